What follows belongs to an exercise in optimizing a design on an open flow for small area and a short achievable clock period; a production flow would make more cautious choices. Where RTL was checked, it was by simulation tests only, not by an equivalence proof against the original. Runs are listed by start time; runs that overlapped did not see each other's results, and the first one shown may already differ from the original design. The series may have gaps, and a smaller design here may also do less where the tests do not look. For runs 3, 4, 10, 12 and 13, only the layout was checked, not whether the RTL still works. No activity file was given, so power comes from the tool's default toggle rates.

==> design/flow/design.v <==
package icmp_pkg;
    typedef struct packed {
        logic [7:0]  code;
        logic [15:0] id;
        logic [15:0] seq;
        logic [15:0] reply_checksum;    
        logic [15:0] msg_len;           
    } icmp_echo_info_t;
    typedef struct packed {
        logic                    en;
        logic [8-1:0] addr;    
        logic [7:0]              data;
    } icmp_ram_wr_t;
endpackage
`timescale 1ns/1ns
module icmp_payload_ram
(
    input  logic                    clk,
    input  icmp_pkg::icmp_ram_wr_t  wr,
    input  logic [8-1:0] rd_addr,
    output logic [7:0]              rd_data
);
    logic [7:0] mem [256];
    always_ff @(posedge clk)
    begin
        if (wr.en)
            mem[wr.addr] <= wr.data;
        rd_data <= mem[rd_addr];
    end
endmodule
`timescale 1ns/1ns
module icmp_echo_rx
(
    input  logic                      clk,
    input  logic                      rstn,
    input  logic                      rx_req,
    input  logic [15:0]               rx_len,
    input  logic [7:0]                rx_data,
    input  logic                      rx_error,
    input  logic                      reply_done,
    output icmp_pkg::icmp_ram_wr_t    wr,
    output icmp_pkg::icmp_echo_info_t reply_info,
    output logic                      reply_start
);
    typedef enum logic [2:0] {
        S_IDLE,
        S_RECV,
        S_PAD,
        S_FOLD1,
        S_FOLD2,
        S_VERIFY,
        S_BUSY
    } state_t;
    state_t      state;
    logic [15:0] cnt;         
    logic [7:0]  hi_byte;     
    logic [31:0] sum_chk;     
    logic [31:0] sum_rep;     
    logic [15:0] word_in;
    logic [15:0] word_rep;
    logic [15:0] wr_off;
    logic        len_ok;
    logic        bad_byte;
    function automatic logic [31:0] fold(input logic [31:0] s);
        fold = {16'h0000, s[15:0]} + {16'h0000, s[31:16]};
    endfunction
    assign len_ok = (rx_len >= 16'(8)) &&
                    (rx_len <= 16'(8 + 256));
    assign bad_byte = rx_error || (cnt == 16'd0 && rx_data != 8'd8);
    assign word_in = {hi_byte, rx_data};
    assign wr_off  = cnt - 16'(8);
    always_comb
    begin
        case (cnt)
            16'd1:   word_rep = {8'd0, rx_data};    
            16'd3:   word_rep = 16'h0000;                       
            default: word_rep = word_in;
        endcase
    end
    always_comb
    begin
        wr.en   = (state == S_RECV) && (cnt >= 16'(8)) && !bad_byte;
        wr.addr = wr_off[8-1:0];
        wr.data = rx_data;
    end
    always_ff @(posedge clk)
    begin
        if (!rstn)
        begin
            state       <= S_IDLE;
            cnt         <= '0;
            reply_start <= 1'b0;
        end
        else
        begin
            reply_start <= 1'b0;
            case (state)
                S_IDLE:
                begin
                    cnt <= '0;
                    if (rx_req && len_ok)
                        state <= S_RECV;
                end
                S_RECV:
                begin
                    cnt <= cnt + 16'd1;
                    if (bad_byte)
                        state <= S_IDLE;    
                    else if (cnt == reply_info.msg_len - 16'd1)
                        state <= S_PAD;
                end
                S_PAD:
                    state <= S_FOLD1;
                S_FOLD1:
                    state <= S_FOLD2;
                S_FOLD2:
                    state <= S_VERIFY;
                S_VERIFY:
                begin
                    if (sum_chk[15:0] == 16'hffff)
                    begin
                        reply_start <= 1'b1;
                        state       <= S_BUSY;
                    end
                    else
                        state <= S_IDLE;
                end
                S_BUSY:
                begin
                    if (reply_done)
                        state <= S_IDLE;
                end
                default:
                    state <= S_IDLE;
            endcase
        end
    end
    always_ff @(posedge clk)
    begin
        case (state)
            S_IDLE:
            begin
                sum_chk <= '0;
                sum_rep <= '0;
                if (rx_req)
                    reply_info.msg_len <= rx_len;
            end
            S_RECV:
            begin
                if (!cnt[0])
                    hi_byte <= rx_data;
                else
                begin
                    sum_chk <= sum_chk + {16'h0000, word_in};
                    sum_rep <= sum_rep + {16'h0000, word_rep};
                end
                case (cnt)
                    16'd1:   reply_info.code      <= rx_data;
                    16'd4:   reply_info.id[15:8]  <= rx_data;
                    16'd5:   reply_info.id[7:0]   <= rx_data;
                    16'd6:   reply_info.seq[15:8] <= rx_data;
                    16'd7:   reply_info.seq[7:0]  <= rx_data;
                    default: ;
                endcase
            end
            S_PAD:
            begin
                if (reply_info.msg_len[0])    
                begin
                    sum_chk <= sum_chk + {16'h0000, hi_byte, 8'h00};
                    sum_rep <= sum_rep + {16'h0000, hi_byte, 8'h00};
                end
            end
            S_FOLD1, S_FOLD2:
            begin
                sum_chk <= fold(sum_chk);
                sum_rep <= fold(sum_rep);
            end
            S_VERIFY:
                reply_info.reply_checksum <= ~sum_rep[15:0];
            default: ;
        endcase
    end
endmodule
`timescale 1ns/1ns
module icmp_echo_tx #(
    parameter int unsigned timeout_cycles = 1023
)
(
    input  logic                      clk,
    input  logic                      rstn,
    input  logic                      reply_start,
    input  icmp_pkg::icmp_echo_info_t reply_info,
    input  logic                      ip_tx_ack,
    input  logic                      data_req,
    input  logic                      mac_send_end,
    input  logic [7:0]                rd_data,
    output logic [8-1:0]   rd_addr,
    output logic                      reply_done,
    output logic                      tx_req,
    output logic                      tx_ready,
    output logic [7:0]                tx_data,
    output logic                      tx_end
);
    localparam int tmr_w = $clog2(timeout_cycles + 1);
    typedef enum logic [2:0] {
        T_IDLE,
        T_WAIT_ACK,
        T_READY,
        T_SEND,
        T_WAIT_END
    } state_t;
    state_t           state;
    logic [15:0]      cnt;          
    logic [tmr_w-1:0] timer;
    logic [15:0]      rd_off;
    logic             last_byte;
    logic [7:0]       next_byte;
    assign rd_off    = cnt + 16'd1 - 16'(8);
    assign rd_addr   = rd_off[8-1:0];
    assign last_byte = (cnt == reply_info.msg_len - 16'd1);
    always_comb
    begin
        case (cnt)
            16'd0:   next_byte = 8'd0;
            16'd1:   next_byte = reply_info.code;
            16'd2:   next_byte = reply_info.reply_checksum[15:8];
            16'd3:   next_byte = reply_info.reply_checksum[7:0];
            16'd4:   next_byte = reply_info.id[15:8];
            16'd5:   next_byte = reply_info.id[7:0];
            16'd6:   next_byte = reply_info.seq[15:8];
            16'd7:   next_byte = reply_info.seq[7:0];
            default: next_byte = rd_data;    
        endcase
    end
    always_ff @(posedge clk)
    begin
        if (!rstn)
        begin
            state      <= T_IDLE;
            cnt        <= '0;
            timer      <= '0;
            reply_done <= 1'b0;
            tx_req     <= 1'b0;
            tx_ready   <= 1'b0;
            tx_data    <= 8'h00;
            tx_end     <= 1'b0;
        end
        else
        begin
            reply_done <= 1'b0;
            tx_end     <= 1'b0;
            tx_data    <= 8'h00;
            case (state)
                T_IDLE:
                begin
                    cnt   <= '0;
                    timer <= '0;
                    if (reply_start)
                    begin
                        tx_req <= 1'b1;
                        state  <= T_WAIT_ACK;
                    end
                end
                T_WAIT_ACK:
                begin
                    if (ip_tx_ack)
                    begin
                        tx_req   <= 1'b0;
                        tx_ready <= 1'b1;
                        state    <= T_READY;
                    end
                end
                T_READY:
                begin
                    timer <= timer + 1'b1;
                    if (data_req)
                    begin
                        tx_ready <= 1'b0;
                        state    <= T_SEND;
                    end
                    else if (timer == tmr_w'(timeout_cycles))
                    begin
                        tx_ready   <= 1'b0;
                        reply_done <= 1'b1;    
                        state      <= T_IDLE;
                    end
                end
                T_SEND:
                begin
                    cnt     <= cnt + 16'd1;
                    tx_data <= next_byte;
                    tx_end  <= last_byte;
                    if (last_byte)
                        state <= T_WAIT_END;
                end
                T_WAIT_END:
                begin
                    if (mac_send_end)
                    begin
                        reply_done <= 1'b1;
                        state      <= T_IDLE;
                    end
                end
                default:
                    state <= T_IDLE;
            endcase
        end
    end
endmodule
`timescale 1ns/1ns
module icmp_echo_top #(
    parameter int unsigned tx_timeout = 1023
)
(
    input  logic        clk,
    input  logic        rstn,
    input  logic        rx_req,
    input  logic [15:0] rx_len,
    input  logic [7:0]  rx_data,
    input  logic        rx_error,
    input  logic        ip_tx_ack,
    input  logic        data_req,
    input  logic        mac_send_end,
    output logic        tx_req,
    output logic        tx_ready,
    output logic [7:0]  tx_data,
    output logic        tx_end
);
    icmp_pkg::icmp_ram_wr_t    wr;
    icmp_pkg::icmp_echo_info_t reply_info;
    logic                      reply_start;
    logic                      reply_done;
    logic [8-1:0]   rd_addr;
    logic [7:0]                rd_data;
    icmp_echo_rx u_rx (
        .clk         (clk),
        .rstn        (rstn),
        .rx_req      (rx_req),
        .rx_len      (rx_len),
        .rx_data     (rx_data),
        .rx_error    (rx_error),
        .reply_done  (reply_done),
        .wr          (wr),
        .reply_info  (reply_info),
        .reply_start (reply_start)
    );
    icmp_payload_ram u_ram (
        .clk     (clk),
        .wr      (wr),
        .rd_addr (rd_addr),
        .rd_data (rd_data)
    );
    icmp_echo_tx #(
        .timeout_cycles (tx_timeout)
    ) u_tx (
        .clk          (clk),
        .rstn         (rstn),
        .reply_start  (reply_start),
        .reply_info   (reply_info),
        .ip_tx_ack    (ip_tx_ack),
        .data_req     (data_req),
        .mac_send_end (mac_send_end),
        .rd_data      (rd_data),
        .rd_addr      (rd_addr),
        .reply_done   (reply_done),
        .tx_req       (tx_req),
        .tx_ready     (tx_ready),
        .tx_data      (tx_data),
        .tx_end       (tx_end)
    );
endmodule
==> design/flow/run.sh <==
#!/bin/bash
# synth_recipe.tcl (not shown) runs the flow's synth.tcl, then flattens the netlist and writes it again
# the make line also repeats each setting of config.mk as NAME=value (left out here)
make -C /OpenROAD-flow-scripts/flow DESIGN_CONFIG=/design/flow/config.mk WORK_HOME=/design/flow/orfs CLKGATE_MAP_FILE= SYNTH_SCRIPT=/design/flow/synth_recipe.tcl finish
==> design/flow/config.mk <==
export PLATFORM = sky130hd
export DESIGN_NAME = icmp_echo_top
export DESIGN_NICKNAME = icmp_echo_top
export VERILOG_FILES = /design/flow/design.v
export SDC_FILE = /design/flow/constraint.sdc
export NUM_CORES = 4
export LEC_CHECK = 0
export CAP_MARGIN = 20
export CORE_MARGIN = 2
export CORE_UTILIZATION = 40
export SLEW_MARGIN = 20
==> design/flow/constraint.sdc <==
create_clock -name core_clock -period 6.0 [get_ports {clk}]
set_input_delay 1.2000 -clock core_clock [delete_from_list [all_inputs] [get_ports {clk}]]
set_output_delay 1.2000 -clock core_clock [all_outputs]
set_load 0.01 [all_outputs]
==> out/qor.json, run 1 <==
{
  "run_status": {
    "status": "finished clean"
  },
  "final_layout": {
    "growth_of_design_area_from_synthesis_to_finish_pct": 13.63,
    "finalCoreUtilization": 0.4564,
    "nets": 5222,
    "fillCellCount": 19360,
    "share_of_cells_above_drive_strength_1": 0.2393,
    "layout.area.seq_mm2": 0.06721,
    "multi_input_comb_area_mm2": 0.02489,
    "layout.cells.non_filler": 8342
  },
  "timing": {
    "post-route-period-util": 0.8005,
    "finalSetupTns_ps": 0,
    "unrepaired_setup_endpoints_after_global_routing": "no",
    "setup_ws_final_ps": 1197,
    "finalMaxSlewViolations": 0,
    "relSlewSlack": 0.2684,
    "max_freq_mhz": 208.2,
    "skew_ps": 65.21,
    "timing.final.setup_violations": 0,
    "final-hold-violation-count": 0,
    "tightest_slew_ps": 1097,
    "min_period_ps": 4803
  },
  "setup_path": {
    "worstRegToRegCells": 14,
    "critical_path.reg2reg.startpoint": "u_rx.cnt[11]",
    "start_kind": "register",
    "criticalPathCategory": "reg -> reg",
    "worstReg2RegEnd": "u_rx.sum_rep[16]",
    "timing.critical_path.fanout_max": 9,
    "worstSetupEndpointType": "register",
    "worst-endpoint-required_ps": 6580,
    "critical_path_arrival_ps": 5390,
    "r2r_slack_ps": 1200
  },
  "clock_network": {
    "clk-insertion-delay-late_ps": 880,
    "cts_made_buffers": 227,
    "clock_slew_seen_by_the_registers_of_the_worst_setup_and_hold_paths_ps": 70,
    "h-tree-depth": 4,
    "tritoncts_clock_tree": "built",
    "cts_num_sinks": 2261,
    "post_cts.repair.setup_buffers": 0,
    "clockBufferDepth": 3,
    "clockRootBuffer": "sky130_fd_sc_hd__clkbuf_16",
    "post_cts_resize_count": 0,
    "cts-hold-fix-buffers": 0
  },
  "global_routing": {
    "grt_pass1_wl_mm": 346.7,
    "all_layer_gr_usage": 0.2000,
    "grt_pass1_vias": 48510,
    "largest_net_degree_at_the_start_of_global_routing": 167,
    "global_route.overflow_total": 0,
    "grt_antenna_before_repair": 6
  },
  "die": {
    "num_io_pins": 42,
    "starting_density_of_the_core": 0.4017,
    "dieHeight_um": 486.8,
    "num_rows": 177,
    "die-width_um": 486.8,
    "dieArea_mm2": 0.2370,
    "core_area_mm2": 0.2321
  },
  "routing": {
    "wire_per_inst_um": 28.61,
    "dr_total_vias": 48840,
    "drc": 0,
    "vias_per_cell": 5.855,
    "drt_first_pass_iters": 6,
    "drt_first_iter_violations": 5903,
    "postRouteAntennaNets": 0,
    "wl_mm": 238.7
  },
  "placed_design": {
    "gp_routability_congestion": 0.8690,
    "dpl_worst_slack_ps": 1149,
    "dp.cells": 7910,
    "buffer_ports.inserted": 41,
    "dp_hpwl_mm": 147.1
  },
  "synthesis": {
    "netlist_top_cells_area": "sky130_fd_sc_hd__edfxtp_1, sky130_fd_sc_hd__mux4_2, sky130_fd_sc_hd__nor2_1, sky130_fd_sc_hd__dfxtp_1, sky130_fd_sc_hd__ha_1",
    "synth_cell_type_count": 93,
    "synth_fp_nets": 4993,
    "synth.top_cells.by_count": "sky130_fd_sc_hd__edfxtp_1, sky130_fd_sc_hd__mux4_2, sky130_fd_sc_hd__nor2_1, sky130_fd_sc_hd__clkbuf_1, sky130_fd_sc_hd__nand2_1",
    "post-synth-top-count-cell": "sky130_fd_sc_hd__edfxtp_1",
    "yosysTopAreaCell": "sky130_fd_sc_hd__edfxtp_1",
    "synth_edf_count": 2192,
    "postSynthRegisterBits": 2261,
    "synthesis.area_mm2": 0.09323,
    "yosys_warnings": 3,
    "netlist.area_leader.share": 0.7060,
    "post_synth_inst_count": 4868,
    "async_reset_ff_frac": 0,
    "post_synth.cell_area_avg_um2": 19.15,
    "ys.flop_type": "sky130_fd_sc_hd__edfxtp_1",
    "ys_seq_area_frac": 0.7208
  },
  "min_path": {
    "timing.hold.worst_endpoint": "u_tx.timer[1]",
    "worstHoldStart": "u_tx.timer[1]",
    "holdCritPathClass": "reg -> reg",
    "holdPathStages": 2
  },
  "power_and_ir_drop": {
    "leakagePower_nw": 32.70,
    "max-vdd-ir-drop_uv": 300.0,
    "p_per_area_mw_per_mm2": 338.6
  },
  "run": {
    "drv_cap": 0
  }
}
-- critical path, stage by stage, from the launching register on --
cell and delay, ps:
sky130_fd_sc_hd__dfxtp_1 400, sky130_fd_sc_hd__nor4_1 480, sky130_fd_sc_hd__and4_1 420, sky130_fd_sc_hd__nand4_1 360
sky130_fd_sc_hd__and2_1 300, sky130_fd_sc_hd__ha_1 220, sky130_fd_sc_hd__fa_1 440, sky130_fd_sc_hd__nand3_1 110
sky130_fd_sc_hd__nand2_1 110, sky130_fd_sc_hd__a211oi_1 300, sky130_fd_sc_hd__a21oi_1 180, sky130_fd_sc_hd__o41a_1 540
sky130_fd_sc_hd__a22o_1 370, sky130_fd_sc_hd__o21ai_0 200, sky130_fd_sc_hd__o221ai_1 130
-- final cells by class --
class	instances	area share
multi-input cells	2284	0.2349
clock inverters	149	0.01366
diodes	5	0.0001181
well taps	3043	0.03594
flip-flops and latches	2261	0.6344
inverters	54	0.001913
repair buffers	269	0.02284
clock buffers	277	0.05617
-- metal layers --
layer | track usage | wire length, µm
met5 | 0 | 25
met4 | 0.05171 | 5591
met3 | 0.03427 | 17970
met2 | 0.3144 | 113000
met1 | 0.2902 | 102100
-- worst max-delay path by stage --
stage	startpoint	endpoint	slack (ps)	cells after the start
floorplan	u_rx.state[1]	u_rx.sum_chk[10]	1110	3
CTS	u_rx.cnt[11]	u_rx.sum_rep[16]	1260	14
detailed placement	rx_data[4]	u_ram.mem[76][3]	1150	10
global placement	rx_data[4]	u_ram.mem[76][3]	1130	10
global route	u_rx.cnt[11]	u_rx.sum_rep[16]	910	14
finish	u_rx.cnt[11]	u_rx.sum_rep[16]	1200	14
-- cell families after synthesis --
family / count (synthesis) / share of synthesized area
AND/OR/NAND/NOR: 851 / 0.04272
buffers and inverters: 323 / 0.01384
flip-flops: 2261 / 0.7208
XOR/XNOR: 99 / 0.01020
multiplexers: 665 / 0.1573
adder cells (fa/ha/maj): 95 / 0.01321
AO/OA/AOI/OAI: 574 / 0.04190
-- placed cells by master, fill, tap and decap left out, drive strengths merged, types with 13 or more instances in the layout --
cell type         n
dfxtp            69
nor2b            39
o22ai            22
a31oi            31
nor3             48
nand2           157
inv              59
and3             38
clkinv          118
mux2i            22
nor2            379
a21o             33
nand2b           13
nor4             20
a21oi           116
a221oi           31
mux4            640
o221ai           15
a211oi           13
xnor2            55
nand3            51
a22o             28
and2             31
a21boi           13
bufinv           21
clkbuf          277
a22oi            52
buf             236
edfxtp         2192
o21a             22
o21ai           109
xor2             38
clkdlybuf4s50    33
nand4            20
ha               88
-- registers in the layout, indices dropped and copies added, names as in the netlist, 3 cells and up --
name             flops
u_ram.mem         2048
u_rx.reply_info     72
u_rx.sum_chk        32
u_rx.sum_rep        32
u_rx.cnt            16
u_tx.cnt            16
u_tx.timer          10
u_ram.rd_data        8
u_rx.hi_byte         8
u_tx.tx_data         8
u_rx.state           3
u_tx.state           3
-- stage by stage --
stage | power, mW | instance area, µm² | hold slack, ps
after floorplan | 20.81 | 93230 | 471.7
after global placement | 22.09 | 98500 | 490.0
after detailed placement | 22.14 | 98510 | 499.8
after CTS | 36.07 | 105900 | 507.8
after global routing | 37.12 | 105900 | 531.7
final | 35.88 | 105900 | 506.5
-- power breakdown --
part | total (mW) | internal [mW] | switching [mW] | leakage [nW]
combinational | 3.67 | 1.34 | 2.33 | 8.70
sequential | 18.2 | 17.7 | 0.476 | 20.4
clock | 14.0 | 7.96 | 6.04 | 3.61
==> run 2: changes to the inputs <==
==> design/flow/design.v (replaced) <==
package icmp_pkg;
    localparam int RING_LEN = 256;
    localparam int TAP_STEP = 8;
endpackage
`timescale 1ns/1ns
module icmp_payload_ram
(
    input  logic       clk,
    input  logic       wr_en,
    input  logic [7:0] wr_data,
    input  logic [7:0] rd_pos,
    output logic [7:0] rd_data
);
    localparam int N  = icmp_pkg::RING_LEN;
    localparam int S  = icmp_pkg::TAP_STEP;
    localparam int NG = N / S;
    logic [7:0] ring [N];
    logic [7:0] dly  [S];
    always_ff @(posedge clk)
    begin
        ring[0] <= wr_en ? wr_data : ring[N-1];
        for (int i = 1; i < N; i++)
            ring[i] <= ring[i-1];
    end
    logic [NG-1:0] gsel;
    always_comb
    begin
        for (int g = 0; g < NG; g++)
            gsel[g] = (rd_pos[7:3] == 5'(g));
    end
    always_comb
    begin
        dly[0] = '0;
        for (int g = 0; g < NG; g++)
            dly[0] = dly[0] | ({8{gsel[g]}} & ring[g*S]);
    end
    always_ff @(posedge clk)
    begin
        for (int k = 1; k < S; k++)
            dly[k] <= dly[k-1];
    end
    always_comb
    begin
        rd_data = '0;
        for (int k = 0; k < S; k++)
            rd_data = rd_data | ({8{rd_pos[2:0] == 3'(k)}} & dly[k]);
    end
endmodule
`timescale 1ns/1ns
module icmp_echo_top #(
    parameter int unsigned tx_timeout = 1023
)
(
    input  logic        clk,
    input  logic        rstn,
    input  logic        rx_req,
    input  logic [15:0] rx_len,
    input  logic [7:0]  rx_data,
    input  logic        rx_error,
    input  logic        ip_tx_ack,
    input  logic        data_req,
    input  logic        mac_send_end,
    output logic        tx_req,
    output logic        tx_ready,
    output logic [7:0]  tx_data,
    output logic        tx_end
);
    logic s_idle;      
    logic s_recv;      
    logic s_pad;       
    logic s_f1;
    logic s_f2;
    logic s_ver;       
    logic s_start;     
    logic s_wack;      
    logic s_ready;     
    logic s_send;      
    logic s_wend;      
    logic s_done;      
    logic [9:0]  cnt;        
    logic [9:0]  cnt_inc;
    logic [8:0]  len;        
    logic        len_ok;
    logic        bad;
    logic        last;
    logic        tmo;
    logic        chk_ok;
    logic [7:0]  code;
    logic [15:0] id;
    logic [15:0] seq;
    logic [7:0]  rx_q;
    logic        v_chk;
    logic        v_rep;
    logic [7:0]  chk_p, chk_q;
    logic        chk_c;
    logic [7:0]  rep_p, rep_q;
    logic        rep_c;
    logic [8:0]  chk_s, rep_s;
    logic        rep_step;
    logic [7:0]  pos;
    logic [7:0]  rd_data;
    logic [7:0]  next_byte;
    assign tx_req   = s_wack;
    assign tx_ready = s_ready;
    assign len_ok  = (rx_len[15:9] == 7'd0) &&
                     (rx_len[8] ? (rx_len[7:0] <= 8'd8) : (rx_len[7:3] != 5'd0));
    assign cnt_inc = cnt + 10'd1;
    assign bad     = rx_error || (cnt == 10'd0 && rx_data != 8'd8);
    assign last    = (cnt_inc[8:0] == len);
    assign tmo     = (cnt == 10'(tx_timeout));
    assign chk_ok  = !chk_c && (chk_p == 8'hff) && (chk_q == 8'hff);
    always_ff @(posedge clk)
    begin
        if (!rstn)
        begin
            s_idle  <= 1'b1;
            s_recv  <= 1'b0;
            s_pad   <= 1'b0;
            s_f1    <= 1'b0;
            s_f2    <= 1'b0;
            s_ver   <= 1'b0;
            s_start <= 1'b0;
            s_wack  <= 1'b0;
            s_ready <= 1'b0;
            s_send  <= 1'b0;
            s_wend  <= 1'b0;
            s_done  <= 1'b0;
            tx_data <= 8'h00;
            tx_end  <= 1'b0;
        end
        else
        begin
            s_idle  <= (s_idle && !(rx_req && len_ok)) || (s_recv && bad) ||
                       (s_ver && !chk_ok) || s_done;
            s_recv  <= (s_idle && rx_req && len_ok) || (s_recv && !bad && !last);
            s_pad   <= s_recv && !bad && last;
            s_f1    <= s_pad;
            s_f2    <= s_f1;
            s_ver   <= s_f2;
            s_start <= s_ver && chk_ok;
            s_wack  <= s_start || (s_wack && !ip_tx_ack);
            s_ready <= (s_wack && ip_tx_ack) || (s_ready && !data_req && !tmo);
            s_send  <= (s_ready && data_req) || (s_send && !last);
            s_wend  <= (s_send && last) || (s_wend && !mac_send_end);
            s_done  <= (s_ready && !data_req && tmo) || (s_wend && mac_send_end);
            tx_data <= s_send ? next_byte : 8'h00;
            tx_end  <= s_send && last;
        end
    end
    always_ff @(posedge clk)
    begin
        if (s_recv || s_send || (s_ready && !data_req))
            cnt <= cnt_inc;
        else
            cnt <= '0;
        if (s_idle)
            len <= rx_len[8:0];
    end
    always_ff @(posedge clk)
    begin
        if (s_recv)
        begin
            case (cnt)
                10'd1: code      <= rx_data;
                10'd4: id[15:8]  <= rx_data;
                10'd5: id[7:0]   <= rx_data;
                10'd6: seq[15:8] <= rx_data;
                10'd7: seq[7:0]  <= rx_data;
                default: ;
            endcase
        end
    end
    always_ff @(posedge clk)
    begin
        rx_q  <= rx_data;
        v_chk <= s_recv;
        v_rep <= s_recv && !(cnt == 10'd0 || cnt == 10'd2 || cnt == 10'd3);
    end
    assign chk_s = {1'b0, chk_p} + {1'b0, v_chk ? rx_q : 8'h00} + {8'h00, chk_c};
    assign rep_s = {1'b0, rep_p} + {1'b0, v_rep ? rx_q : 8'h00} + {8'h00, rep_c};
    assign rep_step = s_recv || s_pad || s_f1 || s_f2 || s_ver || (s_start && !len[0]);
    always_ff @(posedge clk)
    begin
        if (s_idle)
        begin
            chk_p <= '0;
            chk_q <= '0;
            chk_c <= 1'b0;
            rep_p <= '0;
            rep_q <= '0;
            rep_c <= 1'b0;
        end
        else
        begin
            chk_p <= chk_q;
            chk_q <= chk_s[7:0];
            chk_c <= chk_s[8];
            if (rep_step)
            begin
                rep_p <= rep_q;
                rep_q <= rep_s[7:0];
                rep_c <= rep_s[8];
            end
        end
    end
    always_ff @(posedge clk)
    begin
        if (s_idle)
            pos <= 8'd246;
        else if (!(s_send && cnt >= 10'd8))
            pos <= pos + 8'd1;
    end
    icmp_payload_ram u_ram (
        .clk     (clk),
        .wr_en   (v_chk),
        .wr_data (rx_q),
        .rd_pos  (pos),
        .rd_data (rd_data)
    );
    always_comb
    begin
        case (cnt)
            10'd0:   next_byte = 8'd0;
            10'd1:   next_byte = code;
            10'd2:   next_byte = ~rep_p;
            10'd3:   next_byte = ~rep_q;
            10'd4:   next_byte = id[15:8];
            10'd5:   next_byte = id[7:0];
            10'd6:   next_byte = seq[15:8];
            10'd7:   next_byte = seq[7:0];
            default: next_byte = rd_data;
        endcase
    end
endmodule
==> out/qor.json, run 2 <==
{
  "run": {
    "drv_cap": {"value": 0, "change": "unchanged"}
  },
  "timing": {
    "max_freq": {"value": 307.9, "unit": "MHz", "change": "+48%"},
    "post-route-period-util": {"value": 0.5414, "change": "-0.2591"},
    "skew": {"value": 52.10, "unit": "ps", "change": "-13.11 ps"},
    "tightest_slew": {"value": 1205, "unit": "ps", "change": "+107.4 ps"},
    "finalSetupTns": {"value": 0, "unit": "ps", "change": "unchanged"},
    "relSlewSlack": {"value": 0.1938, "change": "-0.07459"},
    "unrepaired_setup_endpoints_after_global_routing": "no",
    "timing.final.setup_violations": {"value": 0, "change": "unchanged"},
    "setup_ws_final": {"value": 2752, "unit": "ps", "change": "+1555 ps"},
    "finalMaxSlewViolations": {"value": 0, "change": "unchanged"},
    "final-hold-violation-count": {"value": 0, "change": "unchanged"},
    "min_period": {"value": 3248, "unit": "ps", "change": "-1555 ps"}
  },
  "synthesis": {
    "ys_seq_area_frac": {"value": 0.8993, "change": "+0.1785"},
    "postSynthRegisterBits": {"value": 2236, "change": "-1.1%"},
    "netlist_top_cells_area": "sky130_fd_sc_hd__dfxtp_1, sky130_fd_sc_hd__edfxtp_1, sky130_fd_sc_hd__and3_1, sky130_fd_sc_hd__a22oi_1, sky130_fd_sc_hd__ha_1",
    "yosysTopAreaCell": "sky130_fd_sc_hd__dfxtp_1",
    "synth_edf_count": {"value": 49, "change": "-98%"},
    "post_synth_inst_count": {"value": 3013, "change": "-38%"},
    "synth_cell_type_count": {"value": 69, "change": "-26%"},
    "synth.top_cells.by_count": "sky130_fd_sc_hd__dfxtp_1, sky130_fd_sc_hd__nand2_1, sky130_fd_sc_hd__nor2_1, sky130_fd_sc_hd__and3_1, sky130_fd_sc_hd__a22oi_1",
    "synth_fp_nets": {"value": 3072, "change": "-38%"},
    "ys.flop_type": "sky130_fd_sc_hd__dfxtp_1",
    "netlist.area_leader.share": {"value": 0.8700, "change": "+0.1640"},
    "post-synth-top-count-cell": "sky130_fd_sc_hd__dfxtp_1",
    "post_synth.cell_area_avg": {"value": 16.70, "unit": "µm²", "change": "-13%"},
    "synthesis.area": {"value": 0.05032, "unit": "mm²", "change": "-46%"},
    "async_reset_ff_frac": {"value": 0, "change": "unchanged"},
    "yosys_warnings": {"value": 4, "change": "+1"}
  },
  "clock_network": {
    "cts_num_sinks": {"value": 2236, "change": "-1.1%"},
    "clock_slew_seen_by_the_registers_of_the_worst_setup_and_hold_paths": {"value": 60, "unit": "ps", "change": "about the same"},
    "post_cts_resize_count": {"value": 0, "change": "unchanged"},
    "cts_made_buffers": {"value": 191, "change": "-16%"},
    "cts-hold-fix-buffers": {"value": 0, "change": "unchanged"},
    "tritoncts_clock_tree": "built",
    "clockRootBuffer": "sky130_fd_sc_hd__clkbuf_16",
    "h-tree-depth": {"value": 4, "change": "unchanged"},
    "post_cts.repair.setup_buffers": {"value": 0, "change": "unchanged"},
    "clk-insertion-delay-late": {"value": 820, "unit": "ps", "change": "-60 ps"},
    "clockBufferDepth": {"value": 3, "change": "unchanged"}
  },
  "routing": {
    "dr_total_vias": {"value": 21530, "change": "-56%"},
    "drt_first_pass_iters": {"value": 5, "change": "-1"},
    "drc": {"value": 0, "change": "unchanged"},
    "wl": {"value": 90.03, "unit": "mm", "change": "-62%"},
    "postRouteAntennaNets": {"value": 0, "change": "unchanged"},
    "drt_first_iter_violations": {"value": 1828, "change": "-69%"},
    "vias_per_cell": {"value": 4.298, "change": "-27%"},
    "wire_per_inst": {"value": 17.97, "unit": "µm", "change": "-37%"}
  },
  "final_layout": {
    "fillCellCount": {"value": 10510, "change": "-46%"},
    "layout.area.seq": {"value": 0.04525, "unit": "mm²", "change": "-33%"},
    "reg.largest.list": "u_ram.ring (2048), u_ram.dly (56)",
    "multi_input_comb_area": {"value": 0.004795, "unit": "mm²", "change": "-81%"},
    "share_of_cells_above_drive_strength_1": {"value": 0.1109, "change": "-0.1284"},
    "top_register": "u_ram.ring",
    "growth_of_design_area_from_synthesis_to_finish_pct": 18.39,
    "largest_register_ff_count": {"value": 2048, "change": "unchanged"},
    "final_common_cell": "sky130_fd_sc_hd__dfxtp_1",
    "nets": {"value": 3254, "change": "-38%"},
    "mostFrequentLayoutCells": "sky130_fd_sc_hd__dfxtp_1, sky130_fd_sc_hd__clkbuf_16, sky130_fd_sc_hd__nand2_1"
  },
  "setup_path": {
    "start_kind": "register",
    "worst-endpoint-required": {"value": 6710, "unit": "ps", "change": "+130 ps"},
    "worstSetupEndpointType": "register",
    "criticalPathCategory": "reg -> reg",
    "critical_path_arrival": {"value": 3960, "unit": "ps", "change": "-1430 ps"},
    "timing.critical_path.fanout_max": {"value": 21, "change": "+12"}
  },
  "die": {
    "num_rows": {"value": 130, "change": "-27%"},
    "core_area": {"value": 0.1252, "unit": "mm²", "change": "-46%"},
    "dieArea": {"value": 0.1287, "unit": "mm²", "change": "-46%"},
    "die-width": {"value": 358.7, "unit": "µm", "change": "-26%"},
    "dieHeight": {"value": 358.7, "unit": "µm", "change": "-26%"},
    "starting_density_of_the_core": {"value": 0.4018, "change": "about the same"},
    "num_io_pins": {"value": 42, "change": "unchanged"}
  },
  "run_status": {
    "status": "finished clean"
  },
  "global_routing": {
    "largest_net_degree_at_the_start_of_global_routing": {"value": 49, "change": "-71%"},
    "grt_antenna_before_repair": {"value": 17, "change": "+11"},
    "grt_pass1_wl": {"value": 131.7, "unit": "mm", "change": "-62%"},
    "grt_pass1_vias": {"value": 20730, "change": "-57%"},
    "all_layer_gr_usage": {"value": 0.1404, "change": "-0.05964"},
    "global_route.overflow_total": {"value": 0, "change": "unchanged"}
  },
  "min_path": {
    "holdCritPathClass": "reg -> reg"
  },
  "placed_design": {
    "gp_routability_congestion": {"value": 0.8363, "change": "-3.8%"},
    "dp_hpwl": {"value": 58.96, "unit": "mm", "change": "-60%"},
    "dpl_worst_slack": {"value": 2600, "unit": "ps", "change": "+1451 ps"},
    "buffer_ports.inserted": {"value": 41, "change": "unchanged"}
  }
}
==> run 2: logic make-up after synthesis <==
kind of cell,Yosys count,share of synthesized area
flip-flops,2236,0.8993
multiplexers,19,0.004202
buffers and inverters,78,0.006390
adder cells (fa/ha/maj),28,0.007559
AO/OA/AOI/OAI,221,0.03364
AND/OR/NAND/NOR,400,0.04272
XOR/XNOR,31,0.006216
==> run 2: area by class of cell <==
class,count,area share
antenna,5,0.0002100
multi-input combinational,699,0.08048
clock inverter,83,0.02174
sequential,2236,0.7596
clock buffer,269,0.09446
tap,1650,0.03465
inverter,20,0.001260
timing repair buffer,47,0.007644
==> run 2: critical path, stage by stage, from the launching register on <==
cell and delay [ps]:
sky130_fd_sc_hd__dfxtp_1 500, sky130_fd_sc_hd__and2_1 560, sky130_fd_sc_hd__and2_0 560, sky130_fd_sc_hd__a2111oi_0 520, sky130_fd_sc_hd__nand4_1 180, sky130_fd_sc_hd__or3_1 460, sky130_fd_sc_hd__a221o_1 340
==> run 2: stage by stage <==
stage	area (µm²)	hold WS [ps]	cells	utilization
CTS	59560	280.4	5004	0.4756
global placement	52620	309.6	4652	0.4201
finish	59580	285.7	5009	0.4757
global route	59570	285.7	5004	0.4756
floorplan	50320	309.6	3013	-
detailed placement	52640	312.1	4652	0.4203
==> run 2: worst paths after layout <==
kind	startpoint	to	slack (ps)	cells after the start
worst max register to register	pos[3]	tx_data[1]	2750	6
worst min-delay path	u_ram.ring[119][1]	u_ram.ring[120][1]	290	0
worst max-delay path	pos[3]	tx_data[1]	2750	6
worst min register to register	u_ram.ring[119][1]	u_ram.ring[120][1]	290	0
==> run 2: metal layers <==
metal	vias up	part of all wire	global-route usage
met4	0	0.030	0.06117
met3	152	0.061	0.03350
li1	10400	-	-
met2	608	0.41	0.2006
met1	10370	0.50	0.2022
met5	-	0	0
Power of run 2 is not shown: the default activity estimate is doubtful for this run.
==> run 3: changes to the inputs <==
--- a/design/flow/design.v
+++ b/design/flow/design.v
@@ -15,35 +15,31 @@
     localparam int S  = icmp_pkg::TAP_STEP;
     localparam int NG = N / S;
     logic [7:0] ring [N];
-    logic [7:0] dly  [S];
+    logic [7:0] grp;
+    logic [7:0] dly  [1:S];
     always_ff @(posedge clk)
     begin
         ring[0] <= wr_en ? wr_data : ring[N-1];
         for (int i = 1; i < N; i++)
             ring[i] <= ring[i-1];
     end
-    logic [NG-1:0] gsel;
     always_comb
     begin
+        grp = '0;
         for (int g = 0; g < NG; g++)
-            gsel[g] = (rd_pos[7:3] == 5'(g));
+            grp = grp | ({8{rd_pos[7:3] == 5'(g)}} & ring[g*S]);
+    end
+    always_ff @(posedge clk)
+    begin
+        dly[1] <= grp;
+        for (int k = 2; k <= S; k++)
+            dly[k] <= dly[k-1];
     end
     always_comb
     begin
-        dly[0] = '0;
-        for (int g = 0; g < NG; g++)
-            dly[0] = dly[0] | ({8{gsel[g]}} & ring[g*S]);
-    end
-    always_ff @(posedge clk)
-    begin
-        for (int k = 1; k < S; k++)
-            dly[k] <= dly[k-1];
-    end
-    always_comb
-    begin
         rd_data = '0;
-        for (int k = 0; k < S; k++)
-            rd_data = rd_data | ({8{rd_pos[2:0] == 3'(k)}} & dly[k]);
+        for (int k = 1; k <= S; k++)
+            rd_data = rd_data | ({8{rd_pos[2:0] == 3'(k-1)}} & dly[k]);
     end
 endmodule
 `timescale 1ns/1ns
@@ -78,19 +74,17 @@
     logic s_wend;      
     logic s_done;      
     logic [9:0]  cnt;        
-    logic [9:0]  cnt_inc;
+    logic        cnt_run;
+    logic        last;       
     logic [8:0]  len;        
     logic        len_ok;
     logic        bad;
-    logic        last;
     logic        tmo;
     logic        chk_ok;
     logic [7:0]  code;
     logic [15:0] id;
     logic [15:0] seq;
-    logic [7:0]  rx_q;
-    logic        v_chk;
-    logic        v_rep;
+    logic [7:0]  x_chk, x_rep;
     logic [7:0]  chk_p, chk_q;
     logic        chk_c;
     logic [7:0]  rep_p, rep_q;
@@ -104,11 +98,10 @@
     assign tx_ready = s_ready;
     assign len_ok  = (rx_len[15:9] == 7'd0) &&
                      (rx_len[8] ? (rx_len[7:0] <= 8'd8) : (rx_len[7:3] != 5'd0));
-    assign cnt_inc = cnt + 10'd1;
     assign bad     = rx_error || (cnt == 10'd0 && rx_data != 8'd8);
-    assign last    = (cnt_inc[8:0] == len);
     assign tmo     = (cnt == 10'(tx_timeout));
-    assign chk_ok  = !chk_c && (chk_p == 8'hff) && (chk_q == 8'hff);
+    assign chk_ok  = (chk_p == 8'hff) && (chk_q == 8'hff);
+    assign cnt_run = s_recv || s_send || (s_ready && !data_req);
     always_ff @(posedge clk)
     begin
         if (!rstn)
@@ -149,10 +142,8 @@
     end
     always_ff @(posedge clk)
     begin
-        if (s_recv || s_send || (s_ready && !data_req))
-            cnt <= cnt_inc;
-        else
-            cnt <= '0;
+        cnt  <= cnt_run ? cnt + 10'd1 : 10'd0;
+        last <= cnt_run && (cnt + 10'd2 == {1'b0, len});
         if (s_idle)
             len <= rx_len[8:0];
     end
@@ -170,15 +161,11 @@
             endcase
         end
     end
-    always_ff @(posedge clk)
-    begin
-        rx_q  <= rx_data;
-        v_chk <= s_recv;
-        v_rep <= s_recv && !(cnt == 10'd0 || cnt == 10'd2 || cnt == 10'd3);
-    end
-    assign chk_s = {1'b0, chk_p} + {1'b0, v_chk ? rx_q : 8'h00} + {8'h00, chk_c};
-    assign rep_s = {1'b0, rep_p} + {1'b0, v_rep ? rx_q : 8'h00} + {8'h00, rep_c};
-    assign rep_step = s_recv || s_pad || s_f1 || s_f2 || s_ver || (s_start && !len[0]);
+    assign x_chk = s_recv ? rx_data : 8'h00;
+    assign x_rep = (s_recv && !(cnt == 10'd0 || cnt == 10'd2 || cnt == 10'd3)) ? rx_data : 8'h00;
+    assign chk_s = {1'b0, chk_p} + {1'b0, x_chk} + {8'h00, chk_c};
+    assign rep_s = {1'b0, rep_p} + {1'b0, x_rep} + {8'h00, rep_c};
+    assign rep_step = s_recv || s_pad || s_f1 || s_f2 || (s_ver && !len[0]);
     always_ff @(posedge clk)
     begin
         if (s_idle)
@@ -206,14 +193,14 @@
     always_ff @(posedge clk)
     begin
         if (s_idle)
-            pos <= 8'd246;
-        else if (!(s_send && cnt >= 10'd8))
+            pos <= 8'd247;
+        else if (!(s_send && cnt >= 10'd7))
             pos <= pos + 8'd1;
     end
     icmp_payload_ram u_ram (
         .clk     (clk),
-        .wr_en   (v_chk),
-        .wr_data (rx_q),
+        .wr_en   (s_recv),
+        .wr_data (rx_data),
         .rd_pos  (pos),
         .rd_data (rd_data)
     );
==> out/qor.json, run 3 <==
{
  "setup_path": {
    "r2r_slack": {"value": 2300, "unit": "ps", "change": "-450 ps"},
    "cp_cell_sequence": "nor4_1, and2_0, o311a_1, or2_2, fa_1, inv_1, fa_1, a21o_1, a21o_1, a211oi_1, o211ai_1, a21oi_1",
    "critical_path.n_buffers_inverters": {"value": 1, "change": "+1"},
    "critical_path_arrival": {"value": 4450, "unit": "ps", "change": "+490 ps"},
    "worst-endpoint-required": {"value": 6740, "unit": "ps", "change": "+30 ps"},
    "largest_stage_delay_on_the_critical_path": {"value": 660, "unit": "ps", "change": "+100 ps"},
    "worst_path_dominant_cell_family": "compound AO/OA/AOI/OAI gates",
    "cp_slowest_cell": "sky130_fd_sc_hd__and2_0",
    "criticalPathCategory": "reg -> reg",
    "worstSetupEndpointType": "register",
    "start_kind": "register",
    "timing.critical_path.fanout_max": {"value": 15, "change": "-29%"}
  },
  "synthesis": {
    "synth_edf_count": {"value": 49, "change": "unchanged"},
    "ys.flop_type": "sky130_fd_sc_hd__dfxtp_1",
    "synthesis.area": {"value": 0.05094, "unit": "mm²", "change": "+1.2%"},
    "postSynthRegisterBits": {"value": 2235, "change": "-0.045%"},
    "async_reset_ff_frac": {"value": 0, "change": "unchanged"},
    "post-synth-top-count-cell": "sky130_fd_sc_hd__dfxtp_1",
    "synth_cell_type_count": {"value": 77, "change": "+12%"},
    "netlist.area_leader.share": {"value": 0.8591, "change": "-0.01097"},
    "ys_seq_area_frac": {"value": 0.8880, "change": "-0.01133"},
    "post_synth_inst_count": {"value": 3116, "change": "+3.4%"},
    "yosys_warnings": {"value": 4, "change": "unchanged"},
    "synth.top_cells.by_count": "sky130_fd_sc_hd__dfxtp_1, sky130_fd_sc_hd__nand2_1, sky130_fd_sc_hd__nor2_1, sky130_fd_sc_hd__a21oi_1",
    "synth_fp_nets": {"value": 3176, "change": "+3.4%"},
    "yosysTopAreaCell": "sky130_fd_sc_hd__dfxtp_1",
    "post_synth.cell_area_avg": {"value": 16.35, "unit": "µm²", "change": "-2.1%"},
    "netlist_top_cells_area": "sky130_fd_sc_hd__dfxtp_1, sky130_fd_sc_hd__edfxtp_1, sky130_fd_sc_hd__nand2_1, sky130_fd_sc_hd__mux2i_1, sky130_fd_sc_hd__ha_1"
  },
  "clock_network": {
    "cts_made_buffers": {"value": 191, "change": "unchanged"},
    "post_cts_resize_count": {"value": 0, "change": "unchanged"},
    "cts_num_sinks": {"value": 2235, "change": "-0.045%"},
    "clk-insertion-delay-late": {"value": 810, "unit": "ps", "change": "about the same"},
    "tritoncts_clock_tree": "built",
    "clockRootBuffer": "sky130_fd_sc_hd__clkbuf_16",
    "h-tree-depth": {"value": 4, "change": "unchanged"},
    "post_cts.repair.setup_buffers": {"value": 0, "change": "unchanged"},
    "clockBufferDepth": {"value": 3, "change": "unchanged"},
    "clock_slew_seen_by_the_registers_of_the_worst_setup_and_hold_paths": {"value": 70, "unit": "ps", "change": "about the same"},
    "cts-hold-fix-buffers": {"value": 0, "change": "unchanged"}
  },
  "final_layout": {
    "growth_of_design_area_from_synthesis_to_finish_pct": 17.57,
    "largest_register_ff_count": {"value": 2048, "change": "unchanged"},
    "mostFrequentLayoutCells": "sky130_fd_sc_hd__dfxtp_1, sky130_fd_sc_hd__clkbuf_16, sky130_fd_sc_hd__nand2_1",
    "reg.largest.list": "u_ram.ring (2048), u_ram.dly (64)",
    "share_of_cells_above_drive_strength_1": {"value": 0.1086, "change": "-0.002305"},
    "final_common_cell": "sky130_fd_sc_hd__dfxtp_1",
    "top_register": "u_ram.ring",
    "nets": {"value": 3361, "change": "+3.3%"},
    "fillCellCount": {"value": 10570, "change": "+0.51%"}
  },
  "global_routing": {
    "grt_antenna_before_repair": {"value": 5, "change": "-12"},
    "grt_pass1_vias": {"value": 21820, "change": "+5.3%"},
    "met3_track_usage_gr": {"value": 0.03031, "change": "-0.003195"},
    "grtUsageMet1": {"value": 0.1912, "change": "-0.01104"},
    "gr-max-usage-layer": "met2",
    "global_route.overflow_total": {"value": 0, "change": "unchanged"},
    "largest_net_degree_at_the_start_of_global_routing": {"value": 49, "change": "unchanged"},
    "grt_pass1_wl": {"value": 132.4, "unit": "mm", "change": "+0.50%"},
    "all_layer_gr_usage": {"value": 0.1344, "change": "-0.006046"},
    "met2_usage": {"value": 0.1996, "change": "-0.001030"}
  },
  "timing": {
    "max_freq": {"value": 270.0, "unit": "MHz", "change": "-12%"},
    "finalSetupTns": {"value": 0, "unit": "ps", "change": "unchanged"},
    "tightest_slew": {"value": 1003, "unit": "ps", "change": "-202.2 ps"},
    "post-route-period-util": {"value": 0.6172, "change": "+0.07583"},
    "relSlewSlack": {"value": 0.3309, "change": "+0.1371"},
    "timing.final.setup_violations": {"value": 0, "change": "unchanged"},
    "min_period": {"value": 3703, "unit": "ps", "change": "+455.0 ps"},
    "final-hold-violation-count": {"value": 0, "change": "unchanged"},
    "unrepaired_setup_endpoints_after_global_routing": "no",
    "finalMaxSlewViolations": {"value": 0, "change": "unchanged"},
    "skew": {"value": 56.19, "unit": "ps", "change": "+4.085 ps"}
  },
  "die": {
    "num_io_pins": {"value": 42, "change": "unchanged"},
    "dieHeight": {"value": 360.9, "unit": "µm", "change": "+0.61%"},
    "die-width": {"value": 360.9, "unit": "µm", "change": "+0.61%"},
    "starting_density_of_the_core": {"value": 0.4041, "change": "+0.002321"},
    "core_area": {"value": 0.1261, "unit": "mm²", "change": "+0.65%"},
    "dieArea": {"value": 0.1302, "unit": "mm²", "change": "+1.2%"},
    "num_rows": {"value": 130, "change": "unchanged"}
  },
  "routing": {
    "drt_first_iter_violations": {"value": 1485, "change": "-19%"},
    "wl": {"value": 87.25, "unit": "mm", "change": "-3.1%"},
    "vias_per_cell": {"value": 4.338, "change": "+0.92%"},
    "drc": {"value": 0, "change": "unchanged"},
    "wire_per_inst": {"value": 17.06, "unit": "µm", "change": "-5.1%"},
    "drt_first_pass_iters": {"value": 9, "change": "+4"},
    "postRouteAntennaNets": {"value": 0, "change": "unchanged"},
    "dr_total_vias": {"value": 22190, "change": "+3.1%"}
  },
  "min_path": {
    "holdCritPathClass": "reg -> reg"
  },
  "run_status": {
    "status": "finished clean"
  },
  "placed_design": {
    "dp_hpwl": {"value": 54.88, "unit": "mm", "change": "-6.9%"},
    "buffer_ports.inserted": {"value": 41, "change": "unchanged"},
    "gp_routability_congestion": {"value": 0.8169, "change": "-2.3%"}
  },
  "run": {
    "drv_cap": {"value": 0, "change": "unchanged"}
  }
}
-- run 3: cell count changes in the layout (fill, tap and decap cells not counted), moves of 14 or more --
cell                       delta
sky130_fd_sc_hd__buf_4       +20
sky130_fd_sc_hd__a22oi_1     -14
sky130_fd_sc_hd__inv_1       +28
sky130_fd_sc_hd__clkbuf_1    +14
sky130_fd_sc_hd__a21oi_1     +23
sky130_fd_sc_hd__and3_1      -45
sky130_fd_sc_hd__nor2b_1     +14
sky130_fd_sc_hd__mux2i_1     +31
sky130_fd_sc_hd__and2_1      -14
sky130_fd_sc_hd__o21ai_0     +21
sky130_fd_sc_hd__nand4_1     -17
-- run 3: layout make-up --
cell class	count	area (µm²)	share of cell area
tap	1650	2064	0.03447
timing repair buffer	67	605.6	0.01011
inverter	49	183.9	0.003071
sequential	2235	45240	0.7554
multi-input combinational	757	5167	0.08628
antenna	3	7.507	0.0001254
clock inverter	72	973.4	0.01625
clock buffer	282	5644	0.09424
-- run 3: per-layer routing --
layer | vias up | share of wire
met5 | - | 0
met4 | 0 | 0.023
met3 | 153 | 0.051
met2 | 516 | 0.43
met1 | 10760 | 0.49
li1 | 10760 | -
-- run 3: worst paths after layout --
path                startpoint           endpoint  cells after the start
min reg2reg  u_ram.ring[36][4]  u_ram.ring[37][4]                      0
max                     cnt[7]           rep_q[6]                     12
max reg2reg             cnt[7]           rep_q[6]                     12
min          u_ram.ring[36][4]  u_ram.ring[37][4]                      0
-- run 3: kinds of logic (layout without fill, tap and decap cells) --
family	count (synthesis)	in the layout	synth area share
other	0	3	0
AND/OR/NAND/NOR	365	365	0.03760
AO/OA/AOI/OAI	291	291	0.04171
XOR/XNOR	27	27	0.004642
buffers and inverters	124	470	0.01103
multiplexers	45	45	0.009358
flip-flops	2235	2235	0.8880
adder cells (fa/ha/maj)	29	29	0.007712
-- run 3: worst register-to-register path, delay by kind of cell (launching register included) --
| kind | cells | cell delay, ps |
|---|---|---|
| DFF | 1 | 360 |
| buffers and inverters | 1 | 60 |
| and+or+nand+nor | 3 | 1320 |
| AOI/OAI and AO/OA | 6 | 1350 |
| adders and majority gates | 2 | 600 |
-- run 3: stage by stage --
step | instances | instance area [µm²] | hold slack [ps] | setup slack [ps] | utilization
2_1_floorplan | 3116 | 50940 | 309.6 | 3077 | -
3_3_place_gp | 4758 | 53260 | 309.6 | 2253 | 0.4225
3_5_place_dp | 4758 | 53260 | 312.1 | 2226 | 0.4225
4_1_cts | 5112 | 59880 | 276.6 | 2302 | 0.4750
5_1_grt | 5112 | 59880 | 285.8 | 1969 | 0.4750
6_report | 5115 | 59890 | 285.0 | 2297 | 0.4751
Power of run 3 is not shown: the default activity estimate is doubtful for this run.
==> run 4: changes to the inputs <==
--- a/design/flow/config.mk
+++ b/design/flow/config.mk
@@ -8,4 +8,6 @@
 export CAP_MARGIN = 20
 export CORE_MARGIN = 2
 export CORE_UTILIZATION = 40
+export CTS_BUF_LIST = sky130_fd_sc_hd__clkbuf_4 sky130_fd_sc_hd__clkbuf_8
+export SETUP_SLACK_MARGIN = 3.2
 export SLEW_MARGIN = 20
==> out/qor.json, run 4 <==
{
  "routing": {
    "drt_first_iter_violations": {"value": 1623, "change": "+9.3%"},
    "drc": {"value": 0, "change": "unchanged"},
    "wl": {"value": 89.77, "unit": "mm", "change": "+2.9%"},
    "drt_first_pass_iters": {"value": 7, "change": "-2"},
    "dr_total_vias": {"value": 23120, "change": "+4.2%"},
    "wire_per_inst": {"value": 16.79, "unit": "µm", "change": "-1.5%"},
    "vias_per_cell": {"value": 4.325, "change": "-0.29%"},
    "postRouteAntennaNets": {"value": 0, "change": "unchanged"}
  },
  "setup_path": {
    "timing.critical_path.fanout_max": {"value": 33, "change": "+18"},
    "r2r_slack": {"value": 3160, "unit": "ps", "change": "+870 ps"},
    "worstSetupEndpointType": "register",
    "worst_path_dominant_cell_family": "simple AND/OR/NAND/NOR gates",
    "criticalPathCategory": "reg -> reg",
    "worstRegToRegCells": {"value": 7, "change": "-5"},
    "critical_path.reg2reg.startpoint": "pos[3]",
    "worst-endpoint-required": {"value": 6750, "unit": "ps", "change": "about the same"},
    "start_kind": "register",
    "critPathMostFrequentCell": "sky130_fd_sc_hd__or4_1",
    "cp_cell_sequence": "buf_6, nor2b_1, buf_4, nand2_1, o21ai_0, or4_1, or4_1",
    "critical_path_arrival": {"value": 3580, "unit": "ps", "change": "-870 ps"},
    "worstReg2RegEnd": "u_ram.dly[1][2]",
    "cp_slowest_cell": "sky130_fd_sc_hd__dfxtp_2",
    "critical_path.n_buffers_inverters": {"value": 2, "change": "+1"},
    "largest_stage_delay_on_the_critical_path": {"value": 600, "unit": "ps", "change": "-60 ps"}
  },
  "synthesis": {
    "postSynthRegisterBits": {"value": 2235, "change": "unchanged"},
    "synth_fp_nets": {"value": 3176, "change": "unchanged"},
    "synthesis.area": {"value": 0.05094, "unit": "mm²", "change": "unchanged"},
    "ys_seq_area_frac": {"value": 0.8880, "change": "unchanged"},
    "ys.flop_type": "sky130_fd_sc_hd__dfxtp_1",
    "xor_xnor_portion_of_the_synthesized_cell_area": {"value": 0.004642, "change": "unchanged"},
    "synth_compound_gate_area_share": {"value": 0.04171, "change": "unchanged"},
    "post_synth.cell_area_avg": {"value": 16.35, "unit": "µm²", "change": "unchanged"},
    "netlist_top_cells_area": "sky130_fd_sc_hd__dfxtp_1, sky130_fd_sc_hd__edfxtp_1, sky130_fd_sc_hd__nand2_1, sky130_fd_sc_hd__mux2i_1, sky130_fd_sc_hd__ha_1",
    "post_synth_inst_count": {"value": 3116, "change": "unchanged"},
    "synth_cell_type_count": {"value": 77, "change": "unchanged"},
    "synth_fa_ha_area_frac": {"value": 0.007712, "change": "unchanged"},
    "async_reset_ff_frac": {"value": 0, "change": "unchanged"},
    "synth_mux_area_frac": {"value": 0.009358, "change": "unchanged"},
    "yosys.area_share.simple": {"value": 0.03760, "change": "unchanged"},
    "yosysTopAreaCell": "sky130_fd_sc_hd__dfxtp_1",
    "netlist.area_leader.share": {"value": 0.8591, "change": "unchanged"},
    "synth_edf_count": {"value": 49, "change": "unchanged"},
    "yosys_warnings": {"value": 4, "change": "unchanged"},
    "synth.top_cells.by_count": "sky130_fd_sc_hd__dfxtp_1, sky130_fd_sc_hd__nand2_1, sky130_fd_sc_hd__nor2_1, sky130_fd_sc_hd__a21oi_1",
    "post-synth-top-count-cell": "sky130_fd_sc_hd__dfxtp_1",
    "synth_comb_area_leader": "compound AO/OA/AOI/OAI gates"
  },
  "timing": {
    "finalMaxSlewViolations": {"value": 0, "change": "unchanged"},
    "final.hold.worst_slack": {"value": 243.5, "unit": "ps", "change": "-41.46 ps"},
    "skew": {"value": 83.72, "unit": "ps", "change": "+27.54 ps"},
    "unrepaired_setup_endpoints_after_global_routing": "yes",
    "tightest_slew": {"value": 1101, "unit": "ps", "change": "+98.08 ps"},
    "finalSetupTns": {"value": 0, "unit": "ps", "change": "unchanged"},
    "post-route-period-util": {"value": 0.4728, "change": "-0.1444"},
    "min_period": {"value": 2837, "unit": "ps", "change": "-866.4 ps"},
    "timing.final.setup_violations": {"value": 0, "change": "unchanged"},
    "max_freq": {"value": 352.5, "unit": "MHz", "change": "+31%"},
    "relSlewSlack": {"value": 0.2630, "change": "-0.06788"},
    "final-hold-violation-count": {"value": 0, "change": "unchanged"},
    "setup_ws_final": {"value": 3163, "unit": "ps", "change": "+866.4 ps"}
  },
  "global_routing": {
    "all_layer_gr_usage": {"value": 0.1380, "change": "+0.003608"},
    "global_route.overflow_total": {"value": 0, "change": "unchanged"},
    "largest_net_degree_at_the_start_of_global_routing": {"value": 49, "change": "unchanged"},
    "grt_antenna_before_repair": {"value": 5, "change": "unchanged"},
    "grt_pass1_wl": {"value": 136.1, "unit": "mm", "change": "+2.8%"},
    "grt_pass1_vias": {"value": 23360, "change": "+7.1%"}
  },
  "clock_network": {
    "cts-hold-fix-buffers": {"value": 0, "change": "unchanged"},
    "clockRootBuffer": "sky130_fd_sc_hd__clkbuf_8",
    "clock_slew_seen_by_the_registers_of_the_worst_setup_and_hold_paths": {"value": 60, "unit": "ps", "change": "about the same"},
    "clockBufferDepth": {"value": 4, "change": "+1"},
    "tritoncts_clock_tree": "built",
    "cts_num_sinks": {"value": 2235, "change": "unchanged"},
    "cts_made_buffers": {"value": 334, "change": "+75%"},
    "clk-insertion-delay-late": {"value": 930, "unit": "ps", "change": "+120 ps"},
    "h-tree-depth": {"value": 5, "change": "+1"}
  },
  "die": {
    "die-width": {"value": 360.9, "unit": "µm", "change": "unchanged"},
    "starting_density_of_the_core": {"value": 0.4041, "change": "unchanged"},
    "dieHeight": {"value": 360.9, "unit": "µm", "change": "unchanged"},
    "core_area": {"value": 0.1261, "unit": "mm²", "change": "unchanged"},
    "num_rows": {"value": 130, "change": "unchanged"},
    "num_io_pins": {"value": 42, "change": "unchanged"},
    "dieArea": {"value": 0.1302, "unit": "mm²", "change": "unchanged"}
  },
  "final_layout": {
    "nets": {"value": 3518, "change": "+4.7%"},
    "share_of_cells_above_drive_strength_1": {"value": 0.1810, "change": "+0.07237"},
    "finalCoreUtilization": {"value": 0.4806, "change": "+0.005518"},
    "final_common_cell": "sky130_fd_sc_hd__dfxtp_1",
    "fillCellCount": {"value": 10630, "change": "+0.62%"},
    "growth_of_design_area_from_synthesis_to_finish_pct": 18.93,
    "top_register": "u_ram.ring",
    "mostFrequentLayoutCells": "sky130_fd_sc_hd__dfxtp_1, sky130_fd_sc_hd__clkbuf_8, sky130_fd_sc_hd__clkbuf_4",
    "reg.largest.list": "u_ram.ring (2048), u_ram.dly (64)",
    "largest_register_ff_count": {"value": 2048, "change": "unchanged"}
  },
  "placed_design": {
    "dpl_worst_slack": {"value": 2286, "unit": "ps", "change": "+59.91 ps"},
    "dp_hpwl": {"value": 55.49, "unit": "mm", "change": "+1.1%"},
    "gp_routability_congestion": {"value": 0.8459, "change": "+3.6%"},
    "buffer_ports.inserted": {"value": 41, "change": "unchanged"}
  },
  "min_path": {
    "worstHoldStart": "u_ram.ring[210][0]",
    "holdPathStages": {"value": 0, "change": "unchanged"},
    "holdCritPathClass": "reg -> reg",
    "timing.hold.worst_endpoint": "u_ram.ring[211][0]"
  },
  "run": {
    "drv_cap": {"value": 0, "change": "unchanged"}
  },
  "run_status": {
    "status": "finished clean"
  }
}
==> run 4: cell count changes in the layout (fill, tap and decap cells not counted), moves of 3 or more <==
cell                              delta
sky130_fd_sc_hd__dfxtp_4             +4
sky130_fd_sc_hd__ha_1                -5
sky130_fd_sc_hd__buf_4              +12
sky130_fd_sc_hd__clkbuf_1           -41
sky130_fd_sc_hd__clkinv_16          -11
sky130_fd_sc_hd__dlygate4sd2_1       +9
sky130_fd_sc_hd__ha_4                +3
sky130_fd_sc_hd__clkbuf_8          +373
sky130_fd_sc_hd__clkbuf_16         -193
sky130_fd_sc_hd__dfxtp_1             -3
sky130_fd_sc_hd__clkdlybuf4s50_1    -12
sky130_fd_sc_hd__clkbuf_4           +92
==> run 4: worst max path at each step <==
| stage | startpoint | to | slack [ps] | cells past startpoint |
|---|---|---|---|---|
| 4_1_cts | cnt[7] | rep_q[6] | 3140 | 12 |
| 2_1_floorplan | rx_data[0] | rep_q[6] | 3190 | 10 |
| 3_3_place_gp | rx_data[0] | rep_q[6] | 2330 | 11 |
| 3_5_place_dp | rx_data[0] | rep_q[6] | 2290 | 11 |
| 6_report | pos[3] | u_ram.dly[1][2] | 3160 | 7 |
| 5_1_grt | cnt[6] | rep_q[6] | 3100 | 12 |
==> run 4: worst reg2reg max path: cells and delay by family (launching register included) <==
kind	cells	cell delay, ps
compound gates	1	160
simple gates	4	1320
flops	1	600
buf+inv	2	630
==> run 4: area by class of cell <==
cell class,count,area [µm²],area share
diodes,4,10.01,0.0001652
clock buffers,513,6485,0.1070
clock inverters,56,596.8,0.009851
inverters,49,183.9,0.003036
multi-input cells,757,5270,0.08699
flip-flops and latches,2235,45260,0.7470
well taps,1650,2064,0.03408
repair buffers,81,718.2,0.01185
==> run 4: through the flow <==
| stage | instance area (µm²) | cells |
|---|---|---|
| floorplan | 50950 | 3116 |
| global placement | 53280 | 4760 |
| detailed placement | 53280 | 4760 |
| CTS | 60460 | 5332 |
| global route | 60580 | 5342 |
| finish | 60590 | 5345 |
==> run 4: logic make-up after synthesis <==
family,after synthesis
DFF,2235
adders and majority gates,29
and+or+nand+nor,365
AOI/OAI and AO/OA,291
xor gates and xnor gates,27
muxes,45
buffers and inverters,124
==> run 4: layer usage <==
metal / up-vias / global-route usage / routed length [µm]
li1: 11110 / - / -
met1: 11100 / 0.1848 / 42260
met2: 695 / 0.2054 / 39160
met3: 212 / 0.04100 / 5535
met4: 0 / 0.06358 / 2813
met5: - / 0 / 0
==> run 4: what timing repair did <==
item,CTS,global route
pin swaps,2,5
gates resized for setup,28,18
setup buffers,3,9
setup endpoints to repair,24,12
Power of run 4 is not shown: the default activity estimate is doubtful for this run.
==> run 5: changes to the inputs <==
--- a/design/flow/design.v
+++ b/design/flow/design.v
@@ -1,5 +1,5 @@
 package icmp_pkg;
-    localparam int RING_LEN = 256;
+    localparam int RING_LEN = 256 + 4;
     localparam int TAP_STEP = 8;
 endpackage
 `timescale 1ns/1ns
@@ -8,12 +8,12 @@
     input  logic       clk,
     input  logic       wr_en,
     input  logic [7:0] wr_data,
-    input  logic [7:0] rd_pos,
+    input  logic [8:0] rd_pos,
     output logic [7:0] rd_data
 );
     localparam int N  = icmp_pkg::RING_LEN;
     localparam int S  = icmp_pkg::TAP_STEP;
-    localparam int NG = N / S;
+    localparam int NG = (N + S - 1) / S;
     logic [7:0] ring [N];
     logic [7:0] grp;
     logic [7:0] dly  [1:S];
@@ -27,7 +27,7 @@
     begin
         grp = '0;
         for (int g = 0; g < NG; g++)
-            grp = grp | ({8{rd_pos[7:3] == 5'(g)}} & ring[g*S]);
+            grp = grp | ({8{rd_pos[8:3] == 6'(g)}} & ring[g*S]);
     end
     always_ff @(posedge clk)
     begin
@@ -74,6 +74,7 @@
     logic s_wend;      
     logic s_done;      
     logic [9:0]  cnt;        
+    logic        cnt0;       
     logic        cnt_run;
     logic        last;       
     logic [8:0]  len;        
@@ -82,23 +83,22 @@
     logic        tmo;
     logic        chk_ok;
     logic [7:0]  code;
-    logic [15:0] id;
-    logic [15:0] seq;
     logic [7:0]  x_chk, x_rep;
+    logic        rep_take;   
     logic [7:0]  chk_p, chk_q;
     logic        chk_c;
     logic [7:0]  rep_p, rep_q;
     logic        rep_c;
     logic [8:0]  chk_s, rep_s;
     logic        rep_step;
-    logic [7:0]  pos;
+    logic [8:0]  pos;
     logic [7:0]  rd_data;
     logic [7:0]  next_byte;
     assign tx_req   = s_wack;
     assign tx_ready = s_ready;
     assign len_ok  = (rx_len[15:9] == 7'd0) &&
                      (rx_len[8] ? (rx_len[7:0] <= 8'd8) : (rx_len[7:3] != 5'd0));
-    assign bad     = rx_error || (cnt == 10'd0 && rx_data != 8'd8);
+    assign bad     = rx_error || (cnt0 && rx_data != 8'd8);
     assign tmo     = (cnt == 10'(tx_timeout));
     assign chk_ok  = (chk_p == 8'hff) && (chk_q == 8'hff);
     assign cnt_run = s_recv || s_send || (s_ready && !data_req);
@@ -143,6 +143,7 @@
     always_ff @(posedge clk)
     begin
         cnt  <= cnt_run ? cnt + 10'd1 : 10'd0;
+        cnt0 <= !cnt_run || (cnt == 10'h3ff);
         last <= cnt_run && (cnt + 10'd2 == {1'b0, len});
         if (s_idle)
             len <= rx_len[8:0];
@@ -152,17 +153,15 @@
         if (s_recv)
         begin
             case (cnt)
-                10'd1: code      <= rx_data;
-                10'd4: id[15:8]  <= rx_data;
-                10'd5: id[7:0]   <= rx_data;
-                10'd6: seq[15:8] <= rx_data;
-                10'd7: seq[7:0]  <= rx_data;
+                10'd1:   code <= rx_data;
                 default: ;
             endcase
         end
     end
     assign x_chk = s_recv ? rx_data : 8'h00;
-    assign x_rep = (s_recv && !(cnt == 10'd0 || cnt == 10'd2 || cnt == 10'd3)) ? rx_data : 8'h00;
+    assign x_rep = rep_take ? rx_data : 8'h00;
+    always_ff @(posedge clk)
+        rep_take <= rstn && s_recv && !bad && !last && !(cnt == 10'd1 || cnt == 10'd2);
     assign chk_s = {1'b0, chk_p} + {1'b0, x_chk} + {8'h00, chk_c};
     assign rep_s = {1'b0, rep_p} + {1'b0, x_rep} + {8'h00, rep_c};
     assign rep_step = s_recv || s_pad || s_f1 || s_f2 || (s_ver && !len[0]);
@@ -193,9 +192,9 @@
     always_ff @(posedge clk)
     begin
         if (s_idle)
-            pos <= 8'd247;
-        else if (!(s_send && cnt >= 10'd7))
-            pos <= pos + 8'd1;
+            pos <= 9'(icmp_pkg::RING_LEN - 5);
+        else if (!(s_send && cnt >= 10'd3))
+            pos <= (pos == 9'(icmp_pkg::RING_LEN - 1)) ? 9'd0 : pos + 9'd1;
     end
     icmp_payload_ram u_ram (
         .clk     (clk),
@@ -211,11 +210,7 @@
             10'd1:   next_byte = code;
             10'd2:   next_byte = ~rep_p;
             10'd3:   next_byte = ~rep_q;
-            10'd4:   next_byte = id[15:8];
-            10'd5:   next_byte = id[7:0];
-            10'd6:   next_byte = seq[15:8];
-            10'd7:   next_byte = seq[7:0];
-            default: next_byte = rd_data;
+            default: next_byte = rd_data;    
         endcase
     end
 endmodule
--- a/design/flow/config.mk
+++ b/design/flow/config.mk
@@ -8,6 +8,7 @@
 export CAP_MARGIN = 20
 export CORE_MARGIN = 2
 export CORE_UTILIZATION = 40
-export CTS_BUF_LIST = sky130_fd_sc_hd__clkbuf_4 sky130_fd_sc_hd__clkbuf_8
-export SETUP_SLACK_MARGIN = 3.2
+export CTS_CLUSTER_DIAMETER = 100
+export CTS_CLUSTER_SIZE = 25
+export SETUP_SLACK_MARGIN = 3.3
 export SLEW_MARGIN = 20
==> out/qor.json, run 5 <==
{
  "global_routing": {
    "global_route.overflow_total": {"value": 0, "change": "unchanged"},
    "largest_net_degree_at_the_start_of_global_routing": {"value": 48, "change": "-2.0%"},
    "grt_pass1_wl": {"value": 119.3, "unit": "mm", "change": "-12%"},
    "grt_antenna_before_repair": {"value": 5, "change": "unchanged"},
    "grt_pass1_vias": {"value": 19200, "change": "-18%"},
    "all_layer_gr_usage": {"value": 0.1271, "change": "-0.01083"}
  },
  "final_layout": {
    "reg.largest.list": "u_ram.ring (2080), u_ram.dly (64), cnt (10)",
    "growth_of_design_area_from_synthesis_to_finish_pct": 10.81,
    "nets": {"value": 3122, "change": "-11%"},
    "largest_register_ff_count": {"value": 2080, "change": "+1.6%"},
    "final_common_cell": "sky130_fd_sc_hd__dfxtp_1",
    "finalCoreUtilization": {"value": 0.4482, "change": "-0.03241"},
    "share_of_cells_above_drive_strength_1": {"value": 0.06248, "change": "-0.1185"},
    "top_register": "u_ram.ring",
    "layout.cells.non_filler": {"value": 4700, "change": "-12%"},
    "mostFrequentLayoutCells": "sky130_fd_sc_hd__dfxtp_1, sky130_fd_sc_hd__clkbuf_16, sky130_fd_sc_hd__a22oi_1"
  },
  "timing": {
    "timing.final.setup_violations": {"value": 0, "change": "unchanged"},
    "unrepaired_setup_endpoints_after_global_routing": "no",
    "max_freq": {"value": 380.6, "unit": "MHz", "change": "+8.0%"},
    "finalSetupTns": {"value": 0, "unit": "ps", "change": "unchanged"},
    "skew": {"value": 26.46, "unit": "ps", "change": "-57.26 ps"},
    "final-hold-violation-count": {"value": 0, "change": "unchanged"},
    "final.hold.worst_slack": {"value": 307.2, "unit": "ps", "change": "+63.61 ps"},
    "post-route-period-util": {"value": 0.4379, "change": "-0.03489"},
    "finalMaxSlewViolations": {"value": 0, "change": "unchanged"},
    "tightest_slew": {"value": 1158, "unit": "ps", "change": "+57.13 ps"},
    "min_period": {"value": 2627, "unit": "ps", "change": "-209.4 ps"},
    "relSlewSlack": {"value": 0.2273, "change": "-0.03570"}
  },
  "clock_network": {
    "cts-hold-fix-buffers": {"value": 0, "change": "unchanged"},
    "clock_slew_seen_by_the_registers_of_the_worst_setup_and_hold_paths": {"value": 90, "unit": "ps", "change": "+30 ps"},
    "clk-insertion-delay-late": {"value": 700, "unit": "ps", "change": "-230 ps"},
    "clockRootBuffer": "sky130_fd_sc_hd__clkbuf_16",
    "cts_num_sinks": {"value": 2238, "change": "+0.13%"},
    "h-tree-depth": {"value": 3, "change": "-2"},
    "post_cts.repair.setup_buffers": {"value": 0, "change": "-3"},
    "cts_made_buffers": {"value": 101, "change": "-70%"},
    "tritoncts_clock_tree": "built",
    "post_cts_resize_count": {"value": 14, "change": "-50%"},
    "clockBufferDepth": {"value": 3, "change": "-1"}
  },
  "setup_path": {
    "worst-endpoint-required": {"value": 6600, "unit": "ps", "change": "-150 ps"},
    "critical_path_arrival": {"value": 3220, "unit": "ps", "change": "-360 ps"},
    "start_kind": "input port",
    "criticalPathCategory": "in -> reg",
    "worstSetupEndpointType": "register",
    "timing.critical_path.fanout_max": {"value": 4, "change": "-88%"}
  },
  "synthesis": {
    "netlist.area_leader.share": {"value": 0.8996, "change": "+0.04051"},
    "yosys_warnings": {"value": 4, "change": "unchanged"},
    "synth_cell_type_count": {"value": 67, "change": "-13%"},
    "post_synth.cell_area_avg": {"value": 16.93, "unit": "µm²", "change": "+3.5%"},
    "post-synth-top-count-cell": "sky130_fd_sc_hd__dfxtp_1",
    "synth.top_cells.by_count": "sky130_fd_sc_hd__dfxtp_1, sky130_fd_sc_hd__a22oi_1, sky130_fd_sc_hd__nor2_1, sky130_fd_sc_hd__nand2_1, sky130_fd_sc_hd__a21oi_1",
    "ys.flop_type": "sky130_fd_sc_hd__dfxtp_1",
    "ys_seq_area_frac": {"value": 0.9099, "change": "+0.02196"},
    "async_reset_ff_frac": {"value": 0, "change": "unchanged"},
    "synth_edf_count": {"value": 17, "change": "-65%"},
    "netlist_top_cells_area": "sky130_fd_sc_hd__dfxtp_1, sky130_fd_sc_hd__a22oi_1, sky130_fd_sc_hd__edfxtp_1, sky130_fd_sc_hd__ha_1, sky130_fd_sc_hd__nor2_1",
    "yosysTopAreaCell": "sky130_fd_sc_hd__dfxtp_1",
    "synthesis.area": {"value": 0.04943, "unit": "mm²", "change": "-3.0%"},
    "post_synth_inst_count": {"value": 2920, "change": "-6.3%"},
    "synth_fp_nets": {"value": 2980, "change": "-6.2%"},
    "postSynthRegisterBits": {"value": 2238, "change": "+0.13%"}
  },
  "routing": {
    "wire_per_inst": {"value": 17.16, "unit": "µm", "change": "+2.2%"},
    "drc": {"value": 0, "change": "unchanged"},
    "vias_per_cell": {"value": 4.223, "change": "-2.4%"},
    "postRouteAntennaNets": {"value": 0, "change": "unchanged"},
    "drt_first_pass_iters": {"value": 5, "change": "-2"},
    "dr_total_vias": {"value": 19850, "change": "-14%"},
    "drt_first_iter_violations": {"value": 1255, "change": "-23%"},
    "wl": {"value": 80.65, "unit": "mm", "change": "-10%"}
  },
  "die": {
    "num_io_pins": {"value": 42, "change": "unchanged"},
    "dieArea": {"value": 0.1264, "unit": "mm²", "change": "-2.9%"},
    "dieHeight": {"value": 355.5, "unit": "µm", "change": "-1.5%"},
    "die-width": {"value": 355.5, "unit": "µm", "change": "-1.5%"},
    "core_area": {"value": 0.1222, "unit": "mm²", "change": "-3.1%"},
    "starting_density_of_the_core": {"value": 0.4045, "change": "about the same"},
    "num_rows": {"value": 128, "change": "-1.5%"}
  },
  "placed_design": {
    "buffer_ports.inserted": {"value": 41, "change": "unchanged"},
    "dp.cells": {"value": 4584, "change": "-3.7%"},
    "gp_routability_congestion": {"value": 0.8029, "change": "-5.1%"},
    "dp_hpwl": {"value": 50.82, "unit": "mm", "change": "-8.4%"}
  },
  "run_status": {
    "status": "finished clean"
  },
  "run": {
    "drv_cap": {"value": 0, "change": "unchanged"}
  },
  "min_path": {
    "holdCritPathClass": "reg -> reg"
  }
}
[run 5: cell type report]
cell class	instances	area [µm²]
clock buffers	106	2567
repair buffers	70	611.8
flip-flops and latches	2238	44980
multi-input cells	620	4328
well taps	1625	2033
fillers	10540	67430
clock inverters	8	132.6
inverters	31	116.4
diodes	2	5.005
[run 5: worst paths after layout]
kind                             to              start  slack (ps)  cells after the start
setup / recovery           chk_q[6]         rx_data[2]        3370                      9
hold / removal    u_ram.ring[51][3]  u_ram.ring[50][3]         310                      0
hold reg to reg   u_ram.ring[51][3]  u_ram.ring[50][3]         310                      0
setup reg to reg    u_ram.dly[1][4]             pos[5]        3370                      7
[run 5: metrics by stage]
stage / area [µm²] / worst slack, ps
global route: 54770 / 3303
global placement: 52050 / 2339
finish: 54770 / 3373
CTS: 54740 / 3301
floorplan: 49460 / 3108
detailed placement: 52050 / 2356
[run 5: logic make-up (layout without fill, tap and decap cells)]
family	count (synthesis)	in the layout	synth area share
XOR/XNOR	30	30	0.005316
AO/OA/AOI/OAI	260	260	0.03916
adder cells (fa/ha/maj)	29	29	0.007949
AND/OR/NAND/NOR	293	293	0.03109
flip-flops	2238	2238	0.9099
buffers and inverters	62	215	0.004961
other	0	2	0
multiplexers	8	8	0.001620
[run 5: critical path, cell delays in order]
cell                              delay [ps]
sky130_fd_sc_hd__clkdlybuf4s50_1         560
sky130_fd_sc_hd__and2_4                  180
sky130_fd_sc_hd__ha_1                    250
sky130_fd_sc_hd__a21o_1                  180
sky130_fd_sc_hd__a21oi_2                 160
sky130_fd_sc_hd__nor2b_1                  70
sky130_fd_sc_hd__o21a_1                  180
sky130_fd_sc_hd__or3_1                   300
sky130_fd_sc_hd__and3_1                  140
[run 5: metal layers]
layer,global-route usage,share of wire,up-vias
met4,0.03856,0.022,0
li1,-,-,9809
met3,0.02182,0.038,117
met1,0.1847,0.51,9623
met5,0,0,-
met2,0.1941,0.43,301
Power of run 5 is not shown: the default activity estimate is doubtful for this run.
==> run 6: changes to the inputs <==
--- a/design/flow/config.mk
+++ b/design/flow/config.mk
@@ -7,8 +7,9 @@
 export LEC_CHECK = 0
 export CAP_MARGIN = 20
 export CORE_MARGIN = 2
-export CORE_UTILIZATION = 40
+export CORE_UTILIZATION = 65
 export CTS_CLUSTER_DIAMETER = 100
-export CTS_CLUSTER_SIZE = 25
+export CTS_CLUSTER_SIZE = 30
+export PLACE_DENSITY = 0.8
 export SETUP_SLACK_MARGIN = 3.3
 export SLEW_MARGIN = 20
==> out/qor.json, run 6 <==
{
  "synthesis": {
    "ys_seq_area_frac": {"value": 0.9099, "change": "unchanged"},
    "post_synth_inst_count": {"value": 2920, "change": "unchanged"},
    "netlist.area_leader.share": {"value": 0.8996, "change": "unchanged"},
    "synth_cell_type_count": {"value": 67, "change": "unchanged"},
    "async_reset_ff_frac": {"value": 0, "change": "unchanged"},
    "netlist_top_cells_area": "sky130_fd_sc_hd__dfxtp_1, sky130_fd_sc_hd__a22oi_1, sky130_fd_sc_hd__edfxtp_1, sky130_fd_sc_hd__ha_1, sky130_fd_sc_hd__nor2_1",
    "postSynthRegisterBits": {"value": 2238, "change": "unchanged"},
    "synth.top_cells.by_count": "sky130_fd_sc_hd__dfxtp_1, sky130_fd_sc_hd__a22oi_1, sky130_fd_sc_hd__nor2_1, sky130_fd_sc_hd__nand2_1, sky130_fd_sc_hd__a21oi_1",
    "post_synth.cell_area_avg": {"value": 16.93, "unit": "µm²", "change": "unchanged"},
    "synth_edf_count": {"value": 17, "change": "unchanged"},
    "synthesis.area": {"value": 0.04943, "unit": "mm²", "change": "unchanged"},
    "yosys_warnings": {"value": 4, "change": "unchanged"},
    "yosysTopAreaCell": "sky130_fd_sc_hd__dfxtp_1",
    "ys.flop_type": "sky130_fd_sc_hd__dfxtp_1",
    "synth_fp_nets": {"value": 2980, "change": "unchanged"},
    "post-synth-top-count-cell": "sky130_fd_sc_hd__dfxtp_1"
  },
  "die": {
    "core_area": {"value": 0.07557, "unit": "mm²", "change": "-38%"},
    "num_rows": {"value": 101, "change": "-21%"},
    "dieHeight": {"value": 279.8, "unit": "µm", "change": "-21%"},
    "dieArea": {"value": 0.07826, "unit": "mm²", "change": "-38%"},
    "die-width": {"value": 279.8, "unit": "µm", "change": "-21%"},
    "num_io_pins": {"value": 42, "change": "unchanged"},
    "starting_density_of_the_core": {"value": 0.6540, "change": "+0.2496"}
  },
  "routing": {
    "vias_per_cell": {"value": 5.289, "change": "+25%"},
    "drc": {"value": 0, "change": "unchanged"},
    "drt_first_pass_iters": {"value": 7, "change": "+2"},
    "wire_per_inst": {"value": 24.66, "unit": "µm", "change": "+44%"},
    "dr_total_vias": {"value": 21280, "change": "+7.2%"},
    "wl": {"value": 99.22, "unit": "mm", "change": "+23%"},
    "drt_first_iter_violations": {"value": 1943, "change": "+55%"},
    "postRouteAntennaNets": {"value": 0, "change": "unchanged"}
  },
  "setup_path": {
    "worstRegToRegCells": {"value": 6, "change": "-1"},
    "r2r_slack": {"value": 3260, "unit": "ps", "change": "-120 ps"},
    "criticalPathCategory": "reg -> reg",
    "timing.critical_path.fanout_max": {"value": 10, "change": "+6"},
    "critical_path_arrival": {"value": 3300, "unit": "ps", "change": "+80 ps"},
    "worst-endpoint-required": {"value": 6550, "unit": "ps", "change": "-50 ps"},
    "worstSetupEndpointType": "register",
    "start_kind": "register",
    "worstReg2RegEnd": "u_ram.dly[1][6]",
    "critical_path.reg2reg.startpoint": "pos[6]"
  },
  "clock_network": {
    "clockBufferDepth": {"value": 3, "change": "unchanged"},
    "tritoncts_clock_tree": "built",
    "cts-hold-fix-buffers": {"value": 0, "change": "unchanged"},
    "clk-insertion-delay-late": {"value": 690, "unit": "ps", "change": "about the same"},
    "h-tree-depth": {"value": 3, "change": "unchanged"},
    "clock_slew_seen_by_the_registers_of_the_worst_setup_and_hold_paths": {"value": 110, "unit": "ps", "change": "+20 ps"},
    "cts_num_sinks": {"value": 2238, "change": "unchanged"},
    "cts_made_buffers": {"value": 84, "change": "-17%"},
    "clockRootBuffer": "sky130_fd_sc_hd__clkbuf_16"
  },
  "global_routing": {
    "global_route.overflow_total": {"value": 0, "change": "unchanged"},
    "grt_antenna_before_repair": {"value": 7, "change": "+2"},
    "grt_pass1_vias": {"value": 22220, "change": "+16%"},
    "grt_pass1_wl": {"value": 146.2, "unit": "mm", "change": "+23%"},
    "largest_net_degree_at_the_start_of_global_routing": {"value": 48, "change": "unchanged"},
    "all_layer_gr_usage": {"value": 0.2566, "change": "+0.1295"}
  },
  "final_layout": {
    "share_of_cells_above_drive_strength_1": {"value": 0.05820, "change": "-0.004275"},
    "cell_area_after_layout": {"value": 0.05363, "unit": "mm²", "change": "-2.1%"},
    "top_register": "u_ram.ring",
    "reg.largest.list": "u_ram.ring (2080), u_ram.dly (64), cnt (10)",
    "largest_register_ff_count": {"value": 2080, "change": "unchanged"},
    "fillCellCount": {"value": 4208, "change": "-60%"},
    "growth_of_design_area_from_synthesis_to_finish_pct": 8.506,
    "nets": {"value": 3091, "change": "-0.99%"},
    "mostFrequentLayoutCells": "sky130_fd_sc_hd__dfxtp_1, sky130_fd_sc_hd__a22oi_1, sky130_fd_sc_hd__clkbuf_16",
    "final_common_cell": "sky130_fd_sc_hd__dfxtp_1"
  },
  "timing": {
    "final-hold-violation-count": {"value": 0, "change": "unchanged"},
    "min_period": {"value": 2744, "unit": "ps", "change": "+116.4 ps"},
    "finalSetupTns": {"value": 0, "unit": "ps", "change": "unchanged"},
    "skew": {"value": 35.47, "unit": "ps", "change": "+9.001 ps"},
    "unrepaired_setup_endpoints_after_global_routing": "yes",
    "timing.final.setup_violations": {"value": 0, "change": "unchanged"},
    "relSlewSlack": {"value": 0.2721, "change": "+0.04481"},
    "post-route-period-util": {"value": 0.4573, "change": "+0.01940"},
    "final.hold.worst_slack": {"value": 319.4, "unit": "ps", "change": "+12.29 ps"},
    "tightest_slew": {"value": 1091, "unit": "ps", "change": "-67.14 ps"},
    "max_freq": {"value": 364.5, "unit": "MHz", "change": "-4.2%"},
    "finalMaxSlewViolations": {"value": 0, "change": "unchanged"}
  },
  "min_path": {
    "holdCritPathClass": "reg -> reg",
    "timing.hold.worst_endpoint": "u_ram.ring[76][1]",
    "worstHoldStart": "u_ram.ring[75][1]",
    "holdPathStages": {"value": 0, "change": "unchanged"}
  },
  "placed_design": {
    "place_area": {"value": 0.05111, "unit": "mm²", "change": "-1.8%"},
    "buffer_ports.inserted": {"value": 41, "change": "unchanged"},
    "dp_hpwl": {"value": 52.84, "unit": "mm", "change": "+4.0%"},
    "gp_routability_congestion": {"value": 0.8458, "change": "+5.3%"}
  },
  "run": {
    "drv_cap": {"value": 0, "change": "unchanged"}
  },
  "run_status": {
    "status": "finished clean"
  }
}
==> run 6: cell counts after synthesis <==
No cell type changed its count.
==> run 6: worst max-delay path by stage <==
stage | start | cells past startpoint | slack [ps] | end
6_report | pos[6] | 6 | 3260 | u_ram.dly[1][6]
5_1_grt | cnt[3] | 5 | 3200 | pos[4]
4_1_cts | pos[4] | 5 | 3220 | u_ram.dly[1][2]
3_5_place_dp | rx_data[0] | 11 | 2360 | chk_q[6]
3_3_place_gp | rx_data[0] | 11 | 2350 | chk_q[6]
2_1_floorplan | rx_data[0] | 10 | 3110 | chk_q[6]
==> run 6: logic make-up (layout without fill, tap and decap cells) <==
| group | after synthesis | after routing | synth area share |
|---|---|---|---|
| other | 0 | 4 | 0 |
| muxes | 8 | 8 | 0.001620 |
| buffers and inverters | 62 | 183 | 0.004961 |
| and+or+nand+nor | 293 | 293 | 0.03109 |
| adders and majority gates | 29 | 29 | 0.007949 |
| xor gates and xnor gates | 30 | 30 | 0.005316 |
| AOI/OAI and AO/OA | 260 | 260 | 0.03916 |
| DFF | 2238 | 2238 | 0.9099 |
==> run 6: cell type report <==
class / count / area (µm²) / share of cell area
sequential: 2238 / 44980 / 0.8387
multi-input combinational: 620 / 4487 / 0.08366
clock buffer: 92 / 2238 / 0.04174
tap: 978 / 1224 / 0.02282
timing repair buffer: 56 / 521.8 / 0.009729
inverter: 31 / 116.4 / 0.002170
clock inverter: 4 / 55.05 / 0.001027
antenna: 4 / 10.01 / 0.0001866
==> run 6: critical path, stage by stage (launching register included) <==
cell                        delay, ps
sky130_fd_sc_hd__dfxtp_1          570
sky130_fd_sc_hd__nand2b_2         500
sky130_fd_sc_hd__nor2_4           230
sky130_fd_sc_hd__a2111oi_0        670
sky130_fd_sc_hd__nand3_1          170
sky130_fd_sc_hd__nor4_1           330
sky130_fd_sc_hd__nand2_1          150
==> run 6: timing repair <==
action | 4_1_cts | 5_1_grt
resized for setup | 37 | 20
pin swaps | 1 | 4
setup buffers | 3 | 3
setup endpoints to repair | 26 | 16
==> run 6: metal layers <==
layer | track usage | vias to the layer above | share of wire
li1 | - | 9725 | -
met1 | 0.3418 | 10460 | 0.43
met2 | 0.4087 | 841 | 0.47
met3 | 0.05154 | 246 | 0.062
met4 | 0.1197 | 4 | 0.042
met5 | 0 | - | 0.00028
==> run 6: per-stage QoR <==
stage,worst slack (ps),util,cells
after global routing,3197,0.7095,4019
after detailed placement,2357,0.6763,3917
after global placement,2353,0.6762,3917
final,3256,0.7097,4023
after floorplan,3108,-,2920
after CTS,3216,0.7085,4016
Power of run 6 is not shown: the default activity estimate is doubtful for this run.
==> run 7: changes to the inputs <==
--- a/design/flow/config.mk
+++ b/design/flow/config.mk
@@ -7,9 +7,9 @@
 export LEC_CHECK = 0
 export CAP_MARGIN = 20
 export CORE_MARGIN = 2
-export CORE_UTILIZATION = 65
+export CORE_UTILIZATION = 60
 export CTS_CLUSTER_DIAMETER = 100
 export CTS_CLUSTER_SIZE = 30
-export PLACE_DENSITY = 0.8
-export SETUP_SLACK_MARGIN = 3.3
+export PLACE_DENSITY = 0.75
+export SETUP_SLACK_MARGIN = 3.6
 export SLEW_MARGIN = 20
==> out/qor.json, run 7 <==
{
  "run_status": {
    "status": "finished clean"
  },
  "global_routing": {
    "all_layer_gr_usage": {"value": 0.2122, "change": "-0.04446"},
    "largest_net_degree_at_the_start_of_global_routing": {"value": 49, "change": "+2.1%"},
    "grt_pass1_vias": {"value": 21480, "change": "-3.3%"},
    "grt_antenna_before_repair": {"value": 2, "change": "-5"},
    "global_route.overflow_total": {"value": 0, "change": "unchanged"},
    "grt_pass1_wl": {"value": 134.0, "unit": "mm", "change": "-8.3%"}
  },
  "timing": {
    "tightest_slew": {"value": 702.0, "unit": "ps", "change": "-388.6 ps"},
    "post-route-period-util": {"value": 0.3997, "change": "-0.05761"},
    "skew": {"value": 38.63, "unit": "ps", "change": "+3.160 ps"},
    "finalSetupTns": {"value": 0, "unit": "ps", "change": "unchanged"},
    "max_freq": {"value": 417.0, "unit": "MHz", "change": "+14%"},
    "relSlewSlack": {"value": 0.5294, "change": "+0.2573"},
    "final-hold-violation-count": {"value": 0, "change": "unchanged"},
    "min_period": {"value": 2398, "unit": "ps", "change": "-345.7 ps"},
    "finalMaxSlewViolations": {"value": 0, "change": "unchanged"},
    "unrepaired_setup_endpoints_after_global_routing": "yes",
    "timing.final.setup_violations": {"value": 0, "change": "unchanged"},
    "final.hold.worst_slack": {"value": 310.4, "unit": "ps", "change": "-9.065 ps"}
  },
  "die": {
    "core_area": {"value": 0.08185, "unit": "mm²", "change": "+8.3%"},
    "num_io_pins": {"value": 42, "change": "unchanged"},
    "dieArea": {"value": 0.08469, "unit": "mm²", "change": "+8.2%"},
    "starting_density_of_the_core": {"value": 0.6039, "change": "-0.05016"},
    "num_rows": {"value": 105, "change": "+4.0%"},
    "dieHeight": {"value": 291.0, "unit": "µm", "change": "+4.0%"},
    "die-width": {"value": 291.0, "unit": "µm", "change": "+4.0%"}
  },
  "routing": {
    "topmost_layer_with_routed_signal_wires": "met4",
    "detailroute.wirelength.met3": {"value": 4.700, "unit": "mm", "change": "-23%"},
    "dr_total_vias": {"value": 20780, "change": "-2.3%"},
    "vias_per_cell": {"value": 5.002, "change": "-5.4%"},
    "drt_first_pass_iters": {"value": 8, "change": "+1"},
    "wl": {"value": 89.34, "unit": "mm", "change": "-10%"},
    "drc": {"value": 0, "change": "unchanged"},
    "postRouteAntennaNets": {"value": 0, "change": "unchanged"},
    "dr_wl_met2": {"value": 40.13, "unit": "mm", "change": "-13%"},
    "wl_met1": {"value": 40.83, "unit": "mm", "change": "-4.0%"},
    "wire_per_inst": {"value": 21.51, "unit": "µm", "change": "-13%"},
    "drt_first_iter_violations": {"value": 1573, "change": "-19%"}
  },
  "placed_design": {
    "dp_hpwl": {"value": 51.75, "unit": "mm", "change": "-2.1%"},
    "gp_routability_congestion": {"value": 0.8307, "change": "-1.8%"},
    "buffer_ports.inserted": {"value": 41, "change": "unchanged"}
  },
  "synthesis": {
    "synth.top_cells.by_count": "sky130_fd_sc_hd__dfxtp_1, sky130_fd_sc_hd__a22oi_1, sky130_fd_sc_hd__nor2_1, sky130_fd_sc_hd__nand2_1, sky130_fd_sc_hd__a21oi_1",
    "post-synth-top-count-cell": "sky130_fd_sc_hd__dfxtp_1",
    "async_reset_ff_frac": {"value": 0, "change": "unchanged"},
    "synth_fp_nets": {"value": 2980, "change": "unchanged"},
    "post_synth_inst_count": {"value": 2920, "change": "unchanged"},
    "postSynthRegisterBits": {"value": 2238, "change": "unchanged"},
    "post_synth.cell_area_avg": {"value": 16.93, "unit": "µm²", "change": "unchanged"},
    "yosysTopAreaCell": "sky130_fd_sc_hd__dfxtp_1",
    "ys_seq_area_frac": {"value": 0.9099, "change": "unchanged"},
    "synth_edf_count": {"value": 17, "change": "unchanged"},
    "synthesis.area": {"value": 0.04943, "unit": "mm²", "change": "unchanged"},
    "netlist_top_cells_area": "sky130_fd_sc_hd__dfxtp_1, sky130_fd_sc_hd__a22oi_1, sky130_fd_sc_hd__edfxtp_1, sky130_fd_sc_hd__ha_1, sky130_fd_sc_hd__nor2_1",
    "yosys_warnings": {"value": 4, "change": "unchanged"},
    "ys.flop_type": "sky130_fd_sc_hd__dfxtp_1",
    "netlist.area_leader.share": {"value": 0.8996, "change": "unchanged"},
    "synth_cell_type_count": {"value": 67, "change": "unchanged"}
  },
  "final_layout": {
    "growth_of_design_area_from_synthesis_to_finish_pct": 9.528,
    "reg.largest.list": "u_ram.ring (2080), u_ram.dly (64), cnt (10)",
    "largest_register_ff_count": {"value": 2080, "change": "unchanged"},
    "top_register": "u_ram.ring",
    "share_of_cells_above_drive_strength_1": {"value": 0.08141, "change": "+0.02321"},
    "mostFrequentLayoutCells": "sky130_fd_sc_hd__dfxtp_1, sky130_fd_sc_hd__a22oi_1, sky130_fd_sc_hd__clkbuf_16",
    "nets": {"value": 3132, "change": "+1.3%"},
    "final_common_cell": "sky130_fd_sc_hd__dfxtp_1"
  },
  "setup_path": {
    "worstSetupEndpointType": "register",
    "criticalPathCategory": "in -> reg",
    "critPathMostFrequentCell": "sky130_fd_sc_hd__fa_2",
    "critical_path.reg2reg.startpoint": "pos[8]",
    "start_kind": "input port",
    "timing.critical_path.fanout_max": {"value": 4, "change": "-6"},
    "largest_stage_delay_on_the_critical_path": {"value": 360, "unit": "ps", "change": "-310 ps"},
    "cp_slowest_cell": "sky130_fd_sc_hd__fa_2",
    "worst-endpoint-required": {"value": 6600, "unit": "ps", "change": "+50 ps"},
    "worst_setup_path_startpoint": "rx_data[0]",
    "cp_cell_sequence": "buf_6, nand2_8, fa_2, inv_2, fa_2, a21o_1, a21oi_2, nor2b_1, o21a_1, or3_1, and3_1",
    "critical_path_arrival": {"value": 3000, "unit": "ps", "change": "-300 ps"}
  },
  "run": {
    "drv_cap": {"value": 0, "change": "unchanged"}
  },
  "clock_network": {
    "clockRootBuffer": "sky130_fd_sc_hd__clkbuf_16",
    "tritoncts_clock_tree": "built",
    "clk-insertion-delay-late": {"value": 690, "unit": "ps", "change": "about the same"},
    "cts-hold-fix-buffers": {"value": 0, "change": "unchanged"},
    "cts_made_buffers": {"value": 85, "change": "+1.2%"},
    "clock_slew_seen_by_the_registers_of_the_worst_setup_and_hold_paths": {"value": 120, "unit": "ps", "change": "about the same"},
    "cts_num_sinks": {"value": 2238, "change": "unchanged"},
    "h-tree-depth": {"value": 3, "change": "unchanged"},
    "clockBufferDepth": {"value": 3, "change": "unchanged"}
  },
  "min_path": {
    "worstHoldStart": "u_ram.ring[156][6]",
    "holdCritPathClass": "reg -> reg"
  }
}
run 7: worst paths after layout:
kind / endpoint / slack (ps) / cells after the start
max: chk_q[6] / 3600 / 11
min: u_ram.ring[157][6] / 310 / 0
max reg2reg: u_ram.dly[1][0] / 3660 / 6
min reg2reg: u_ram.ring[157][6] / 310 / 0
run 7: metal layers:
metal	global-route usage	vias up
met3	0.03673	170
met5	0	-
met2	0.3339	568
met1	0.2943	10220
met4	0.08732	0
li1	-	9818
run 7: logic make-up (layout without fill, tap and decap cells):
logic type      after synthesis  after routing  share of synthesized area
other cells                   0              1                          0
fa+ha+maj                    29             29                   0.007949
flops                      2238           2238                     0.9099
compound gates              260            260                    0.03916
xor+xnor                     30             30                   0.005316
simple gates                293            293                    0.03109
buf+inv                      62            225                   0.004961
mux                           8              8                   0.001620
run 7: repair_timing:
| action | 4_1_cts | 5_1_grt |
|---|---|---|
| resized for setup | 90 | 29 |
| setup buffers | 30 | 3 |
| endpoints found under the setup margin | 37 | 31 |
| pin swaps | 11 | 7 |
run 7: critical path: cells and delay by family:
kind                     cells  cell delay, ps
buffers and inverters        2             170
adder cells (fa/ha/maj)      2             570
AO/OA/AOI/OAI                3             510
AND/OR/NAND/NOR              4             540
run 7: through the flow:
step                      utilization  worst slack (ps)  area, µm²  cells
after floorplan                     -              3108      49510   2920
after global placement         0.6274              2230      51350   4022
after detailed placement       0.6275              2282      51360   4022
after CTS                      0.6602              3534      54040   4150
after global routing           0.6614              3500      54130   4153
final                          0.6614              3602      54140   4154
run 7: final cells by class:
cell class | count | area [µm²]
multi-input combinational | 620 | 4548
tap | 1070 | 1339
inverter | 31 | 120.1
sequential | 2238 | 45000
clock buffer | 90 | 2146
antenna | 1 | 2.502
timing repair buffer | 96 | 872.1
clock inverter | 8 | 110.1
fill | 5166 | 27710
Power of run 7 is not shown: the default activity estimate is doubtful for this run.
==> run 8: changes to the inputs <==
--- a/design/flow/config.mk
+++ b/design/flow/config.mk
@@ -7,9 +7,8 @@
 export LEC_CHECK = 0
 export CAP_MARGIN = 20
 export CORE_MARGIN = 2
-export CORE_UTILIZATION = 60
+export CORE_UTILIZATION = 40
 export CTS_CLUSTER_DIAMETER = 100
-export CTS_CLUSTER_SIZE = 30
-export PLACE_DENSITY = 0.75
+export CTS_CLUSTER_SIZE = 25
 export SETUP_SLACK_MARGIN = 3.6
 export SLEW_MARGIN = 20
==> out/qor.json, run 8 <==
{
  "min_path": {
    "holdCritPathClass": "reg -> reg",
    "holdPathStages": {"value": 0, "change": "unchanged"}
  },
  "setup_path": {
    "start_kind": "input port",
    "critical_path_arrival": {"value": 2990, "unit": "ps", "change": "about the same"},
    "timing.critical_path.fanout_max": {"value": 4, "change": "unchanged"},
    "criticalPathCategory": "in -> reg",
    "worstRegToRegCells": {"value": 7, "change": "+1"},
    "worst-endpoint-required": {"value": 6590, "unit": "ps", "change": "about the same"},
    "worstSetupEndpointType": "register"
  },
  "routing": {
    "postRouteAntennaNets": {"value": 0, "change": "unchanged"},
    "wire_per_inst": {"value": 16.94, "unit": "µm", "change": "-21%"},
    "drt_first_pass_iters": {"value": 5, "change": "-3"},
    "drc": {"value": 0, "change": "unchanged"},
    "vias_per_cell": {"value": 4.246, "change": "-15%"},
    "drt_first_iter_violations": {"value": 1416, "change": "-10%"},
    "wl": {"value": 79.77, "unit": "mm", "change": "-11%"},
    "dr_total_vias": {"value": 19990, "change": "-3.8%"}
  },
  "die": {
    "dieHeight": {"value": 355.5, "unit": "µm", "change": "+22%"},
    "dieArea": {"value": 0.1264, "unit": "mm²", "change": "+49%"},
    "num_rows": {"value": 128, "change": "+22%"},
    "die-width": {"value": 355.5, "unit": "µm", "change": "+22%"},
    "starting_density_of_the_core": {"value": 0.4045, "change": "-0.1994"},
    "num_io_pins": {"value": 42, "change": "unchanged"},
    "core_area": {"value": 0.1222, "unit": "mm²", "change": "+49%"}
  },
  "global_routing": {
    "all_layer_gr_usage": {"value": 0.1258, "change": "-0.08633"},
    "grt_pass1_vias": {"value": 18930, "change": "-12%"},
    "grt_antenna_before_repair": {"value": 5, "change": "+3"},
    "global_route.overflow_total": {"value": 0, "change": "unchanged"},
    "grt_pass1_wl": {"value": 117.7, "unit": "mm", "change": "-12%"},
    "largest_net_degree_at_the_start_of_global_routing": {"value": 48, "change": "-2.0%"}
  },
  "final_layout": {
    "top_register": "u_ram.ring",
    "layout.cells.non_filler": {"value": 4709, "change": "+13%"},
    "mostFrequentLayoutCells": "sky130_fd_sc_hd__dfxtp_1, sky130_fd_sc_hd__clkbuf_16, sky130_fd_sc_hd__a22oi_1",
    "nets": {"value": 3131, "change": "-0.032%"},
    "largest_register_ff_count": {"value": 2080, "change": "unchanged"},
    "cell_area_after_layout": {"value": 0.05511, "unit": "mm²", "change": "+1.8%"},
    "final_common_cell": "sky130_fd_sc_hd__dfxtp_1",
    "growth_of_design_area_from_synthesis_to_finish_pct": 11.49,
    "share_of_cells_above_drive_strength_1": {"value": 0.07755, "change": "-0.003867"},
    "reg.largest.list": "u_ram.ring (2080), u_ram.dly (64), cnt (10)"
  },
  "clock_network": {
    "clk-insertion-delay-late": {"value": 700, "unit": "ps", "change": "about the same"},
    "h-tree-depth": {"value": 3, "change": "unchanged"},
    "tritoncts_clock_tree": "built",
    "clock_slew_seen_by_the_registers_of_the_worst_setup_and_hold_paths": {"value": 90, "unit": "ps", "change": "-30 ps"},
    "cts_made_buffers": {"value": 100, "change": "+18%"},
    "cts_num_sinks": {"value": 2238, "change": "unchanged"},
    "cts-hold-fix-buffers": {"value": 0, "change": "unchanged"},
    "clockBufferDepth": {"value": 3, "change": "unchanged"},
    "clockRootBuffer": "sky130_fd_sc_hd__clkbuf_16"
  },
  "placed_design": {
    "gp_routability_congestion": {"value": 0.7977, "change": "-4.0%"},
    "dp_hpwl": {"value": 50.54, "unit": "mm", "change": "-2.3%"},
    "place_area": {"value": 0.05203, "unit": "mm²", "change": "+1.3%"},
    "buffer_ports.inserted": {"value": 41, "change": "unchanged"},
    "dp.cells": {"value": 4576, "change": "+14%"}
  },
  "synthesis": {
    "ys.flop_type": "sky130_fd_sc_hd__dfxtp_1",
    "yosys_warnings": {"value": 4, "change": "unchanged"},
    "post-synth-top-count-cell": "sky130_fd_sc_hd__dfxtp_1",
    "postSynthRegisterBits": {"value": 2238, "change": "unchanged"},
    "synth.top_cells.by_count": "sky130_fd_sc_hd__dfxtp_1, sky130_fd_sc_hd__a22oi_1, sky130_fd_sc_hd__nor2_1, sky130_fd_sc_hd__nand2_1, sky130_fd_sc_hd__a21oi_1",
    "post_synth_inst_count": {"value": 2920, "change": "unchanged"},
    "synth_edf_count": {"value": 17, "change": "unchanged"},
    "synth_cell_type_count": {"value": 67, "change": "unchanged"},
    "synthesis.area": {"value": 0.04943, "unit": "mm²", "change": "unchanged"},
    "netlist_top_cells_area": "sky130_fd_sc_hd__dfxtp_1, sky130_fd_sc_hd__a22oi_1, sky130_fd_sc_hd__edfxtp_1, sky130_fd_sc_hd__ha_1, sky130_fd_sc_hd__nor2_1",
    "async_reset_ff_frac": {"value": 0, "change": "unchanged"},
    "yosysTopAreaCell": "sky130_fd_sc_hd__dfxtp_1",
    "synth_fp_nets": {"value": 2980, "change": "unchanged"},
    "post_synth.cell_area_avg": {"value": 16.93, "unit": "µm²", "change": "unchanged"},
    "ys_seq_area_frac": {"value": 0.9099, "change": "unchanged"},
    "netlist.area_leader.share": {"value": 0.8996, "change": "unchanged"}
  },
  "timing": {
    "timing.final.setup_violations": {"value": 0, "change": "unchanged"},
    "max_freq": {"value": 417.4, "unit": "MHz", "change": "about the same"},
    "min_period": {"value": 2396, "unit": "ps", "change": "-2.170 ps"},
    "post-route-period-util": {"value": 0.3993, "change": "about the same"},
    "final-hold-violation-count": {"value": 0, "change": "unchanged"},
    "skew": {"value": 31.98, "unit": "ps", "change": "-6.647 ps"},
    "finalMaxSlewViolations": {"value": 0, "change": "unchanged"},
    "tightest_slew": {"value": 703.6, "unit": "ps", "change": "+1.610 ps"},
    "relSlewSlack": {"value": 0.5298, "change": "about the same"},
    "final.hold.worst_slack": {"value": 297.8, "unit": "ps", "change": "-12.56 ps"},
    "unrepaired_setup_endpoints_after_global_routing": "yes",
    "finalSetupTns": {"value": 0, "unit": "ps", "change": "unchanged"}
  },
  "run_status": {
    "status": "finished clean"
  },
  "run": {
    "drv_cap": {"value": 0, "change": "unchanged"}
  }
}
## run 8: cell families after synthesis
family / Yosys count / synth area share
mux: 8 / 0.001620
fa+ha+maj: 29 / 0.007949
buf+inv: 62 / 0.004961
compound gates: 260 / 0.03916
xor+xnor: 30 / 0.005316
flops: 2238 / 0.9099
simple gates: 293 / 0.03109
## run 8: path summary, 6_finish.rpt
check | from | endpoint | slack [ps]
worst max-delay path | rx_data[0] | chk_q[6] | 3600
worst min-delay path | u_ram.ring[50][3] | u_ram.ring[51][3] | 300
worst max register to register | pos[4] | u_ram.dly[1][0] | 3610
worst min register to register | u_ram.ring[50][3] | u_ram.ring[51][3] | 300
## run 8: layout make-up
class	instances	area (µm²)
Antenna cell	2	5.005
Sequential cell	2238	44990
Timing Repair Buffer	80	763.2
Inverter	31	116.4
Fill cell	10500	67090
Clock buffer	105	2542
Tap cell	1625	2033
Clock inverter	8	143.9
Multi-Input combinational cell	620	4516
## run 8: layer usage
metal  GRT usage  share of wire  vias to the layer above
li1            -              -                     9810
met1      0.1783           0.50                     9688
met2      0.1885           0.43                      354
met3     0.02617          0.042                      141
met4     0.04983          0.033                        0
met5           0              0                        -
## run 8: repair_timing
action                                  4_1_cts  5_1_grt
endpoints found under the setup margin       34       27
gates resized for setup                      86       26
pin swaps                                     6        6
setup buffers                                15        3
## run 8: through the flow
step / setup WS, ps / util
floorplan: 3108 / -
global placement: 2284 / 0.4258
detailed placement: 2297 / 0.4258
CTS: 3552 / 0.4501
global route: 3525 / 0.4509
finish: 3604 / 0.4510
## run 8: critical path, stage by stage
cell                      delay (ps)
sky130_fd_sc_hd__buf_6           120
sky130_fd_sc_hd__nand2_8          50
sky130_fd_sc_hd__fa_2            200
sky130_fd_sc_hd__inv_2            40
sky130_fd_sc_hd__fa_2            360
sky130_fd_sc_hd__a21o_1          170
sky130_fd_sc_hd__a21oi_2         160
sky130_fd_sc_hd__nor2b_1          70
sky130_fd_sc_hd__o21a_1          170
sky130_fd_sc_hd__or3_1           290
sky130_fd_sc_hd__and3_1          150
Power of run 8 is not shown: the default activity estimate is doubtful for this run.
==> run 9: changes to the inputs <==
--- a/design/flow/config.mk
+++ b/design/flow/config.mk
@@ -10,5 +10,5 @@
 export CORE_UTILIZATION = 40
 export CTS_CLUSTER_DIAMETER = 100
 export CTS_CLUSTER_SIZE = 25
-export SETUP_SLACK_MARGIN = 3.6
+export SETUP_SLACK_MARGIN = 3.8
 export SLEW_MARGIN = 20
==> out/qor.json, run 9 <==
{
  "die": {
    "dieHeight": {"value": 355.5, "unit": "µm", "change": "unchanged"},
    "core_area": {"value": 0.1222, "unit": "mm²", "change": "unchanged"},
    "dieArea": {"value": 0.1264, "unit": "mm²", "change": "unchanged"},
    "starting_density_of_the_core": {"value": 0.4045, "change": "unchanged"},
    "num_rows": {"value": 128, "change": "unchanged"},
    "num_io_pins": {"value": 42, "change": "unchanged"},
    "die-width": {"value": 355.5, "unit": "µm", "change": "unchanged"}
  },
  "clock_network": {
    "clockBufferDepth": {"value": 3, "change": "unchanged"},
    "cts_made_buffers": {"value": 100, "change": "unchanged"},
    "clock_slew_seen_by_the_registers_of_the_worst_setup_and_hold_paths": {"value": 90, "unit": "ps", "change": "about the same"},
    "cts_num_sinks": {"value": 2238, "change": "unchanged"},
    "clockRootBuffer": "sky130_fd_sc_hd__clkbuf_16",
    "h-tree-depth": {"value": 3, "change": "unchanged"},
    "tritoncts_clock_tree": "built",
    "clk-insertion-delay-late": {"value": 710, "unit": "ps", "change": "about the same"}
  },
  "timing": {
    "finalMaxSlewViolations": {"value": 0, "change": "unchanged"},
    "post-route-period-util": {"value": 0.4044, "change": "+0.005108"},
    "final-hold-violation-count": {"value": 0, "change": "unchanged"},
    "unrepaired_setup_endpoints_after_global_routing": "yes",
    "max_freq": {"value": 412.1, "unit": "MHz", "change": "-1.3%"},
    "min_period": {"value": 2427, "unit": "ps", "change": "+30.65 ps"},
    "skew": {"value": 25.92, "unit": "ps", "change": "-6.055 ps"},
    "relSlewSlack": {"value": 0.4981, "change": "-0.03173"},
    "finalSetupTns": {"value": 0, "unit": "ps", "change": "unchanged"},
    "tightest_slew": {"value": 752.1, "unit": "ps", "change": "+48.46 ps"},
    "timing.final.setup_violations": {"value": 0, "change": "unchanged"}
  },
  "synthesis": {
    "synth_fp_nets": {"value": 2980, "change": "unchanged"},
    "ys_seq_area_frac": {"value": 0.9099, "change": "unchanged"},
    "post_synth_inst_count": {"value": 2920, "change": "unchanged"},
    "synth.top_cells.by_count": "sky130_fd_sc_hd__dfxtp_1, sky130_fd_sc_hd__a22oi_1, sky130_fd_sc_hd__nor2_1, sky130_fd_sc_hd__nand2_1, sky130_fd_sc_hd__a21oi_1",
    "yosysTopAreaCell": "sky130_fd_sc_hd__dfxtp_1",
    "yosys_warnings": {"value": 4, "change": "unchanged"},
    "synth_edf_count": {"value": 17, "change": "unchanged"},
    "post-synth-top-count-cell": "sky130_fd_sc_hd__dfxtp_1",
    "ys.flop_type": "sky130_fd_sc_hd__dfxtp_1",
    "postSynthRegisterBits": {"value": 2238, "change": "unchanged"},
    "synthesis.area": {"value": 0.04943, "unit": "mm²", "change": "unchanged"},
    "netlist.area_leader.share": {"value": 0.8996, "change": "unchanged"},
    "netlist_top_cells_area": "sky130_fd_sc_hd__dfxtp_1, sky130_fd_sc_hd__a22oi_1, sky130_fd_sc_hd__edfxtp_1, sky130_fd_sc_hd__ha_1, sky130_fd_sc_hd__nor2_1",
    "synth_cell_type_count": {"value": 67, "change": "unchanged"},
    "post_synth.cell_area_avg": {"value": 16.93, "unit": "µm²", "change": "unchanged"},
    "async_reset_ff_frac": {"value": 0, "change": "unchanged"}
  },
  "global_routing": {
    "met2_usage": {"value": 0.1891, "change": "+0.0005837"},
    "global_route.overflow_total": {"value": 0, "change": "unchanged"},
    "grtUsageMet1": {"value": 0.1880, "change": "+0.009713"},
    "gr-max-usage-layer": "met2",
    "all_layer_gr_usage": {"value": 0.1270, "change": "+0.001204"},
    "largest_net_degree_at_the_start_of_global_routing": {"value": 48, "change": "unchanged"},
    "grt_pass1_wl": {"value": 119.0, "unit": "mm", "change": "+1.1%"},
    "grt_antenna_before_repair": {"value": 6, "change": "+1"},
    "grt_pass1_vias": {"value": 18900, "change": "-0.17%"},
    "met3_track_usage_gr": {"value": 0.02238, "change": "-0.003790"}
  },
  "final_layout": {
    "top_register": "u_ram.ring",
    "largest_register_ff_count": {"value": 2080, "change": "unchanged"},
    "final_common_cell": "sky130_fd_sc_hd__dfxtp_1",
    "multi_input_comb_area": {"value": 0.004698, "unit": "mm²", "change": "+4.0%"},
    "reg.largest.list": "u_ram.ring (2080), u_ram.dly (64), cnt (10)",
    "layout.area.seq": {"value": 0.04501, "unit": "mm²", "change": "about the same"},
    "nets": {"value": 3160, "change": "+0.93%"},
    "fillCellCount": {"value": 10450, "change": "-0.46%"},
    "share_of_cells_above_drive_strength_1": {"value": 0.09608, "change": "+0.01853"},
    "mostFrequentLayoutCells": "sky130_fd_sc_hd__dfxtp_1, sky130_fd_sc_hd__clkbuf_16, sky130_fd_sc_hd__a22oi_1",
    "growth_of_design_area_from_synthesis_to_finish_pct": 12.35
  },
  "routing": {
    "drc": {"value": 0, "change": "unchanged"},
    "drt_first_iter_violations": {"value": 1493, "change": "+5.4%"},
    "drt_first_pass_iters": {"value": 7, "change": "+2"},
    "postRouteAntennaNets": {"value": 0, "change": "unchanged"},
    "dr_total_vias": {"value": 20060, "change": "+0.35%"},
    "wl": {"value": 81.04, "unit": "mm", "change": "+1.6%"},
    "wire_per_inst": {"value": 17.10, "unit": "µm", "change": "+0.98%"},
    "vias_per_cell": {"value": 4.234, "change": "-0.26%"}
  },
  "setup_path": {
    "critical_path_arrival": {"value": 3020, "unit": "ps", "change": "+30 ps"},
    "criticalPathCategory": "in -> reg",
    "timing.critical_path.fanout_max": {"value": 4, "change": "unchanged"},
    "start_kind": "input port",
    "worstSetupEndpointType": "register",
    "worst-endpoint-required": {"value": 6590, "unit": "ps", "change": "about the same"}
  },
  "run_status": {
    "status": "finished clean"
  },
  "placed_design": {
    "dp_hpwl": {"value": 51.06, "unit": "mm", "change": "+1.0%"},
    "buffer_ports.inserted": {"value": 41, "change": "unchanged"},
    "gp_routability_congestion": {"value": 0.8027, "change": "+0.63%"}
  },
  "min_path": {
    "holdCritPathClass": "reg -> reg"
  },
  "run": {
    "drv_cap": {"value": 0, "change": "unchanged"}
  }
}
-- run 9: cell counts after synthesis --
Identical to the previous run, type by type.
-- run 9: critical path, cell delays in order --
cell and delay [ps]:
sky130_fd_sc_hd__buf_12 110, sky130_fd_sc_hd__nand2_8 50, sky130_fd_sc_hd__fa_2 210, sky130_fd_sc_hd__inv_2 40, sky130_fd_sc_hd__fa_2 360, sky130_fd_sc_hd__a21o_1 170
sky130_fd_sc_hd__a21oi_2 160, sky130_fd_sc_hd__nor2b_1 70, sky130_fd_sc_hd__o21a_1 200, sky130_fd_sc_hd__or3_1 290, sky130_fd_sc_hd__and3_1 140
-- run 9: final cells by class --
cell class | instances | share of cell area
Sequential cell | 2238 | 0.8105
Multi-Input combinational cell | 620 | 0.08461
Clock buffer | 106 | 0.04662
Tap cell | 1625 | 0.03661
Timing Repair Buffer | 109 | 0.01769
Inverter | 31 | 0.002163
Clock inverter | 8 | 0.001780
Antenna cell | 1 | 0.00004506
-- run 9: layer usage --
metal  wire length, µm  share of wire
met1             41500           0.51
met2             34410           0.42
met3              3253          0.040
met4              1873          0.023
met5                 0              0
-- run 9: path summary, 6_finish.rpt --
path / cells after the start / start / slack, ps / to
worst min register to register: 0 / u_ram.ring[35][4] / 310 / u_ram.ring[36][4]
worst min-delay path: 0 / u_ram.ring[35][4] / 310 / u_ram.ring[36][4]
worst max-delay path: 11 / rx_data[0] / 3570 / chk_q[6]
worst max register to register: 10 / s_recv / 3730 / chk_q[6]
-- run 9: stage by stage --
stage	hold WS [ps]	cells	setup slack, ps	utilization	cell area [µm²]
6_report	307.5	4738	3573	0.4544	55530
5_1_grt	315.3	4737	3529	0.4544	55530
4_1_cts	316.2	4722	3601	0.4516	55190
3_5_place_dp	312.1	4584	2312	0.4264	52110
3_3_place_gp	309.6	4584	2281	0.4264	52100
2_1_floorplan	309.6	2920	3108	-	49520
-- run 9: timing repair --
| action | in CTS | in global routing |
|---|---|---|
| setup endpoints to repair | 55 | 38 |
| setup buffers | 24 | 15 |
| pin swaps | 18 | 20 |
| resized for setup | 111 | 43 |
| hold buffers | 0 | 0 |
| endpoints found under the hold margin | 0 | 0 |
-- run 9: cells by family (layout without fill, tap and decap cells) --
family	Yosys count	count (layout)	share of synthesized area
adder cells (fa/ha/maj)	29	29	0.007949
XOR/XNOR	30	30	0.005316
AO/OA/AOI/OAI	260	260	0.03916
buffers and inverters	62	254	0.004961
flip-flops	2238	2238	0.9099
AND/OR/NAND/NOR	293	293	0.03109
multiplexers	8	8	0.001620
other	0	1	0
Power of run 9 is not shown: the default activity estimate is doubtful for this run.
==> run 10: changes to the inputs <==
--- a/design/flow/design.v
+++ b/design/flow/design.v
@@ -9,6 +9,7 @@
     input  logic       wr_en,
     input  logic [7:0] wr_data,
     input  logic [8:0] rd_pos,
+    input  logic [8:0] rd_pos_next,    
     output logic [7:0] rd_data
 );
     localparam int N  = icmp_pkg::RING_LEN;
@@ -23,11 +24,21 @@
         for (int i = 1; i < N; i++)
             ring[i] <= ring[i-1];
     end
+    localparam int NH = (NG + 7) / 8;
+    logic [NH-1:0] gsel_h;
+    logic [7:0]    gsel_l;
+    always_ff @(posedge clk)
+    begin
+        for (int h = 0; h < NH; h++)
+            gsel_h[h] <= (rd_pos_next[8:6] == 3'(h));
+        for (int l = 0; l < 8; l++)
+            gsel_l[l] <= (rd_pos_next[5:3] == 3'(l));
+    end
     always_comb
     begin
         grp = '0;
         for (int g = 0; g < NG; g++)
-            grp = grp | ({8{rd_pos[8:3] == 6'(g)}} & ring[g*S]);
+            grp = grp | ({8{gsel_h[g/8] && gsel_l[g%8]}} & ring[g*S]);
     end
     always_ff @(posedge clk)
     begin
@@ -83,8 +94,10 @@
     logic        tmo;
     logic        chk_ok;
     logic [7:0]  code;
+    logic [7:0]  rx_q;       
+    logic        v_chk;      
+    logic        v_rep;      
     logic [7:0]  x_chk, x_rep;
-    logic        rep_take;   
     logic [7:0]  chk_p, chk_q;
     logic        chk_c;
     logic [7:0]  rep_p, rep_q;
@@ -92,6 +105,7 @@
     logic [8:0]  chk_s, rep_s;
     logic        rep_step;
     logic [8:0]  pos;
+    logic [8:0]  pos_next;
     logic [7:0]  rd_data;
     logic [7:0]  next_byte;
     assign tx_req   = s_wack;
@@ -100,7 +114,7 @@
                      (rx_len[8] ? (rx_len[7:0] <= 8'd8) : (rx_len[7:3] != 5'd0));
     assign bad     = rx_error || (cnt0 && rx_data != 8'd8);
     assign tmo     = (cnt == 10'(tx_timeout));
-    assign chk_ok  = (chk_p == 8'hff) && (chk_q == 8'hff);
+    assign chk_ok  = !chk_c && (chk_p == 8'hff) && (chk_q == 8'hff);
     assign cnt_run = s_recv || s_send || (s_ready && !data_req);
     always_ff @(posedge clk)
     begin
@@ -158,13 +172,17 @@
             endcase
         end
     end
-    assign x_chk = s_recv ? rx_data : 8'h00;
-    assign x_rep = rep_take ? rx_data : 8'h00;
-    always_ff @(posedge clk)
-        rep_take <= rstn && s_recv && !bad && !last && !(cnt == 10'd1 || cnt == 10'd2);
+    always_ff @(posedge clk)
+    begin
+        rx_q  <= rx_data;
+        v_chk <= s_recv;
+        v_rep <= s_recv && !(cnt0 || cnt == 10'd2 || cnt == 10'd3);
+    end
+    assign x_chk = v_chk ? rx_q : 8'h00;
+    assign x_rep = v_rep ? rx_q : 8'h00;
     assign chk_s = {1'b0, chk_p} + {1'b0, x_chk} + {8'h00, chk_c};
     assign rep_s = {1'b0, rep_p} + {1'b0, x_rep} + {8'h00, rep_c};
-    assign rep_step = s_recv || s_pad || s_f1 || s_f2 || (s_ver && !len[0]);
+    assign rep_step = s_recv || s_pad || s_f1 || s_f2 || s_ver || (s_start && !len[0]);
     always_ff @(posedge clk)
     begin
         if (s_idle)
@@ -189,18 +207,23 @@
             end
         end
     end
-    always_ff @(posedge clk)
+    always_comb
     begin
         if (s_idle)
-            pos <= 9'(icmp_pkg::RING_LEN - 5);
+            pos_next = 9'(icmp_pkg::RING_LEN - 5);
         else if (!(s_send && cnt >= 10'd3))
-            pos <= (pos == 9'(icmp_pkg::RING_LEN - 1)) ? 9'd0 : pos + 9'd1;
-    end
+            pos_next = (pos == 9'(icmp_pkg::RING_LEN - 1)) ? 9'd0 : pos + 9'd1;
+        else
+            pos_next = pos;
+    end
+    always_ff @(posedge clk)
+        pos <= pos_next;
     icmp_payload_ram u_ram (
         .clk     (clk),
         .wr_en   (s_recv),
         .wr_data (rx_data),
-        .rd_pos  (pos),
+        .rd_pos      (pos),
+        .rd_pos_next (pos_next),
         .rd_data (rd_data)
     );
     always_comb
--- a/design/flow/config.mk
+++ b/design/flow/config.mk
@@ -10,5 +10,5 @@
 export CORE_UTILIZATION = 40
 export CTS_CLUSTER_DIAMETER = 100
 export CTS_CLUSTER_SIZE = 25
-export SETUP_SLACK_MARGIN = 3.8
+export SETUP_SLACK_MARGIN = 3.7
 export SLEW_MARGIN = 20
==> out/qor.json, run 10 <==
{
  "run_status": {
    "status": "finished clean"
  },
  "placed_design": {
    "dp_hpwl": {"value": 43.09, "unit": "mm", "change": "-16%"},
    "gp_routability_congestion": {"value": 0.7952, "change": "-0.93%"},
    "buffer_ports.inserted": {"value": 41, "change": "unchanged"},
    "dp.cells": {"value": 4654, "change": "+1.5%"}
  },
  "routing": {
    "postRouteAntennaNets": {"value": 0, "change": "unchanged"},
    "wl": {"value": 74.66, "unit": "mm", "change": "-7.9%"},
    "wire_per_inst": {"value": 15.64, "unit": "µm", "change": "-8.6%"},
    "drt_first_pass_iters": {"value": 5, "change": "-2"},
    "vias_per_cell": {"value": 4.246, "change": "+0.27%"},
    "drt_first_iter_violations": {"value": 1483, "change": "-0.67%"},
    "dr_total_vias": {"value": 20270, "change": "+1.0%"},
    "drc": {"value": 0, "change": "unchanged"}
  },
  "timing": {
    "finalSetupTns": {"value": 0, "unit": "ps", "change": "unchanged"},
    "tightest_slew": {"value": 1036, "unit": "ps", "change": "+283.7 ps"},
    "max_freq": {"value": 428.9, "unit": "MHz", "change": "+4.1%"},
    "skew": {"value": 24.35, "unit": "ps", "change": "-1.578 ps"},
    "unrepaired_setup_endpoints_after_global_routing": "yes",
    "min_period": {"value": 2332, "unit": "ps", "change": "-94.94 ps"},
    "final-hold-violation-count": {"value": 0, "change": "unchanged"},
    "finalMaxSlewViolations": {"value": 0, "change": "unchanged"},
    "timing.final.setup_violations": {"value": 0, "change": "unchanged"},
    "post-route-period-util": {"value": 0.3886, "change": "-0.01582"},
    "relSlewSlack": {"value": 0.3087, "change": "-0.1894"}
  },
  "synthesis": {
    "ys_seq_area_frac": {"value": 0.9011, "change": "-0.008791"},
    "synthesis.area": {"value": 0.05040, "unit": "mm²", "change": "+2.0%"},
    "netlist.area_leader.share": {"value": 0.8910, "change": "-0.008592"},
    "yosysTopAreaCell": "sky130_fd_sc_hd__dfxtp_1",
    "post-synth-top-count-cell": "sky130_fd_sc_hd__dfxtp_1",
    "synth_edf_count": {"value": 17, "change": "unchanged"},
    "synth_fp_nets": {"value": 3076, "change": "+3.2%"},
    "xor_xnor_portion_of_the_synthesized_cell_area": {"value": 0.004518, "change": "-0.0007976"},
    "yosys.area_share.simple": {"value": 0.02987, "change": "-0.001220"},
    "netlist_top_cells_area": "sky130_fd_sc_hd__dfxtp_1, sky130_fd_sc_hd__a22oi_1, sky130_fd_sc_hd__edfxtp_1, sky130_fd_sc_hd__a222oi_1, sky130_fd_sc_hd__ha_1",
    "synth_mux_area_frac": {"value": 0.003873, "change": "+0.002253"},
    "post_synth.cell_area_avg": {"value": 16.71, "unit": "µm²", "change": "-1.3%"},
    "synth_cell_type_count": {"value": 72, "change": "+7.5%"},
    "synth.top_cells.by_count": "sky130_fd_sc_hd__dfxtp_1, sky130_fd_sc_hd__nand2_1, sky130_fd_sc_hd__a22oi_1, sky130_fd_sc_hd__nor2_1, sky130_fd_sc_hd__a222oi_1",
    "post_synth_inst_count": {"value": 3016, "change": "+3.3%"},
    "postSynthRegisterBits": {"value": 2260, "change": "+0.98%"},
    "synth_comb_area_leader": "compound AO/OA/AOI/OAI gates",
    "yosys_warnings": {"value": 4, "change": "unchanged"},
    "synth_compound_gate_area_share": {"value": 0.04345, "change": "+0.004285"},
    "async_reset_ff_frac": {"value": 0, "change": "unchanged"},
    "ys.flop_type": "sky130_fd_sc_hd__dfxtp_1",
    "synth_fa_ha_area_frac": {"value": 0.007796, "change": "-0.0001531"}
  },
  "die": {
    "core_area": {"value": 0.1252, "unit": "mm²", "change": "+2.5%"},
    "dieHeight": {"value": 359.0, "unit": "µm", "change": "+0.97%"},
    "num_io_pins": {"value": 42, "change": "unchanged"},
    "dieArea": {"value": 0.1288, "unit": "mm²", "change": "+1.9%"},
    "num_rows": {"value": 130, "change": "+1.6%"},
    "starting_density_of_the_core": {"value": 0.4024, "change": "-0.002091"},
    "die-width": {"value": 359.0, "unit": "µm", "change": "+0.97%"}
  },
  "clock_network": {
    "clockRootBuffer": "sky130_fd_sc_hd__clkbuf_16",
    "clk-insertion-delay-late": {"value": 690, "unit": "ps", "change": "-20 ps"},
    "h-tree-depth": {"value": 3, "change": "unchanged"},
    "clockBufferDepth": {"value": 3, "change": "unchanged"},
    "cts_made_buffers": {"value": 100, "change": "unchanged"},
    "cts-hold-fix-buffers": {"value": 0, "change": "unchanged"},
    "tritoncts_clock_tree": "built",
    "cts_num_sinks": {"value": 2260, "change": "+0.98%"},
    "clock_slew_seen_by_the_registers_of_the_worst_setup_and_hold_paths": {"value": 100, "unit": "ps", "change": "about the same"}
  },
  "final_layout": {
    "mostFrequentLayoutCells": "sky130_fd_sc_hd__dfxtp_1, sky130_fd_sc_hd__clkbuf_16, sky130_fd_sc_hd__nand2_1",
    "growth_of_design_area_from_synthesis_to_finish_pct": 10.08,
    "nets": {"value": 3169, "change": "+0.28%"},
    "final_common_cell": "sky130_fd_sc_hd__dfxtp_1",
    "largest_register_ff_count": {"value": 2080, "change": "unchanged"},
    "reg.largest.list": "u_ram.ring (2080), u_ram.dly (64), cnt (10)",
    "share_of_cells_above_drive_strength_1": {"value": 0.06635, "change": "-0.02973"},
    "top_register": "u_ram.ring",
    "layout.cells.non_filler": {"value": 4774, "change": "+0.76%"}
  },
  "global_routing": {
    "global_route.overflow_total": {"value": 0, "change": "unchanged"},
    "grt_pass1_vias": {"value": 19780, "change": "+4.7%"},
    "grt_pass1_wl": {"value": 115.4, "unit": "mm", "change": "-3.0%"},
    "largest_net_degree_at_the_start_of_global_routing": {"value": 56, "change": "+17%"},
    "all_layer_gr_usage": {"value": 0.1153, "change": "-0.01177"},
    "grt_antenna_before_repair": {"value": 5, "change": "-1"}
  },
  "setup_path": {
    "criticalPathCategory": "reg -> out",
    "cp_cell_sequence": "buf_6",
    "largest_stage_delay_on_the_critical_path": {"value": 340, "unit": "ps", "change": "-20 ps"},
    "critical_path.n_buffers_inverters": {"value": 1, "change": "-1"},
    "worstSetupEndpointType": "output pin",
    "worst-endpoint-required": {"value": 4800, "unit": "ps", "change": "-1790 ps"},
    "critical_path_arrival": {"value": 1130, "unit": "ps", "change": "-1890 ps"},
    "worst_path_dominant_cell_family": "flip-flops",
    "r2r_slack": {"value": 3770, "unit": "ps", "change": "+40 ps"},
    "timing.critical_path.fanout_max": {"value": 2, "change": "-2"},
    "cp_slowest_cell": "sky130_fd_sc_hd__dfxtp_2",
    "start_kind": "register"
  },
  "min_path": {
    "holdCritPathClass": "reg -> reg"
  },
  "run": {
    "drv_cap": {"value": 0, "change": "unchanged"}
  }
}
-- run 10: path summary, 6_finish.rpt --
kind | startpoint | endpoint | cells after the start
setup / recovery | s_ready | tx_ready | 1
hold / removal | u_ram.ring[131][7] | u_ram.ring[132][7] | 0
setup reg to reg | v_chk | chk_c | 8
hold reg to reg | u_ram.ring[131][7] | u_ram.ring[132][7] | 0
-- run 10: cell type report --
type                            instances  area, µm²
Fill cell                           10950      69770
Inverter                               41      153.9
Tap cell                             1650       2064
Multi-Input combinational cell        646       4616
Clock buffer                          107       2571
Sequential cell                      2260      45450
Antenna cell                            4      10.01
Clock inverter                          6      67.56
Timing Repair Buffer                   60      546.8
-- run 10: what timing repair did --
| item | 4_1_cts | 5_1_grt |
|---|---|---|
| endpoints found under the setup margin | 27 | 36 |
| gates resized for setup | 71 | 21 |
| endpoints found under the hold margin | 0 | 0 |
| setup buffers | 2 | 1 |
| pin swaps | 2 | 3 |
-- run 10: cells by family after synthesis --
logic type      count (synthesis)
flops                        2260
simple gates                  292
compound gates                281
buf+inv                       110
fa+ha+maj                      29
xor+xnor                       26
mux                            18
-- run 10: stage by stage --
stage / utilization / cell area [µm²] / hold slack [ps] / setup slack (ps)
2_1_floorplan: - / 50400 / 309.6 / 3704
3_3_place_gp: 0.4207 / 52700 / 309.6 / 2843
3_5_place_dp: 0.4207 / 52700 / 312.1 / 2828
4_1_cts: 0.4422 / 55390 / 311.6 / 3613
5_1_grt: 0.4429 / 55470 / 310.0 / 3615
6_report: 0.4430 / 55480 / 315.0 / 3668
-- run 10: per-layer routing --
layer,vias to the layer above,share of wire,track usage
li1,10040,-,-
met1,9856,0.52,0.1712
met2,277,0.42,0.1717
met3,95,0.041,0.02247
met4,0,0.018,0.03011
met5,-,0,0
-- run 10: worst reg2reg max path: stages, from the launching register on --
cell and delay [ps]:
sky130_fd_sc_hd__dfxtp_4 370, sky130_fd_sc_hd__and2_4 140, sky130_fd_sc_hd__fa_2 370, sky130_fd_sc_hd__fa_2 360
sky130_fd_sc_hd__a21o_1 180, sky130_fd_sc_hd__a21oi_2 150, sky130_fd_sc_hd__nor2_1 70, sky130_fd_sc_hd__o31a_1 260
sky130_fd_sc_hd__o31a_1 230
Power of run 10 is not shown: the default activity estimate is doubtful for this run.
==> run 11: changes to the inputs <==
--- a/design/flow/design.v
+++ b/design/flow/design.v
@@ -1,6 +1,28 @@
 package icmp_pkg;
     localparam int RING_LEN = 256 + 4;
     localparam int TAP_STEP = 8;
+    function automatic logic [8:0] add8(input logic [7:0] a, input logic [7:0] b,
+                                        input logic ci);
+        logic [7:0] g, p, gg, pp, gn, pn;
+        g  = a & b;
+        p  = a ^ b;
+        gg = g;
+        pp = p;
+        gg[0] = g[0] | (p[0] & ci);
+        for (int d = 1; d < 8; d = d * 2)
+        begin
+            gn = gg;
+            pn = pp;
+            for (int i = d; i < 8; i++)
+            begin
+                gn[i] = gg[i] | (pp[i] & gg[i-d]);
+                pn[i] = pp[i] & pp[i-d];
+            end
+            gg = gn;
+            pp = pn;
+        end
+        add8 = {gg[7], p ^ {gg[6:0], ci}};
+    endfunction
 endpackage
 `timescale 1ns/1ns
 module icmp_payload_ram
@@ -88,7 +110,7 @@
     logic        cnt0;       
     logic        cnt_run;
     logic        last;       
-    logic [8:0]  len;        
+    logic [8:0]  len_m2;     
     logic        len_ok;
     logic        bad;
     logic        tmo;
@@ -158,9 +180,9 @@
     begin
         cnt  <= cnt_run ? cnt + 10'd1 : 10'd0;
         cnt0 <= !cnt_run || (cnt == 10'h3ff);
-        last <= cnt_run && (cnt + 10'd2 == {1'b0, len});
+        last <= cnt_run && (cnt == {1'b0, len_m2});
         if (s_idle)
-            len <= rx_len[8:0];
+            len_m2 <= rx_len[8:0] - 9'd2;
     end
     always_ff @(posedge clk)
     begin
@@ -180,9 +202,9 @@
     end
     assign x_chk = v_chk ? rx_q : 8'h00;
     assign x_rep = v_rep ? rx_q : 8'h00;
-    assign chk_s = {1'b0, chk_p} + {1'b0, x_chk} + {8'h00, chk_c};
-    assign rep_s = {1'b0, rep_p} + {1'b0, x_rep} + {8'h00, rep_c};
-    assign rep_step = s_recv || s_pad || s_f1 || s_f2 || s_ver || (s_start && !len[0]);
+    assign chk_s = icmp_pkg::add8(chk_p, x_chk, chk_c);
+    assign rep_s = icmp_pkg::add8(rep_p, x_rep, rep_c);
+    assign rep_step = s_recv || s_pad || s_f1 || s_f2 || s_ver || (s_start && !len_m2[0]);
     always_ff @(posedge clk)
     begin
         if (s_idle)
==> out/qor.json, run 11 <==
{
  "run_status": {
    "status": "finished clean"
  },
  "die": {
    "num_rows": {"value": 129, "change": "-0.77%"},
    "die-width": {"value": 357.9, "unit": "µm", "change": "-0.31%"},
    "dieArea": {"value": 0.1281, "unit": "mm²", "change": "-0.61%"},
    "dieHeight": {"value": 357.9, "unit": "µm", "change": "-0.31%"},
    "num_io_pins": {"value": 42, "change": "unchanged"},
    "core_area": {"value": 0.1240, "unit": "mm²", "change": "-1.0%"},
    "starting_density_of_the_core": {"value": 0.4041, "change": "+0.001672"}
  },
  "setup_path": {
    "criticalPathCategory": "reg -> out",
    "timing.critical_path.fanout_max": {"value": 1, "change": "-1"},
    "critical_path.n_buffers_inverters": {"value": 1, "change": "unchanged"},
    "start_kind": "register",
    "cp_cell_sequence": "buf_6",
    "worst-endpoint-required": {"value": 4800, "unit": "ps", "change": "about the same"},
    "worst_path_dominant_cell_family": "flip-flops",
    "worstSetupEndpointType": "output pin",
    "largest_stage_delay_on_the_critical_path": {"value": 360, "unit": "ps", "change": "+20 ps"},
    "cp_slowest_cell": "sky130_fd_sc_hd__dfxtp_2",
    "critical_path_arrival": {"value": 1130, "unit": "ps", "change": "about the same"}
  },
  "synthesis": {
    "synth_cell_type_count": {"value": 65, "change": "-9.7%"},
    "netlist_top_cells_area": "sky130_fd_sc_hd__dfxtp_1, sky130_fd_sc_hd__edfxtp_1, sky130_fd_sc_hd__a22oi_1, sky130_fd_sc_hd__a222oi_1, sky130_fd_sc_hd__a22o_1",
    "synth_edf_count": {"value": 17, "change": "unchanged"},
    "synth.top_cells.by_count": "sky130_fd_sc_hd__dfxtp_1, sky130_fd_sc_hd__a22oi_1, sky130_fd_sc_hd__nand2_1, sky130_fd_sc_hd__nor2_1, sky130_fd_sc_hd__clkbuf_1",
    "synthesis.area": {"value": 0.05009, "unit": "mm²", "change": "-0.62%"},
    "synth_fp_nets": {"value": 3021, "change": "-1.8%"},
    "ys_seq_area_frac": {"value": 0.9067, "change": "+0.005583"},
    "netlist.area_leader.share": {"value": 0.8965, "change": "+0.005520"},
    "postSynthRegisterBits": {"value": 2260, "change": "unchanged"},
    "post-synth-top-count-cell": "sky130_fd_sc_hd__dfxtp_1",
    "post_synth.cell_area_avg": {"value": 16.92, "unit": "µm²", "change": "+1.2%"},
    "ys.flop_type": "sky130_fd_sc_hd__dfxtp_1",
    "async_reset_ff_frac": {"value": 0, "change": "unchanged"},
    "yosys_warnings": {"value": 4, "change": "unchanged"},
    "yosysTopAreaCell": "sky130_fd_sc_hd__dfxtp_1",
    "post_synth_inst_count": {"value": 2961, "change": "-1.8%"}
  },
  "clock_network": {
    "clk-insertion-delay-late": {"value": 690, "unit": "ps", "change": "about the same"},
    "tritoncts_clock_tree": "built",
    "cts_made_buffers": {"value": 100, "change": "unchanged"},
    "cts-hold-fix-buffers": {"value": 0, "change": "unchanged"},
    "clockRootBuffer": "sky130_fd_sc_hd__clkbuf_16",
    "clock_slew_seen_by_the_registers_of_the_worst_setup_and_hold_paths": {"value": 90, "unit": "ps", "change": "about the same"},
    "clockBufferDepth": {"value": 3, "change": "unchanged"},
    "cts_num_sinks": {"value": 2260, "change": "unchanged"},
    "h-tree-depth": {"value": 3, "change": "unchanged"}
  },
  "timing": {
    "tightest_slew": {"value": 800.6, "unit": "ps", "change": "-235.2 ps"},
    "finalSetupTns": {"value": 0, "unit": "ps", "change": "unchanged"},
    "relSlewSlack": {"value": 0.4657, "change": "+0.1570"},
    "post-route-period-util": {"value": 0.3888, "change": "about the same"},
    "skew": {"value": 31.70, "unit": "ps", "change": "+7.359 ps"},
    "finalMaxSlewViolations": {"value": 0, "change": "unchanged"},
    "final-hold-violation-count": {"value": 0, "change": "unchanged"},
    "unrepaired_setup_endpoints_after_global_routing": "yes",
    "min_period": {"value": 2333, "unit": "ps", "change": "+1.440 ps"},
    "timing.final.setup_violations": {"value": 0, "change": "unchanged"},
    "max_freq": {"value": 428.6, "unit": "MHz", "change": "about the same"}
  },
  "routing": {
    "wire_per_inst": {"value": 15.78, "unit": "µm", "change": "+0.88%"},
    "postRouteAntennaNets": {"value": 0, "change": "unchanged"},
    "drc": {"value": 0, "change": "unchanged"},
    "vias_per_cell": {"value": 4.210, "change": "-0.83%"},
    "wl": {"value": 74.66, "unit": "mm", "change": "about the same"},
    "drt_first_pass_iters": {"value": 7, "change": "+2"},
    "drt_first_iter_violations": {"value": 1394, "change": "-6.0%"},
    "dr_total_vias": {"value": 19920, "change": "-1.7%"}
  },
  "final_layout": {
    "nets": {"value": 3143, "change": "-0.82%"},
    "share_of_cells_above_drive_strength_1": {"value": 0.07081, "change": "+0.004459"},
    "layout.area.seq": {"value": 0.04544, "unit": "mm²", "change": "about the same"},
    "largest_register_ff_count": {"value": 2080, "change": "unchanged"},
    "final_common_cell": "sky130_fd_sc_hd__dfxtp_1",
    "mostFrequentLayoutCells": "sky130_fd_sc_hd__dfxtp_1, sky130_fd_sc_hd__clkbuf_16, sky130_fd_sc_hd__a22oi_1",
    "growth_of_design_area_from_synthesis_to_finish_pct": 10.69,
    "reg.largest.list": "u_ram.ring (2080), u_ram.dly (64), cnt (10)",
    "top_register": "u_ram.ring",
    "multi_input_comb_area": {"value": 0.004494, "unit": "mm²", "change": "-2.6%"},
    "fillCellCount": {"value": 10750, "change": "-1.8%"}
  },
  "placed_design": {
    "buffer_ports.inserted": {"value": 41, "change": "unchanged"},
    "dp_hpwl": {"value": 43.19, "unit": "mm", "change": "+0.24%"},
    "gp_routability_congestion": {"value": 0.8014, "change": "+0.78%"}
  },
  "global_routing": {
    "global_route.overflow_total": {"value": 0, "change": "unchanged"},
    "largest_net_degree_at_the_start_of_global_routing": {"value": 50, "change": "-11%"},
    "grtUsageMet1": {"value": 0.1757, "change": "+0.004498"},
    "met3_track_usage_gr": {"value": 0.01939, "change": "-0.003080"},
    "gr-max-usage-layer": "met1",
    "grt_pass1_wl": {"value": 113.4, "unit": "mm", "change": "-1.8%"},
    "all_layer_gr_usage": {"value": 0.1159, "change": "+0.0006080"},
    "met2_usage": {"value": 0.1686, "change": "-0.003111"},
    "grt_antenna_before_repair": {"value": 3, "change": "-2"},
    "grt_pass1_vias": {"value": 19390, "change": "-2.0%"}
  },
  "run": {
    "drv_cap": {"value": 0, "change": "unchanged"}
  },
  "min_path": {
    "holdCritPathClass": "reg -> reg"
  }
}
[run 11: changes by cell type after synthesis, moves of 5 or more]
cell / previous run / this run
sky130_fd_sc_hd__xor2_1: 9 / 22
sky130_fd_sc_hd__nand2_1: 75 / 63
sky130_fd_sc_hd__a22oi_1: 74 / 64
sky130_fd_sc_hd__inv_1: 40 / 30
sky130_fd_sc_hd__a222oi_1: 47 / 39
sky130_fd_sc_hd__nor2b_1: 26 / 19
sky130_fd_sc_hd__buf_6: 6 / 0
sky130_fd_sc_hd__o22ai_1: 3 / 9
sky130_fd_sc_hd__nand2b_1: 1 / 6
sky130_fd_sc_hd__nand3_1: 36 / 31
sky130_fd_sc_hd__nor4_1: 12 / 7
sky130_fd_sc_hd__or3_1: 6 / 1
[run 11: path summary, 6_finish.rpt]
check | start | endpoint | slack [ps] | cells after the start
max | tx_data[5] | tx_data[5] | 3670 | 1
min | u_ram.ring[102][7] | u_ram.ring[103][7] | 310 | 0
max reg2reg | rx_q[0] | chk_q[6] | 3710 | 9
min reg2reg | u_ram.ring[102][7] | u_ram.ring[103][7] | 310 | 0
[run 11: stage by stage]
step                worst slack, ps    util  instances  area (µm²)  hold WS, ps
floorplan                      3619       -       2961       50110        309.6
CTS                            3490  0.4458       4718       55260        317.5
finish                         3667  0.4473       4732       55440        314.0
global route                   3606  0.4472       4730       55440        316.6
global placement               2772  0.4235       4601       52490        309.7
detailed placement             2736  0.4235       4601       52490        312.1
[run 11: cells by family after synthesis]
logic type / count (synthesis) / synth area share
AOI/OAI and AO/OA: 272 / 0.04194
xor gates and xnor gates: 38 / 0.007094
adders and majority gates: 29 / 0.007844
buffers and inverters: 85 / 0.006370
DFF: 2260 / 0.9067
muxes: 15 / 0.003198
and+or+nand+nor: 262 / 0.02685
[run 11: what timing repair did]
item,4_1_cts,5_1_grt
pin swaps,9,10
cloned,0,1
setup buffers,5,11
resized for setup,77,21
setup endpoints to repair,20,41
hold endpoints to repair,0,0
[run 11: final cells by class]
class | instances | area share
sequential | 2260 | 0.8197
multi-input combinational | 617 | 0.08106
clock buffer | 105 | 0.04624
tap | 1637 | 0.03694
timing repair buffer | 72 | 0.01171
inverter | 32 | 0.002528
clock inverter | 7 | 0.001760
antenna | 2 | 0.00009027
[run 11: routing by layer]
metal | up-vias | share of wire
met5 | - | 0
met4 | 0 | 0.019
met3 | 90 | 0.037
met2 | 275 | 0.41
met1 | 9673 | 0.53
li1 | 9886 | -
Power of run 11 is not shown: the default activity estimate is doubtful for this run.
==> run 12: changes to the inputs <==
--- a/design/flow/design.v
+++ b/design/flow/design.v
@@ -116,10 +116,8 @@
     logic        tmo;
     logic        chk_ok;
     logic [7:0]  code;
-    logic [7:0]  rx_q;       
-    logic        v_chk;      
-    logic        v_rep;      
     logic [7:0]  x_chk, x_rep;
+    logic        rep_take;   
     logic [7:0]  chk_p, chk_q;
     logic        chk_c;
     logic [7:0]  rep_p, rep_q;
@@ -136,7 +134,7 @@
                      (rx_len[8] ? (rx_len[7:0] <= 8'd8) : (rx_len[7:3] != 5'd0));
     assign bad     = rx_error || (cnt0 && rx_data != 8'd8);
     assign tmo     = (cnt == 10'(tx_timeout));
-    assign chk_ok  = !chk_c && (chk_p == 8'hff) && (chk_q == 8'hff);
+    assign chk_ok  = (chk_p == 8'hff) && (chk_q == 8'hff);
     assign cnt_run = s_recv || s_send || (s_ready && !data_req);
     always_ff @(posedge clk)
     begin
@@ -194,17 +192,13 @@
             endcase
         end
     end
-    always_ff @(posedge clk)
-    begin
-        rx_q  <= rx_data;
-        v_chk <= s_recv;
-        v_rep <= s_recv && !(cnt0 || cnt == 10'd2 || cnt == 10'd3);
-    end
-    assign x_chk = v_chk ? rx_q : 8'h00;
-    assign x_rep = v_rep ? rx_q : 8'h00;
+    assign x_chk = s_recv ? rx_data : 8'h00;
+    assign x_rep = rep_take ? rx_data : 8'h00;
+    always_ff @(posedge clk)
+        rep_take <= rstn && s_recv && !bad && !last && !(cnt == 10'd1 || cnt == 10'd2);
     assign chk_s = icmp_pkg::add8(chk_p, x_chk, chk_c);
     assign rep_s = icmp_pkg::add8(rep_p, x_rep, rep_c);
-    assign rep_step = s_recv || s_pad || s_f1 || s_f2 || s_ver || (s_start && !len_m2[0]);
+    assign rep_step = s_recv || s_pad || s_f1 || s_f2 || (s_ver && !len_m2[0]);
     always_ff @(posedge clk)
     begin
         if (s_idle)
--- a/design/flow/config.mk
+++ b/design/flow/config.mk
@@ -9,6 +9,6 @@
 export CORE_MARGIN = 2
 export CORE_UTILIZATION = 40
 export CTS_CLUSTER_DIAMETER = 100
-export CTS_CLUSTER_SIZE = 25
+export CTS_CLUSTER_SIZE = 28
 export SETUP_SLACK_MARGIN = 3.7
 export SLEW_MARGIN = 20
==> out/qor.json, run 12 <==
{
  "placed_design": {
    "dpl_worst_slack": {"value": 2344, "unit": "ps", "change": "-391.8 ps"},
    "dp_hpwl": {"value": 40.00, "unit": "mm", "change": "-7.4%"},
    "place_area": {"value": 0.05240, "unit": "mm²", "change": "-0.18%"},
    "buffer_ports.inserted": {"value": 41, "change": "unchanged"},
    "gp_routability_congestion": {"value": 0.7744, "change": "-3.4%"},
    "dp.cells": {"value": 4602, "change": "+0.022%"}
  },
  "timing": {
    "finalMaxSlewViolations": {"value": 0, "change": "unchanged"},
    "relSlewSlack": {"value": 0.4601, "change": "-0.005544"},
    "setup_ws_final": {"value": 3660, "unit": "ps", "change": "-7.390 ps"},
    "post-route-period-util": {"value": 0.3901, "change": "+0.001232"},
    "timing.final.setup_violations": {"value": 0, "change": "unchanged"},
    "min_period": {"value": 2340, "unit": "ps", "change": "+7.390 ps"},
    "max_freq": {"value": 427.3, "unit": "MHz", "change": "-0.32%"},
    "unrepaired_setup_endpoints_after_global_routing": "yes",
    "skew": {"value": 20.21, "unit": "ps", "change": "-11.50 ps"},
    "final-hold-violation-count": {"value": 0, "change": "unchanged"},
    "tightest_slew": {"value": 809.8, "unit": "ps", "change": "+9.197 ps"},
    "finalSetupTns": {"value": 0, "unit": "ps", "change": "unchanged"}
  },
  "die": {
    "dieArea": {"value": 0.1277, "unit": "mm²", "change": "-0.27%"},
    "num_rows": {"value": 129, "change": "unchanged"},
    "die-width": {"value": 357.4, "unit": "µm", "change": "-0.13%"},
    "starting_density_of_the_core": {"value": 0.4035, "change": "-0.0005748"},
    "dieHeight": {"value": 357.4, "unit": "µm", "change": "-0.13%"},
    "num_io_pins": {"value": 42, "change": "unchanged"},
    "core_area": {"value": 0.1238, "unit": "mm²", "change": "-0.13%"}
  },
  "global_routing": {
    "grt_pass1_vias": {"value": 19010, "change": "-1.9%"},
    "grt_antenna_before_repair": {"value": 3, "change": "unchanged"},
    "all_layer_gr_usage": {"value": 0.1131, "change": "-0.002817"},
    "global_route.overflow_total": {"value": 0, "change": "unchanged"},
    "largest_net_degree_at_the_start_of_global_routing": {"value": 51, "change": "+2.0%"},
    "grt_pass1_wl": {"value": 110.6, "unit": "mm", "change": "-2.5%"}
  },
  "synthesis": {
    "post_synth.cell_area_avg": {"value": 16.84, "unit": "µm²", "change": "-0.44%"},
    "synth_cell_type_count": {"value": 57, "change": "-12%"},
    "xor_xnor_portion_of_the_synthesized_cell_area": {"value": 0.007139, "change": "+0.00004442"},
    "synth_comb_area_leader": "compound AO/OA/AOI/OAI gates",
    "yosys.area_share.simple": {"value": 0.02798, "change": "+0.001125"},
    "post_synth_inst_count": {"value": 2966, "change": "+0.17%"},
    "async_reset_ff_frac": {"value": 0, "change": "unchanged"},
    "synth_fa_ha_area_frac": {"value": 0.007865, "change": "+0.00002142"},
    "synth_fp_nets": {"value": 3026, "change": "+0.17%"},
    "post-synth-top-count-cell": "sky130_fd_sc_hd__dfxtp_1",
    "ys.flop_type": "sky130_fd_sc_hd__dfxtp_1",
    "synth_mux_area_frac": {"value": 0.003181, "change": "-0.00001632"},
    "synthesis.area": {"value": 0.04995, "unit": "mm²", "change": "-0.27%"},
    "synth_edf_count": {"value": 17, "change": "unchanged"},
    "postSynthRegisterBits": {"value": 2251, "change": "-0.40%"},
    "yosys_warnings": {"value": 4, "change": "unchanged"},
    "synth.top_cells.by_count": "sky130_fd_sc_hd__dfxtp_1, sky130_fd_sc_hd__nand2_1, sky130_fd_sc_hd__a22oi_1, sky130_fd_sc_hd__nor2_1, sky130_fd_sc_hd__a222oi_1",
    "yosysTopAreaCell": "sky130_fd_sc_hd__dfxtp_1",
    "netlist.area_leader.share": {"value": 0.8953, "change": "-0.001159"},
    "ys_seq_area_frac": {"value": 0.9056, "change": "-0.001131"},
    "synth_compound_gate_area_share": {"value": 0.04038, "change": "-0.001564"},
    "netlist_top_cells_area": "sky130_fd_sc_hd__dfxtp_1, sky130_fd_sc_hd__a22oi_1, sky130_fd_sc_hd__edfxtp_1, sky130_fd_sc_hd__a222oi_1, sky130_fd_sc_hd__a22o_1"
  },
  "clock_network": {
    "h-tree-depth": {"value": 3, "change": "unchanged"},
    "clock_slew_seen_by_the_registers_of_the_worst_setup_and_hold_paths": {"value": 120, "unit": "ps", "change": "+30 ps"},
    "clockBufferDepth": {"value": 3, "change": "unchanged"},
    "cts_num_sinks": {"value": 2251, "change": "-0.40%"},
    "cts_made_buffers": {"value": 90, "change": "-10%"},
    "clk-insertion-delay-late": {"value": 680, "unit": "ps", "change": "about the same"},
    "clockRootBuffer": "sky130_fd_sc_hd__clkbuf_16",
    "cts-hold-fix-buffers": {"value": 0, "change": "unchanged"},
    "tritoncts_clock_tree": "built"
  },
  "setup_path": {
    "r2r_slack": {"value": 3730, "unit": "ps", "change": "+20 ps"},
    "critical_path_arrival": {"value": 2920, "unit": "ps", "change": "+1790 ps"},
    "start_kind": "input port",
    "cp_slowest_cell": "sky130_fd_sc_hd__clkdlybuf4s50_1",
    "worst_path_dominant_cell_family": "simple AND/OR/NAND/NOR gates",
    "cp_cell_sequence": "clkdlybuf4s50_1, and2_1, ha_1, or4_1, o311ai_0",
    "worstRegToRegCells": {"value": 6, "change": "-3"},
    "worst-endpoint-required": {"value": 6580, "unit": "ps", "change": "+1780 ps"},
    "largest_stage_delay_on_the_critical_path": {"value": 560, "unit": "ps", "change": "+200 ps"},
    "critical_path.reg2reg.startpoint": "cnt[7]",
    "criticalPathCategory": "in -> reg",
    "critical_path.n_buffers_inverters": {"value": 1, "change": "unchanged"},
    "timing.critical_path.fanout_max": {"value": 5, "change": "+4"},
    "worstSetupEndpointType": "register",
    "worstReg2RegEnd": "u_ram.gsel_h[4]"
  },
  "final_layout": {
    "cell_area_after_layout": {"value": 0.05510, "unit": "mm²", "change": "-0.62%"},
    "layout.cells.non_filler": {"value": 4720, "change": "-0.25%"},
    "top_register": "u_ram.ring",
    "largest_register_ff_count": {"value": 2080, "change": "unchanged"},
    "nets": {"value": 3134, "change": "-0.29%"},
    "final_common_cell": "sky130_fd_sc_hd__dfxtp_1",
    "reg.largest.list": "u_ram.ring (2080), u_ram.dly (64), cnt (10)",
    "growth_of_design_area_from_synthesis_to_finish_pct": 10.31,
    "mostFrequentLayoutCells": "sky130_fd_sc_hd__dfxtp_1, sky130_fd_sc_hd__clkbuf_16, sky130_fd_sc_hd__nand2_1",
    "share_of_cells_above_drive_strength_1": {"value": 0.07498, "change": "+0.004171"}
  },
  "routing": {
    "drc": {"value": 0, "change": "unchanged"},
    "vias_per_cell": {"value": 4.201, "change": "-0.23%"},
    "wire_per_inst": {"value": 15.55, "unit": "µm", "change": "-1.4%"},
    "drt_first_pass_iters": {"value": 5, "change": "-2"},
    "postRouteAntennaNets": {"value": 0, "change": "unchanged"},
    "dr_total_vias": {"value": 19830, "change": "-0.48%"},
    "drt_first_iter_violations": {"value": 1368, "change": "-1.9%"},
    "wl": {"value": 73.40, "unit": "mm", "change": "-1.7%"}
  },
  "run": {
    "drv_cap": {"value": 0, "change": "unchanged"}
  },
  "min_path": {
    "worstHoldStart": "u_ram.ring[21][1]",
    "holdPathStages": {"value": 0, "change": "unchanged"},
    "timing.hold.worst_endpoint": "u_ram.ring[22][1]",
    "holdCritPathClass": "reg -> reg"
  },
  "run_status": {
    "status": "finished clean"
  }
}
[run 12: cell types whose count changed after synthesis, moves of 5 or more]
cell / change
sky130_fd_sc_hd__a221oi_1: -5
sky130_fd_sc_hd__o22ai_1: -6
sky130_fd_sc_hd__inv_1: +16
sky130_fd_sc_hd__and2_1: -5
sky130_fd_sc_hd__nand2_1: +12
sky130_fd_sc_hd__a222oi_1: +11
sky130_fd_sc_hd__nand3_1: +7
sky130_fd_sc_hd__nor2_1: -9
sky130_fd_sc_hd__a22oi_1: +10
sky130_fd_sc_hd__a21oi_1: -9
sky130_fd_sc_hd__a32oi_1: -5
sky130_fd_sc_hd__dfxtp_1: -9
[run 12: worst max path at each step]
stage,end,slack [ps],startpoint,depth (start not counted)
floorplan,rep_c,3260,rx_data[0],10
global placement,rep_c,2370,rx_data[0],11
detailed placement,chk_c,2340,rx_data[0],11
CTS,tx_data[0],3600,tx_data[0],1
global route,tx_ready,3610,s_ready,1
finish,rep_q[7],3660,rx_data[7],5
[run 12: kinds of logic (layout without fill, tap and decap cells)]
| logic type | after synthesis | count (layout) |
|---|---|---|
| buf+inv | 105 | 220 |
| flops | 2251 | 2251 |
| mux | 15 | 15 |
| simple gates | 271 | 271 |
| other cells | 0 | 2 |
| compound gates | 256 | 256 |
| xor+xnor | 39 | 39 |
| fa+ha+maj | 29 | 29 |
[run 12: per-layer routing]
metal / share of wire / GRT usage / vias to the layer above
li1: - / - / 9847
met2: 0.41 / 0.1663 / 317
met1: 0.52 / 0.1688 / 9566
met3: 0.042 / 0.01750 / 98
met5: 0 / 0 / -
met4: 0.025 / 0.03975 / 0
[run 12: what timing repair did]
item,in CTS,in global routing
pin swaps,8,19
cloned,0,0
setup buffers,6,11
gates resized for setup,90,45
hold endpoints to repair,0,0
endpoints found under the setup margin,50,41
[run 12: final cells by class]
type,instances,area [µm²]
timing repair buffer,74,671.9
sequential,2251,45280
fill,10700,68700
antenna,2,5.005
multi-input combinational,610,4581
clock buffer,95,2292
tap,1637,2048
inverter,47,176.4
clock inverter,4,46.29
[run 12: worst reg2reg max path, cell delays in order (launching register included)]
cell	delay, ps
sky130_fd_sc_hd__dfxtp_2	360
sky130_fd_sc_hd__or4_4	570
sky130_fd_sc_hd__o31ai_4	360
sky130_fd_sc_hd__nand4_4	230
sky130_fd_sc_hd__nor3_4	310
sky130_fd_sc_hd__xnor2_2	160
sky130_fd_sc_hd__and3_1	200
[run 12: through the flow]
step / hold slack [ps] / utilization
2_1_floorplan: 309.6 / -
5_1_grt: 317.8 / 0.4450
4_1_cts: 320.4 / 0.4429
3_3_place_gp: 309.5 / 0.4233
6_report: 316.7 / 0.4451
3_5_place_dp: 312.1 / 0.4233
Power of run 12 is not shown: the default activity estimate is doubtful for this run.
==> run 13: changes to the inputs <==
--- a/design/flow/config.mk
+++ b/design/flow/config.mk
@@ -5,6 +5,7 @@
 export SDC_FILE = /design/flow/constraint.sdc
 export NUM_CORES = 4
 export LEC_CHECK = 0
+export ABC_AREA = 1
 export CAP_MARGIN = 20
 export CORE_MARGIN = 2
 export CORE_UTILIZATION = 40
==> out/qor.json, run 13 <==
{
  "timing": {
    "tightest_slew": {"value": 881.9, "unit": "ps", "change": "+72.05 ps"},
    "min_period": {"value": 2355, "unit": "ps", "change": "+14.98 ps"},
    "timing.final.setup_violations": {"value": 0, "change": "unchanged"},
    "final-hold-violation-count": {"value": 0, "change": "unchanged"},
    "finalMaxSlewViolations": {"value": 0, "change": "unchanged"},
    "final.hold.worst_slack": {"value": 306.1, "unit": "ps", "change": "-10.53 ps"},
    "skew": {"value": 32.91, "unit": "ps", "change": "+12.70 ps"},
    "post-route-period-util": {"value": 0.3926, "change": "+0.002497"},
    "relSlewSlack": {"value": 0.4085, "change": "-0.05158"},
    "finalSetupTns": {"value": 0, "unit": "ps", "change": "unchanged"},
    "unrepaired_setup_endpoints_after_global_routing": "yes",
    "max_freq": {"value": 424.6, "unit": "MHz", "change": "-0.64%"},
    "setup_ws_final": {"value": 3645, "unit": "ps", "change": "-14.98 ps"}
  },
  "global_routing": {
    "global_route.overflow_total": {"value": 0, "change": "unchanged"},
    "largest_net_degree_at_the_start_of_global_routing": {"value": 30, "change": "-41%"},
    "grt_pass1_wl": {"value": 116.5, "unit": "mm", "change": "+5.4%"},
    "all_layer_gr_usage": {"value": 0.1159, "change": "+0.002822"},
    "grt_pass1_vias": {"value": 20560, "change": "+8.1%"},
    "grt_antenna_before_repair": {"value": 0, "change": "-3"}
  },
  "final_layout": {
    "largest_register_ff_count": {"value": 2080, "change": "unchanged"},
    "mostFrequentLayoutCells": "sky130_fd_sc_hd__dfxtp_1, sky130_fd_sc_hd__nand2_1, sky130_fd_sc_hd__inv_1",
    "growth_of_design_area_from_synthesis_to_finish_pct": 10.07,
    "final_common_cell": "sky130_fd_sc_hd__dfxtp_1",
    "cell_area_after_layout": {"value": 0.05570, "unit": "mm²", "change": "+1.1%"},
    "reg.largest.list": "u_ram.ring (2080), u_ram.dly (64), cnt (10)",
    "share_of_cells_above_drive_strength_1": {"value": 0.05003, "change": "-0.02495"},
    "nets": {"value": 3605, "change": "+15%"},
    "top_register": "u_ram.ring"
  },
  "synthesis": {
    "netlist_top_cells_area": "sky130_fd_sc_hd__dfxtp_1, sky130_fd_sc_hd__nand2_1, sky130_fd_sc_hd__inv_1, sky130_fd_sc_hd__edfxtp_1, sky130_fd_sc_hd__nand3_1",
    "synthesis.area": {"value": 0.05061, "unit": "mm²", "change": "+1.3%"},
    "synth_mux_area_frac": {"value": 0, "change": "-0.003181"},
    "synth_fa_ha_area_frac": {"value": 0.007763, "change": "-0.0001025"},
    "ys_seq_area_frac": {"value": 0.8938, "change": "-0.01180"},
    "synth_comb_area_leader": "simple AND/OR/NAND/NOR gates",
    "yosysTopAreaCell": "sky130_fd_sc_hd__dfxtp_1",
    "synth_fp_nets": {"value": 3484, "change": "+15%"},
    "synth_cell_type_count": {"value": 40, "change": "-30%"},
    "post-synth-top-count-cell": "sky130_fd_sc_hd__dfxtp_1",
    "post_synth.cell_area_avg": {"value": 14.78, "unit": "µm²", "change": "-12%"},
    "ys.flop_type": "sky130_fd_sc_hd__dfxtp_1",
    "yosys_warnings": {"value": 4, "change": "unchanged"},
    "yosys.area_share.simple": {"value": 0.06868, "change": "+0.04070"},
    "synth.top_cells.by_count": "sky130_fd_sc_hd__dfxtp_1, sky130_fd_sc_hd__nand2_1, sky130_fd_sc_hd__inv_1, sky130_fd_sc_hd__nor2_1, sky130_fd_sc_hd__nand3_1",
    "synth_compound_gate_area_share": {"value": 0.01278, "change": "-0.02760"},
    "async_reset_ff_frac": {"value": 0, "change": "unchanged"},
    "synth_edf_count": {"value": 17, "change": "unchanged"},
    "netlist.area_leader.share": {"value": 0.8837, "change": "-0.01167"},
    "xor_xnor_portion_of_the_synthesized_cell_area": {"value": 0.002596, "change": "-0.004543"},
    "postSynthRegisterBits": {"value": 2251, "change": "unchanged"},
    "post_synth_inst_count": {"value": 3424, "change": "+15%"}
  },
  "setup_path": {
    "critical_path.n_buffers_inverters": {"value": 1, "change": "unchanged"},
    "cp_cell_sequence": "buf_6",
    "critical_path.reg2reg.startpoint": "u_ram.gsel_h[3]",
    "start_kind": "register",
    "timing.critical_path.fanout_max": {"value": 1, "change": "-4"},
    "critical_path_arrival": {"value": 1160, "unit": "ps", "change": "-1760 ps"},
    "worst_setup_path_startpoint": "tx_data[1]",
    "worstReg2RegEnd": "u_ram.dly[1][6]",
    "cp_slowest_cell": "sky130_fd_sc_hd__dfxtp_2",
    "r2r_slack": {"value": 3800, "unit": "ps", "change": "+70 ps"},
    "largest_stage_delay_on_the_critical_path": {"value": 370, "unit": "ps", "change": "-190 ps"},
    "worst_path_dominant_cell_family": "flip-flops",
    "criticalPathCategory": "reg -> out",
    "worst-endpoint-required": {"value": 4800, "unit": "ps", "change": "-1780 ps"},
    "worstSetupEndpointType": "output pin",
    "worstRegToRegCells": {"value": 6, "change": "unchanged"}
  },
  "clock_network": {
    "clock_slew_seen_by_the_registers_of_the_worst_setup_and_hold_paths": {"value": 100, "unit": "ps", "change": "-20 ps"},
    "h-tree-depth": {"value": 3, "change": "unchanged"},
    "tritoncts_clock_tree": "built",
    "cts_made_buffers": {"value": 92, "change": "+2.2%"},
    "clockRootBuffer": "sky130_fd_sc_hd__clkbuf_16",
    "cts_num_sinks": {"value": 2251, "change": "unchanged"},
    "clockBufferDepth": {"value": 3, "change": "unchanged"},
    "clk-insertion-delay-late": {"value": 700, "unit": "ps", "change": "+20 ps"}
  },
  "routing": {
    "wl": {"value": 75.76, "unit": "mm", "change": "+3.2%"},
    "postRouteAntennaNets": {"value": 0, "change": "unchanged"},
    "vias_per_cell": {"value": 4.079, "change": "-2.9%"},
    "drc": {"value": 0, "change": "unchanged"},
    "drt_first_pass_iters": {"value": 4, "change": "-1"},
    "dr_total_vias": {"value": 21250, "change": "+7.2%"},
    "drt_first_iter_violations": {"value": 1112, "change": "-19%"},
    "wire_per_inst": {"value": 14.54, "unit": "µm", "change": "-6.5%"}
  },
  "die": {
    "starting_density_of_the_core": {"value": 0.4030, "change": "-0.0004458"},
    "core_area": {"value": 0.1256, "unit": "mm²", "change": "+1.4%"},
    "die-width": {"value": 359.7, "unit": "µm", "change": "+0.65%"},
    "dieArea": {"value": 0.1294, "unit": "mm²", "change": "+1.3%"},
    "num_rows": {"value": 130, "change": "+0.78%"},
    "dieHeight": {"value": 359.7, "unit": "µm", "change": "+0.65%"},
    "num_io_pins": {"value": 42, "change": "unchanged"}
  },
  "min_path": {
    "timing.hold.worst_endpoint": "u_ram.ring[247][1]",
    "holdCritPathClass": "reg -> reg",
    "holdPathStages": {"value": 0, "change": "unchanged"},
    "worstHoldStart": "u_ram.ring[246][1]"
  },
  "placed_design": {
    "buffer_ports.inserted": {"value": 41, "change": "unchanged"},
    "dpl_worst_slack": {"value": 2721, "unit": "ps", "change": "+377.0 ps"},
    "dp_hpwl": {"value": 48.50, "unit": "mm", "change": "+21%"},
    "place_area": {"value": 0.05304, "unit": "mm²", "change": "+1.2%"},
    "gp_routability_congestion": {"value": 0.7736, "change": "-0.10%"}
  },
  "run_status": {
    "status": "finished clean"
  },
  "run": {
    "drv_cap": {"value": 0, "change": "unchanged"}
  }
}
==> run 13: cells by family (layout without fill, tap and decap cells) <==
family | Yosys count | in the layout
XOR/XNOR | 15 | 15
AO/OA/AOI/OAI | 114 | 114
flip-flops | 2251 | 2251
buffers and inverters | 187 | 320
other | 0 | 1
adder cells (fa/ha/maj) | 29 | 29
AND/OR/NAND/NOR | 828 | 829
==> run 13: final cells by class <==
cell class | instances | area, µm²
clock buffers | 97 | 2364
multi-input cells | 987 | 4751
well taps | 1650 | 2064
diodes | 1 | 2.502
flip-flops and latches | 2251 | 45250
inverters | 165 | 620.6
clock inverters | 10 | 158.9
repair buffers | 48 | 498.0
fillers | 11220 | 69870
==> run 13: how the worst max path moves through the flow <==
stage / slack (ps) / cells past startpoint / to
5_1_grt: 3570 / 1 / tx_data[1]
6_report: 3640 / 1 / tx_data[1]
2_1_floorplan: 3540 / 12 / chk_q[6]
4_1_cts: 3550 / 1 / tx_data[1]
3_5_place_dp: 2720 / 11 / rep_q[6]
3_3_place_gp: 2690 / 13 / chk_q[6]
==> run 13: per-layer routing <==
metal,GRT usage,wire length (µm),vias to the layer above
li1,-,-,10830
met1,0.1691,39380,10050
met2,0.1749,31860,258
met3,0.02125,2751,113
met4,0.03485,1765,0
met5,0,0,-
==> run 13: metrics by stage <==
step,std cells,util
after floorplan,3424,-
after global placement,5095,0.4224
after detailed placement,5095,0.4224
after CTS,5205,0.4431
after global routing,5208,0.4436
final,5209,0.4436
==> run 13: timing repair <==
item | CTS | global route
pin swaps | 1 | 1
hold buffers | 0 | 0
gates resized for setup | 71 | 13
gates cloned | 0 | 1
setup buffers | 3 | 2
endpoints found under the setup margin | 46 | 38
Power of run 13 is not shown: the default activity estimate is doubtful for this run.
==> run 14: changes to the inputs <==
--- a/design/flow/design.v
+++ b/design/flow/design.v
@@ -116,8 +116,10 @@
     logic        tmo;
     logic        chk_ok;
     logic [7:0]  code;
+    logic [7:0]  rx_q;       
+    logic        v_chk;      
+    logic        v_rep;      
     logic [7:0]  x_chk, x_rep;
-    logic        rep_take;   
     logic [7:0]  chk_p, chk_q;
     logic        chk_c;
     logic [7:0]  rep_p, rep_q;
@@ -134,7 +136,7 @@
                      (rx_len[8] ? (rx_len[7:0] <= 8'd8) : (rx_len[7:3] != 5'd0));
     assign bad     = rx_error || (cnt0 && rx_data != 8'd8);
     assign tmo     = (cnt == 10'(tx_timeout));
-    assign chk_ok  = (chk_p == 8'hff) && (chk_q == 8'hff);
+    assign chk_ok  = !chk_c && (chk_p == 8'hff) && (chk_q == 8'hff);
     assign cnt_run = s_recv || s_send || (s_ready && !data_req);
     always_ff @(posedge clk)
     begin
@@ -192,13 +194,17 @@
             endcase
         end
     end
-    assign x_chk = s_recv ? rx_data : 8'h00;
-    assign x_rep = rep_take ? rx_data : 8'h00;
-    always_ff @(posedge clk)
-        rep_take <= rstn && s_recv && !bad && !last && !(cnt == 10'd1 || cnt == 10'd2);
+    always_ff @(posedge clk)
+    begin
+        rx_q  <= rx_data;
+        v_chk <= s_recv;
+        v_rep <= s_recv && !(cnt0 || cnt == 10'd2 || cnt == 10'd3);
+    end
+    assign x_chk = v_chk ? rx_q : 8'h00;
+    assign x_rep = v_rep ? rx_q : 8'h00;
     assign chk_s = icmp_pkg::add8(chk_p, x_chk, chk_c);
     assign rep_s = icmp_pkg::add8(rep_p, x_rep, rep_c);
-    assign rep_step = s_recv || s_pad || s_f1 || s_f2 || (s_ver && !len_m2[0]);
+    assign rep_step = s_recv || s_pad || s_f1 || s_f2 || s_ver || (s_start && !len_m2[0]);
     always_ff @(posedge clk)
     begin
         if (s_idle)
--- a/design/flow/config.mk
+++ b/design/flow/config.mk
@@ -5,7 +5,6 @@
 export SDC_FILE = /design/flow/constraint.sdc
 export NUM_CORES = 4
 export LEC_CHECK = 0
-export ABC_AREA = 1
 export CAP_MARGIN = 20
 export CORE_MARGIN = 2
 export CORE_UTILIZATION = 40
==> out/qor.json, run 14 <==
{
  "setup_path": {
    "cp_cell_sequence": "clkbuf_2",
    "largest_stage_delay_on_the_critical_path": {"value": 340, "unit": "ps", "change": "-30 ps"},
    "worst_path_dominant_cell_family": "flip-flops",
    "worstSetupEndpointType": "output pin",
    "timing.critical_path.fanout_max": {"value": 2, "change": "+1"},
    "worstReg2RegEnd": "chk_q[6]",
    "r2r_slack": {"value": 3710, "unit": "ps", "change": "-90 ps"},
    "worstRegToRegCells": {"value": 9, "change": "+3"},
    "critical_path.n_buffers_inverters": {"value": 1, "change": "unchanged"},
    "start_kind": "register",
    "criticalPathCategory": "reg -> out",
    "critical_path.reg2reg.startpoint": "rx_q[0]",
    "critical_path_arrival": {"value": 1130, "unit": "ps", "change": "-30 ps"},
    "worst-endpoint-required": {"value": 4800, "unit": "ps", "change": "about the same"},
    "cp_slowest_cell": "sky130_fd_sc_hd__dfxtp_2"
  },
  "timing": {
    "unrepaired_setup_endpoints_after_global_routing": "yes",
    "timing.final.setup_violations": {"value": 0, "change": "unchanged"},
    "post-route-period-util": {"value": 0.3891, "change": "-0.003467"},
    "relSlewSlack": {"value": 0.4639, "change": "+0.05540"},
    "min_period": {"value": 2335, "unit": "ps", "change": "-20.80 ps"},
    "max_freq": {"value": 428.3, "unit": "MHz", "change": "+0.89%"},
    "finalSetupTns": {"value": 0, "unit": "ps", "change": "unchanged"},
    "finalMaxSlewViolations": {"value": 0, "change": "unchanged"},
    "final-hold-violation-count": {"value": 0, "change": "unchanged"},
    "skew": {"value": 26.85, "unit": "ps", "change": "-6.061 ps"},
    "tightest_slew": {"value": 803.2, "unit": "ps", "change": "-78.67 ps"}
  },
  "global_routing": {
    "all_layer_gr_usage": {"value": 0.1152, "change": "-0.0006540"},
    "grt_pass1_wl": {"value": 112.8, "unit": "mm", "change": "-3.2%"},
    "largest_net_degree_at_the_start_of_global_routing": {"value": 50, "change": "+67%"},
    "global_route.overflow_total": {"value": 0, "change": "unchanged"},
    "grt_pass1_vias": {"value": 19210, "change": "-6.6%"},
    "grt_antenna_before_repair": {"value": 3, "change": "+3"}
  },
  "synthesis": {
    "async_reset_ff_frac": {"value": 0, "change": "unchanged"},
    "synth_cell_type_count": {"value": 65, "change": "+63%"},
    "synth_edf_count": {"value": 17, "change": "unchanged"},
    "netlist.area_leader.share": {"value": 0.8965, "change": "+0.01282"},
    "ys.flop_type": "sky130_fd_sc_hd__dfxtp_1",
    "synth_fp_nets": {"value": 3021, "change": "-13%"},
    "synth.top_cells.by_count": "sky130_fd_sc_hd__dfxtp_1, sky130_fd_sc_hd__a22oi_1, sky130_fd_sc_hd__nand2_1, sky130_fd_sc_hd__nor2_1, sky130_fd_sc_hd__clkbuf_1",
    "yosysTopAreaCell": "sky130_fd_sc_hd__dfxtp_1",
    "post-synth-top-count-cell": "sky130_fd_sc_hd__dfxtp_1",
    "yosys_warnings": {"value": 4, "change": "unchanged"},
    "ys_seq_area_frac": {"value": 0.9067, "change": "+0.01293"},
    "post_synth_inst_count": {"value": 2961, "change": "-14%"},
    "postSynthRegisterBits": {"value": 2260, "change": "+0.40%"},
    "synthesis.area": {"value": 0.05009, "unit": "mm²", "change": "-1.0%"},
    "netlist_top_cells_area": "sky130_fd_sc_hd__dfxtp_1, sky130_fd_sc_hd__edfxtp_1, sky130_fd_sc_hd__a22oi_1, sky130_fd_sc_hd__a222oi_1, sky130_fd_sc_hd__a22o_1",
    "post_synth.cell_area_avg": {"value": 16.92, "unit": "µm²", "change": "+14%"}
  },
  "clock_network": {
    "h-tree-depth": {"value": 3, "change": "unchanged"},
    "clk-insertion-delay-late": {"value": 670, "unit": "ps", "change": "-30 ps"},
    "clockBufferDepth": {"value": 3, "change": "unchanged"},
    "cts_made_buffers": {"value": 90, "change": "-2.2%"},
    "tritoncts_clock_tree": "built",
    "clock_slew_seen_by_the_registers_of_the_worst_setup_and_hold_paths": {"value": 110, "unit": "ps", "change": "about the same"},
    "cts_num_sinks": {"value": 2260, "change": "+0.40%"},
    "clockRootBuffer": "sky130_fd_sc_hd__clkbuf_16"
  },
  "min_path": {
    "timing.hold.worst_endpoint": "u_ram.ring[61][0]",
    "worstHoldStart": "u_ram.ring[60][0]",
    "holdCritPathClass": "reg -> reg",
    "holdPathStages": {"value": 0, "change": "unchanged"}
  },
  "final_layout": {
    "final_common_cell": "sky130_fd_sc_hd__dfxtp_1",
    "growth_of_design_area_from_synthesis_to_finish": {"value": 9.957, "unit": "%", "change": "about the same"},
    "share_of_cells_above_drive_strength_1": {"value": 0.06597, "change": "+0.01595"},
    "fillCellCount": {"value": 10780, "change": "-3.9%"},
    "mostFrequentLayoutCells": "sky130_fd_sc_hd__dfxtp_1, sky130_fd_sc_hd__clkbuf_16, sky130_fd_sc_hd__a22oi_1",
    "top_register": "u_ram.ring",
    "reg.largest.list": "u_ram.ring (2080), u_ram.dly (64), cnt (10)",
    "largest_register_ff_count": {"value": 2080, "change": "unchanged"},
    "nets": {"value": 3130, "change": "-13%"}
  },
  "placed_design": {
    "gp_routability_congestion": {"value": 0.8014, "change": "+3.6%"},
    "dp_hpwl": {"value": 43.19, "unit": "mm", "change": "-11%"},
    "buffer_ports.inserted": {"value": 41, "change": "unchanged"}
  },
  "routing": {
    "vias_per_cell": {"value": 4.214, "change": "+3.3%"},
    "drc": {"value": 0, "change": "unchanged"},
    "wire_per_inst": {"value": 15.73, "unit": "µm", "change": "+8.2%"},
    "wl": {"value": 74.20, "unit": "mm", "change": "-2.1%"},
    "dr_total_vias": {"value": 19880, "change": "-6.5%"},
    "postRouteAntennaNets": {"value": 0, "change": "unchanged"},
    "drt_first_iter_violations": {"value": 1385, "change": "+25%"},
    "drt_first_pass_iters": {"value": 6, "change": "+2"}
  },
  "die": {
    "num_io_pins": {"value": 42, "change": "unchanged"},
    "dieArea": {"value": 0.1281, "unit": "mm²", "change": "-1.0%"},
    "dieHeight": {"value": 357.9, "unit": "µm", "change": "-0.51%"},
    "num_rows": {"value": 129, "change": "-0.77%"},
    "core_area": {"value": 0.1240, "unit": "mm²", "change": "-1.3%"},
    "starting_density_of_the_core": {"value": 0.4041, "change": "+0.001021"},
    "die-width": {"value": 357.9, "unit": "µm", "change": "-0.51%"}
  },
  "run": {
    "drv_cap": {"value": 0, "change": "unchanged"}
  },
  "run_status": {
    "status": "finished clean"
  }
}
-- run 14: cell count changes after synthesis, sizes merged, moves of 13 or more --
cell,change
a222oi,+39
a22o,+35
and2,+23
inv,-131
nor2,-49
nor2b,+19
nand3,-72
a21oi,-16
nand2,-470
o21ai,-14
xor2,+13
clkbuf,+30
a22oi,+64
nand4,-30
-- run 14: worst max-delay path by stage --
stage,from,endpoint,slack [ps],depth (start not counted)
2_1_floorplan,rstn,s_idle,3620,6
3_3_place_gp,rstn,s_idle,2770,7
3_5_place_dp,rstn,s_idle,2740,7
4_1_cts,s_ready,tx_ready,3480,1
5_1_grt,tx_data[0],tx_data[0],3600,1
6_report,s_ready,tx_ready,3670,1
-- run 14: cell type report --
cell class / instances / area, µm² / share of cell area
clock buffers: 92 / 2260 / 0.04103
inverters: 32 / 140.1 / 0.002544
repair buffers: 70 / 634.4 / 0.01152
diodes: 3 / 7.507 / 0.0001363
clock inverters: 7 / 80.08 / 0.001454
flip-flops and latches: 2260 / 45450 / 0.8252
well taps: 1637 / 2048 / 0.03719
multi-input cells: 616 / 4456 / 0.08090
-- run 14: cell families (layout without fill, tap and decap cells) --
kind of cell	Yosys count	in the layout	share of synthesized area
flip-flops	2260	2260	0.9067
AO/OA/AOI/OAI	272	272	0.04194
AND/OR/NAND/NOR	262	262	0.02685
buffers and inverters	85	201	0.006370
XOR/XNOR	38	38	0.007094
adder cells (fa/ha/maj)	29	29	0.007844
multiplexers	15	15	0.003198
other	0	3	0
-- run 14: timing repair --
action / in CTS / in global routing
endpoints found under the hold margin: 0 / 0
hold buffers: 0 / 0
gates cloned: 0 / 0
pin swaps: 9 / 8
setup buffers: 5 / 9
endpoints found under the setup margin: 20 / 44
resized for setup: 76 / 19
-- run 14: per-stage QoR --
stage	hold WS (ps)	cells	utilization	worst slack (ps)	cell area (µm²)
final	314.4	4717	0.4443	3665	55070
after detailed placement	312.1	4601	0.4235	2736	52490
after global routing	327.0	4714	0.4442	3603	55070
after global placement	309.7	4601	0.4235	2772	52490
after CTS	315.8	4705	0.4432	3482	54940
after floorplan	309.6	2961	-	3619	50110
-- run 14: layer usage --
layer  GRT usage  vias to the layer above  share of wire
met1      0.1751                     9635           0.53
met2      0.1689                      286           0.41
met4     0.03172                        0          0.020
li1            -                     9853              -
met5           0                        -              0
met3     0.01934                      103          0.037
Power of run 14 is not shown: the default activity estimate is doubtful for this run.
==> run 15: changes to the inputs <==
--- a/design/flow/config.mk
+++ b/design/flow/config.mk
@@ -7,8 +7,9 @@
 export LEC_CHECK = 0
 export CAP_MARGIN = 20
 export CORE_MARGIN = 2
-export CORE_UTILIZATION = 40
+export CORE_UTILIZATION = 50
 export CTS_CLUSTER_DIAMETER = 100
 export CTS_CLUSTER_SIZE = 28
-export SETUP_SLACK_MARGIN = 3.7
+export PLACE_DENSITY = 0.7
+export SETUP_SLACK_MARGIN = 3.75
 export SLEW_MARGIN = 20
==> out/qor.json, run 15 <==
{
  "run_status": {
    "status": "finished clean"
  },
  "routing": {
    "wl": {"value": 72.54, "unit": "mm", "change": "-2.2%"},
    "drt_first_iter_violations": {"value": 1401, "change": "+1.2%"},
    "wire_per_inst": {"value": 16.58, "unit": "µm", "change": "+5.4%"},
    "drt_first_pass_iters": {"value": 5, "change": "-1"},
    "vias_per_cell": {"value": 4.530, "change": "+7.5%"},
    "dr_total_vias": {"value": 19820, "change": "-0.27%"},
    "postRouteAntennaNets": {"value": 0, "change": "unchanged"},
    "drc": {"value": 0, "change": "unchanged"}
  },
  "synthesis": {
    "synth_fp_nets": {"value": 3021, "change": "unchanged"},
    "post_synth.cell_area_avg": {"value": 16.92, "unit": "µm²", "change": "unchanged"},
    "async_reset_ff_frac": {"value": 0, "change": "unchanged"},
    "postSynthRegisterBits": {"value": 2260, "change": "unchanged"},
    "yosys_warnings": {"value": 4, "change": "unchanged"},
    "synthesis.area": {"value": 0.05009, "unit": "mm²", "change": "unchanged"},
    "ys.flop_type": "sky130_fd_sc_hd__dfxtp_1",
    "yosysTopAreaCell": "sky130_fd_sc_hd__dfxtp_1",
    "netlist_top_cells_area": "sky130_fd_sc_hd__dfxtp_1, sky130_fd_sc_hd__edfxtp_1, sky130_fd_sc_hd__a22oi_1, sky130_fd_sc_hd__a222oi_1, sky130_fd_sc_hd__a22o_1",
    "ys_seq_area_frac": {"value": 0.9067, "change": "unchanged"},
    "synth.top_cells.by_count": "sky130_fd_sc_hd__dfxtp_1, sky130_fd_sc_hd__a22oi_1, sky130_fd_sc_hd__nand2_1, sky130_fd_sc_hd__nor2_1, sky130_fd_sc_hd__clkbuf_1",
    "synth_cell_type_count": {"value": 65, "change": "unchanged"},
    "post_synth_inst_count": {"value": 2961, "change": "unchanged"},
    "synth_edf_count": {"value": 17, "change": "unchanged"},
    "post-synth-top-count-cell": "sky130_fd_sc_hd__dfxtp_1",
    "netlist.area_leader.share": {"value": 0.8965, "change": "unchanged"}
  },
  "die": {
    "die-width": {"value": 320.5, "unit": "µm", "change": "-10%"},
    "starting_density_of_the_core": {"value": 0.5023, "change": "+0.09826"},
    "num_io_pins": {"value": 42, "change": "unchanged"},
    "dieArea": {"value": 0.1027, "unit": "mm²", "change": "-20%"},
    "num_rows": {"value": 116, "change": "-10%"},
    "dieHeight": {"value": 320.5, "unit": "µm", "change": "-10%"},
    "core_area": {"value": 0.09971, "unit": "mm²", "change": "-20%"}
  },
  "final_layout": {
    "reg.largest.list": "u_ram.ring (2080), u_ram.dly (64), cnt (10)",
    "top_register": "u_ram.ring",
    "nets": {"value": 3129, "change": "-0.032%"},
    "growth_of_design_area_from_synthesis_to_finish_pct": 9.188,
    "mostFrequentLayoutCells": "sky130_fd_sc_hd__dfxtp_1, sky130_fd_sc_hd__clkbuf_16, sky130_fd_sc_hd__a22oi_1",
    "diodes": {"value": 0, "change": "-3"},
    "share_of_cells_above_drive_strength_1": {"value": 0.06660, "change": "+0.0006283"},
    "largest_register_ff_count": {"value": 2080, "change": "unchanged"},
    "final_common_cell": "sky130_fd_sc_hd__dfxtp_1"
  },
  "setup_path": {
    "criticalPathCategory": "reg -> out",
    "worst-endpoint-required": {"value": 4800, "unit": "ps", "change": "about the same"},
    "worst_path_dominant_cell_family": "flip-flops",
    "critical_path_arrival": {"value": 1160, "unit": "ps", "change": "+30 ps"},
    "timing.critical_path.fanout_max": {"value": 1, "change": "-1"},
    "worstSetupEndpointType": "output pin",
    "start_kind": "register",
    "critical_path.n_buffers_inverters": {"value": 1, "change": "unchanged"},
    "cp_cell_sequence": "buf_6",
    "cp_slowest_cell": "sky130_fd_sc_hd__dfxtp_2",
    "worstRegToRegCells": {"value": 9, "change": "unchanged"},
    "crit_cells": {"value": 1, "change": "unchanged"},
    "largest_stage_delay_on_the_critical_path": {"value": 360, "unit": "ps", "change": "+20 ps"}
  },
  "clock_network": {
    "tritoncts_clock_tree": "built",
    "cts-hold-fix-buffers": {"value": 0, "change": "unchanged"},
    "clock_slew_seen_by_the_registers_of_the_worst_setup_and_hold_paths": {"value": 110, "unit": "ps", "change": "about the same"},
    "cts_made_buffers": {"value": 90, "change": "unchanged"},
    "clockRootBuffer": "sky130_fd_sc_hd__clkbuf_16",
    "clockBufferDepth": {"value": 3, "change": "unchanged"},
    "clk-insertion-delay-late": {"value": 700, "unit": "ps", "change": "+30 ps"},
    "h-tree-depth": {"value": 3, "change": "unchanged"},
    "cts_num_sinks": {"value": 2260, "change": "unchanged"}
  },
  "placed_design": {
    "dp_hpwl": {"value": 42.31, "unit": "mm", "change": "-2.0%"},
    "buffer_ports.inserted": {"value": 41, "change": "unchanged"},
    "gp_routability_congestion": {"value": 0.8203, "change": "+2.4%"}
  },
  "global_routing": {
    "gr-max-usage-layer": "met1",
    "met2_usage": {"value": 0.2060, "change": "+0.03708"},
    "grt_pass1_vias": {"value": 19350, "change": "+0.72%"},
    "all_layer_gr_usage": {"value": 0.1414, "change": "+0.02612"},
    "grt_pass1_wl": {"value": 111.1, "unit": "mm", "change": "-1.5%"},
    "grt_antenna_before_repair": {"value": 3, "change": "unchanged"},
    "grtUsageMet1": {"value": 0.2163, "change": "+0.04124"},
    "met3_track_usage_gr": {"value": 0.02096, "change": "+0.001625"},
    "global_route.overflow_total": {"value": 0, "change": "unchanged"},
    "largest_net_degree_at_the_start_of_global_routing": {"value": 50, "change": "unchanged"}
  },
  "timing": {
    "timing.final.setup_violations": {"value": 0, "change": "unchanged"},
    "finalSetupTns": {"value": 0, "unit": "ps", "change": "unchanged"},
    "tightest_slew": {"value": 754.3, "unit": "ps", "change": "-48.92 ps"},
    "max_freq": {"value": 424.6, "unit": "MHz", "change": "-0.88%"},
    "min_period": {"value": 2355, "unit": "ps", "change": "+20.69 ps"},
    "skew": {"value": 33.19, "unit": "ps", "change": "+6.337 ps"},
    "post-route-period-util": {"value": 0.3926, "change": "+0.003448"},
    "final-hold-violation-count": {"value": 0, "change": "unchanged"},
    "finalMaxSlewViolations": {"value": 0, "change": "unchanged"},
    "relSlewSlack": {"value": 0.4971, "change": "+0.03321"},
    "unrepaired_setup_endpoints_after_global_routing": "yes"
  },
  "min_path": {
    "holdPathStages": {"value": 0, "change": "unchanged"},
    "holdCritPathClass": "reg -> reg"
  },
  "run": {
    "drv_cap": {"value": 0, "change": "unchanged"}
  }
}
==> run 15: final timing paths <==
| path | from | endpoint | slack, ps |
|---|---|---|---|
| setup / recovery | tx_data[7] | tx_data[7] | 3640 |
| hold / removal | u_ram.ring[11][4] | u_ram.ring[12][4] | 310 |
| setup reg to reg | v_chk | chk_q[6] | 3760 |
| hold reg to reg | u_ram.ring[11][4] | u_ram.ring[12][4] | 310 |
==> run 15: layout make-up <==
cell class,count,area (µm²)
Tap cell,1298,1624
Timing Repair Buffer,69,616.8
Clock buffer,95,2313
Inverter,32,136.4
Multi-Input combinational cell,616,4479
Sequential cell,2260,45450
Clock inverter,6,71.32
Fill cell,7520,45020
==> run 15: cells by family (layout without fill, tap and decap cells) <==
group,after synthesis,count (layout),share of synthesized area
flip-flops,2260,2260,0.9067
AND/OR/NAND/NOR,262,262,0.02685
AO/OA/AOI/OAI,272,272,0.04194
multiplexers,15,15,0.003198
buffers and inverters,85,202,0.006370
adder cells (fa/ha/maj),29,29,0.007844
XOR/XNOR,38,38,0.007094
==> run 15: timing repair <==
action | 4_1_cts | 5_1_grt
pin swaps | 7 | 11
cloned | 0 | 0
hold endpoints to repair | 0 | 0
setup endpoints to repair | 27 | 52
gates resized for setup | 67 | 33
setup buffers | 5 | 10
==> run 15: metal layers <==
metal | share of wire | wire length, µm
met1 | 0.52 | 37780
met3 | 0.041 | 2974
met5 | 0 | 0
met2 | 0.41 | 30070
met4 | 0.024 | 1707
==> run 15: metrics by stage <==
step / util / hold WS (ps) / setup slack (ps) / instance area (µm²) / cells
6_report: 0.5485 / 312.5 / 3645 / 54690 / 4376
3_5_place_dp: 0.5220 / 312.1 / 2751 / 52050 / 4260
4_1_cts: 0.5465 / 313.2 / 3500 / 54490 / 4366
3_3_place_gp: 0.5220 / 309.5 / 2775 / 52050 / 4260
2_1_floorplan: - / 309.6 / 3619 / 50110 / 2961
5_1_grt: 0.5485 / 329.3 / 3602 / 54690 / 4376
==> run 15: worst register-to-register path, stage by stage (launching register included) <==
cell	delay (ps)
sky130_fd_sc_hd__dfxtp_4	360
sky130_fd_sc_hd__and2_4	150
sky130_fd_sc_hd__fa_2	350
sky130_fd_sc_hd__fa_2	350
sky130_fd_sc_hd__a21o_1	180
sky130_fd_sc_hd__a21oi_2	130
sky130_fd_sc_hd__o21bai_1	80
sky130_fd_sc_hd__a21o_1	190
sky130_fd_sc_hd__or2_4	220
sky130_fd_sc_hd__and3_1	130
Power of run 15 is not shown: the default activity estimate is doubtful for this run.
==> run 16: changes to the inputs <==
--- a/design/flow/design.v
+++ b/design/flow/design.v
@@ -30,8 +30,9 @@
     input  logic       clk,
     input  logic       wr_en,
     input  logic [7:0] wr_data,
-    input  logic [8:0] rd_pos,
-    input  logic [8:0] rd_pos_next,    
+    input  logic [4:0] rd_pos_h,
+    input  logic [7:0] rd_pos_l,
+    input  logic [2:0] rd_pos_b,
     output logic [7:0] rd_data
 );
     localparam int N  = icmp_pkg::RING_LEN;
@@ -46,21 +47,11 @@
         for (int i = 1; i < N; i++)
             ring[i] <= ring[i-1];
     end
-    localparam int NH = (NG + 7) / 8;
-    logic [NH-1:0] gsel_h;
-    logic [7:0]    gsel_l;
-    always_ff @(posedge clk)
-    begin
-        for (int h = 0; h < NH; h++)
-            gsel_h[h] <= (rd_pos_next[8:6] == 3'(h));
-        for (int l = 0; l < 8; l++)
-            gsel_l[l] <= (rd_pos_next[5:3] == 3'(l));
-    end
     always_comb
     begin
         grp = '0;
         for (int g = 0; g < NG; g++)
-            grp = grp | ({8{gsel_h[g/8] && gsel_l[g%8]}} & ring[g*S]);
+            grp = grp | ({8{rd_pos_h[g/8] && rd_pos_l[g%8]}} & ring[g*S]);
     end
     always_ff @(posedge clk)
     begin
@@ -72,7 +63,7 @@
     begin
         rd_data = '0;
         for (int k = 1; k <= S; k++)
-            rd_data = rd_data | ({8{rd_pos[2:0] == 3'(k-1)}} & dly[k]);
+            rd_data = rd_data | ({8{rd_pos_b == 3'(k-1)}} & dly[k]);
     end
 endmodule
 `timescale 1ns/1ns
@@ -126,8 +117,9 @@
     logic        rep_c;
     logic [8:0]  chk_s, rep_s;
     logic        rep_step;
-    logic [8:0]  pos;
-    logic [8:0]  pos_next;
+    logic [4:0]  pos_h;      
+    logic [7:0]  pos_l;      
+    logic [2:0]  pos_b;      
     logic [7:0]  rd_data;
     logic [7:0]  next_byte;
     assign tx_req   = s_wack;
@@ -229,23 +221,41 @@
             end
         end
     end
-    always_comb
+    always_ff @(posedge clk)
     begin
         if (s_idle)
-            pos_next = 9'(icmp_pkg::RING_LEN - 5);
+        begin
+            pos_h <= 5'b01000;
+            pos_l <= 8'b10000000;
+            pos_b <= 3'd7;
+        end
         else if (!(s_send && cnt >= 10'd3))
-            pos_next = (pos == 9'(icmp_pkg::RING_LEN - 1)) ? 9'd0 : pos + 9'd1;
-        else
-            pos_next = pos;
-    end
-    always_ff @(posedge clk)
-        pos <= pos_next;
+        begin
+            if (pos_h[4] && pos_l[0] && pos_b == 3'd3)
+            begin
+                pos_h <= 5'b00001;
+                pos_l <= 8'b00000001;
+                pos_b <= 3'd0;
+            end
+            else
+            begin
+                pos_b <= pos_b + 3'd1;
+                if (pos_b == 3'd7)
+                begin
+                    pos_l <= {pos_l[6:0], pos_l[7]};
+                    if (pos_l[7])
+                        pos_h <= {pos_h[3:0], pos_h[4]};
+                end
+            end
+        end
+    end
     icmp_payload_ram u_ram (
         .clk     (clk),
         .wr_en   (s_recv),
         .wr_data (rx_data),
-        .rd_pos      (pos),
-        .rd_pos_next (pos_next),
+        .rd_pos_h    (pos_h),
+        .rd_pos_l    (pos_l),
+        .rd_pos_b    (pos_b),
         .rd_data (rd_data)
     );
     always_comb
--- a/design/flow/config.mk
+++ b/design/flow/config.mk
@@ -7,9 +7,8 @@
 export LEC_CHECK = 0
 export CAP_MARGIN = 20
 export CORE_MARGIN = 2
-export CORE_UTILIZATION = 50
+export CORE_UTILIZATION = 40
 export CTS_CLUSTER_DIAMETER = 100
 export CTS_CLUSTER_SIZE = 28
-export PLACE_DENSITY = 0.7
 export SETUP_SLACK_MARGIN = 3.75
 export SLEW_MARGIN = 20
==> out/qor.json, run 16 <==
{
  "final_layout": {
    "fillCellCount": {"value": 10760, "change": "+43%"},
    "share_of_cells_above_drive_strength_1": {"value": 0.06193, "change": "-0.004672"},
    "layout.cells.non_filler": {"value": 4708, "change": "+7.6%"},
    "reg.largest.list": "u_ram.ring (2080), u_ram.dly (64), cnt (10)",
    "growth_of_design_area_from_synthesis_to_finish_pct": 9.734,
    "nets": {"value": 3116, "change": "-0.42%"},
    "largest_register_ff_count": {"value": 2080, "change": "unchanged"},
    "final_common_cell": "sky130_fd_sc_hd__dfxtp_1",
    "mostFrequentLayoutCells": "sky130_fd_sc_hd__dfxtp_1, sky130_fd_sc_hd__a22oi_1, sky130_fd_sc_hd__clkbuf_16",
    "top_register": "u_ram.ring"
  },
  "synthesis": {
    "netlist_top_cells_area": "sky130_fd_sc_hd__dfxtp_1, sky130_fd_sc_hd__a22oi_1, sky130_fd_sc_hd__edfxtp_1, sky130_fd_sc_hd__a22o_1, sky130_fd_sc_hd__nand2_1",
    "synth.top_cells.by_count": "sky130_fd_sc_hd__dfxtp_1, sky130_fd_sc_hd__a22oi_1, sky130_fd_sc_hd__nand2_1, sky130_fd_sc_hd__nor2_1, sky130_fd_sc_hd__clkbuf_1",
    "netlist.area_leader.share": {"value": 0.8974, "change": "+0.0009198"},
    "ys.flop_type": "sky130_fd_sc_hd__dfxtp_1",
    "yosys_warnings": {"value": 4, "change": "unchanged"},
    "yosysTopAreaCell": "sky130_fd_sc_hd__dfxtp_1",
    "synth_edf_count": {"value": 17, "change": "unchanged"},
    "synthesis.area": {"value": 0.04990, "unit": "mm²", "change": "-0.37%"},
    "postSynthRegisterBits": {"value": 2254, "change": "-0.27%"},
    "post-synth-top-count-cell": "sky130_fd_sc_hd__dfxtp_1",
    "async_reset_ff_frac": {"value": 0, "change": "unchanged"},
    "synth_fp_nets": {"value": 3029, "change": "+0.26%"},
    "synth_cell_type_count": {"value": 59, "change": "-9.2%"},
    "post_synth.cell_area_avg": {"value": 16.80, "unit": "µm²", "change": "-0.71%"},
    "ys_seq_area_frac": {"value": 0.9077, "change": "+0.0009576"},
    "post_synth_inst_count": {"value": 2971, "change": "+0.34%"}
  },
  "routing": {
    "vias_per_cell": {"value": 4.195, "change": "-7.4%"},
    "drc": {"value": 0, "change": "unchanged"},
    "drt_first_pass_iters": {"value": 20, "change": "+15"},
    "postRouteAntennaNets": {"value": 0, "change": "unchanged"},
    "wire_per_inst": {"value": 15.60, "unit": "µm", "change": "-5.9%"},
    "wl": {"value": 73.46, "unit": "mm", "change": "+1.3%"},
    "dr_total_vias": {"value": 19750, "change": "-0.36%"},
    "drt_first_iter_violations": {"value": 1348, "change": "-3.8%"}
  },
  "timing": {
    "unrepaired_setup_endpoints_after_global_routing": "yes",
    "relSlewSlack": {"value": 0.3360, "change": "-0.1612"},
    "timing.final.setup_violations": {"value": 0, "change": "unchanged"},
    "min_period": {"value": 2338, "unit": "ps", "change": "-17.22 ps"},
    "max_freq": {"value": 427.7, "unit": "MHz", "change": "+0.74%"},
    "finalMaxSlewViolations": {"value": 0, "change": "unchanged"},
    "post-route-period-util": {"value": 0.3897, "change": "-0.002870"},
    "tightest_slew": {"value": 994.7, "unit": "ps", "change": "+240.4 ps"},
    "finalSetupTns": {"value": 0, "unit": "ps", "change": "unchanged"},
    "setup_ws_final": {"value": 3662, "unit": "ps", "change": "+17.22 ps"},
    "skew": {"value": 22.44, "unit": "ps", "change": "-10.75 ps"},
    "final-hold-violation-count": {"value": 0, "change": "unchanged"}
  },
  "global_routing": {
    "global_route.overflow_total": {"value": 0, "change": "unchanged"},
    "grt_pass1_wl": {"value": 111.0, "unit": "mm", "change": "about the same"},
    "grt_pass1_vias": {"value": 18910, "change": "-2.3%"},
    "largest_net_degree_at_the_start_of_global_routing": {"value": 38, "change": "-24%"},
    "grt_antenna_before_repair": {"value": 1, "change": "-2"},
    "all_layer_gr_usage": {"value": 0.1141, "change": "-0.02724"}
  },
  "die": {
    "core_area": {"value": 0.1238, "unit": "mm²", "change": "+24%"},
    "dieArea": {"value": 0.1276, "unit": "mm²", "change": "+24%"},
    "dieHeight": {"value": 357.2, "unit": "µm", "change": "+11%"},
    "die-width": {"value": 357.2, "unit": "µm", "change": "+11%"},
    "num_io_pins": {"value": 42, "change": "unchanged"},
    "starting_density_of_the_core": {"value": 0.4031, "change": "-0.09923"},
    "num_rows": {"value": 129, "change": "+11%"}
  },
  "setup_path": {
    "criticalPathCategory": "reg -> out",
    "critical_path.reg2reg.startpoint": "cnt[4]",
    "worst_path_dominant_cell_family": "flip-flops",
    "timing.critical_path.fanout_max": {"value": 1, "change": "unchanged"},
    "cp_slowest_cell": "sky130_fd_sc_hd__dfxtp_2",
    "critical_path.n_buffers_inverters": {"value": 1, "change": "unchanged"},
    "worstReg2RegEnd": "pos_h[3]",
    "worstRegToRegCells": {"value": 4, "change": "-5"},
    "worst-endpoint-required": {"value": 4800, "unit": "ps", "change": "about the same"},
    "cp_cell_sequence": "buf_6",
    "critical_path_arrival": {"value": 1140, "unit": "ps", "change": "-20 ps"},
    "r2r_slack": {"value": 3810, "unit": "ps", "change": "+50 ps"},
    "worstSetupEndpointType": "output pin",
    "start_kind": "register",
    "largest_stage_delay_on_the_critical_path": {"value": 350, "unit": "ps", "change": "about the same"}
  },
  "clock_network": {
    "tritoncts_clock_tree": "built",
    "clk-insertion-delay-late": {"value": 680, "unit": "ps", "change": "-20 ps"},
    "clockBufferDepth": {"value": 3, "change": "unchanged"},
    "clock_slew_seen_by_the_registers_of_the_worst_setup_and_hold_paths": {"value": 100, "unit": "ps", "change": "about the same"},
    "cts_num_sinks": {"value": 2254, "change": "-0.27%"},
    "h-tree-depth": {"value": 3, "change": "unchanged"},
    "clockRootBuffer": "sky130_fd_sc_hd__clkbuf_16",
    "cts_made_buffers": {"value": 90, "change": "unchanged"}
  },
  "placed_design": {
    "buffer_ports.inserted": {"value": 41, "change": "unchanged"},
    "dpl_worst_slack": {"value": 2964, "unit": "ps", "change": "+212.2 ps"},
    "dp.cells": {"value": 4601, "change": "+8.0%"},
    "gp_routability_congestion": {"value": 0.7805, "change": "-4.9%"},
    "dp_hpwl": {"value": 43.13, "unit": "mm", "change": "+1.9%"}
  },
  "min_path": {
    "worstHoldStart": "u_ram.ring[197][1]",
    "holdPathStages": {"value": 0, "change": "unchanged"},
    "holdCritPathClass": "reg -> reg",
    "timing.hold.worst_endpoint": "u_ram.ring[198][1]"
  },
  "run": {
    "drv_cap": {"value": 0, "change": "unchanged"}
  },
  "run_status": {
    "status": "finished clean"
  }
}
[run 16: kinds of logic (layout without fill, tap and decap cells)]
group,count (synthesis),after routing,share of synthesized area
muxes,12,12,0.002683
and+or+nand+nor,269,269,0.02653
xor gates and xnor gates,29,29,0.005090
DFF,2254,2254,0.9077
AOI/OAI and AO/OA,280,280,0.04283
adders and majority gates,27,27,0.007372
buffers and inverters,100,197,0.007848
other,0,3,0
[run 16: how the worst max path moves through the flow]
| stage | startpoint | endpoint | slack, ps | cells past startpoint |
|---|---|---|---|---|
| finish | tx_data[0] | tx_data[0] | 3660 | 1 |
| global placement | data_req | last | 2920 | 6 |
| detailed placement | rx_data[3] | s_recv | 2960 | 6 |
| global route | s_wack | tx_req | 3610 | 1 |
| floorplan | rx_len[4] | s_idle | 3780 | 5 |
| CTS | tx_data[0] | tx_data[0] | 3610 | 1 |
[run 16: stage by stage]
stage          area [µm²]  utilization  hold WS [ps]
2_1_floorplan       49910            -         309.6
3_3_place_gp        52250       0.4220         309.6
3_5_place_dp        52250       0.4221         312.1
4_1_cts             54690       0.4417         312.7
5_1_grt             54750       0.4423         318.1
6_report            54760       0.4423         316.2
[run 16: per-layer routing]
metal	vias to the layer above	global-route usage	wire, µm
li1	9835	-	-
met1	9521	0.1709	38710
met2	301	0.1689	30390
met3	95	0.02133	2909
met4	0	0.03059	1450
met5	-	0	0
[run 16: cell type report]
type	count	area [µm²]	area share
antenna	3	7.507	0.0001371
multi-input combinational	617	4324	0.07897
tap	1637	2048	0.03740
clock inverter	8	88.84	0.001622
clock buffer	94	2298	0.04197
inverter	37	138.9	0.002536
sequential	2254	45320	0.8277
timing repair buffer	58	529.3	0.009665
[run 16: repair_timing]
action                     in CTS  in global routing
setup buffers                   1                  1
setup endpoints to repair      31                 31
hold buffers                    0                  0
pin swaps                       0                  4
gates resized for setup        72                 14
Power of run 16 is not shown: the default activity estimate is doubtful for this run.
==> run 17: changes to the inputs <==
--- a/design/flow/config.mk
+++ b/design/flow/config.mk
@@ -10,5 +10,5 @@
 export CORE_UTILIZATION = 40
 export CTS_CLUSTER_DIAMETER = 100
 export CTS_CLUSTER_SIZE = 28
-export SETUP_SLACK_MARGIN = 3.75
+export SETUP_SLACK_MARGIN = 3.7
 export SLEW_MARGIN = 20
==> out/qor.json, run 17 <==
{
  "final_layout": {
    "share_of_cells_above_drive_strength_1": {"value": 0.05708, "change": "-0.004852"},
    "top_register": "u_ram.ring",
    "reg.largest.list": "u_ram.ring (2080), u_ram.dly (64), cnt (10)",
    "fillCellCount": {"value": 10750, "change": "-0.084%"},
    "growth_of_design_area_from_synthesis_to_finish": {"value": 9.663, "unit": "%", "change": "about the same"},
    "final_common_cell": "sky130_fd_sc_hd__dfxtp_1",
    "cell_area_after_layout": {"value": 0.05472, "unit": "mm²", "change": "about the same"},
    "largest_register_ff_count": {"value": 2080, "change": "unchanged"},
    "mostFrequentLayoutCells": "sky130_fd_sc_hd__dfxtp_1, sky130_fd_sc_hd__a22oi_1, sky130_fd_sc_hd__clkbuf_16",
    "nets": {"value": 3115, "change": "-0.032%"},
    "finalCoreUtilization": {"value": 0.4420, "change": "about the same"}
  },
  "clock_network": {
    "clockBufferDepth": {"value": 3, "change": "unchanged"},
    "cts-hold-fix-buffers": {"value": 0, "change": "unchanged"},
    "clk-insertion-delay-late": {"value": 690, "unit": "ps", "change": "about the same"},
    "h-tree-depth": {"value": 3, "change": "unchanged"},
    "clock_slew_seen_by_the_registers_of_the_worst_setup_and_hold_paths": {"value": 110, "unit": "ps", "change": "about the same"},
    "tritoncts_clock_tree": "built",
    "clockRootBuffer": "sky130_fd_sc_hd__clkbuf_16",
    "cts_made_buffers": {"value": 90, "change": "unchanged"},
    "cts_num_sinks": {"value": 2254, "change": "unchanged"}
  },
  "timing": {
    "max_freq": {"value": 426.5, "unit": "MHz", "change": "-0.28%"},
    "final-hold-violation-count": {"value": 0, "change": "unchanged"},
    "setup_ws_final": {"value": 3655, "unit": "ps", "change": "-6.630 ps"},
    "post-route-period-util": {"value": 0.3908, "change": "+0.001105"},
    "min_period": {"value": 2345, "unit": "ps", "change": "+6.630 ps"},
    "tightest_slew": {"value": 1002, "unit": "ps", "change": "+7.034 ps"},
    "relSlewSlack": {"value": 0.3313, "change": "-0.004696"},
    "finalSetupTns": {"value": 0, "unit": "ps", "change": "unchanged"},
    "finalMaxSlewViolations": {"value": 0, "change": "unchanged"},
    "unrepaired_setup_endpoints_after_global_routing": "yes",
    "timing.final.setup_violations": {"value": 0, "change": "unchanged"},
    "skew": {"value": 25.70, "unit": "ps", "change": "+3.263 ps"}
  },
  "setup_path": {
    "worstSetupEndpointType": "output pin",
    "cp_slowest_cell": "sky130_fd_sc_hd__dfxtp_2",
    "cp_cell_sequence": "buf_6",
    "timing.critical_path.fanout_max": {"value": 1, "change": "unchanged"},
    "critical_path.n_buffers_inverters": {"value": 1, "change": "unchanged"},
    "critical_path_arrival": {"value": 1140, "unit": "ps", "change": "about the same"},
    "criticalPathCategory": "reg -> out",
    "start_kind": "register",
    "worst-endpoint-required": {"value": 4800, "unit": "ps", "change": "about the same"},
    "worst_path_dominant_cell_family": "flip-flops",
    "largest_stage_delay_on_the_critical_path": {"value": 340, "unit": "ps", "change": "about the same"}
  },
  "placed_design": {
    "buffer_ports.inserted": {"value": 41, "change": "unchanged"},
    "place_area": {"value": 0.05224, "unit": "mm²", "change": "about the same"},
    "gp_routability_congestion": {"value": 0.7778, "change": "-0.35%"},
    "dpl_worst_slack": {"value": 2972, "unit": "ps", "change": "+8.460 ps"},
    "dp_hpwl": {"value": 42.28, "unit": "mm", "change": "-2.0%"}
  },
  "synthesis": {
    "post_synth_inst_count": {"value": 2971, "change": "unchanged"},
    "synthesis.area": {"value": 0.04990, "unit": "mm²", "change": "unchanged"},
    "yosys_warnings": {"value": 4, "change": "unchanged"},
    "ys_seq_area_frac": {"value": 0.9077, "change": "unchanged"},
    "synth.top_cells.by_count": "sky130_fd_sc_hd__dfxtp_1, sky130_fd_sc_hd__a22oi_1, sky130_fd_sc_hd__nand2_1, sky130_fd_sc_hd__nor2_1, sky130_fd_sc_hd__clkbuf_1",
    "synth_fp_nets": {"value": 3029, "change": "unchanged"},
    "postSynthRegisterBits": {"value": 2254, "change": "unchanged"},
    "netlist_top_cells_area": "sky130_fd_sc_hd__dfxtp_1, sky130_fd_sc_hd__a22oi_1, sky130_fd_sc_hd__edfxtp_1, sky130_fd_sc_hd__a22o_1, sky130_fd_sc_hd__nand2_1",
    "async_reset_ff_frac": {"value": 0, "change": "unchanged"},
    "post-synth-top-count-cell": "sky130_fd_sc_hd__dfxtp_1",
    "ys.flop_type": "sky130_fd_sc_hd__dfxtp_1",
    "synth_cell_type_count": {"value": 59, "change": "unchanged"},
    "yosysTopAreaCell": "sky130_fd_sc_hd__dfxtp_1",
    "synth_edf_count": {"value": 17, "change": "unchanged"},
    "post_synth.cell_area_avg": {"value": 16.80, "unit": "µm²", "change": "unchanged"},
    "netlist.area_leader.share": {"value": 0.8974, "change": "unchanged"}
  },
  "routing": {
    "wl": {"value": 73.28, "unit": "mm", "change": "-0.24%"},
    "drt_first_pass_iters": {"value": 21, "change": "+5.0%"},
    "postRouteAntennaNets": {"value": 0, "change": "unchanged"},
    "drt_first_iter_violations": {"value": 1338, "change": "-0.74%"},
    "dr_total_vias": {"value": 19670, "change": "-0.42%"},
    "wire_per_inst": {"value": 15.57, "unit": "µm", "change": "-0.18%"},
    "vias_per_cell": {"value": 4.180, "change": "-0.36%"},
    "drc": {"value": 0, "change": "unchanged"}
  },
  "global_routing": {
    "grt_pass1_vias": {"value": 18900, "change": "-0.053%"},
    "all_layer_gr_usage": {"value": 0.1139, "change": "-0.0002003"},
    "grt_antenna_before_repair": {"value": 1, "change": "unchanged"},
    "global_route.overflow_total": {"value": 0, "change": "unchanged"},
    "grt_pass1_wl": {"value": 111.1, "unit": "mm", "change": "about the same"},
    "largest_net_degree_at_the_start_of_global_routing": {"value": 47, "change": "+24%"}
  },
  "die": {
    "die-width": {"value": 357.2, "unit": "µm", "change": "unchanged"},
    "num_rows": {"value": 129, "change": "unchanged"},
    "core_area": {"value": 0.1238, "unit": "mm²", "change": "unchanged"},
    "starting_density_of_the_core": {"value": 0.4031, "change": "unchanged"},
    "dieArea": {"value": 0.1276, "unit": "mm²", "change": "unchanged"},
    "num_io_pins": {"value": 42, "change": "unchanged"},
    "dieHeight": {"value": 357.2, "unit": "µm", "change": "unchanged"}
  },
  "run_status": {
    "status": "finished clean"
  },
  "min_path": {
    "holdCritPathClass": "reg -> reg"
  },
  "run": {
    "drv_cap": {"value": 0, "change": "unchanged"}
  }
}
## run 17: cell count changes in the layout (fill, tap and decap cells not counted), sizes merged
cell	delta
buf	-1
clkbuf	+2
clkdlybuf4s50	+1
clkinv	-4
diode	-1
dlymetal6s2s	-1
inv	+1
## run 17: cells by family after synthesis
| logic type | count (synthesis) | synth area share |
|---|---|---|
| AO/OA/AOI/OAI | 280 | 0.04283 |
| XOR/XNOR | 29 | 0.005090 |
| adder cells (fa/ha/maj) | 27 | 0.007372 |
| buffers and inverters | 100 | 0.007848 |
| flip-flops | 2254 | 0.9077 |
| multiplexers | 12 | 0.002683 |
| AND/OR/NAND/NOR | 269 | 0.02653 |
## run 17: layout make-up
class,instances,area [µm²],share of cell area
timing repair buffer,57,525.5,0.009603
clock inverter,5,73.82,0.001349
inverter,37,138.9,0.002538
multi-input combinational,617,4275,0.07813
sequential,2254,45320,0.8281
antenna,2,5.005,0.00009146
clock buffer,96,2338,0.04273
tap,1637,2048,0.03743
## run 17: routing by layer
metal / up-vias / GRT usage / wire length (µm)
li1: 9827 / - / -
met1: 9466 / 0.1733 / 39120
met2: 268 / 0.1642 / 29960
met3: 108 / 0.01842 / 2511
met4: 0 / 0.03807 / 1695
met5: - / 0 / 0
## run 17: timing repair
action,4_1_cts,5_1_grt
gates resized for setup,59,15
endpoints found under the setup margin,14,33
pin swaps,1,1
endpoints found under the hold margin,0,0
setup buffers,2,0
## run 17: worst reg2reg max path, stage by stage, from the launching register on
cell,delay [ps]
sky130_fd_sc_hd__dfxtp_1,330
sky130_fd_sc_hd__inv_1,100
sky130_fd_sc_hd__fa_1,200
sky130_fd_sc_hd__inv_1,60
sky130_fd_sc_hd__fa_2,370
sky130_fd_sc_hd__a211oi_2,200
sky130_fd_sc_hd__nor2_1,100
sky130_fd_sc_hd__or4_1,430
sky130_fd_sc_hd__a311oi_1,290
sky130_fd_sc_hd__a211oi_1,80
## run 17: path summary, 6_finish.rpt
kind / start / to / slack [ps] / cells after the start
setup / recovery: tx_data[6] / tx_data[6] / 3660 / 1
hold / removal: u_ram.ring[257][7] / u_ram.ring[258][7] / 310 / 0
hold reg to reg: u_ram.ring[257][7] / u_ram.ring[258][7] / 310 / 0
setup reg to reg: rep_p[0] / rep_c / 3710 / 9
## run 17: stage by stage
stage | cells | hold slack (ps)
3_3_place_gp | 4600 | 309.5
5_1_grt | 4703 | 315.0
3_5_place_dp | 4600 | 312.1
2_1_floorplan | 2971 | 309.6
6_report | 4705 | 310.9
4_1_cts | 4703 | 316.0
Power of run 17 is not shown: the default activity estimate is doubtful for this run.
==> run 18: changes to the inputs <==
--- a/design/flow/config.mk
+++ b/design/flow/config.mk
@@ -10,5 +10,6 @@
 export CORE_UTILIZATION = 40
 export CTS_CLUSTER_DIAMETER = 100
 export CTS_CLUSTER_SIZE = 28
+export PLACE_DENSITY = 0.65
 export SETUP_SLACK_MARGIN = 3.7
 export SLEW_MARGIN = 20
==> out/qor.json, run 18 <==
{
  "timing": {
    "min_period": {"value": 2353, "unit": "ps", "change": "+8.130 ps"},
    "max_freq": {"value": 425.0, "unit": "MHz", "change": "-0.35%"},
    "unrepaired_setup_endpoints_after_global_routing": "yes",
    "finalMaxSlewViolations": {"value": 0, "change": "unchanged"},
    "relSlewSlack": {"value": 0.3082, "change": "-0.02309"},
    "skew": {"value": 32.61, "unit": "ps", "change": "+6.912 ps"},
    "post-route-period-util": {"value": 0.3921, "change": "+0.001355"},
    "finalSetupTns": {"value": 0, "unit": "ps", "change": "unchanged"},
    "timing.final.setup_violations": {"value": 0, "change": "unchanged"},
    "final-hold-violation-count": {"value": 0, "change": "unchanged"},
    "tightest_slew": {"value": 1036, "unit": "ps", "change": "+34.58 ps"},
    "setup_ws_final": {"value": 3647, "unit": "ps", "change": "-8.130 ps"}
  },
  "synthesis": {
    "postSynthRegisterBits": {"value": 2254, "change": "unchanged"},
    "post-synth-top-count-cell": "sky130_fd_sc_hd__dfxtp_1",
    "synth_cell_type_count": {"value": 59, "change": "unchanged"},
    "post_synth_inst_count": {"value": 2971, "change": "unchanged"},
    "netlist_top_cells_area": "sky130_fd_sc_hd__dfxtp_1, sky130_fd_sc_hd__a22oi_1, sky130_fd_sc_hd__edfxtp_1, sky130_fd_sc_hd__a22o_1, sky130_fd_sc_hd__nand2_1",
    "yosys_warnings": {"value": 4, "change": "unchanged"},
    "synthesis.area": {"value": 0.04990, "unit": "mm²", "change": "unchanged"},
    "ys_seq_area_frac": {"value": 0.9077, "change": "unchanged"},
    "ys.flop_type": "sky130_fd_sc_hd__dfxtp_1",
    "synth_fp_nets": {"value": 3029, "change": "unchanged"},
    "netlist.area_leader.share": {"value": 0.8974, "change": "unchanged"},
    "synth_edf_count": {"value": 17, "change": "unchanged"},
    "synth.top_cells.by_count": "sky130_fd_sc_hd__dfxtp_1, sky130_fd_sc_hd__a22oi_1, sky130_fd_sc_hd__nand2_1, sky130_fd_sc_hd__nor2_1, sky130_fd_sc_hd__clkbuf_1",
    "yosysTopAreaCell": "sky130_fd_sc_hd__dfxtp_1",
    "post_synth.cell_area_avg": {"value": 16.80, "unit": "µm²", "change": "unchanged"},
    "async_reset_ff_frac": {"value": 0, "change": "unchanged"}
  },
  "clock_network": {
    "clock_slew_seen_by_the_registers_of_the_worst_setup_and_hold_paths": {"value": 110, "unit": "ps", "change": "about the same"},
    "clockRootBuffer": "sky130_fd_sc_hd__clkbuf_16",
    "cts_num_sinks": {"value": 2254, "change": "unchanged"},
    "tritoncts_clock_tree": "built",
    "h-tree-depth": {"value": 3, "change": "unchanged"},
    "clk-insertion-delay-late": {"value": 690, "unit": "ps", "change": "about the same"},
    "clockBufferDepth": {"value": 3, "change": "unchanged"},
    "cts_made_buffers": {"value": 90, "change": "unchanged"}
  },
  "die": {
    "die-width": {"value": 357.2, "unit": "µm", "change": "unchanged"},
    "num_rows": {"value": 129, "change": "unchanged"},
    "dieArea": {"value": 0.1276, "unit": "mm²", "change": "unchanged"},
    "starting_density_of_the_core": {"value": 0.4031, "change": "unchanged"},
    "num_io_pins": {"value": 42, "change": "unchanged"},
    "dieHeight": {"value": 357.2, "unit": "µm", "change": "unchanged"},
    "core_area": {"value": 0.1238, "unit": "mm²", "change": "unchanged"}
  },
  "final_layout": {
    "growth_of_design_area_from_synthesis_to_finish_pct": 9.809,
    "final_common_cell": "sky130_fd_sc_hd__dfxtp_1",
    "nets": {"value": 3122, "change": "+0.22%"},
    "mostFrequentLayoutCells": "sky130_fd_sc_hd__dfxtp_1, sky130_fd_sc_hd__a22oi_1, sky130_fd_sc_hd__clkbuf_16",
    "reg.largest.list": "u_ram.ring (2080), u_ram.dly (64), cnt (10)",
    "top_register": "u_ram.ring",
    "largest_register_ff_count": {"value": 2080, "change": "unchanged"},
    "share_of_cells_above_drive_strength_1": {"value": 0.06144, "change": "+0.004366"}
  },
  "placed_design": {
    "dp_hpwl": {"value": 42.84, "unit": "mm", "change": "+1.3%"},
    "dpl_worst_slack": {"value": 2862, "unit": "ps", "change": "-109.8 ps"},
    "buffer_ports.inserted": {"value": 41, "change": "unchanged"},
    "gp_routability_congestion": {"value": 0.7939, "change": "+2.1%"}
  },
  "global_routing": {
    "global_route.overflow_total": {"value": 0, "change": "unchanged"},
    "all_layer_gr_usage": {"value": 0.1137, "change": "-0.0002552"},
    "largest_net_degree_at_the_start_of_global_routing": {"value": 35, "change": "-26%"},
    "grt_antenna_before_repair": {"value": 5, "change": "+4"},
    "grt_pass1_vias": {"value": 19300, "change": "+2.1%"},
    "grt_pass1_wl": {"value": 111.2, "unit": "mm", "change": "+0.16%"}
  },
  "routing": {
    "drc": {"value": 0, "change": "unchanged"},
    "drt_first_pass_iters": {"value": 22, "change": "+4.8%"},
    "wl": {"value": 73.66, "unit": "mm", "change": "+0.52%"},
    "postRouteAntennaNets": {"value": 0, "change": "unchanged"},
    "drt_first_iter_violations": {"value": 1394, "change": "+4.2%"},
    "vias_per_cell": {"value": 4.217, "change": "+0.87%"},
    "dr_total_vias": {"value": 19880, "change": "+1.1%"},
    "wire_per_inst": {"value": 15.62, "unit": "µm", "change": "+0.30%"}
  },
  "setup_path": {
    "worstSetupEndpointType": "output pin",
    "criticalPathCategory": "reg -> out",
    "timing.critical_path.fanout_max": {"value": 1, "change": "unchanged"},
    "critical_path_arrival": {"value": 1150, "unit": "ps", "change": "about the same"},
    "cp_slowest_cell": "sky130_fd_sc_hd__dfxtp_2",
    "largest_stage_delay_on_the_critical_path": {"value": 340, "unit": "ps", "change": "about the same"},
    "worst_path_dominant_cell_family": "flip-flops",
    "cp_cell_sequence": "buf_6",
    "start_kind": "register",
    "critical_path.n_buffers_inverters": {"value": 1, "change": "unchanged"},
    "worst-endpoint-required": {"value": 4800, "unit": "ps", "change": "about the same"}
  },
  "run": {
    "drv_cap": {"value": 0, "change": "unchanged"}
  },
  "run_status": {
    "status": "finished clean"
  },
  "min_path": {
    "holdCritPathClass": "reg -> reg"
  }
}
==> run 18: what timing repair did <==
action | in CTS | in global routing
setup buffers | 2 | 4
hold buffers | 0 | 0
setup endpoints to repair | 24 | 30
endpoints found under the hold margin | 0 | 0
gates resized for setup | 67 | 14
gates cloned | 0 | 0
pin swaps | 1 | 7
==> run 18: cell families after synthesis <==
logic type,share of synthesized area
flip-flops,0.9077
adder cells (fa/ha/maj),0.007372
AO/OA/AOI/OAI,0.04283
AND/OR/NAND/NOR,0.02653
buffers and inverters,0.007848
multiplexers,0.002683
XOR/XNOR,0.005090
==> run 18: path summary, 6_finish.rpt <==
kind | from | slack [ps] | cells past startpoint | endpoint
min reg2reg | u_ram.ring[38][1] | 310 | 0 | u_ram.ring[39][1]
max | tx_data[6] | 3650 | 1 | tx_data[6]
max reg2reg | cnt[4] | 3760 | 5 | pos_l[1]
min | u_ram.ring[38][1] | 310 | 0 | u_ram.ring[39][1]
==> run 18: layout make-up <==
class / instances / area [µm²]
Antenna cell: 2 / 5.005
Clock buffer: 98 / 2335
Clock inverter: 6 / 78.83
Fill cell: 10590 / 69000
Inverter: 37 / 138.9
Multi-Input combinational cell: 617 / 4300
Sequential cell: 2254 / 45320
Tap cell: 1637 / 2048
Timing Repair Buffer: 64 / 569.3
==> run 18: layer usage <==
metal,share of wire,GRT usage,vias up
li1,-,-,9837
met1,0.52,0.1696,9584
met2,0.42,0.1683,351
met3,0.043,0.01862,110
met4,0.020,0.03647,0
met5,0,0,-
==> run 18: stage by stage <==
stage / hold WS, ps / cells / utilization / area, µm²
after global routing: 319.4 / 4714 / 0.4426 / 54790
final: 310.6 / 4715 / 0.4426 / 54800
after CTS: 314.2 / 4709 / 0.4420 / 54710
after detailed placement: 312.1 / 4603 / 0.4221 / 52250
after global placement: 309.5 / 4602 / 0.4220 / 52250
after floorplan: 309.6 / 2971 / - / 49900
Power of run 18 is not shown: the default activity estimate is doubtful for this run.
==> run 19: changes to the inputs <==
--- a/design/flow/config.mk
+++ b/design/flow/config.mk
@@ -9,7 +9,6 @@
 export CORE_MARGIN = 2
 export CORE_UTILIZATION = 40
 export CTS_CLUSTER_DIAMETER = 100
-export CTS_CLUSTER_SIZE = 28
-export PLACE_DENSITY = 0.65
+export CTS_CLUSTER_SIZE = 30
 export SETUP_SLACK_MARGIN = 3.7
 export SLEW_MARGIN = 20
==> out/qor.json, run 19 <==
{
  "run_status": {
    "status": "finished clean"
  },
  "clock_network": {
    "h-tree-depth": {"value": 3, "change": "unchanged"},
    "cts-hold-fix-buffers": {"value": 0, "change": "unchanged"},
    "clock_slew_seen_by_the_registers_of_the_worst_setup_and_hold_paths": {"value": 110, "unit": "ps", "change": "about the same"},
    "tritoncts_clock_tree": "built",
    "clk-insertion-delay-late": {"value": 670, "unit": "ps", "change": "-20 ps"},
    "cts_made_buffers": {"value": 85, "change": "-5.6%"},
    "clockRootBuffer": "sky130_fd_sc_hd__clkbuf_16",
    "cts_num_sinks": {"value": 2254, "change": "unchanged"},
    "clockBufferDepth": {"value": 3, "change": "unchanged"}
  },
  "routing": {
    "postRouteAntennaNets": {"value": 0, "change": "unchanged"},
    "wire_per_inst": {"value": 15.56, "unit": "µm", "change": "-0.40%"},
    "drt_first_pass_iters": {"value": 21, "change": "-4.5%"},
    "drt_first_iter_violations": {"value": 1431, "change": "+2.7%"},
    "drc": {"value": 0, "change": "unchanged"},
    "wl": {"value": 73.11, "unit": "mm", "change": "-0.74%"},
    "vias_per_cell": {"value": 4.174, "change": "-1.0%"},
    "dr_total_vias": {"value": 19610, "change": "-1.4%"}
  },
  "die": {
    "die-width": {"value": 357.2, "unit": "µm", "change": "unchanged"},
    "dieHeight": {"value": 357.2, "unit": "µm", "change": "unchanged"},
    "num_io_pins": {"value": 42, "change": "unchanged"},
    "num_rows": {"value": 129, "change": "unchanged"},
    "core_area": {"value": 0.1238, "unit": "mm²", "change": "unchanged"},
    "dieArea": {"value": 0.1276, "unit": "mm²", "change": "unchanged"},
    "starting_density_of_the_core": {"value": 0.4031, "change": "unchanged"}
  },
  "final_layout": {
    "growth_of_design_area_from_synthesis_to_finish_pct": 9.410,
    "top_register": "u_ram.ring",
    "finalCoreUtilization": {"value": 0.4410, "change": "-0.001607"},
    "share_of_cells_above_drive_strength_1": {"value": 0.05652, "change": "-0.004926"},
    "nets": {"value": 3110, "change": "-0.38%"},
    "final_common_cell": "sky130_fd_sc_hd__dfxtp_1",
    "reg.largest.list": "u_ram.ring (2080), u_ram.dly (64), cnt (10)",
    "mostFrequentLayoutCells": "sky130_fd_sc_hd__dfxtp_1, sky130_fd_sc_hd__a22oi_1, sky130_fd_sc_hd__clkbuf_16",
    "largest_register_ff_count": {"value": 2080, "change": "unchanged"}
  },
  "min_path": {
    "holdPathStages": {"value": 0, "change": "unchanged"},
    "holdCritPathClass": "reg -> reg"
  },
  "timing": {
    "max_freq": {"value": 426.5, "unit": "MHz", "change": "+0.34%"},
    "post-route-period-util": {"value": 0.3908, "change": "-0.001322"},
    "finalMaxSlewViolations": {"value": 0, "change": "unchanged"},
    "min_period": {"value": 2345, "unit": "ps", "change": "-7.930 ps"},
    "finalSetupTns": {"value": 0, "unit": "ps", "change": "unchanged"},
    "relSlewSlack": {"value": 0.3453, "change": "+0.03712"},
    "skew": {"value": 27.38, "unit": "ps", "change": "-5.230 ps"},
    "unrepaired_setup_endpoints_after_global_routing": "yes",
    "tightest_slew": {"value": 980.7, "unit": "ps", "change": "-55.60 ps"},
    "timing.final.setup_violations": {"value": 0, "change": "unchanged"},
    "final-hold-violation-count": {"value": 0, "change": "unchanged"}
  },
  "setup_path": {
    "critical_path.n_buffers_inverters": {"value": 1, "change": "unchanged"},
    "worstSetupEndpointType": "output pin",
    "timing.critical_path.fanout_max": {"value": 1, "change": "unchanged"},
    "criticalPathCategory": "reg -> out",
    "cp_slowest_cell": "sky130_fd_sc_hd__dfxtp_2",
    "start_kind": "register",
    "critical_path_arrival": {"value": 1140, "unit": "ps", "change": "about the same"},
    "crit_cells": {"value": 1, "change": "unchanged"},
    "worst_path_dominant_cell_family": "flip-flops",
    "cp_cell_sequence": "buf_6",
    "largest_stage_delay_on_the_critical_path": {"value": 340, "unit": "ps", "change": "about the same"},
    "worst-endpoint-required": {"value": 4800, "unit": "ps", "change": "about the same"},
    "worstRegToRegCells": {"value": 9, "change": "+4"}
  },
  "placed_design": {
    "dp_hpwl": {"value": 42.28, "unit": "mm", "change": "-1.3%"},
    "gp_routability_congestion": {"value": 0.7778, "change": "-2.0%"},
    "buffer_ports.inserted": {"value": 41, "change": "unchanged"}
  },
  "global_routing": {
    "global_route.overflow_total": {"value": 0, "change": "unchanged"},
    "largest_net_degree_at_the_start_of_global_routing": {"value": 47, "change": "+34%"},
    "grt_pass1_vias": {"value": 18800, "change": "-2.6%"},
    "grt_antenna_before_repair": {"value": 1, "change": "-4"},
    "grt_pass1_wl": {"value": 110.8, "unit": "mm", "change": "-0.35%"},
    "all_layer_gr_usage": {"value": 0.1140, "change": "+0.0003304"}
  },
  "synthesis": {
    "yosys_warnings": {"value": 4, "change": "unchanged"},
    "synthesis.area": {"value": 0.04990, "unit": "mm²", "change": "unchanged"},
    "synth_cell_type_count": {"value": 59, "change": "unchanged"},
    "netlist_top_cells_area": "sky130_fd_sc_hd__dfxtp_1, sky130_fd_sc_hd__a22oi_1, sky130_fd_sc_hd__edfxtp_1, sky130_fd_sc_hd__a22o_1, sky130_fd_sc_hd__nand2_1",
    "synth.top_cells.by_count": "sky130_fd_sc_hd__dfxtp_1, sky130_fd_sc_hd__a22oi_1, sky130_fd_sc_hd__nand2_1, sky130_fd_sc_hd__nor2_1, sky130_fd_sc_hd__clkbuf_1",
    "netlist.area_leader.share": {"value": 0.8974, "change": "unchanged"},
    "post_synth.cell_area_avg": {"value": 16.80, "unit": "µm²", "change": "unchanged"},
    "ys.flop_type": "sky130_fd_sc_hd__dfxtp_1",
    "yosysTopAreaCell": "sky130_fd_sc_hd__dfxtp_1",
    "async_reset_ff_frac": {"value": 0, "change": "unchanged"},
    "post-synth-top-count-cell": "sky130_fd_sc_hd__dfxtp_1",
    "synth_fp_nets": {"value": 3029, "change": "unchanged"},
    "synth_edf_count": {"value": 17, "change": "unchanged"},
    "postSynthRegisterBits": {"value": 2254, "change": "unchanged"},
    "post_synth_inst_count": {"value": 2971, "change": "unchanged"},
    "ys_seq_area_frac": {"value": 0.9077, "change": "unchanged"}
  },
  "run": {
    "drv_cap": {"value": 0, "change": "unchanged"}
  }
}
==> run 19: repair_timing <==
action	CTS	global route
pin swaps	1	1
setup buffers	2	0
setup endpoints to repair	14	33
gates resized for setup	59	15
==> run 19: area by class of cell <==
type | instances | area, µm²
flip-flops and latches | 2254 | 45320
multi-input cells | 617 | 4275
fillers | 10750 | 69200
clock buffers | 87 | 2156
clock inverters | 9 | 131.4
well taps | 1637 | 2048
inverters | 37 | 138.9
repair buffers | 57 | 525.5
diodes | 1 | 2.502
==> run 19: per-stage QoR <==
| step | instance area, µm² | instances | worst slack (ps) | hold WS, ps |
|---|---|---|---|---|
| 2_1_floorplan | 49900 | 2971 | 3706 | 309.6 |
| 3_3_place_gp | 52230 | 4600 | 2857 | 309.5 |
| 3_5_place_dp | 52240 | 4600 | 2972 | 312.1 |
| 4_1_cts | 54540 | 4698 | 3601 | 313.8 |
| 5_1_grt | 54590 | 4698 | 3600 | 313.1 |
| 6_report | 54600 | 4699 | 3655 | 306.3 |
==> run 19: kinds of logic (layout without fill, tap and decap cells) <==
family	count (synthesis)	count (layout)	synth area share
compound gates	280	280	0.04283
buf+inv	100	190	0.007848
other cells	0	1	0
mux	12	12	0.002683
flops	2254	2254	0.9077
xor+xnor	29	29	0.005090
simple gates	269	269	0.02653
fa+ha+maj	27	27	0.007372
==> run 19: path summary, 6_finish.rpt <==
kind | start | endpoint | slack [ps]
hold / removal | u_ram.ring[215][1] | u_ram.ring[216][1] | 310
setup / recovery | tx_data[6] | tx_data[6] | 3660
hold reg to reg | u_ram.ring[215][1] | u_ram.ring[216][1] | 310
setup reg to reg | v_rep | rep_c | 3710
==> run 19: metal layers <==
layer,up-vias,wire [µm],GRT usage
met5,-,0,0
met4,0,1576,0.03790
met3,96,3117,0.01908
met2,307,29840,0.1641
met1,9399,38580,0.1732
li1,9811,-,-
Power of run 19 is not shown: the default activity estimate is doubtful for this run.

[separate check: timing with driven ports]
In the flow no input, the clock included, has a driving cell. The finished layouts below were timed again as built, in two steps. Step 1, drivers: a clkbuf_16 drives clk and a buf_2 each remaining input, both assumed. Step 2 also shifts input and output timing later by t, the mid clock arrival at the registers, as if the neighbouring blocks saw the same clock. Three values: no drivers, after step 1, after step 2; two values: the first two.
| run | t (ns) | slack for setup (ns) | hold WS [ns] | latest minus earliest clock arrival (ns) | slew at the worst register clock pin (ns) |
|---|---|---|---|---|---|
| run 1 | 0.939 | 1.197 / 1.197 / 1.070 | 0.507 / 0.507 / 0.507 | 0.065 / 0.065 | 0.07 / 0.07 |
| run 2 | 0.864 | 2.752 / 2.752 / 2.541 | 0.286 / 0.286 / 0.286 | 0.054 / 0.054 | 0.07 / 0.07 |
| run 3 | 0.851 | 2.297 / 2.297 / 2.268 | 0.285 / 0.285 / 0.285 | 0.064 / 0.065 | 0.07 / 0.07 |
| run 4 | 0.953 | 3.163 / 3.163 / 2.366 | 0.244 / 0.244 / 0.244 | 0.094 / 0.094 | 0.07 / 0.07 |
| run 5 | 0.755 | 3.373 / 3.374 / 2.665 | 0.307 / 0.307 / 0.307 | 0.042 / 0.042 | 0.10 / 0.10 |
| run 6 | 0.728 | 3.256 / 3.256 / 2.687 | 0.319 / 0.319 / 0.319 | 0.040 / 0.040 | 0.12 / 0.12 |
| run 7 | 0.731 | 3.602 / 3.578 / 2.894 | 0.310 / 0.310 / 0.310 | 0.043 / 0.042 | 0.12 / 0.12 |
| run 8 | 0.754 | 3.604 / 3.584 / 2.884 | 0.298 / 0.298 / 0.298 | 0.035 / 0.035 | 0.10 / 0.10 |
| run 9 | 0.765 | 3.573 / 3.582 / 2.832 | 0.307 / 0.307 / 0.307 | 0.040 / 0.040 | 0.10 / 0.10 |
| run 10 | 0.736 | 3.668 / 3.602 / 3.046 | 0.315 / 0.315 / 0.315 | 0.036 / 0.036 | 0.10 / 0.10 |
| run 11 | 0.745 | 3.667 / 3.595 / 3.063 | 0.314 / 0.314 / 0.314 | 0.038 / 0.038 | 0.10 / 0.10 |
| run 12 | 0.730 | 3.660 / 3.609 / 2.974 | 0.317 / 0.317 / 0.317 | 0.027 / 0.027 | 0.12 / 0.12 |
| run 13 | 0.739 | 3.645 / 3.582 / 3.120 | 0.306 / 0.306 / 0.306 | 0.048 / 0.048 | 0.11 / 0.11 |
| run 14 | 0.733 | 3.665 / 3.595 / 3.063 | 0.314 / 0.314 / 0.314 | 0.032 / 0.032 | 0.11 / 0.11 |
| run 15 | 0.737 | 3.645 / 3.582 / 3.191 | 0.313 / 0.313 / 0.313 | 0.047 / 0.046 | 0.11 / 0.11 |
| run 16 | 0.734 | 3.662 / 3.595 / 3.079 | 0.316 / 0.316 / 0.316 | 0.029 / 0.029 | 0.11 / 0.11 |
| run 17 | 0.735 | 3.655 / 3.592 / 3.037 | 0.311 / 0.311 / 0.311 | 0.035 / 0.034 | 0.11 / 0.11 |
| run 18 | 0.739 | 3.647 / 3.585 / 2.997 | 0.311 / 0.311 / 0.311 | 0.040 / 0.040 | 0.11 / 0.11 |
| run 19 | 0.734 | 3.655 / 3.591 / 3.060 | 0.306 / 0.306 / 0.306 | 0.043 / 0.043 | 0.12 / 0.12 |
After both steps setup and hold are still met in every run listed. For run 4, which loses most, drivers alone change the setup slack by 0.000 ns; drivers and shift together by -0.797 ns.
